This is an optimization exercise on Yosys and OpenROAD, whose aim is a short achievable clock period and few clock cycles, not a production implementation.
RTL that was checked went through simulation tests only; none was proved equivalent to the original.
Order is by start time. A run may have started before the one above it ended, and the first run may already hold edits.
Some runs may be left out. An edit can pass the tests and still lose a function that they never use.
The RTL of runs 1 to 6 was laid out without a check of its function.
Power and IR drop assume default switching activity.

`design/flow/constraint.sdc`:
```
create_clock -name core_clock -period 18.0 [get_ports {clk}]
set_input_delay 3.6000 -clock core_clock [delete_from_list [all_inputs] [get_ports {clk}]]
set_output_delay 3.6000 -clock core_clock [all_outputs]
set_load 0.01 [all_outputs]
```
`design/flow/config.mk`:
```
export PLATFORM = sky130hd
export DESIGN_NAME = mdc_top
export DESIGN_NICKNAME = mdc_top
export VERILOG_FILES = /design/flow/design.v
export SDC_FILE = /design/flow/constraint.sdc
export NUM_CORES = 4
export LEC_CHECK = 0
export CAP_MARGIN = 20
export CORE_MARGIN = 2
export CORE_UTILIZATION = 40
export SLEW_MARGIN = 20
```
`design/flow/design.v`:
```
`default_nettype none
package mdc_pkg;
    localparam int ENTRY_W = 11;
    localparam int MODE_W = 5;
    localparam int DIM = 4;
    localparam int N_ENTRIES = DIM * DIM;
    localparam int DET2_W = 23;
    localparam int DET3_W = 51;
    localparam int OUT_W = 207;
    typedef logic signed [ENTRY_W-1:0] entry_t;
    typedef logic [MODE_W-1:0] mode_t;
    typedef enum logic [MODE_W-1:0] {
        MODE_DET2 = 5'b00100,
        MODE_DET3 = 5'b00110
    } det_mode_e;
    typedef struct packed {
        entry_t    entry;
        det_mode_e mode;
        logic      last;
    } entry_beat_t;
    typedef entry_t [N_ENTRIES-1:0] matrix_t;
    typedef struct packed {
        det_mode_e mode;
        matrix_t   mat;
    } job_t;
    typedef logic [OUT_W-1:0] result_t;
endpackage
`default_nettype wire
`default_nettype none
module hamming_decoder #(
    parameter int DATA_W = 11,
    parameter int CODE_W = 15
) (
    input  wire logic [CODE_W-1:0] code,
    output logic [DATA_W-1:0]      data
);
    localparam int SYN_W = $clog2(CODE_W + 1);
    logic [SYN_W-1:0]  syndrome;
    logic [CODE_W-1:0] fixed;
    logic [DATA_W-1:0] bits;
    always_comb begin
        syndrome = '0;
        for (int p = 1; p <= CODE_W; p++) begin
            if (code[CODE_W-p]) begin
                syndrome = syndrome ^ SYN_W'(p);
            end
        end
    end
    always_comb begin
        fixed = code;
        if (syndrome != '0 && int'(syndrome) <= CODE_W) begin
            fixed[CODE_W-int'(syndrome)] = ~code[CODE_W-int'(syndrome)];
        end
    end
    always_comb begin
        int k;
        k = DATA_W - 1;
        bits = '0;
        for (int p = 1; p <= CODE_W; p++) begin
            if ((p & (p - 1)) != 0) begin
                bits[k] = fixed[CODE_W-p];
                k = k - 1;
            end
        end
    end
    assign data = bits;
endmodule
`default_nettype wire
`default_nettype none
module mdc_input_stage #(
    parameter int RUN_LEN = mdc_pkg::N_ENTRIES
) (
    input  wire logic                clk,
    input  wire logic                rst_n,
    input  wire logic                in_valid,
    input  wire logic [8:0]          in_mode,
    input  wire logic [14:0]         in_data,
    output mdc_pkg::entry_t          entry,
    output logic [RUN_LEN-1:0]       wr_en,
    output logic                     run_done,
    output logic                     mode3
);
    localparam int CNT_W = $clog2(RUN_LEN);
    localparam logic [CNT_W-1:0] LAST_IDX = CNT_W'(RUN_LEN - 1);
    mdc_pkg::mode_t     mode_dec;
    logic [CNT_W-1:0]   cnt;
    logic               run_ok;
    logic               first;
    logic               mode_ok;
    hamming_decoder #(
        .DATA_W (mdc_pkg::MODE_W),
        .CODE_W (9)
    ) u_mode_dec (
        .code (in_mode),
        .data (mode_dec)
    );
    hamming_decoder #(
        .DATA_W (mdc_pkg::ENTRY_W),
        .CODE_W (15)
    ) u_entry_dec (
        .code (in_data),
        .data (entry)
    );
    assign first   = (cnt == '0);
    assign mode_ok = (mode_dec == mdc_pkg::MODE_DET2) || (mode_dec == mdc_pkg::MODE_DET3);
    always_comb begin
        for (int j = 0; j < RUN_LEN; j++) begin
            wr_en[j] = in_valid && (cnt == CNT_W'(j));
        end
    end
    always_ff @(posedge clk or negedge rst_n) begin
        if (!rst_n) begin
            cnt      <= '0;
            run_ok   <= 1'b0;
            run_done <= 1'b0;
            mode3    <= 1'b0;
        end else begin
            run_done <= in_valid && (cnt == LAST_IDX) && run_ok;
            if (in_valid) begin
                cnt <= cnt + 1'b1;
                if (first) begin
                    run_ok <= mode_ok;
                    mode3  <= (mode_dec == mdc_pkg::MODE_DET3);
                end
            end
        end
    end
endmodule
`default_nettype wire
`default_nettype none
module matrix_buffer #(
    parameter int RUN_LEN = mdc_pkg::N_ENTRIES
) (
    input  wire logic                  clk,
    input  wire mdc_pkg::entry_t       entry,
    input  wire logic [RUN_LEN-1:0]    wr_en,
    output mdc_pkg::matrix_t           mat
);
    always_ff @(posedge clk) begin
        for (int j = 0; j < RUN_LEN; j++) begin
            if (wr_en[j]) begin
                mat[j] <= entry;
            end
        end
    end
endmodule
`default_nettype wire
`default_nettype none
module det_engine (
    input  wire logic              clk,
    input  wire logic              rst_n,
    input  wire logic              run_done,
    input  wire logic              mode3,
    input  wire mdc_pkg::matrix_t  mat,
    output logic                   out_valid,
    output mdc_pkg::result_t       out_data
);
    localparam int ACC_W = 35;
    logic [2:0][4:0][22:0]     mn;
    logic [1:0][4:0][22:0]     mn_q;
    logic [3:0][ACC_W-1:0]     r1_q;
    logic [3:0][ACC_W-1:0]     r2_q;
    logic [3:0][ACC_W-1:0]     d3;
    mdc_pkg::result_t          res2;
    mdc_pkg::result_t          res3;
    function automatic int col1(input int p);
        col1 = (p == 1 || p == 4) ? 1 : (p == 2) ? 2 : 0;
    endfunction
    function automatic int col2(input int p);
        col2 = (p == 0) ? 1 : (p == 1 || p == 3) ? 2 : 3;
    endfunction
    for (genvar r = 0; r < 3; r++) begin : g_mr
        for (genvar p = 0; p < 5; p++) begin : g_mp
            if (r < 2 || p < 3) begin : g_m
                mdc_minor u_minor (
                    .a (mat[4*r + col1(p)]),
                    .b (mat[4*(r+1) + col2(p)]),
                    .c (mat[4*r + col2(p)]),
                    .d (mat[4*(r+1) + col1(p)]),
                    .y (mn[r][p])
                );
            end else begin : g_z
                assign mn[r][p] = '0;
            end
        end
    end
    always_ff @(posedge clk) begin
        mn_q <= mn[1:0];
    end
    for (genvar w = 0; w < 4; w++) begin : g_w
        localparam int R = w / 2;
        localparam int C = w % 2;
        logic [ACC_W-1:0] r1;
        logic [ACC_W-1:0] r2;
        mdc_mul u_r1 (
            .x (mat[4*(R+2) + C]),
            .k (mn_q[R][C + 1]),
            .y (r1)
        );
        mdc_mac_sub u_r2 (
            .x   (mat[4*(R+2) + C + 1]),
            .k   (mn_q[R][C + 3]),
            .acc (r1_q[w]),
            .y   (r2)
        );
        mdc_mac_add u_d3 (
            .x   (mat[4*(R+2) + C + 2]),
            .k   (mn_q[R][C]),
            .acc (r2_q[w]),
            .y   (d3[w])
        );
        always_ff @(posedge clk) begin
            r1_q[w] <= r1;
            r2_q[w] <= r2;
        end
    end
    always_comb begin
        res2 = '0;
        res3 = '0;
        for (int i = 0; i < 9; i++) begin
            res2[206 - 23*i -: 23] = mn[i / 3][i % 3];
        end
        for (int i = 0; i < 4; i++) begin
            res3[203 - 51*i -: 51] = {{(51 - ACC_W){d3[i][ACC_W-1]}}, d3[i]};
        end
    end
    always_ff @(posedge clk or negedge rst_n) begin
        if (!rst_n) begin
            out_valid <= 1'b0;
            out_data  <= '0;
        end else begin
            out_valid <= run_done;
            out_data  <= run_done ? (mode3 ? res3 : res2) : '0;
        end
    end
endmodule
`default_nettype none
module mdc_minor (
    input wire logic [10:0] a,
    input wire logic [10:0] b,
    input wire logic [10:0] c,
    input wire logic [10:0] d,
    output logic [22:0] y
);
    wire t0 = b[0] ^ 1'b0;
    wire t1 = (b[1] & ~b[0] & ~1'b0) | (~b[1] & b[0] & 1'b0);
    wire t2 = b[1] & ~(b[0] & 1'b0);
    wire t3 = ((t0 & a[0]) ^ t2);
    wire t4 = (((t0 & a[1]) | (t1 & a[0])) ^ t2);
    wire t5 = (((t0 & a[2]) | (t1 & a[1])) ^ t2);
    wire t6 = (((t0 & a[3]) | (t1 & a[2])) ^ t2);
    wire t7 = (((t0 & a[4]) | (t1 & a[3])) ^ t2);
    wire t8 = (((t0 & a[5]) | (t1 & a[4])) ^ t2);
    wire t9 = (((t0 & a[6]) | (t1 & a[5])) ^ t2);
    wire t10 = (((t0 & a[7]) | (t1 & a[6])) ^ t2);
    wire t11 = (((t0 & a[8]) | (t1 & a[7])) ^ t2);
    wire t12 = (((t0 & a[9]) | (t1 & a[8])) ^ t2);
    wire t13 = (((t0 & a[10]) | (t1 & a[9])) ^ t2);
    wire t14 = ~(((t0 & a[10]) | (t1 & a[10])) ^ t2);
    wire t15 = b[2] ^ b[1];
    wire t16 = (b[3] & ~b[2] & ~b[1]) | (~b[3] & b[2] & b[1]);
    wire t17 = b[3] & ~(b[2] & b[1]);
    wire t18 = ((t15 & a[0]) ^ t17);
    wire t19 = (((t15 & a[1]) | (t16 & a[0])) ^ t17);
    wire t20 = (((t15 & a[2]) | (t16 & a[1])) ^ t17);
    wire t21 = (((t15 & a[3]) | (t16 & a[2])) ^ t17);
    wire t22 = (((t15 & a[4]) | (t16 & a[3])) ^ t17);
    wire t23 = (((t15 & a[5]) | (t16 & a[4])) ^ t17);
    wire t24 = (((t15 & a[6]) | (t16 & a[5])) ^ t17);
    wire t25 = (((t15 & a[7]) | (t16 & a[6])) ^ t17);
    wire t26 = (((t15 & a[8]) | (t16 & a[7])) ^ t17);
    wire t27 = (((t15 & a[9]) | (t16 & a[8])) ^ t17);
    wire t28 = (((t15 & a[10]) | (t16 & a[9])) ^ t17);
    wire t29 = ~(((t15 & a[10]) | (t16 & a[10])) ^ t17);
    wire t30 = b[4] ^ b[3];
    wire t31 = (b[5] & ~b[4] & ~b[3]) | (~b[5] & b[4] & b[3]);
    wire t32 = b[5] & ~(b[4] & b[3]);
    wire t33 = ((t30 & a[0]) ^ t32);
    wire t34 = (((t30 & a[1]) | (t31 & a[0])) ^ t32);
    wire t35 = (((t30 & a[2]) | (t31 & a[1])) ^ t32);
    wire t36 = (((t30 & a[3]) | (t31 & a[2])) ^ t32);
    wire t37 = (((t30 & a[4]) | (t31 & a[3])) ^ t32);
    wire t38 = (((t30 & a[5]) | (t31 & a[4])) ^ t32);
    wire t39 = (((t30 & a[6]) | (t31 & a[5])) ^ t32);
    wire t40 = (((t30 & a[7]) | (t31 & a[6])) ^ t32);
    wire t41 = (((t30 & a[8]) | (t31 & a[7])) ^ t32);
    wire t42 = (((t30 & a[9]) | (t31 & a[8])) ^ t32);
    wire t43 = (((t30 & a[10]) | (t31 & a[9])) ^ t32);
    wire t44 = ~(((t30 & a[10]) | (t31 & a[10])) ^ t32);
    wire t45 = b[6] ^ b[5];
    wire t46 = (b[7] & ~b[6] & ~b[5]) | (~b[7] & b[6] & b[5]);
    wire t47 = b[7] & ~(b[6] & b[5]);
    wire t48 = ((t45 & a[0]) ^ t47);
    wire t49 = (((t45 & a[1]) | (t46 & a[0])) ^ t47);
    wire t50 = (((t45 & a[2]) | (t46 & a[1])) ^ t47);
    wire t51 = (((t45 & a[3]) | (t46 & a[2])) ^ t47);
    wire t52 = (((t45 & a[4]) | (t46 & a[3])) ^ t47);
    wire t53 = (((t45 & a[5]) | (t46 & a[4])) ^ t47);
    wire t54 = (((t45 & a[6]) | (t46 & a[5])) ^ t47);
    wire t55 = (((t45 & a[7]) | (t46 & a[6])) ^ t47);
    wire t56 = (((t45 & a[8]) | (t46 & a[7])) ^ t47);
    wire t57 = (((t45 & a[9]) | (t46 & a[8])) ^ t47);
    wire t58 = (((t45 & a[10]) | (t46 & a[9])) ^ t47);
    wire t59 = ~(((t45 & a[10]) | (t46 & a[10])) ^ t47);
    wire t60 = b[8] ^ b[7];
    wire t61 = (b[9] & ~b[8] & ~b[7]) | (~b[9] & b[8] & b[7]);
    wire t62 = b[9] & ~(b[8] & b[7]);
    wire t63 = ((t60 & a[0]) ^ t62);
    wire t64 = (((t60 & a[1]) | (t61 & a[0])) ^ t62);
    wire t65 = (((t60 & a[2]) | (t61 & a[1])) ^ t62);
    wire t66 = (((t60 & a[3]) | (t61 & a[2])) ^ t62);
    wire t67 = (((t60 & a[4]) | (t61 & a[3])) ^ t62);
    wire t68 = (((t60 & a[5]) | (t61 & a[4])) ^ t62);
    wire t69 = (((t60 & a[6]) | (t61 & a[5])) ^ t62);
    wire t70 = (((t60 & a[7]) | (t61 & a[6])) ^ t62);
    wire t71 = (((t60 & a[8]) | (t61 & a[7])) ^ t62);
    wire t72 = (((t60 & a[9]) | (t61 & a[8])) ^ t62);
    wire t73 = (((t60 & a[10]) | (t61 & a[9])) ^ t62);
    wire t74 = ~(((t60 & a[10]) | (t61 & a[10])) ^ t62);
    wire t75 = b[10] ^ b[9];
    wire t76 = (b[10] & ~b[10] & ~b[9]) | (~b[10] & b[10] & b[9]);
    wire t77 = b[10] & ~(b[10] & b[9]);
    wire t78 = ((t75 & a[0]) ^ t77);
    wire t79 = (((t75 & a[1]) | (t76 & a[0])) ^ t77);
    wire t80 = (((t75 & a[2]) | (t76 & a[1])) ^ t77);
    wire t81 = (((t75 & a[3]) | (t76 & a[2])) ^ t77);
    wire t82 = (((t75 & a[4]) | (t76 & a[3])) ^ t77);
    wire t83 = (((t75 & a[5]) | (t76 & a[4])) ^ t77);
    wire t84 = (((t75 & a[6]) | (t76 & a[5])) ^ t77);
    wire t85 = (((t75 & a[7]) | (t76 & a[6])) ^ t77);
    wire t86 = (((t75 & a[8]) | (t76 & a[7])) ^ t77);
    wire t87 = (((t75 & a[9]) | (t76 & a[8])) ^ t77);
    wire t88 = (((t75 & a[10]) | (t76 & a[9])) ^ t77);
    wire t89 = ~(((t75 & a[10]) | (t76 & a[10])) ^ t77);
    wire t90 = d[0] ^ 1'b0;
    wire t91 = (d[1] & ~d[0] & ~1'b0) | (~d[1] & d[0] & 1'b0);
    wire t92 = ~d[1] & (d[0] | 1'b0);
    wire t93 = ((t90 & c[0]) ^ t92);
    wire t94 = (((t90 & c[1]) | (t91 & c[0])) ^ t92);
    wire t95 = (((t90 & c[2]) | (t91 & c[1])) ^ t92);
    wire t96 = (((t90 & c[3]) | (t91 & c[2])) ^ t92);
    wire t97 = (((t90 & c[4]) | (t91 & c[3])) ^ t92);
    wire t98 = (((t90 & c[5]) | (t91 & c[4])) ^ t92);
    wire t99 = (((t90 & c[6]) | (t91 & c[5])) ^ t92);
    wire t100 = (((t90 & c[7]) | (t91 & c[6])) ^ t92);
    wire t101 = (((t90 & c[8]) | (t91 & c[7])) ^ t92);
    wire t102 = (((t90 & c[9]) | (t91 & c[8])) ^ t92);
    wire t103 = (((t90 & c[10]) | (t91 & c[9])) ^ t92);
    wire t104 = ~(((t90 & c[10]) | (t91 & c[10])) ^ t92);
    wire t105 = d[2] ^ d[1];
    wire t106 = (d[3] & ~d[2] & ~d[1]) | (~d[3] & d[2] & d[1]);
    wire t107 = ~d[3] & (d[2] | d[1]);
    wire t108 = ((t105 & c[0]) ^ t107);
    wire t109 = (((t105 & c[1]) | (t106 & c[0])) ^ t107);
    wire t110 = (((t105 & c[2]) | (t106 & c[1])) ^ t107);
    wire t111 = (((t105 & c[3]) | (t106 & c[2])) ^ t107);
    wire t112 = (((t105 & c[4]) | (t106 & c[3])) ^ t107);
    wire t113 = (((t105 & c[5]) | (t106 & c[4])) ^ t107);
    wire t114 = (((t105 & c[6]) | (t106 & c[5])) ^ t107);
    wire t115 = (((t105 & c[7]) | (t106 & c[6])) ^ t107);
    wire t116 = (((t105 & c[8]) | (t106 & c[7])) ^ t107);
    wire t117 = (((t105 & c[9]) | (t106 & c[8])) ^ t107);
    wire t118 = (((t105 & c[10]) | (t106 & c[9])) ^ t107);
    wire t119 = ~(((t105 & c[10]) | (t106 & c[10])) ^ t107);
    wire t120 = d[4] ^ d[3];
    wire t121 = (d[5] & ~d[4] & ~d[3]) | (~d[5] & d[4] & d[3]);
    wire t122 = ~d[5] & (d[4] | d[3]);
    wire t123 = ((t120 & c[0]) ^ t122);
    wire t124 = (((t120 & c[1]) | (t121 & c[0])) ^ t122);
    wire t125 = (((t120 & c[2]) | (t121 & c[1])) ^ t122);
    wire t126 = (((t120 & c[3]) | (t121 & c[2])) ^ t122);
    wire t127 = (((t120 & c[4]) | (t121 & c[3])) ^ t122);
    wire t128 = (((t120 & c[5]) | (t121 & c[4])) ^ t122);
    wire t129 = (((t120 & c[6]) | (t121 & c[5])) ^ t122);
    wire t130 = (((t120 & c[7]) | (t121 & c[6])) ^ t122);
    wire t131 = (((t120 & c[8]) | (t121 & c[7])) ^ t122);
    wire t132 = (((t120 & c[9]) | (t121 & c[8])) ^ t122);
    wire t133 = (((t120 & c[10]) | (t121 & c[9])) ^ t122);
    wire t134 = ~(((t120 & c[10]) | (t121 & c[10])) ^ t122);
    wire t135 = d[6] ^ d[5];
    wire t136 = (d[7] & ~d[6] & ~d[5]) | (~d[7] & d[6] & d[5]);
    wire t137 = ~d[7] & (d[6] | d[5]);
    wire t138 = ((t135 & c[0]) ^ t137);
    wire t139 = (((t135 & c[1]) | (t136 & c[0])) ^ t137);
    wire t140 = (((t135 & c[2]) | (t136 & c[1])) ^ t137);
    wire t141 = (((t135 & c[3]) | (t136 & c[2])) ^ t137);
    wire t142 = (((t135 & c[4]) | (t136 & c[3])) ^ t137);
    wire t143 = (((t135 & c[5]) | (t136 & c[4])) ^ t137);
    wire t144 = (((t135 & c[6]) | (t136 & c[5])) ^ t137);
    wire t145 = (((t135 & c[7]) | (t136 & c[6])) ^ t137);
    wire t146 = (((t135 & c[8]) | (t136 & c[7])) ^ t137);
    wire t147 = (((t135 & c[9]) | (t136 & c[8])) ^ t137);
    wire t148 = (((t135 & c[10]) | (t136 & c[9])) ^ t137);
    wire t149 = ~(((t135 & c[10]) | (t136 & c[10])) ^ t137);
    wire t150 = d[8] ^ d[7];
    wire t151 = (d[9] & ~d[8] & ~d[7]) | (~d[9] & d[8] & d[7]);
    wire t152 = ~d[9] & (d[8] | d[7]);
    wire t153 = ((t150 & c[0]) ^ t152);
    wire t154 = (((t150 & c[1]) | (t151 & c[0])) ^ t152);
    wire t155 = (((t150 & c[2]) | (t151 & c[1])) ^ t152);
    wire t156 = (((t150 & c[3]) | (t151 & c[2])) ^ t152);
    wire t157 = (((t150 & c[4]) | (t151 & c[3])) ^ t152);
    wire t158 = (((t150 & c[5]) | (t151 & c[4])) ^ t152);
    wire t159 = (((t150 & c[6]) | (t151 & c[5])) ^ t152);
    wire t160 = (((t150 & c[7]) | (t151 & c[6])) ^ t152);
    wire t161 = (((t150 & c[8]) | (t151 & c[7])) ^ t152);
    wire t162 = (((t150 & c[9]) | (t151 & c[8])) ^ t152);
    wire t163 = (((t150 & c[10]) | (t151 & c[9])) ^ t152);
    wire t164 = ~(((t150 & c[10]) | (t151 & c[10])) ^ t152);
    wire t165 = d[10] ^ d[9];
    wire t166 = (d[10] & ~d[10] & ~d[9]) | (~d[10] & d[10] & d[9]);
    wire t167 = ~d[10] & (d[10] | d[9]);
    wire t168 = ((t165 & c[0]) ^ t167);
    wire t169 = (((t165 & c[1]) | (t166 & c[0])) ^ t167);
    wire t170 = (((t165 & c[2]) | (t166 & c[1])) ^ t167);
    wire t171 = (((t165 & c[3]) | (t166 & c[2])) ^ t167);
    wire t172 = (((t165 & c[4]) | (t166 & c[3])) ^ t167);
    wire t173 = (((t165 & c[5]) | (t166 & c[4])) ^ t167);
    wire t174 = (((t165 & c[6]) | (t166 & c[5])) ^ t167);
    wire t175 = (((t165 & c[7]) | (t166 & c[6])) ^ t167);
    wire t176 = (((t165 & c[8]) | (t166 & c[7])) ^ t167);
    wire t177 = (((t165 & c[9]) | (t166 & c[8])) ^ t167);
    wire t178 = (((t165 & c[10]) | (t166 & c[9])) ^ t167);
    wire t179 = ~(((t165 & c[10]) | (t166 & c[10])) ^ t167);
    wire t180 = t2 ^ t92 ^ t3;
    wire t181 = (t2 & t92) | (t2 & t3) | (t92 & t3);
    wire t182 = t4 ^ t94;
    wire t183 = t4 & t94;
    wire t184 = t17 ^ t107 ^ t5;
    wire t185 = (t17 & t107) | (t17 & t5) | (t107 & t5);
    wire t186 = t18 ^ t95 ^ t108;
    wire t187 = (t18 & t95) | (t18 & t108) | (t95 & t108);
    wire t188 = t183 ^ t184;
    wire t189 = t183 & t184;
    wire t190 = t6 ^ t19 ^ t96;
    wire t191 = (t6 & t19) | (t6 & t96) | (t19 & t96);
    wire t192 = t109 ^ t185 ^ t187;
    wire t193 = (t109 & t185) | (t109 & t187) | (t185 & t187);
    wire t194 = t190 ^ t189;
    wire t195 = t190 & t189;
    wire t196 = t32 ^ t122 ^ t7;
    wire t197 = (t32 & t122) | (t32 & t7) | (t122 & t7);
    wire t198 = t20 ^ t33 ^ t97;
    wire t199 = (t20 & t33) | (t20 & t97) | (t33 & t97);
    wire t200 = t110 ^ t123 ^ t191;
    wire t201 = (t110 & t123) | (t110 & t191) | (t123 & t191);
    wire t202 = t196 ^ t198 ^ t193;
    wire t203 = (t196 & t198) | (t196 & t193) | (t198 & t193);
    wire t204 = t200 ^ t195;
    wire t205 = t200 & t195;
    wire t206 = t8 ^ t21 ^ t34;
    wire t207 = (t8 & t21) | (t8 & t34) | (t21 & t34);
    wire t208 = t98 ^ t111 ^ t124;
    wire t209 = (t98 & t111) | (t98 & t124) | (t111 & t124);
    wire t210 = t197 ^ t199 ^ t206;
    wire t211 = (t197 & t199) | (t197 & t206) | (t199 & t206);
    wire t212 = t208 ^ t201 ^ t210;
    wire t213 = (t208 & t201) | (t208 & t210) | (t201 & t210);
    wire t214 = t203 ^ t212;
    wire t215 = t203 & t212;
    wire t216 = t47 ^ t137 ^ t9;
    wire t217 = (t47 & t137) | (t47 & t9) | (t137 & t9);
    wire t218 = t22 ^ t35 ^ t48;
    wire t219 = (t22 & t35) | (t22 & t48) | (t35 & t48);
    wire t220 = t99 ^ t112 ^ t125;
    wire t221 = (t99 & t112) | (t99 & t125) | (t112 & t125);
    wire t222 = t138 ^ t207 ^ t209;
    wire t223 = (t138 & t207) | (t138 & t209) | (t207 & t209);
    wire t224 = t216 ^ t218 ^ t220;
    wire t225 = (t216 & t218) | (t216 & t220) | (t218 & t220);
    wire t226 = t211 ^ t222 ^ t224;
    wire t227 = (t211 & t222) | (t211 & t224) | (t222 & t224);
    wire t228 = t213 ^ t226;
    wire t229 = t213 & t226;
    wire t230 = t10 ^ t23 ^ t36;
    wire t231 = (t10 & t23) | (t10 & t36) | (t23 & t36);
    wire t232 = t49 ^ t100 ^ t113;
    wire t233 = (t49 & t100) | (t49 & t113) | (t100 & t113);
    wire t234 = t126 ^ t139 ^ t217;
    wire t235 = (t126 & t139) | (t126 & t217) | (t139 & t217);
    wire t236 = t219 ^ t221 ^ t230;
    wire t237 = (t219 & t221) | (t219 & t230) | (t221 & t230);
    wire t238 = t232 ^ t223 ^ t225;
    wire t239 = (t232 & t223) | (t232 & t225) | (t223 & t225);
    wire t240 = t234 ^ t236 ^ t227;
    wire t241 = (t234 & t236) | (t234 & t227) | (t236 & t227);
    wire t242 = t238 ^ t229;
    wire t243 = t238 & t229;
    wire t244 = t62 ^ t152 ^ t11;
    wire t245 = (t62 & t152) | (t62 & t11) | (t152 & t11);
    wire t246 = t24 ^ t37 ^ t50;
    wire t247 = (t24 & t37) | (t24 & t50) | (t37 & t50);
    wire t248 = t63 ^ t101 ^ t114;
    wire t249 = (t63 & t101) | (t63 & t114) | (t101 & t114);
    wire t250 = t127 ^ t140 ^ t153;
    wire t251 = (t127 & t140) | (t127 & t153) | (t140 & t153);
    wire t252 = t231 ^ t233 ^ t244;
    wire t253 = (t231 & t233) | (t231 & t244) | (t233 & t244);
    wire t254 = t246 ^ t248 ^ t250;
    wire t255 = (t246 & t248) | (t246 & t250) | (t248 & t250);
    wire t256 = t235 ^ t237 ^ t252;
    wire t257 = (t235 & t237) | (t235 & t252) | (t237 & t252);
    wire t258 = t254 ^ t239 ^ t256;
    wire t259 = (t254 & t239) | (t254 & t256) | (t239 & t256);
    wire t260 = t241 ^ t258;
    wire t261 = t241 & t258;
    wire t262 = t12 ^ t25 ^ t38;
    wire t263 = (t12 & t25) | (t12 & t38) | (t25 & t38);
    wire t264 = t51 ^ t64 ^ t102;
    wire t265 = (t51 & t64) | (t51 & t102) | (t64 & t102);
    wire t266 = t115 ^ t128 ^ t141;
    wire t267 = (t115 & t128) | (t115 & t141) | (t128 & t141);
    wire t268 = t154 ^ t245 ^ t247;
    wire t269 = (t154 & t245) | (t154 & t247) | (t245 & t247);
    wire t270 = t249 ^ t251 ^ t262;
    wire t271 = (t249 & t251) | (t249 & t262) | (t251 & t262);
    wire t272 = t264 ^ t266 ^ t253;
    wire t273 = (t264 & t266) | (t264 & t253) | (t266 & t253);
    wire t274 = t255 ^ t268 ^ t270;
    wire t275 = (t255 & t268) | (t255 & t270) | (t268 & t270);
    wire t276 = t257 ^ t272 ^ t274;
    wire t277 = (t257 & t272) | (t257 & t274) | (t272 & t274);
    wire t278 = t259 ^ t276;
    wire t279 = t259 & t276;
    wire t280 = t77 ^ t167 ^ t13;
    wire t281 = (t77 & t167) | (t77 & t13) | (t167 & t13);
    wire t282 = t26 ^ t39 ^ t52;
    wire t283 = (t26 & t39) | (t26 & t52) | (t39 & t52);
    wire t284 = t65 ^ t78 ^ t103;
    wire t285 = (t65 & t78) | (t65 & t103) | (t78 & t103);
    wire t286 = t116 ^ t129 ^ t142;
    wire t287 = (t116 & t129) | (t116 & t142) | (t129 & t142);
    wire t288 = t155 ^ t168 ^ t263;
    wire t289 = (t155 & t168) | (t155 & t263) | (t168 & t263);
    wire t290 = t265 ^ t267 ^ t280;
    wire t291 = (t265 & t267) | (t265 & t280) | (t267 & t280);
    wire t292 = t282 ^ t284 ^ t286;
    wire t293 = (t282 & t284) | (t282 & t286) | (t284 & t286);
    wire t294 = t269 ^ t271 ^ t288;
    wire t295 = (t269 & t271) | (t269 & t288) | (t271 & t288);
    wire t296 = t290 ^ t292 ^ t273;
    wire t297 = (t290 & t292) | (t290 & t273) | (t292 & t273);
    wire t298 = t275 ^ t294 ^ t277;
    wire t299 = (t275 & t294) | (t275 & t277) | (t294 & t277);
    wire t300 = t296 ^ t279;
    wire t301 = t296 & t279;
    wire t302 = t14 ^ t27 ^ t40;
    wire t303 = (t14 & t27) | (t14 & t40) | (t27 & t40);
    wire t304 = t53 ^ t66 ^ t79;
    wire t305 = (t53 & t66) | (t53 & t79) | (t66 & t79);
    wire t306 = t104 ^ t117 ^ t130;
    wire t307 = (t104 & t117) | (t104 & t130) | (t117 & t130);
    wire t308 = t143 ^ t156 ^ t169;
    wire t309 = (t143 & t156) | (t143 & t169) | (t156 & t169);
    wire t310 = t281 ^ t283 ^ t285;
    wire t311 = (t281 & t283) | (t281 & t285) | (t283 & t285);
    wire t312 = t287 ^ t302 ^ t304;
    wire t313 = (t287 & t302) | (t287 & t304) | (t302 & t304);
    wire t314 = t306 ^ t308 ^ t289;
    wire t315 = (t306 & t308) | (t306 & t289) | (t308 & t289);
    wire t316 = t291 ^ t293 ^ t310;
    wire t317 = (t291 & t293) | (t291 & t310) | (t293 & t310);
    wire t318 = t312 ^ t295 ^ t314;
    wire t319 = (t312 & t295) | (t312 & t314) | (t295 & t314);
    wire t320 = t316 ^ t297 ^ t318;
    wire t321 = (t316 & t297) | (t316 & t318) | (t297 & t318);
    wire t322 = t299 ^ t320;
    wire t323 = t299 & t320;
    wire t324 = 1'b1 ^ t28 ^ t41;
    wire t325 = (1'b1 & t28) | (1'b1 & t41) | (t28 & t41);
    wire t326 = t54 ^ t67 ^ t80;
    wire t327 = (t54 & t67) | (t54 & t80) | (t67 & t80);
    wire t328 = t118 ^ t131 ^ t144;
    wire t329 = (t118 & t131) | (t118 & t144) | (t131 & t144);
    wire t330 = t157 ^ t170 ^ t303;
    wire t331 = (t157 & t170) | (t157 & t303) | (t170 & t303);
    wire t332 = t305 ^ t307 ^ t309;
    wire t333 = (t305 & t307) | (t305 & t309) | (t307 & t309);
    wire t334 = t324 ^ t326 ^ t328;
    wire t335 = (t324 & t326) | (t324 & t328) | (t326 & t328);
    wire t336 = t311 ^ t313 ^ t330;
    wire t337 = (t311 & t313) | (t311 & t330) | (t313 & t330);
    wire t338 = t332 ^ t334 ^ t315;
    wire t339 = (t332 & t334) | (t332 & t315) | (t334 & t315);
    wire t340 = t317 ^ t336 ^ t319;
    wire t341 = (t317 & t336) | (t317 & t319) | (t336 & t319);
    wire t342 = t338 ^ t321 ^ t340;
    wire t343 = (t338 & t321) | (t338 & t340) | (t321 & t340);
    wire t344 = 1'b1 ^ t29 ^ t42;
    wire t345 = (1'b1 & t29) | (1'b1 & t42) | (t29 & t42);
    wire t346 = t55 ^ t68 ^ t81;
    wire t347 = (t55 & t68) | (t55 & t81) | (t68 & t81);
    wire t348 = t119 ^ t132 ^ t145;
    wire t349 = (t119 & t132) | (t119 & t145) | (t132 & t145);
    wire t350 = t158 ^ t171 ^ t325;
    wire t351 = (t158 & t171) | (t158 & t325) | (t171 & t325);
    wire t352 = t327 ^ t329 ^ t344;
    wire t353 = (t327 & t329) | (t327 & t344) | (t329 & t344);
    wire t354 = t346 ^ t348 ^ t331;
    wire t355 = (t346 & t348) | (t346 & t331) | (t348 & t331);
    wire t356 = t333 ^ t335 ^ t350;
    wire t357 = (t333 & t335) | (t333 & t350) | (t335 & t350);
    wire t358 = t352 ^ t337 ^ t354;
    wire t359 = (t352 & t337) | (t352 & t354) | (t337 & t354);
    wire t360 = t356 ^ t339 ^ t358;
    wire t361 = (t356 & t339) | (t356 & t358) | (t339 & t358);
    wire t362 = t341 ^ t360;
    wire t363 = t341 & t360;
    wire t364 = t43 ^ t56 ^ t69;
    wire t365 = (t43 & t56) | (t43 & t69) | (t56 & t69);
    wire t366 = t82 ^ t133 ^ t146;
    wire t367 = (t82 & t133) | (t82 & t146) | (t133 & t146);
    wire t368 = t159 ^ t172 ^ t345;
    wire t369 = (t159 & t172) | (t159 & t345) | (t172 & t345);
    wire t370 = t347 ^ t349 ^ t364;
    wire t371 = (t347 & t349) | (t347 & t364) | (t349 & t364);
    wire t372 = t366 ^ t351 ^ t353;
    wire t373 = (t366 & t351) | (t366 & t353) | (t351 & t353);
    wire t374 = t368 ^ t370 ^ t355;
    wire t375 = (t368 & t370) | (t368 & t355) | (t370 & t355);
    wire t376 = t357 ^ t372 ^ t359;
    wire t377 = (t357 & t372) | (t357 & t359) | (t372 & t359);
    wire t378 = t374 ^ t361 ^ t376;
    wire t379 = (t374 & t361) | (t374 & t376) | (t361 & t376);
    wire t380 = 1'b1 ^ t44 ^ t57;
    wire t381 = (1'b1 & t44) | (1'b1 & t57) | (t44 & t57);
    wire t382 = t70 ^ t83 ^ t134;
    wire t383 = (t70 & t83) | (t70 & t134) | (t83 & t134);
    wire t384 = t147 ^ t160 ^ t173;
    wire t385 = (t147 & t160) | (t147 & t173) | (t160 & t173);
    wire t386 = t365 ^ t367 ^ t380;
    wire t387 = (t365 & t367) | (t365 & t380) | (t367 & t380);
    wire t388 = t382 ^ t384 ^ t369;
    wire t389 = (t382 & t384) | (t382 & t369) | (t384 & t369);
    wire t390 = t371 ^ t386 ^ t373;
    wire t391 = (t371 & t386) | (t371 & t373) | (t386 & t373);
    wire t392 = t388 ^ t375 ^ t390;
    wire t393 = (t388 & t375) | (t388 & t390) | (t375 & t390);
    wire t394 = t377 ^ t392;
    wire t395 = t377 & t392;
    wire t396 = t58 ^ t71 ^ t84;
    wire t397 = (t58 & t71) | (t58 & t84) | (t71 & t84);
    wire t398 = t148 ^ t161 ^ t174;
    wire t399 = (t148 & t161) | (t148 & t174) | (t161 & t174);
    wire t400 = t381 ^ t383 ^ t385;
    wire t401 = (t381 & t383) | (t381 & t385) | (t383 & t385);
    wire t402 = t396 ^ t398 ^ t387;
    wire t403 = (t396 & t398) | (t396 & t387) | (t398 & t387);
    wire t404 = t400 ^ t389 ^ t402;
    wire t405 = (t400 & t389) | (t400 & t402) | (t389 & t402);
    wire t406 = t391 ^ t404 ^ t393;
    wire t407 = (t391 & t404) | (t391 & t393) | (t404 & t393);
    wire t408 = 1'b1 ^ t59 ^ t72;
    wire t409 = (1'b1 & t59) | (1'b1 & t72) | (t59 & t72);
    wire t410 = t85 ^ t149 ^ t162;
    wire t411 = (t85 & t149) | (t85 & t162) | (t149 & t162);
    wire t412 = t175 ^ t397 ^ t399;
    wire t413 = (t175 & t397) | (t175 & t399) | (t397 & t399);
    wire t414 = t408 ^ t410 ^ t401;
    wire t415 = (t408 & t410) | (t408 & t401) | (t410 & t401);
    wire t416 = t412 ^ t403 ^ t414;
    wire t417 = (t412 & t403) | (t412 & t414) | (t403 & t414);
    wire t418 = t405 ^ t416;
    wire t419 = t405 & t416;
    wire t420 = t73 ^ t86 ^ t163;
    wire t421 = (t73 & t86) | (t73 & t163) | (t86 & t163);
    wire t422 = t176 ^ t409 ^ t411;
    wire t423 = (t176 & t409) | (t176 & t411) | (t409 & t411);
    wire t424 = t420 ^ t413 ^ t422;
    wire t425 = (t420 & t413) | (t420 & t422) | (t413 & t422);
    wire t426 = t415 ^ t424 ^ t417;
    wire t427 = (t415 & t424) | (t415 & t417) | (t424 & t417);
    wire t428 = 1'b1 ^ t74 ^ t87;
    wire t429 = (1'b1 & t74) | (1'b1 & t87) | (t74 & t87);
    wire t430 = t164 ^ t177 ^ t421;
    wire t431 = (t164 & t177) | (t164 & t421) | (t177 & t421);
    wire t432 = t428 ^ t423 ^ t430;
    wire t433 = (t428 & t423) | (t428 & t430) | (t423 & t430);
    wire t434 = t425 ^ t432;
    wire t435 = t425 & t432;
    wire t436 = t88 ^ t178 ^ t429;
    wire t437 = (t88 & t178) | (t88 & t429) | (t178 & t429);
    wire t438 = t431 ^ t436 ^ t433;
    wire t439 = (t431 & t436) | (t431 & t433) | (t436 & t433);
    wire t440 = 1'b1 ^ t89 ^ t179;
    wire t441 = (1'b1 & t89) | (1'b1 & t179) | (t89 & t179);
    wire t442 = t440 ^ t437;
    wire t443 = t440 & t437;
    wire [22:0] ra = {t441, t439, t435, t427, t419, t407, t395, t379, t363, t343, t323, t301, t298, t261, t243, t240, t215, t205, t202, t192, t186, t181, t93};
    wire [22:0] rb = {t443, t442, t438, t434, t426, t418, t406, t394, t378, t362, t342, t322, t300, t278, t260, t242, t228, t214, t204, t194, t188, t182, t180};
    assign y = ra + rb;
endmodule
module mdc_mac_add (
    input wire logic [10:0] x,
    input wire logic [22:0] k,
    input wire logic [34:0] acc,
    output logic [34:0] y
);
    wire t0 = x[0] ^ 1'b0;
    wire t1 = (x[1] & ~x[0] & ~1'b0) | (~x[1] & x[0] & 1'b0);
    wire t2 = x[1] & ~(x[0] & 1'b0);
    wire t3 = ((t0 & k[0]) ^ t2);
    wire t4 = (((t0 & k[1]) | (t1 & k[0])) ^ t2);
    wire t5 = (((t0 & k[2]) | (t1 & k[1])) ^ t2);
    wire t6 = (((t0 & k[3]) | (t1 & k[2])) ^ t2);
    wire t7 = (((t0 & k[4]) | (t1 & k[3])) ^ t2);
    wire t8 = (((t0 & k[5]) | (t1 & k[4])) ^ t2);
    wire t9 = (((t0 & k[6]) | (t1 & k[5])) ^ t2);
    wire t10 = (((t0 & k[7]) | (t1 & k[6])) ^ t2);
    wire t11 = (((t0 & k[8]) | (t1 & k[7])) ^ t2);
    wire t12 = (((t0 & k[9]) | (t1 & k[8])) ^ t2);
    wire t13 = (((t0 & k[10]) | (t1 & k[9])) ^ t2);
    wire t14 = (((t0 & k[11]) | (t1 & k[10])) ^ t2);
    wire t15 = (((t0 & k[12]) | (t1 & k[11])) ^ t2);
    wire t16 = (((t0 & k[13]) | (t1 & k[12])) ^ t2);
    wire t17 = (((t0 & k[14]) | (t1 & k[13])) ^ t2);
    wire t18 = (((t0 & k[15]) | (t1 & k[14])) ^ t2);
    wire t19 = (((t0 & k[16]) | (t1 & k[15])) ^ t2);
    wire t20 = (((t0 & k[17]) | (t1 & k[16])) ^ t2);
    wire t21 = (((t0 & k[18]) | (t1 & k[17])) ^ t2);
    wire t22 = (((t0 & k[19]) | (t1 & k[18])) ^ t2);
    wire t23 = (((t0 & k[20]) | (t1 & k[19])) ^ t2);
    wire t24 = (((t0 & k[21]) | (t1 & k[20])) ^ t2);
    wire t25 = (((t0 & k[22]) | (t1 & k[21])) ^ t2);
    wire t26 = ~(((t0 & k[22]) | (t1 & k[22])) ^ t2);
    wire t27 = x[2] ^ x[1];
    wire t28 = (x[3] & ~x[2] & ~x[1]) | (~x[3] & x[2] & x[1]);
    wire t29 = x[3] & ~(x[2] & x[1]);
    wire t30 = ((t27 & k[0]) ^ t29);
    wire t31 = (((t27 & k[1]) | (t28 & k[0])) ^ t29);
    wire t32 = (((t27 & k[2]) | (t28 & k[1])) ^ t29);
    wire t33 = (((t27 & k[3]) | (t28 & k[2])) ^ t29);
    wire t34 = (((t27 & k[4]) | (t28 & k[3])) ^ t29);
    wire t35 = (((t27 & k[5]) | (t28 & k[4])) ^ t29);
    wire t36 = (((t27 & k[6]) | (t28 & k[5])) ^ t29);
    wire t37 = (((t27 & k[7]) | (t28 & k[6])) ^ t29);
    wire t38 = (((t27 & k[8]) | (t28 & k[7])) ^ t29);
    wire t39 = (((t27 & k[9]) | (t28 & k[8])) ^ t29);
    wire t40 = (((t27 & k[10]) | (t28 & k[9])) ^ t29);
    wire t41 = (((t27 & k[11]) | (t28 & k[10])) ^ t29);
    wire t42 = (((t27 & k[12]) | (t28 & k[11])) ^ t29);
    wire t43 = (((t27 & k[13]) | (t28 & k[12])) ^ t29);
    wire t44 = (((t27 & k[14]) | (t28 & k[13])) ^ t29);
    wire t45 = (((t27 & k[15]) | (t28 & k[14])) ^ t29);
    wire t46 = (((t27 & k[16]) | (t28 & k[15])) ^ t29);
    wire t47 = (((t27 & k[17]) | (t28 & k[16])) ^ t29);
    wire t48 = (((t27 & k[18]) | (t28 & k[17])) ^ t29);
    wire t49 = (((t27 & k[19]) | (t28 & k[18])) ^ t29);
    wire t50 = (((t27 & k[20]) | (t28 & k[19])) ^ t29);
    wire t51 = (((t27 & k[21]) | (t28 & k[20])) ^ t29);
    wire t52 = (((t27 & k[22]) | (t28 & k[21])) ^ t29);
    wire t53 = ~(((t27 & k[22]) | (t28 & k[22])) ^ t29);
    wire t54 = x[4] ^ x[3];
    wire t55 = (x[5] & ~x[4] & ~x[3]) | (~x[5] & x[4] & x[3]);
    wire t56 = x[5] & ~(x[4] & x[3]);
    wire t57 = ((t54 & k[0]) ^ t56);
    wire t58 = (((t54 & k[1]) | (t55 & k[0])) ^ t56);
    wire t59 = (((t54 & k[2]) | (t55 & k[1])) ^ t56);
    wire t60 = (((t54 & k[3]) | (t55 & k[2])) ^ t56);
    wire t61 = (((t54 & k[4]) | (t55 & k[3])) ^ t56);
    wire t62 = (((t54 & k[5]) | (t55 & k[4])) ^ t56);
    wire t63 = (((t54 & k[6]) | (t55 & k[5])) ^ t56);
    wire t64 = (((t54 & k[7]) | (t55 & k[6])) ^ t56);
    wire t65 = (((t54 & k[8]) | (t55 & k[7])) ^ t56);
    wire t66 = (((t54 & k[9]) | (t55 & k[8])) ^ t56);
    wire t67 = (((t54 & k[10]) | (t55 & k[9])) ^ t56);
    wire t68 = (((t54 & k[11]) | (t55 & k[10])) ^ t56);
    wire t69 = (((t54 & k[12]) | (t55 & k[11])) ^ t56);
    wire t70 = (((t54 & k[13]) | (t55 & k[12])) ^ t56);
    wire t71 = (((t54 & k[14]) | (t55 & k[13])) ^ t56);
    wire t72 = (((t54 & k[15]) | (t55 & k[14])) ^ t56);
    wire t73 = (((t54 & k[16]) | (t55 & k[15])) ^ t56);
    wire t74 = (((t54 & k[17]) | (t55 & k[16])) ^ t56);
    wire t75 = (((t54 & k[18]) | (t55 & k[17])) ^ t56);
    wire t76 = (((t54 & k[19]) | (t55 & k[18])) ^ t56);
    wire t77 = (((t54 & k[20]) | (t55 & k[19])) ^ t56);
    wire t78 = (((t54 & k[21]) | (t55 & k[20])) ^ t56);
    wire t79 = (((t54 & k[22]) | (t55 & k[21])) ^ t56);
    wire t80 = ~(((t54 & k[22]) | (t55 & k[22])) ^ t56);
    wire t81 = x[6] ^ x[5];
    wire t82 = (x[7] & ~x[6] & ~x[5]) | (~x[7] & x[6] & x[5]);
    wire t83 = x[7] & ~(x[6] & x[5]);
    wire t84 = ((t81 & k[0]) ^ t83);
    wire t85 = (((t81 & k[1]) | (t82 & k[0])) ^ t83);
    wire t86 = (((t81 & k[2]) | (t82 & k[1])) ^ t83);
    wire t87 = (((t81 & k[3]) | (t82 & k[2])) ^ t83);
    wire t88 = (((t81 & k[4]) | (t82 & k[3])) ^ t83);
    wire t89 = (((t81 & k[5]) | (t82 & k[4])) ^ t83);
    wire t90 = (((t81 & k[6]) | (t82 & k[5])) ^ t83);
    wire t91 = (((t81 & k[7]) | (t82 & k[6])) ^ t83);
    wire t92 = (((t81 & k[8]) | (t82 & k[7])) ^ t83);
    wire t93 = (((t81 & k[9]) | (t82 & k[8])) ^ t83);
    wire t94 = (((t81 & k[10]) | (t82 & k[9])) ^ t83);
    wire t95 = (((t81 & k[11]) | (t82 & k[10])) ^ t83);
    wire t96 = (((t81 & k[12]) | (t82 & k[11])) ^ t83);
    wire t97 = (((t81 & k[13]) | (t82 & k[12])) ^ t83);
    wire t98 = (((t81 & k[14]) | (t82 & k[13])) ^ t83);
    wire t99 = (((t81 & k[15]) | (t82 & k[14])) ^ t83);
    wire t100 = (((t81 & k[16]) | (t82 & k[15])) ^ t83);
    wire t101 = (((t81 & k[17]) | (t82 & k[16])) ^ t83);
    wire t102 = (((t81 & k[18]) | (t82 & k[17])) ^ t83);
    wire t103 = (((t81 & k[19]) | (t82 & k[18])) ^ t83);
    wire t104 = (((t81 & k[20]) | (t82 & k[19])) ^ t83);
    wire t105 = (((t81 & k[21]) | (t82 & k[20])) ^ t83);
    wire t106 = (((t81 & k[22]) | (t82 & k[21])) ^ t83);
    wire t107 = ~(((t81 & k[22]) | (t82 & k[22])) ^ t83);
    wire t108 = x[8] ^ x[7];
    wire t109 = (x[9] & ~x[8] & ~x[7]) | (~x[9] & x[8] & x[7]);
    wire t110 = x[9] & ~(x[8] & x[7]);
    wire t111 = ((t108 & k[0]) ^ t110);
    wire t112 = (((t108 & k[1]) | (t109 & k[0])) ^ t110);
    wire t113 = (((t108 & k[2]) | (t109 & k[1])) ^ t110);
    wire t114 = (((t108 & k[3]) | (t109 & k[2])) ^ t110);
    wire t115 = (((t108 & k[4]) | (t109 & k[3])) ^ t110);
    wire t116 = (((t108 & k[5]) | (t109 & k[4])) ^ t110);
    wire t117 = (((t108 & k[6]) | (t109 & k[5])) ^ t110);
    wire t118 = (((t108 & k[7]) | (t109 & k[6])) ^ t110);
    wire t119 = (((t108 & k[8]) | (t109 & k[7])) ^ t110);
    wire t120 = (((t108 & k[9]) | (t109 & k[8])) ^ t110);
    wire t121 = (((t108 & k[10]) | (t109 & k[9])) ^ t110);
    wire t122 = (((t108 & k[11]) | (t109 & k[10])) ^ t110);
    wire t123 = (((t108 & k[12]) | (t109 & k[11])) ^ t110);
    wire t124 = (((t108 & k[13]) | (t109 & k[12])) ^ t110);
    wire t125 = (((t108 & k[14]) | (t109 & k[13])) ^ t110);
    wire t126 = (((t108 & k[15]) | (t109 & k[14])) ^ t110);
    wire t127 = (((t108 & k[16]) | (t109 & k[15])) ^ t110);
    wire t128 = (((t108 & k[17]) | (t109 & k[16])) ^ t110);
    wire t129 = (((t108 & k[18]) | (t109 & k[17])) ^ t110);
    wire t130 = (((t108 & k[19]) | (t109 & k[18])) ^ t110);
    wire t131 = (((t108 & k[20]) | (t109 & k[19])) ^ t110);
    wire t132 = (((t108 & k[21]) | (t109 & k[20])) ^ t110);
    wire t133 = (((t108 & k[22]) | (t109 & k[21])) ^ t110);
    wire t134 = ~(((t108 & k[22]) | (t109 & k[22])) ^ t110);
    wire t135 = x[10] ^ x[9];
    wire t136 = (x[10] & ~x[10] & ~x[9]) | (~x[10] & x[10] & x[9]);
    wire t137 = x[10] & ~(x[10] & x[9]);
    wire t138 = ((t135 & k[0]) ^ t137);
    wire t139 = (((t135 & k[1]) | (t136 & k[0])) ^ t137);
    wire t140 = (((t135 & k[2]) | (t136 & k[1])) ^ t137);
    wire t141 = (((t135 & k[3]) | (t136 & k[2])) ^ t137);
    wire t142 = (((t135 & k[4]) | (t136 & k[3])) ^ t137);
    wire t143 = (((t135 & k[5]) | (t136 & k[4])) ^ t137);
    wire t144 = (((t135 & k[6]) | (t136 & k[5])) ^ t137);
    wire t145 = (((t135 & k[7]) | (t136 & k[6])) ^ t137);
    wire t146 = (((t135 & k[8]) | (t136 & k[7])) ^ t137);
    wire t147 = (((t135 & k[9]) | (t136 & k[8])) ^ t137);
    wire t148 = (((t135 & k[10]) | (t136 & k[9])) ^ t137);
    wire t149 = (((t135 & k[11]) | (t136 & k[10])) ^ t137);
    wire t150 = (((t135 & k[12]) | (t136 & k[11])) ^ t137);
    wire t151 = (((t135 & k[13]) | (t136 & k[12])) ^ t137);
    wire t152 = (((t135 & k[14]) | (t136 & k[13])) ^ t137);
    wire t153 = (((t135 & k[15]) | (t136 & k[14])) ^ t137);
    wire t154 = (((t135 & k[16]) | (t136 & k[15])) ^ t137);
    wire t155 = (((t135 & k[17]) | (t136 & k[16])) ^ t137);
    wire t156 = (((t135 & k[18]) | (t136 & k[17])) ^ t137);
    wire t157 = (((t135 & k[19]) | (t136 & k[18])) ^ t137);
    wire t158 = (((t135 & k[20]) | (t136 & k[19])) ^ t137);
    wire t159 = (((t135 & k[21]) | (t136 & k[20])) ^ t137);
    wire t160 = (((t135 & k[22]) | (t136 & k[21])) ^ t137);
    wire t161 = ~(((t135 & k[22]) | (t136 & k[22])) ^ t137);
    wire t162 = acc[0] ^ t2;
    wire t163 = acc[0] & t2;
    wire t164 = acc[1] ^ t4;
    wire t165 = acc[1] & t4;
    wire t166 = acc[2] ^ t29 ^ t5;
    wire t167 = (acc[2] & t29) | (acc[2] & t5) | (t29 & t5);
    wire t168 = t30 ^ t165;
    wire t169 = t30 & t165;
    wire t170 = acc[3] ^ t6 ^ t31;
    wire t171 = (acc[3] & t6) | (acc[3] & t31) | (t6 & t31);
    wire t172 = t167 ^ t170;
    wire t173 = t167 & t170;
    wire t174 = acc[4] ^ t56 ^ t7;
    wire t175 = (acc[4] & t56) | (acc[4] & t7) | (t56 & t7);
    wire t176 = t32 ^ t57 ^ t171;
    wire t177 = (t32 & t57) | (t32 & t171) | (t57 & t171);
    wire t178 = t174 ^ t173;
    wire t179 = t174 & t173;
    wire t180 = acc[5] ^ t8 ^ t33;
    wire t181 = (acc[5] & t8) | (acc[5] & t33) | (t8 & t33);
    wire t182 = t58 ^ t175 ^ t180;
    wire t183 = (t58 & t175) | (t58 & t180) | (t175 & t180);
    wire t184 = t177 ^ t182;
    wire t185 = t177 & t182;
    wire t186 = acc[6] ^ t83 ^ t9;
    wire t187 = (acc[6] & t83) | (acc[6] & t9) | (t83 & t9);
    wire t188 = t34 ^ t59 ^ t84;
    wire t189 = (t34 & t59) | (t34 & t84) | (t59 & t84);
    wire t190 = t181 ^ t186 ^ t188;
    wire t191 = (t181 & t186) | (t181 & t188) | (t186 & t188);
    wire t192 = t183 ^ t190;
    wire t193 = t183 & t190;
    wire t194 = acc[7] ^ t10 ^ t35;
    wire t195 = (acc[7] & t10) | (acc[7] & t35) | (t10 & t35);
    wire t196 = t60 ^ t85 ^ t187;
    wire t197 = (t60 & t85) | (t60 & t187) | (t85 & t187);
    wire t198 = t189 ^ t194 ^ t191;
    wire t199 = (t189 & t194) | (t189 & t191) | (t194 & t191);
    wire t200 = t196 ^ t193;
    wire t201 = t196 & t193;
    wire t202 = acc[8] ^ t110 ^ t11;
    wire t203 = (acc[8] & t110) | (acc[8] & t11) | (t110 & t11);
    wire t204 = t36 ^ t61 ^ t86;
    wire t205 = (t36 & t61) | (t36 & t86) | (t61 & t86);
    wire t206 = t111 ^ t195 ^ t202;
    wire t207 = (t111 & t195) | (t111 & t202) | (t195 & t202);
    wire t208 = t204 ^ t197 ^ t206;
    wire t209 = (t204 & t197) | (t204 & t206) | (t197 & t206);
    wire t210 = t199 ^ t208;
    wire t211 = t199 & t208;
    wire t212 = acc[9] ^ t12 ^ t37;
    wire t213 = (acc[9] & t12) | (acc[9] & t37) | (t12 & t37);
    wire t214 = t62 ^ t87 ^ t112;
    wire t215 = (t62 & t87) | (t62 & t112) | (t87 & t112);
    wire t216 = t203 ^ t205 ^ t212;
    wire t217 = (t203 & t205) | (t203 & t212) | (t205 & t212);
    wire t218 = t214 ^ t207 ^ t216;
    wire t219 = (t214 & t207) | (t214 & t216) | (t207 & t216);
    wire t220 = t209 ^ t218;
    wire t221 = t209 & t218;
    wire t222 = acc[10] ^ t137 ^ t13;
    wire t223 = (acc[10] & t137) | (acc[10] & t13) | (t137 & t13);
    wire t224 = t38 ^ t63 ^ t88;
    wire t225 = (t38 & t63) | (t38 & t88) | (t63 & t88);
    wire t226 = t113 ^ t138 ^ t213;
    wire t227 = (t113 & t138) | (t113 & t213) | (t138 & t213);
    wire t228 = t215 ^ t222 ^ t224;
    wire t229 = (t215 & t222) | (t215 & t224) | (t222 & t224);
    wire t230 = t217 ^ t226 ^ t228;
    wire t231 = (t217 & t226) | (t217 & t228) | (t226 & t228);
    wire t232 = t219 ^ t230;
    wire t233 = t219 & t230;
    wire t234 = acc[11] ^ t14 ^ t39;
    wire t235 = (acc[11] & t14) | (acc[11] & t39) | (t14 & t39);
    wire t236 = t64 ^ t89 ^ t114;
    wire t237 = (t64 & t89) | (t64 & t114) | (t89 & t114);
    wire t238 = t139 ^ t223 ^ t225;
    wire t239 = (t139 & t223) | (t139 & t225) | (t223 & t225);
    wire t240 = t234 ^ t236 ^ t227;
    wire t241 = (t234 & t236) | (t234 & t227) | (t236 & t227);
    wire t242 = t229 ^ t238 ^ t231;
    wire t243 = (t229 & t238) | (t229 & t231) | (t238 & t231);
    wire t244 = t240 ^ t233;
    wire t245 = t240 & t233;
    wire t246 = acc[12] ^ t15 ^ t40;
    wire t247 = (acc[12] & t15) | (acc[12] & t40) | (t15 & t40);
    wire t248 = t65 ^ t90 ^ t115;
    wire t249 = (t65 & t90) | (t65 & t115) | (t90 & t115);
    wire t250 = t140 ^ t235 ^ t237;
    wire t251 = (t140 & t235) | (t140 & t237) | (t235 & t237);
    wire t252 = t246 ^ t248 ^ t239;
    wire t253 = (t246 & t248) | (t246 & t239) | (t248 & t239);
    wire t254 = t250 ^ t241 ^ t252;
    wire t255 = (t250 & t241) | (t250 & t252) | (t241 & t252);
    wire t256 = t243 ^ t254;
    wire t257 = t243 & t254;
    wire t258 = acc[13] ^ t16 ^ t41;
    wire t259 = (acc[13] & t16) | (acc[13] & t41) | (t16 & t41);
    wire t260 = t66 ^ t91 ^ t116;
    wire t261 = (t66 & t91) | (t66 & t116) | (t91 & t116);
    wire t262 = t141 ^ t247 ^ t249;
    wire t263 = (t141 & t247) | (t141 & t249) | (t247 & t249);
    wire t264 = t258 ^ t260 ^ t251;
    wire t265 = (t258 & t260) | (t258 & t251) | (t260 & t251);
    wire t266 = t262 ^ t253 ^ t264;
    wire t267 = (t262 & t253) | (t262 & t264) | (t253 & t264);
    wire t268 = t255 ^ t266;
    wire t269 = t255 & t266;
    wire t270 = acc[14] ^ t17 ^ t42;
    wire t271 = (acc[14] & t17) | (acc[14] & t42) | (t17 & t42);
    wire t272 = t67 ^ t92 ^ t117;
    wire t273 = (t67 & t92) | (t67 & t117) | (t92 & t117);
    wire t274 = t142 ^ t259 ^ t261;
    wire t275 = (t142 & t259) | (t142 & t261) | (t259 & t261);
    wire t276 = t270 ^ t272 ^ t263;
    wire t277 = (t270 & t272) | (t270 & t263) | (t272 & t263);
    wire t278 = t274 ^ t265 ^ t276;
    wire t279 = (t274 & t265) | (t274 & t276) | (t265 & t276);
    wire t280 = t267 ^ t278;
    wire t281 = t267 & t278;
    wire t282 = acc[15] ^ t18 ^ t43;
    wire t283 = (acc[15] & t18) | (acc[15] & t43) | (t18 & t43);
    wire t284 = t68 ^ t93 ^ t118;
    wire t285 = (t68 & t93) | (t68 & t118) | (t93 & t118);
    wire t286 = t143 ^ t271 ^ t273;
    wire t287 = (t143 & t271) | (t143 & t273) | (t271 & t273);
    wire t288 = t282 ^ t284 ^ t275;
    wire t289 = (t282 & t284) | (t282 & t275) | (t284 & t275);
    wire t290 = t286 ^ t277 ^ t288;
    wire t291 = (t286 & t277) | (t286 & t288) | (t277 & t288);
    wire t292 = t279 ^ t290;
    wire t293 = t279 & t290;
    wire t294 = acc[16] ^ t19 ^ t44;
    wire t295 = (acc[16] & t19) | (acc[16] & t44) | (t19 & t44);
    wire t296 = t69 ^ t94 ^ t119;
    wire t297 = (t69 & t94) | (t69 & t119) | (t94 & t119);
    wire t298 = t144 ^ t283 ^ t285;
    wire t299 = (t144 & t283) | (t144 & t285) | (t283 & t285);
    wire t300 = t294 ^ t296 ^ t287;
    wire t301 = (t294 & t296) | (t294 & t287) | (t296 & t287);
    wire t302 = t298 ^ t289 ^ t300;
    wire t303 = (t298 & t289) | (t298 & t300) | (t289 & t300);
    wire t304 = t291 ^ t302;
    wire t305 = t291 & t302;
    wire t306 = acc[17] ^ t20 ^ t45;
    wire t307 = (acc[17] & t20) | (acc[17] & t45) | (t20 & t45);
    wire t308 = t70 ^ t95 ^ t120;
    wire t309 = (t70 & t95) | (t70 & t120) | (t95 & t120);
    wire t310 = t145 ^ t295 ^ t297;
    wire t311 = (t145 & t295) | (t145 & t297) | (t295 & t297);
    wire t312 = t306 ^ t308 ^ t299;
    wire t313 = (t306 & t308) | (t306 & t299) | (t308 & t299);
    wire t314 = t310 ^ t301 ^ t312;
    wire t315 = (t310 & t301) | (t310 & t312) | (t301 & t312);
    wire t316 = t303 ^ t314;
    wire t317 = t303 & t314;
    wire t318 = acc[18] ^ t21 ^ t46;
    wire t319 = (acc[18] & t21) | (acc[18] & t46) | (t21 & t46);
    wire t320 = t71 ^ t96 ^ t121;
    wire t321 = (t71 & t96) | (t71 & t121) | (t96 & t121);
    wire t322 = t146 ^ t307 ^ t309;
    wire t323 = (t146 & t307) | (t146 & t309) | (t307 & t309);
    wire t324 = t318 ^ t320 ^ t311;
    wire t325 = (t318 & t320) | (t318 & t311) | (t320 & t311);
    wire t326 = t322 ^ t313 ^ t324;
    wire t327 = (t322 & t313) | (t322 & t324) | (t313 & t324);
    wire t328 = t315 ^ t326;
    wire t329 = t315 & t326;
    wire t330 = acc[19] ^ t22 ^ t47;
    wire t331 = (acc[19] & t22) | (acc[19] & t47) | (t22 & t47);
    wire t332 = t72 ^ t97 ^ t122;
    wire t333 = (t72 & t97) | (t72 & t122) | (t97 & t122);
    wire t334 = t147 ^ t319 ^ t321;
    wire t335 = (t147 & t319) | (t147 & t321) | (t319 & t321);
    wire t336 = t330 ^ t332 ^ t323;
    wire t337 = (t330 & t332) | (t330 & t323) | (t332 & t323);
    wire t338 = t334 ^ t325 ^ t336;
    wire t339 = (t334 & t325) | (t334 & t336) | (t325 & t336);
    wire t340 = t327 ^ t338;
    wire t341 = t327 & t338;
    wire t342 = acc[20] ^ t23 ^ t48;
    wire t343 = (acc[20] & t23) | (acc[20] & t48) | (t23 & t48);
    wire t344 = t73 ^ t98 ^ t123;
    wire t345 = (t73 & t98) | (t73 & t123) | (t98 & t123);
    wire t346 = t148 ^ t331 ^ t333;
    wire t347 = (t148 & t331) | (t148 & t333) | (t331 & t333);
    wire t348 = t342 ^ t344 ^ t335;
    wire t349 = (t342 & t344) | (t342 & t335) | (t344 & t335);
    wire t350 = t346 ^ t337 ^ t348;
    wire t351 = (t346 & t337) | (t346 & t348) | (t337 & t348);
    wire t352 = t339 ^ t350;
    wire t353 = t339 & t350;
    wire t354 = acc[21] ^ t24 ^ t49;
    wire t355 = (acc[21] & t24) | (acc[21] & t49) | (t24 & t49);
    wire t356 = t74 ^ t99 ^ t124;
    wire t357 = (t74 & t99) | (t74 & t124) | (t99 & t124);
    wire t358 = t149 ^ t343 ^ t345;
    wire t359 = (t149 & t343) | (t149 & t345) | (t343 & t345);
    wire t360 = t354 ^ t356 ^ t347;
    wire t361 = (t354 & t356) | (t354 & t347) | (t356 & t347);
    wire t362 = t358 ^ t349 ^ t360;
    wire t363 = (t358 & t349) | (t358 & t360) | (t349 & t360);
    wire t364 = t351 ^ t362;
    wire t365 = t351 & t362;
    wire t366 = acc[22] ^ t25 ^ t50;
    wire t367 = (acc[22] & t25) | (acc[22] & t50) | (t25 & t50);
    wire t368 = t75 ^ t100 ^ t125;
    wire t369 = (t75 & t100) | (t75 & t125) | (t100 & t125);
    wire t370 = t150 ^ t355 ^ t357;
    wire t371 = (t150 & t355) | (t150 & t357) | (t355 & t357);
    wire t372 = t366 ^ t368 ^ t359;
    wire t373 = (t366 & t368) | (t366 & t359) | (t368 & t359);
    wire t374 = t370 ^ t361 ^ t372;
    wire t375 = (t370 & t361) | (t370 & t372) | (t361 & t372);
    wire t376 = t363 ^ t374;
    wire t377 = t363 & t374;
    wire t378 = acc[23] ^ 1'b1 ^ t26;
    wire t379 = (acc[23] & 1'b1) | (acc[23] & t26) | (1'b1 & t26);
    wire t380 = t51 ^ t76 ^ t101;
    wire t381 = (t51 & t76) | (t51 & t101) | (t76 & t101);
    wire t382 = t126 ^ t151 ^ t367;
    wire t383 = (t126 & t151) | (t126 & t367) | (t151 & t367);
    wire t384 = t369 ^ t378 ^ t380;
    wire t385 = (t369 & t378) | (t369 & t380) | (t378 & t380);
    wire t386 = t371 ^ t382 ^ t384;
    wire t387 = (t371 & t382) | (t371 & t384) | (t382 & t384);
    wire t388 = t373 ^ t386 ^ t375;
    wire t389 = (t373 & t386) | (t373 & t375) | (t386 & t375);
    wire t390 = acc[24] ^ 1'b1 ^ t52;
    wire t391 = (acc[24] & 1'b1) | (acc[24] & t52) | (1'b1 & t52);
    wire t392 = t77 ^ t102 ^ t127;
    wire t393 = (t77 & t102) | (t77 & t127) | (t102 & t127);
    wire t394 = t152 ^ t379 ^ t381;
    wire t395 = (t152 & t379) | (t152 & t381) | (t379 & t381);
    wire t396 = t390 ^ t392 ^ t383;
    wire t397 = (t390 & t392) | (t390 & t383) | (t392 & t383);
    wire t398 = t385 ^ t394 ^ t387;
    wire t399 = (t385 & t394) | (t385 & t387) | (t394 & t387);
    wire t400 = t396 ^ t398;
    wire t401 = t396 & t398;
    wire t402 = acc[25] ^ t53 ^ t78;
    wire t403 = (acc[25] & t53) | (acc[25] & t78) | (t53 & t78);
    wire t404 = t103 ^ t128 ^ t153;
    wire t405 = (t103 & t128) | (t103 & t153) | (t128 & t153);
    wire t406 = t391 ^ t393 ^ t402;
    wire t407 = (t391 & t393) | (t391 & t402) | (t393 & t402);
    wire t408 = t404 ^ t395 ^ t406;
    wire t409 = (t404 & t395) | (t404 & t406) | (t395 & t406);
    wire t410 = t397 ^ t408 ^ t399;
    wire t411 = (t397 & t408) | (t397 & t399) | (t408 & t399);
    wire t412 = acc[26] ^ 1'b1 ^ t79;
    wire t413 = (acc[26] & 1'b1) | (acc[26] & t79) | (1'b1 & t79);
    wire t414 = t104 ^ t129 ^ t154;
    wire t415 = (t104 & t129) | (t104 & t154) | (t129 & t154);
    wire t416 = t403 ^ t405 ^ t412;
    wire t417 = (t403 & t405) | (t403 & t412) | (t405 & t412);
    wire t418 = t414 ^ t407 ^ t416;
    wire t419 = (t414 & t407) | (t414 & t416) | (t407 & t416);
    wire t420 = t409 ^ t418;
    wire t421 = t409 & t418;
    wire t422 = acc[27] ^ t80 ^ t105;
    wire t423 = (acc[27] & t80) | (acc[27] & t105) | (t80 & t105);
    wire t424 = t130 ^ t155 ^ t413;
    wire t425 = (t130 & t155) | (t130 & t413) | (t155 & t413);
    wire t426 = t415 ^ t422 ^ t417;
    wire t427 = (t415 & t422) | (t415 & t417) | (t422 & t417);
    wire t428 = t424 ^ t419 ^ t426;
    wire t429 = (t424 & t419) | (t424 & t426) | (t419 & t426);
    wire t430 = acc[28] ^ 1'b1 ^ t106;
    wire t431 = (acc[28] & 1'b1) | (acc[28] & t106) | (1'b1 & t106);
    wire t432 = t131 ^ t156 ^ t423;
    wire t433 = (t131 & t156) | (t131 & t423) | (t156 & t423);
    wire t434 = t430 ^ t425 ^ t432;
    wire t435 = (t430 & t425) | (t430 & t432) | (t425 & t432);
    wire t436 = t427 ^ t434;
    wire t437 = t427 & t434;
    wire t438 = acc[29] ^ t107 ^ t132;
    wire t439 = (acc[29] & t107) | (acc[29] & t132) | (t107 & t132);
    wire t440 = t157 ^ t431 ^ t438;
    wire t441 = (t157 & t431) | (t157 & t438) | (t431 & t438);
    wire t442 = t433 ^ t440 ^ t435;
    wire t443 = (t433 & t440) | (t433 & t435) | (t440 & t435);
    wire t444 = acc[30] ^ 1'b1 ^ t133;
    wire t445 = (acc[30] & 1'b1) | (acc[30] & t133) | (1'b1 & t133);
    wire t446 = t158 ^ t439 ^ t444;
    wire t447 = (t158 & t439) | (t158 & t444) | (t439 & t444);
    wire t448 = t441 ^ t446;
    wire t449 = t441 & t446;
    wire t450 = acc[31] ^ t134 ^ t159;
    wire t451 = (acc[31] & t134) | (acc[31] & t159) | (t134 & t159);
    wire t452 = t445 ^ t450 ^ t447;
    wire t453 = (t445 & t450) | (t445 & t447) | (t450 & t447);
    wire t454 = acc[32] ^ 1'b1 ^ t160;
    wire t455 = (acc[32] & 1'b1) | (acc[32] & t160) | (1'b1 & t160);
    wire t456 = t451 ^ t454;
    wire t457 = t451 & t454;
    wire t458 = acc[33] ^ t161 ^ t455;
    wire t459 = (acc[33] & t161) | (acc[33] & t455) | (t161 & t455);
    wire t460 = acc[34] ^ 1'b1;
    wire [34:0] ra = {t459, t457, t453, t449, t443, t437, t429, t421, t411, t401, t389, t377, t365, t353, t341, t329, t317, t305, t293, t281, t269, t257, t245, t242, t221, t211, t201, t198, t185, t179, t176, t169, t166, t163, t3};
    wire [34:0] rb = {t460, t458, t456, t452, t448, t442, t436, t428, t420, t410, t400, t388, t376, t364, t352, t340, t328, t316, t304, t292, t280, t268, t256, t244, t232, t220, t210, t200, t192, t184, t178, t172, t168, t164, t162};
    assign y = ra + rb;
endmodule
module mdc_mac_sub (
    input wire logic [10:0] x,
    input wire logic [22:0] k,
    input wire logic [34:0] acc,
    output logic [34:0] y
);
    wire t0 = x[0] ^ 1'b0;
    wire t1 = (x[1] & ~x[0] & ~1'b0) | (~x[1] & x[0] & 1'b0);
    wire t2 = ~x[1] & (x[0] | 1'b0);
    wire t3 = ((t0 & k[0]) ^ t2);
    wire t4 = (((t0 & k[1]) | (t1 & k[0])) ^ t2);
    wire t5 = (((t0 & k[2]) | (t1 & k[1])) ^ t2);
    wire t6 = (((t0 & k[3]) | (t1 & k[2])) ^ t2);
    wire t7 = (((t0 & k[4]) | (t1 & k[3])) ^ t2);
    wire t8 = (((t0 & k[5]) | (t1 & k[4])) ^ t2);
    wire t9 = (((t0 & k[6]) | (t1 & k[5])) ^ t2);
    wire t10 = (((t0 & k[7]) | (t1 & k[6])) ^ t2);
    wire t11 = (((t0 & k[8]) | (t1 & k[7])) ^ t2);
    wire t12 = (((t0 & k[9]) | (t1 & k[8])) ^ t2);
    wire t13 = (((t0 & k[10]) | (t1 & k[9])) ^ t2);
    wire t14 = (((t0 & k[11]) | (t1 & k[10])) ^ t2);
    wire t15 = (((t0 & k[12]) | (t1 & k[11])) ^ t2);
    wire t16 = (((t0 & k[13]) | (t1 & k[12])) ^ t2);
    wire t17 = (((t0 & k[14]) | (t1 & k[13])) ^ t2);
    wire t18 = (((t0 & k[15]) | (t1 & k[14])) ^ t2);
    wire t19 = (((t0 & k[16]) | (t1 & k[15])) ^ t2);
    wire t20 = (((t0 & k[17]) | (t1 & k[16])) ^ t2);
    wire t21 = (((t0 & k[18]) | (t1 & k[17])) ^ t2);
    wire t22 = (((t0 & k[19]) | (t1 & k[18])) ^ t2);
    wire t23 = (((t0 & k[20]) | (t1 & k[19])) ^ t2);
    wire t24 = (((t0 & k[21]) | (t1 & k[20])) ^ t2);
    wire t25 = (((t0 & k[22]) | (t1 & k[21])) ^ t2);
    wire t26 = ~(((t0 & k[22]) | (t1 & k[22])) ^ t2);
    wire t27 = x[2] ^ x[1];
    wire t28 = (x[3] & ~x[2] & ~x[1]) | (~x[3] & x[2] & x[1]);
    wire t29 = ~x[3] & (x[2] | x[1]);
    wire t30 = ((t27 & k[0]) ^ t29);
    wire t31 = (((t27 & k[1]) | (t28 & k[0])) ^ t29);
    wire t32 = (((t27 & k[2]) | (t28 & k[1])) ^ t29);
    wire t33 = (((t27 & k[3]) | (t28 & k[2])) ^ t29);
    wire t34 = (((t27 & k[4]) | (t28 & k[3])) ^ t29);
    wire t35 = (((t27 & k[5]) | (t28 & k[4])) ^ t29);
    wire t36 = (((t27 & k[6]) | (t28 & k[5])) ^ t29);
    wire t37 = (((t27 & k[7]) | (t28 & k[6])) ^ t29);
    wire t38 = (((t27 & k[8]) | (t28 & k[7])) ^ t29);
    wire t39 = (((t27 & k[9]) | (t28 & k[8])) ^ t29);
    wire t40 = (((t27 & k[10]) | (t28 & k[9])) ^ t29);
    wire t41 = (((t27 & k[11]) | (t28 & k[10])) ^ t29);
    wire t42 = (((t27 & k[12]) | (t28 & k[11])) ^ t29);
    wire t43 = (((t27 & k[13]) | (t28 & k[12])) ^ t29);
    wire t44 = (((t27 & k[14]) | (t28 & k[13])) ^ t29);
    wire t45 = (((t27 & k[15]) | (t28 & k[14])) ^ t29);
    wire t46 = (((t27 & k[16]) | (t28 & k[15])) ^ t29);
    wire t47 = (((t27 & k[17]) | (t28 & k[16])) ^ t29);
    wire t48 = (((t27 & k[18]) | (t28 & k[17])) ^ t29);
    wire t49 = (((t27 & k[19]) | (t28 & k[18])) ^ t29);
    wire t50 = (((t27 & k[20]) | (t28 & k[19])) ^ t29);
    wire t51 = (((t27 & k[21]) | (t28 & k[20])) ^ t29);
    wire t52 = (((t27 & k[22]) | (t28 & k[21])) ^ t29);
    wire t53 = ~(((t27 & k[22]) | (t28 & k[22])) ^ t29);
    wire t54 = x[4] ^ x[3];
    wire t55 = (x[5] & ~x[4] & ~x[3]) | (~x[5] & x[4] & x[3]);
    wire t56 = ~x[5] & (x[4] | x[3]);
    wire t57 = ((t54 & k[0]) ^ t56);
    wire t58 = (((t54 & k[1]) | (t55 & k[0])) ^ t56);
    wire t59 = (((t54 & k[2]) | (t55 & k[1])) ^ t56);
    wire t60 = (((t54 & k[3]) | (t55 & k[2])) ^ t56);
    wire t61 = (((t54 & k[4]) | (t55 & k[3])) ^ t56);
    wire t62 = (((t54 & k[5]) | (t55 & k[4])) ^ t56);
    wire t63 = (((t54 & k[6]) | (t55 & k[5])) ^ t56);
    wire t64 = (((t54 & k[7]) | (t55 & k[6])) ^ t56);
    wire t65 = (((t54 & k[8]) | (t55 & k[7])) ^ t56);
    wire t66 = (((t54 & k[9]) | (t55 & k[8])) ^ t56);
    wire t67 = (((t54 & k[10]) | (t55 & k[9])) ^ t56);
    wire t68 = (((t54 & k[11]) | (t55 & k[10])) ^ t56);
    wire t69 = (((t54 & k[12]) | (t55 & k[11])) ^ t56);
    wire t70 = (((t54 & k[13]) | (t55 & k[12])) ^ t56);
    wire t71 = (((t54 & k[14]) | (t55 & k[13])) ^ t56);
    wire t72 = (((t54 & k[15]) | (t55 & k[14])) ^ t56);
    wire t73 = (((t54 & k[16]) | (t55 & k[15])) ^ t56);
    wire t74 = (((t54 & k[17]) | (t55 & k[16])) ^ t56);
    wire t75 = (((t54 & k[18]) | (t55 & k[17])) ^ t56);
    wire t76 = (((t54 & k[19]) | (t55 & k[18])) ^ t56);
    wire t77 = (((t54 & k[20]) | (t55 & k[19])) ^ t56);
    wire t78 = (((t54 & k[21]) | (t55 & k[20])) ^ t56);
    wire t79 = (((t54 & k[22]) | (t55 & k[21])) ^ t56);
    wire t80 = ~(((t54 & k[22]) | (t55 & k[22])) ^ t56);
    wire t81 = x[6] ^ x[5];
    wire t82 = (x[7] & ~x[6] & ~x[5]) | (~x[7] & x[6] & x[5]);
    wire t83 = ~x[7] & (x[6] | x[5]);
    wire t84 = ((t81 & k[0]) ^ t83);
    wire t85 = (((t81 & k[1]) | (t82 & k[0])) ^ t83);
    wire t86 = (((t81 & k[2]) | (t82 & k[1])) ^ t83);
    wire t87 = (((t81 & k[3]) | (t82 & k[2])) ^ t83);
    wire t88 = (((t81 & k[4]) | (t82 & k[3])) ^ t83);
    wire t89 = (((t81 & k[5]) | (t82 & k[4])) ^ t83);
    wire t90 = (((t81 & k[6]) | (t82 & k[5])) ^ t83);
    wire t91 = (((t81 & k[7]) | (t82 & k[6])) ^ t83);
    wire t92 = (((t81 & k[8]) | (t82 & k[7])) ^ t83);
    wire t93 = (((t81 & k[9]) | (t82 & k[8])) ^ t83);
    wire t94 = (((t81 & k[10]) | (t82 & k[9])) ^ t83);
    wire t95 = (((t81 & k[11]) | (t82 & k[10])) ^ t83);
    wire t96 = (((t81 & k[12]) | (t82 & k[11])) ^ t83);
    wire t97 = (((t81 & k[13]) | (t82 & k[12])) ^ t83);
    wire t98 = (((t81 & k[14]) | (t82 & k[13])) ^ t83);
    wire t99 = (((t81 & k[15]) | (t82 & k[14])) ^ t83);
    wire t100 = (((t81 & k[16]) | (t82 & k[15])) ^ t83);
    wire t101 = (((t81 & k[17]) | (t82 & k[16])) ^ t83);
    wire t102 = (((t81 & k[18]) | (t82 & k[17])) ^ t83);
    wire t103 = (((t81 & k[19]) | (t82 & k[18])) ^ t83);
    wire t104 = (((t81 & k[20]) | (t82 & k[19])) ^ t83);
    wire t105 = (((t81 & k[21]) | (t82 & k[20])) ^ t83);
    wire t106 = (((t81 & k[22]) | (t82 & k[21])) ^ t83);
    wire t107 = ~(((t81 & k[22]) | (t82 & k[22])) ^ t83);
    wire t108 = x[8] ^ x[7];
    wire t109 = (x[9] & ~x[8] & ~x[7]) | (~x[9] & x[8] & x[7]);
    wire t110 = ~x[9] & (x[8] | x[7]);
    wire t111 = ((t108 & k[0]) ^ t110);
    wire t112 = (((t108 & k[1]) | (t109 & k[0])) ^ t110);
    wire t113 = (((t108 & k[2]) | (t109 & k[1])) ^ t110);
    wire t114 = (((t108 & k[3]) | (t109 & k[2])) ^ t110);
    wire t115 = (((t108 & k[4]) | (t109 & k[3])) ^ t110);
    wire t116 = (((t108 & k[5]) | (t109 & k[4])) ^ t110);
    wire t117 = (((t108 & k[6]) | (t109 & k[5])) ^ t110);
    wire t118 = (((t108 & k[7]) | (t109 & k[6])) ^ t110);
    wire t119 = (((t108 & k[8]) | (t109 & k[7])) ^ t110);
    wire t120 = (((t108 & k[9]) | (t109 & k[8])) ^ t110);
    wire t121 = (((t108 & k[10]) | (t109 & k[9])) ^ t110);
    wire t122 = (((t108 & k[11]) | (t109 & k[10])) ^ t110);
    wire t123 = (((t108 & k[12]) | (t109 & k[11])) ^ t110);
    wire t124 = (((t108 & k[13]) | (t109 & k[12])) ^ t110);
    wire t125 = (((t108 & k[14]) | (t109 & k[13])) ^ t110);
    wire t126 = (((t108 & k[15]) | (t109 & k[14])) ^ t110);
    wire t127 = (((t108 & k[16]) | (t109 & k[15])) ^ t110);
    wire t128 = (((t108 & k[17]) | (t109 & k[16])) ^ t110);
    wire t129 = (((t108 & k[18]) | (t109 & k[17])) ^ t110);
    wire t130 = (((t108 & k[19]) | (t109 & k[18])) ^ t110);
    wire t131 = (((t108 & k[20]) | (t109 & k[19])) ^ t110);
    wire t132 = (((t108 & k[21]) | (t109 & k[20])) ^ t110);
    wire t133 = (((t108 & k[22]) | (t109 & k[21])) ^ t110);
    wire t134 = ~(((t108 & k[22]) | (t109 & k[22])) ^ t110);
    wire t135 = x[10] ^ x[9];
    wire t136 = (x[10] & ~x[10] & ~x[9]) | (~x[10] & x[10] & x[9]);
    wire t137 = ~x[10] & (x[10] | x[9]);
    wire t138 = ((t135 & k[0]) ^ t137);
    wire t139 = (((t135 & k[1]) | (t136 & k[0])) ^ t137);
    wire t140 = (((t135 & k[2]) | (t136 & k[1])) ^ t137);
    wire t141 = (((t135 & k[3]) | (t136 & k[2])) ^ t137);
    wire t142 = (((t135 & k[4]) | (t136 & k[3])) ^ t137);
    wire t143 = (((t135 & k[5]) | (t136 & k[4])) ^ t137);
    wire t144 = (((t135 & k[6]) | (t136 & k[5])) ^ t137);
    wire t145 = (((t135 & k[7]) | (t136 & k[6])) ^ t137);
    wire t146 = (((t135 & k[8]) | (t136 & k[7])) ^ t137);
    wire t147 = (((t135 & k[9]) | (t136 & k[8])) ^ t137);
    wire t148 = (((t135 & k[10]) | (t136 & k[9])) ^ t137);
    wire t149 = (((t135 & k[11]) | (t136 & k[10])) ^ t137);
    wire t150 = (((t135 & k[12]) | (t136 & k[11])) ^ t137);
    wire t151 = (((t135 & k[13]) | (t136 & k[12])) ^ t137);
    wire t152 = (((t135 & k[14]) | (t136 & k[13])) ^ t137);
    wire t153 = (((t135 & k[15]) | (t136 & k[14])) ^ t137);
    wire t154 = (((t135 & k[16]) | (t136 & k[15])) ^ t137);
    wire t155 = (((t135 & k[17]) | (t136 & k[16])) ^ t137);
    wire t156 = (((t135 & k[18]) | (t136 & k[17])) ^ t137);
    wire t157 = (((t135 & k[19]) | (t136 & k[18])) ^ t137);
    wire t158 = (((t135 & k[20]) | (t136 & k[19])) ^ t137);
    wire t159 = (((t135 & k[21]) | (t136 & k[20])) ^ t137);
    wire t160 = (((t135 & k[22]) | (t136 & k[21])) ^ t137);
    wire t161 = ~(((t135 & k[22]) | (t136 & k[22])) ^ t137);
    wire t162 = acc[0] ^ t2;
    wire t163 = acc[0] & t2;
    wire t164 = acc[1] ^ t4;
    wire t165 = acc[1] & t4;
    wire t166 = acc[2] ^ t29 ^ t5;
    wire t167 = (acc[2] & t29) | (acc[2] & t5) | (t29 & t5);
    wire t168 = t30 ^ t165;
    wire t169 = t30 & t165;
    wire t170 = acc[3] ^ t6 ^ t31;
    wire t171 = (acc[3] & t6) | (acc[3] & t31) | (t6 & t31);
    wire t172 = t167 ^ t170;
    wire t173 = t167 & t170;
    wire t174 = acc[4] ^ t56 ^ t7;
    wire t175 = (acc[4] & t56) | (acc[4] & t7) | (t56 & t7);
    wire t176 = t32 ^ t57 ^ t171;
    wire t177 = (t32 & t57) | (t32 & t171) | (t57 & t171);
    wire t178 = t174 ^ t173;
    wire t179 = t174 & t173;
    wire t180 = acc[5] ^ t8 ^ t33;
    wire t181 = (acc[5] & t8) | (acc[5] & t33) | (t8 & t33);
    wire t182 = t58 ^ t175 ^ t180;
    wire t183 = (t58 & t175) | (t58 & t180) | (t175 & t180);
    wire t184 = t177 ^ t182;
    wire t185 = t177 & t182;
    wire t186 = acc[6] ^ t83 ^ t9;
    wire t187 = (acc[6] & t83) | (acc[6] & t9) | (t83 & t9);
    wire t188 = t34 ^ t59 ^ t84;
    wire t189 = (t34 & t59) | (t34 & t84) | (t59 & t84);
    wire t190 = t181 ^ t186 ^ t188;
    wire t191 = (t181 & t186) | (t181 & t188) | (t186 & t188);
    wire t192 = t183 ^ t190;
    wire t193 = t183 & t190;
    wire t194 = acc[7] ^ t10 ^ t35;
    wire t195 = (acc[7] & t10) | (acc[7] & t35) | (t10 & t35);
    wire t196 = t60 ^ t85 ^ t187;
    wire t197 = (t60 & t85) | (t60 & t187) | (t85 & t187);
    wire t198 = t189 ^ t194 ^ t191;
    wire t199 = (t189 & t194) | (t189 & t191) | (t194 & t191);
    wire t200 = t196 ^ t193;
    wire t201 = t196 & t193;
    wire t202 = acc[8] ^ t110 ^ t11;
    wire t203 = (acc[8] & t110) | (acc[8] & t11) | (t110 & t11);
    wire t204 = t36 ^ t61 ^ t86;
    wire t205 = (t36 & t61) | (t36 & t86) | (t61 & t86);
    wire t206 = t111 ^ t195 ^ t202;
    wire t207 = (t111 & t195) | (t111 & t202) | (t195 & t202);
    wire t208 = t204 ^ t197 ^ t206;
    wire t209 = (t204 & t197) | (t204 & t206) | (t197 & t206);
    wire t210 = t199 ^ t208;
    wire t211 = t199 & t208;
    wire t212 = acc[9] ^ t12 ^ t37;
    wire t213 = (acc[9] & t12) | (acc[9] & t37) | (t12 & t37);
    wire t214 = t62 ^ t87 ^ t112;
    wire t215 = (t62 & t87) | (t62 & t112) | (t87 & t112);
    wire t216 = t203 ^ t205 ^ t212;
    wire t217 = (t203 & t205) | (t203 & t212) | (t205 & t212);
    wire t218 = t214 ^ t207 ^ t216;
    wire t219 = (t214 & t207) | (t214 & t216) | (t207 & t216);
    wire t220 = t209 ^ t218;
    wire t221 = t209 & t218;
    wire t222 = acc[10] ^ t137 ^ t13;
    wire t223 = (acc[10] & t137) | (acc[10] & t13) | (t137 & t13);
    wire t224 = t38 ^ t63 ^ t88;
    wire t225 = (t38 & t63) | (t38 & t88) | (t63 & t88);
    wire t226 = t113 ^ t138 ^ t213;
    wire t227 = (t113 & t138) | (t113 & t213) | (t138 & t213);
    wire t228 = t215 ^ t222 ^ t224;
    wire t229 = (t215 & t222) | (t215 & t224) | (t222 & t224);
    wire t230 = t217 ^ t226 ^ t228;
    wire t231 = (t217 & t226) | (t217 & t228) | (t226 & t228);
    wire t232 = t219 ^ t230;
    wire t233 = t219 & t230;
    wire t234 = acc[11] ^ t14 ^ t39;
    wire t235 = (acc[11] & t14) | (acc[11] & t39) | (t14 & t39);
    wire t236 = t64 ^ t89 ^ t114;
    wire t237 = (t64 & t89) | (t64 & t114) | (t89 & t114);
    wire t238 = t139 ^ t223 ^ t225;
    wire t239 = (t139 & t223) | (t139 & t225) | (t223 & t225);
    wire t240 = t234 ^ t236 ^ t227;
    wire t241 = (t234 & t236) | (t234 & t227) | (t236 & t227);
    wire t242 = t229 ^ t238 ^ t231;
    wire t243 = (t229 & t238) | (t229 & t231) | (t238 & t231);
    wire t244 = t240 ^ t233;
    wire t245 = t240 & t233;
    wire t246 = acc[12] ^ t15 ^ t40;
    wire t247 = (acc[12] & t15) | (acc[12] & t40) | (t15 & t40);
    wire t248 = t65 ^ t90 ^ t115;
    wire t249 = (t65 & t90) | (t65 & t115) | (t90 & t115);
    wire t250 = t140 ^ t235 ^ t237;
    wire t251 = (t140 & t235) | (t140 & t237) | (t235 & t237);
    wire t252 = t246 ^ t248 ^ t239;
    wire t253 = (t246 & t248) | (t246 & t239) | (t248 & t239);
    wire t254 = t250 ^ t241 ^ t252;
    wire t255 = (t250 & t241) | (t250 & t252) | (t241 & t252);
    wire t256 = t243 ^ t254;
    wire t257 = t243 & t254;
    wire t258 = acc[13] ^ t16 ^ t41;
    wire t259 = (acc[13] & t16) | (acc[13] & t41) | (t16 & t41);
    wire t260 = t66 ^ t91 ^ t116;
    wire t261 = (t66 & t91) | (t66 & t116) | (t91 & t116);
    wire t262 = t141 ^ t247 ^ t249;
    wire t263 = (t141 & t247) | (t141 & t249) | (t247 & t249);
    wire t264 = t258 ^ t260 ^ t251;
    wire t265 = (t258 & t260) | (t258 & t251) | (t260 & t251);
    wire t266 = t262 ^ t253 ^ t264;
    wire t267 = (t262 & t253) | (t262 & t264) | (t253 & t264);
    wire t268 = t255 ^ t266;
    wire t269 = t255 & t266;
    wire t270 = acc[14] ^ t17 ^ t42;
    wire t271 = (acc[14] & t17) | (acc[14] & t42) | (t17 & t42);
    wire t272 = t67 ^ t92 ^ t117;
    wire t273 = (t67 & t92) | (t67 & t117) | (t92 & t117);
    wire t274 = t142 ^ t259 ^ t261;
    wire t275 = (t142 & t259) | (t142 & t261) | (t259 & t261);
    wire t276 = t270 ^ t272 ^ t263;
    wire t277 = (t270 & t272) | (t270 & t263) | (t272 & t263);
    wire t278 = t274 ^ t265 ^ t276;
    wire t279 = (t274 & t265) | (t274 & t276) | (t265 & t276);
    wire t280 = t267 ^ t278;
    wire t281 = t267 & t278;
    wire t282 = acc[15] ^ t18 ^ t43;
    wire t283 = (acc[15] & t18) | (acc[15] & t43) | (t18 & t43);
    wire t284 = t68 ^ t93 ^ t118;
    wire t285 = (t68 & t93) | (t68 & t118) | (t93 & t118);
    wire t286 = t143 ^ t271 ^ t273;
    wire t287 = (t143 & t271) | (t143 & t273) | (t271 & t273);
    wire t288 = t282 ^ t284 ^ t275;
    wire t289 = (t282 & t284) | (t282 & t275) | (t284 & t275);
    wire t290 = t286 ^ t277 ^ t288;
    wire t291 = (t286 & t277) | (t286 & t288) | (t277 & t288);
    wire t292 = t279 ^ t290;
    wire t293 = t279 & t290;
    wire t294 = acc[16] ^ t19 ^ t44;
    wire t295 = (acc[16] & t19) | (acc[16] & t44) | (t19 & t44);
    wire t296 = t69 ^ t94 ^ t119;
    wire t297 = (t69 & t94) | (t69 & t119) | (t94 & t119);
    wire t298 = t144 ^ t283 ^ t285;
    wire t299 = (t144 & t283) | (t144 & t285) | (t283 & t285);
    wire t300 = t294 ^ t296 ^ t287;
    wire t301 = (t294 & t296) | (t294 & t287) | (t296 & t287);
    wire t302 = t298 ^ t289 ^ t300;
    wire t303 = (t298 & t289) | (t298 & t300) | (t289 & t300);
    wire t304 = t291 ^ t302;
    wire t305 = t291 & t302;
    wire t306 = acc[17] ^ t20 ^ t45;
    wire t307 = (acc[17] & t20) | (acc[17] & t45) | (t20 & t45);
    wire t308 = t70 ^ t95 ^ t120;
    wire t309 = (t70 & t95) | (t70 & t120) | (t95 & t120);
    wire t310 = t145 ^ t295 ^ t297;
    wire t311 = (t145 & t295) | (t145 & t297) | (t295 & t297);
    wire t312 = t306 ^ t308 ^ t299;
    wire t313 = (t306 & t308) | (t306 & t299) | (t308 & t299);
    wire t314 = t310 ^ t301 ^ t312;
    wire t315 = (t310 & t301) | (t310 & t312) | (t301 & t312);
    wire t316 = t303 ^ t314;
    wire t317 = t303 & t314;
    wire t318 = acc[18] ^ t21 ^ t46;
    wire t319 = (acc[18] & t21) | (acc[18] & t46) | (t21 & t46);
    wire t320 = t71 ^ t96 ^ t121;
    wire t321 = (t71 & t96) | (t71 & t121) | (t96 & t121);
    wire t322 = t146 ^ t307 ^ t309;
    wire t323 = (t146 & t307) | (t146 & t309) | (t307 & t309);
    wire t324 = t318 ^ t320 ^ t311;
    wire t325 = (t318 & t320) | (t318 & t311) | (t320 & t311);
    wire t326 = t322 ^ t313 ^ t324;
    wire t327 = (t322 & t313) | (t322 & t324) | (t313 & t324);
    wire t328 = t315 ^ t326;
    wire t329 = t315 & t326;
    wire t330 = acc[19] ^ t22 ^ t47;
    wire t331 = (acc[19] & t22) | (acc[19] & t47) | (t22 & t47);
    wire t332 = t72 ^ t97 ^ t122;
    wire t333 = (t72 & t97) | (t72 & t122) | (t97 & t122);
    wire t334 = t147 ^ t319 ^ t321;
    wire t335 = (t147 & t319) | (t147 & t321) | (t319 & t321);
    wire t336 = t330 ^ t332 ^ t323;
    wire t337 = (t330 & t332) | (t330 & t323) | (t332 & t323);
    wire t338 = t334 ^ t325 ^ t336;
    wire t339 = (t334 & t325) | (t334 & t336) | (t325 & t336);
    wire t340 = t327 ^ t338;
    wire t341 = t327 & t338;
    wire t342 = acc[20] ^ t23 ^ t48;
    wire t343 = (acc[20] & t23) | (acc[20] & t48) | (t23 & t48);
    wire t344 = t73 ^ t98 ^ t123;
    wire t345 = (t73 & t98) | (t73 & t123) | (t98 & t123);
    wire t346 = t148 ^ t331 ^ t333;
    wire t347 = (t148 & t331) | (t148 & t333) | (t331 & t333);
    wire t348 = t342 ^ t344 ^ t335;
    wire t349 = (t342 & t344) | (t342 & t335) | (t344 & t335);
    wire t350 = t346 ^ t337 ^ t348;
    wire t351 = (t346 & t337) | (t346 & t348) | (t337 & t348);
    wire t352 = t339 ^ t350;
    wire t353 = t339 & t350;
    wire t354 = acc[21] ^ t24 ^ t49;
    wire t355 = (acc[21] & t24) | (acc[21] & t49) | (t24 & t49);
    wire t356 = t74 ^ t99 ^ t124;
    wire t357 = (t74 & t99) | (t74 & t124) | (t99 & t124);
    wire t358 = t149 ^ t343 ^ t345;
    wire t359 = (t149 & t343) | (t149 & t345) | (t343 & t345);
    wire t360 = t354 ^ t356 ^ t347;
    wire t361 = (t354 & t356) | (t354 & t347) | (t356 & t347);
    wire t362 = t358 ^ t349 ^ t360;
    wire t363 = (t358 & t349) | (t358 & t360) | (t349 & t360);
    wire t364 = t351 ^ t362;
    wire t365 = t351 & t362;
    wire t366 = acc[22] ^ t25 ^ t50;
    wire t367 = (acc[22] & t25) | (acc[22] & t50) | (t25 & t50);
    wire t368 = t75 ^ t100 ^ t125;
    wire t369 = (t75 & t100) | (t75 & t125) | (t100 & t125);
    wire t370 = t150 ^ t355 ^ t357;
    wire t371 = (t150 & t355) | (t150 & t357) | (t355 & t357);
    wire t372 = t366 ^ t368 ^ t359;
    wire t373 = (t366 & t368) | (t366 & t359) | (t368 & t359);
    wire t374 = t370 ^ t361 ^ t372;
    wire t375 = (t370 & t361) | (t370 & t372) | (t361 & t372);
    wire t376 = t363 ^ t374;
    wire t377 = t363 & t374;
    wire t378 = acc[23] ^ 1'b1 ^ t26;
    wire t379 = (acc[23] & 1'b1) | (acc[23] & t26) | (1'b1 & t26);
    wire t380 = t51 ^ t76 ^ t101;
    wire t381 = (t51 & t76) | (t51 & t101) | (t76 & t101);
    wire t382 = t126 ^ t151 ^ t367;
    wire t383 = (t126 & t151) | (t126 & t367) | (t151 & t367);
    wire t384 = t369 ^ t378 ^ t380;
    wire t385 = (t369 & t378) | (t369 & t380) | (t378 & t380);
    wire t386 = t371 ^ t382 ^ t384;
    wire t387 = (t371 & t382) | (t371 & t384) | (t382 & t384);
    wire t388 = t373 ^ t386 ^ t375;
    wire t389 = (t373 & t386) | (t373 & t375) | (t386 & t375);
    wire t390 = acc[24] ^ 1'b1 ^ t52;
    wire t391 = (acc[24] & 1'b1) | (acc[24] & t52) | (1'b1 & t52);
    wire t392 = t77 ^ t102 ^ t127;
    wire t393 = (t77 & t102) | (t77 & t127) | (t102 & t127);
    wire t394 = t152 ^ t379 ^ t381;
    wire t395 = (t152 & t379) | (t152 & t381) | (t379 & t381);
    wire t396 = t390 ^ t392 ^ t383;
    wire t397 = (t390 & t392) | (t390 & t383) | (t392 & t383);
    wire t398 = t385 ^ t394 ^ t387;
    wire t399 = (t385 & t394) | (t385 & t387) | (t394 & t387);
    wire t400 = t396 ^ t398;
    wire t401 = t396 & t398;
    wire t402 = acc[25] ^ t53 ^ t78;
    wire t403 = (acc[25] & t53) | (acc[25] & t78) | (t53 & t78);
    wire t404 = t103 ^ t128 ^ t153;
    wire t405 = (t103 & t128) | (t103 & t153) | (t128 & t153);
    wire t406 = t391 ^ t393 ^ t402;
    wire t407 = (t391 & t393) | (t391 & t402) | (t393 & t402);
    wire t408 = t404 ^ t395 ^ t406;
    wire t409 = (t404 & t395) | (t404 & t406) | (t395 & t406);
    wire t410 = t397 ^ t408 ^ t399;
    wire t411 = (t397 & t408) | (t397 & t399) | (t408 & t399);
    wire t412 = acc[26] ^ 1'b1 ^ t79;
    wire t413 = (acc[26] & 1'b1) | (acc[26] & t79) | (1'b1 & t79);
    wire t414 = t104 ^ t129 ^ t154;
    wire t415 = (t104 & t129) | (t104 & t154) | (t129 & t154);
    wire t416 = t403 ^ t405 ^ t412;
    wire t417 = (t403 & t405) | (t403 & t412) | (t405 & t412);
    wire t418 = t414 ^ t407 ^ t416;
    wire t419 = (t414 & t407) | (t414 & t416) | (t407 & t416);
    wire t420 = t409 ^ t418;
    wire t421 = t409 & t418;
    wire t422 = acc[27] ^ t80 ^ t105;
    wire t423 = (acc[27] & t80) | (acc[27] & t105) | (t80 & t105);
    wire t424 = t130 ^ t155 ^ t413;
    wire t425 = (t130 & t155) | (t130 & t413) | (t155 & t413);
    wire t426 = t415 ^ t422 ^ t417;
    wire t427 = (t415 & t422) | (t415 & t417) | (t422 & t417);
    wire t428 = t424 ^ t419 ^ t426;
    wire t429 = (t424 & t419) | (t424 & t426) | (t419 & t426);
    wire t430 = acc[28] ^ 1'b1 ^ t106;
    wire t431 = (acc[28] & 1'b1) | (acc[28] & t106) | (1'b1 & t106);
    wire t432 = t131 ^ t156 ^ t423;
    wire t433 = (t131 & t156) | (t131 & t423) | (t156 & t423);
    wire t434 = t430 ^ t425 ^ t432;
    wire t435 = (t430 & t425) | (t430 & t432) | (t425 & t432);
    wire t436 = t427 ^ t434;
    wire t437 = t427 & t434;
    wire t438 = acc[29] ^ t107 ^ t132;
    wire t439 = (acc[29] & t107) | (acc[29] & t132) | (t107 & t132);
    wire t440 = t157 ^ t431 ^ t438;
    wire t441 = (t157 & t431) | (t157 & t438) | (t431 & t438);
    wire t442 = t433 ^ t440 ^ t435;
    wire t443 = (t433 & t440) | (t433 & t435) | (t440 & t435);
    wire t444 = acc[30] ^ 1'b1 ^ t133;
    wire t445 = (acc[30] & 1'b1) | (acc[30] & t133) | (1'b1 & t133);
    wire t446 = t158 ^ t439 ^ t444;
    wire t447 = (t158 & t439) | (t158 & t444) | (t439 & t444);
    wire t448 = t441 ^ t446;
    wire t449 = t441 & t446;
    wire t450 = acc[31] ^ t134 ^ t159;
    wire t451 = (acc[31] & t134) | (acc[31] & t159) | (t134 & t159);
    wire t452 = t445 ^ t450 ^ t447;
    wire t453 = (t445 & t450) | (t445 & t447) | (t450 & t447);
    wire t454 = acc[32] ^ 1'b1 ^ t160;
    wire t455 = (acc[32] & 1'b1) | (acc[32] & t160) | (1'b1 & t160);
    wire t456 = t451 ^ t454;
    wire t457 = t451 & t454;
    wire t458 = acc[33] ^ t161 ^ t455;
    wire t459 = (acc[33] & t161) | (acc[33] & t455) | (t161 & t455);
    wire t460 = acc[34] ^ 1'b1;
    wire [34:0] ra = {t459, t457, t453, t449, t443, t437, t429, t421, t411, t401, t389, t377, t365, t353, t341, t329, t317, t305, t293, t281, t269, t257, t245, t242, t221, t211, t201, t198, t185, t179, t176, t169, t166, t163, t3};
    wire [34:0] rb = {t460, t458, t456, t452, t448, t442, t436, t428, t420, t410, t400, t388, t376, t364, t352, t340, t328, t316, t304, t292, t280, t268, t256, t244, t232, t220, t210, t200, t192, t184, t178, t172, t168, t164, t162};
    assign y = ra + rb;
endmodule
module mdc_mul (
    input wire logic [10:0] x,
    input wire logic [22:0] k,
    output logic [34:0] y
);
    wire t0 = x[0] ^ 1'b0;
    wire t1 = (x[1] & ~x[0] & ~1'b0) | (~x[1] & x[0] & 1'b0);
    wire t2 = x[1] & ~(x[0] & 1'b0);
    wire t3 = ((t0 & k[0]) ^ t2);
    wire t4 = (((t0 & k[1]) | (t1 & k[0])) ^ t2);
    wire t5 = (((t0 & k[2]) | (t1 & k[1])) ^ t2);
    wire t6 = (((t0 & k[3]) | (t1 & k[2])) ^ t2);
    wire t7 = (((t0 & k[4]) | (t1 & k[3])) ^ t2);
    wire t8 = (((t0 & k[5]) | (t1 & k[4])) ^ t2);
    wire t9 = (((t0 & k[6]) | (t1 & k[5])) ^ t2);
    wire t10 = (((t0 & k[7]) | (t1 & k[6])) ^ t2);
    wire t11 = (((t0 & k[8]) | (t1 & k[7])) ^ t2);
    wire t12 = (((t0 & k[9]) | (t1 & k[8])) ^ t2);
    wire t13 = (((t0 & k[10]) | (t1 & k[9])) ^ t2);
    wire t14 = (((t0 & k[11]) | (t1 & k[10])) ^ t2);
    wire t15 = (((t0 & k[12]) | (t1 & k[11])) ^ t2);
    wire t16 = (((t0 & k[13]) | (t1 & k[12])) ^ t2);
    wire t17 = (((t0 & k[14]) | (t1 & k[13])) ^ t2);
    wire t18 = (((t0 & k[15]) | (t1 & k[14])) ^ t2);
    wire t19 = (((t0 & k[16]) | (t1 & k[15])) ^ t2);
    wire t20 = (((t0 & k[17]) | (t1 & k[16])) ^ t2);
    wire t21 = (((t0 & k[18]) | (t1 & k[17])) ^ t2);
    wire t22 = (((t0 & k[19]) | (t1 & k[18])) ^ t2);
    wire t23 = (((t0 & k[20]) | (t1 & k[19])) ^ t2);
    wire t24 = (((t0 & k[21]) | (t1 & k[20])) ^ t2);
    wire t25 = (((t0 & k[22]) | (t1 & k[21])) ^ t2);
    wire t26 = ~(((t0 & k[22]) | (t1 & k[22])) ^ t2);
    wire t27 = x[2] ^ x[1];
    wire t28 = (x[3] & ~x[2] & ~x[1]) | (~x[3] & x[2] & x[1]);
    wire t29 = x[3] & ~(x[2] & x[1]);
    wire t30 = ((t27 & k[0]) ^ t29);
    wire t31 = (((t27 & k[1]) | (t28 & k[0])) ^ t29);
    wire t32 = (((t27 & k[2]) | (t28 & k[1])) ^ t29);
    wire t33 = (((t27 & k[3]) | (t28 & k[2])) ^ t29);
    wire t34 = (((t27 & k[4]) | (t28 & k[3])) ^ t29);
    wire t35 = (((t27 & k[5]) | (t28 & k[4])) ^ t29);
    wire t36 = (((t27 & k[6]) | (t28 & k[5])) ^ t29);
    wire t37 = (((t27 & k[7]) | (t28 & k[6])) ^ t29);
    wire t38 = (((t27 & k[8]) | (t28 & k[7])) ^ t29);
    wire t39 = (((t27 & k[9]) | (t28 & k[8])) ^ t29);
    wire t40 = (((t27 & k[10]) | (t28 & k[9])) ^ t29);
    wire t41 = (((t27 & k[11]) | (t28 & k[10])) ^ t29);
    wire t42 = (((t27 & k[12]) | (t28 & k[11])) ^ t29);
    wire t43 = (((t27 & k[13]) | (t28 & k[12])) ^ t29);
    wire t44 = (((t27 & k[14]) | (t28 & k[13])) ^ t29);
    wire t45 = (((t27 & k[15]) | (t28 & k[14])) ^ t29);
    wire t46 = (((t27 & k[16]) | (t28 & k[15])) ^ t29);
    wire t47 = (((t27 & k[17]) | (t28 & k[16])) ^ t29);
    wire t48 = (((t27 & k[18]) | (t28 & k[17])) ^ t29);
    wire t49 = (((t27 & k[19]) | (t28 & k[18])) ^ t29);
    wire t50 = (((t27 & k[20]) | (t28 & k[19])) ^ t29);
    wire t51 = (((t27 & k[21]) | (t28 & k[20])) ^ t29);
    wire t52 = (((t27 & k[22]) | (t28 & k[21])) ^ t29);
    wire t53 = ~(((t27 & k[22]) | (t28 & k[22])) ^ t29);
    wire t54 = x[4] ^ x[3];
    wire t55 = (x[5] & ~x[4] & ~x[3]) | (~x[5] & x[4] & x[3]);
    wire t56 = x[5] & ~(x[4] & x[3]);
    wire t57 = ((t54 & k[0]) ^ t56);
    wire t58 = (((t54 & k[1]) | (t55 & k[0])) ^ t56);
    wire t59 = (((t54 & k[2]) | (t55 & k[1])) ^ t56);
    wire t60 = (((t54 & k[3]) | (t55 & k[2])) ^ t56);
    wire t61 = (((t54 & k[4]) | (t55 & k[3])) ^ t56);
    wire t62 = (((t54 & k[5]) | (t55 & k[4])) ^ t56);
    wire t63 = (((t54 & k[6]) | (t55 & k[5])) ^ t56);
    wire t64 = (((t54 & k[7]) | (t55 & k[6])) ^ t56);
    wire t65 = (((t54 & k[8]) | (t55 & k[7])) ^ t56);
    wire t66 = (((t54 & k[9]) | (t55 & k[8])) ^ t56);
    wire t67 = (((t54 & k[10]) | (t55 & k[9])) ^ t56);
    wire t68 = (((t54 & k[11]) | (t55 & k[10])) ^ t56);
    wire t69 = (((t54 & k[12]) | (t55 & k[11])) ^ t56);
    wire t70 = (((t54 & k[13]) | (t55 & k[12])) ^ t56);
    wire t71 = (((t54 & k[14]) | (t55 & k[13])) ^ t56);
    wire t72 = (((t54 & k[15]) | (t55 & k[14])) ^ t56);
    wire t73 = (((t54 & k[16]) | (t55 & k[15])) ^ t56);
    wire t74 = (((t54 & k[17]) | (t55 & k[16])) ^ t56);
    wire t75 = (((t54 & k[18]) | (t55 & k[17])) ^ t56);
    wire t76 = (((t54 & k[19]) | (t55 & k[18])) ^ t56);
    wire t77 = (((t54 & k[20]) | (t55 & k[19])) ^ t56);
    wire t78 = (((t54 & k[21]) | (t55 & k[20])) ^ t56);
    wire t79 = (((t54 & k[22]) | (t55 & k[21])) ^ t56);
    wire t80 = ~(((t54 & k[22]) | (t55 & k[22])) ^ t56);
    wire t81 = x[6] ^ x[5];
    wire t82 = (x[7] & ~x[6] & ~x[5]) | (~x[7] & x[6] & x[5]);
    wire t83 = x[7] & ~(x[6] & x[5]);
    wire t84 = ((t81 & k[0]) ^ t83);
    wire t85 = (((t81 & k[1]) | (t82 & k[0])) ^ t83);
    wire t86 = (((t81 & k[2]) | (t82 & k[1])) ^ t83);
    wire t87 = (((t81 & k[3]) | (t82 & k[2])) ^ t83);
    wire t88 = (((t81 & k[4]) | (t82 & k[3])) ^ t83);
    wire t89 = (((t81 & k[5]) | (t82 & k[4])) ^ t83);
    wire t90 = (((t81 & k[6]) | (t82 & k[5])) ^ t83);
    wire t91 = (((t81 & k[7]) | (t82 & k[6])) ^ t83);
    wire t92 = (((t81 & k[8]) | (t82 & k[7])) ^ t83);
    wire t93 = (((t81 & k[9]) | (t82 & k[8])) ^ t83);
    wire t94 = (((t81 & k[10]) | (t82 & k[9])) ^ t83);
    wire t95 = (((t81 & k[11]) | (t82 & k[10])) ^ t83);
    wire t96 = (((t81 & k[12]) | (t82 & k[11])) ^ t83);
    wire t97 = (((t81 & k[13]) | (t82 & k[12])) ^ t83);
    wire t98 = (((t81 & k[14]) | (t82 & k[13])) ^ t83);
    wire t99 = (((t81 & k[15]) | (t82 & k[14])) ^ t83);
    wire t100 = (((t81 & k[16]) | (t82 & k[15])) ^ t83);
    wire t101 = (((t81 & k[17]) | (t82 & k[16])) ^ t83);
    wire t102 = (((t81 & k[18]) | (t82 & k[17])) ^ t83);
    wire t103 = (((t81 & k[19]) | (t82 & k[18])) ^ t83);
    wire t104 = (((t81 & k[20]) | (t82 & k[19])) ^ t83);
    wire t105 = (((t81 & k[21]) | (t82 & k[20])) ^ t83);
    wire t106 = (((t81 & k[22]) | (t82 & k[21])) ^ t83);
    wire t107 = ~(((t81 & k[22]) | (t82 & k[22])) ^ t83);
    wire t108 = x[8] ^ x[7];
    wire t109 = (x[9] & ~x[8] & ~x[7]) | (~x[9] & x[8] & x[7]);
    wire t110 = x[9] & ~(x[8] & x[7]);
    wire t111 = ((t108 & k[0]) ^ t110);
    wire t112 = (((t108 & k[1]) | (t109 & k[0])) ^ t110);
    wire t113 = (((t108 & k[2]) | (t109 & k[1])) ^ t110);
    wire t114 = (((t108 & k[3]) | (t109 & k[2])) ^ t110);
    wire t115 = (((t108 & k[4]) | (t109 & k[3])) ^ t110);
    wire t116 = (((t108 & k[5]) | (t109 & k[4])) ^ t110);
    wire t117 = (((t108 & k[6]) | (t109 & k[5])) ^ t110);
    wire t118 = (((t108 & k[7]) | (t109 & k[6])) ^ t110);
    wire t119 = (((t108 & k[8]) | (t109 & k[7])) ^ t110);
    wire t120 = (((t108 & k[9]) | (t109 & k[8])) ^ t110);
    wire t121 = (((t108 & k[10]) | (t109 & k[9])) ^ t110);
    wire t122 = (((t108 & k[11]) | (t109 & k[10])) ^ t110);
    wire t123 = (((t108 & k[12]) | (t109 & k[11])) ^ t110);
    wire t124 = (((t108 & k[13]) | (t109 & k[12])) ^ t110);
    wire t125 = (((t108 & k[14]) | (t109 & k[13])) ^ t110);
    wire t126 = (((t108 & k[15]) | (t109 & k[14])) ^ t110);
    wire t127 = (((t108 & k[16]) | (t109 & k[15])) ^ t110);
    wire t128 = (((t108 & k[17]) | (t109 & k[16])) ^ t110);
    wire t129 = (((t108 & k[18]) | (t109 & k[17])) ^ t110);
    wire t130 = (((t108 & k[19]) | (t109 & k[18])) ^ t110);
    wire t131 = (((t108 & k[20]) | (t109 & k[19])) ^ t110);
    wire t132 = (((t108 & k[21]) | (t109 & k[20])) ^ t110);
    wire t133 = (((t108 & k[22]) | (t109 & k[21])) ^ t110);
    wire t134 = ~(((t108 & k[22]) | (t109 & k[22])) ^ t110);
    wire t135 = x[10] ^ x[9];
    wire t136 = (x[10] & ~x[10] & ~x[9]) | (~x[10] & x[10] & x[9]);
    wire t137 = x[10] & ~(x[10] & x[9]);
    wire t138 = ((t135 & k[0]) ^ t137);
    wire t139 = (((t135 & k[1]) | (t136 & k[0])) ^ t137);
    wire t140 = (((t135 & k[2]) | (t136 & k[1])) ^ t137);
    wire t141 = (((t135 & k[3]) | (t136 & k[2])) ^ t137);
    wire t142 = (((t135 & k[4]) | (t136 & k[3])) ^ t137);
    wire t143 = (((t135 & k[5]) | (t136 & k[4])) ^ t137);
    wire t144 = (((t135 & k[6]) | (t136 & k[5])) ^ t137);
    wire t145 = (((t135 & k[7]) | (t136 & k[6])) ^ t137);
    wire t146 = (((t135 & k[8]) | (t136 & k[7])) ^ t137);
    wire t147 = (((t135 & k[9]) | (t136 & k[8])) ^ t137);
    wire t148 = (((t135 & k[10]) | (t136 & k[9])) ^ t137);
    wire t149 = (((t135 & k[11]) | (t136 & k[10])) ^ t137);
    wire t150 = (((t135 & k[12]) | (t136 & k[11])) ^ t137);
    wire t151 = (((t135 & k[13]) | (t136 & k[12])) ^ t137);
    wire t152 = (((t135 & k[14]) | (t136 & k[13])) ^ t137);
    wire t153 = (((t135 & k[15]) | (t136 & k[14])) ^ t137);
    wire t154 = (((t135 & k[16]) | (t136 & k[15])) ^ t137);
    wire t155 = (((t135 & k[17]) | (t136 & k[16])) ^ t137);
    wire t156 = (((t135 & k[18]) | (t136 & k[17])) ^ t137);
    wire t157 = (((t135 & k[19]) | (t136 & k[18])) ^ t137);
    wire t158 = (((t135 & k[20]) | (t136 & k[19])) ^ t137);
    wire t159 = (((t135 & k[21]) | (t136 & k[20])) ^ t137);
    wire t160 = (((t135 & k[22]) | (t136 & k[21])) ^ t137);
    wire t161 = ~(((t135 & k[22]) | (t136 & k[22])) ^ t137);
    wire t162 = t29 ^ t5;
    wire t163 = t29 & t5;
    wire t164 = t6 ^ t31;
    wire t165 = t6 & t31;
    wire t166 = t56 ^ t7 ^ t32;
    wire t167 = (t56 & t7) | (t56 & t32) | (t7 & t32);
    wire t168 = t57 ^ t165;
    wire t169 = t57 & t165;
    wire t170 = t8 ^ t33 ^ t58;
    wire t171 = (t8 & t33) | (t8 & t58) | (t33 & t58);
    wire t172 = t167 ^ t170;
    wire t173 = t167 & t170;
    wire t174 = t83 ^ t9 ^ t34;
    wire t175 = (t83 & t9) | (t83 & t34) | (t9 & t34);
    wire t176 = t59 ^ t84 ^ t171;
    wire t177 = (t59 & t84) | (t59 & t171) | (t84 & t171);
    wire t178 = t174 ^ t173;
    wire t179 = t174 & t173;
    wire t180 = t10 ^ t35 ^ t60;
    wire t181 = (t10 & t35) | (t10 & t60) | (t35 & t60);
    wire t182 = t85 ^ t175 ^ t180;
    wire t183 = (t85 & t175) | (t85 & t180) | (t175 & t180);
    wire t184 = t177 ^ t182;
    wire t185 = t177 & t182;
    wire t186 = t110 ^ t11 ^ t36;
    wire t187 = (t110 & t11) | (t110 & t36) | (t11 & t36);
    wire t188 = t61 ^ t86 ^ t111;
    wire t189 = (t61 & t86) | (t61 & t111) | (t86 & t111);
    wire t190 = t181 ^ t186 ^ t188;
    wire t191 = (t181 & t186) | (t181 & t188) | (t186 & t188);
    wire t192 = t183 ^ t190;
    wire t193 = t183 & t190;
    wire t194 = t12 ^ t37 ^ t62;
    wire t195 = (t12 & t37) | (t12 & t62) | (t37 & t62);
    wire t196 = t87 ^ t112 ^ t187;
    wire t197 = (t87 & t112) | (t87 & t187) | (t112 & t187);
    wire t198 = t189 ^ t194 ^ t191;
    wire t199 = (t189 & t194) | (t189 & t191) | (t194 & t191);
    wire t200 = t196 ^ t193;
    wire t201 = t196 & t193;
    wire t202 = t137 ^ t13 ^ t38;
    wire t203 = (t137 & t13) | (t137 & t38) | (t13 & t38);
    wire t204 = t63 ^ t88 ^ t113;
    wire t205 = (t63 & t88) | (t63 & t113) | (t88 & t113);
    wire t206 = t138 ^ t195 ^ t202;
    wire t207 = (t138 & t195) | (t138 & t202) | (t195 & t202);
    wire t208 = t204 ^ t197 ^ t206;
    wire t209 = (t204 & t197) | (t204 & t206) | (t197 & t206);
    wire t210 = t199 ^ t208;
    wire t211 = t199 & t208;
    wire t212 = t14 ^ t39 ^ t64;
    wire t213 = (t14 & t39) | (t14 & t64) | (t39 & t64);
    wire t214 = t89 ^ t114 ^ t139;
    wire t215 = (t89 & t114) | (t89 & t139) | (t114 & t139);
    wire t216 = t203 ^ t205 ^ t212;
    wire t217 = (t203 & t205) | (t203 & t212) | (t205 & t212);
    wire t218 = t214 ^ t207 ^ t216;
    wire t219 = (t214 & t207) | (t214 & t216) | (t207 & t216);
    wire t220 = t209 ^ t218;
    wire t221 = t209 & t218;
    wire t222 = t15 ^ t40 ^ t65;
    wire t223 = (t15 & t40) | (t15 & t65) | (t40 & t65);
    wire t224 = t90 ^ t115 ^ t140;
    wire t225 = (t90 & t115) | (t90 & t140) | (t115 & t140);
    wire t226 = t213 ^ t215 ^ t222;
    wire t227 = (t213 & t215) | (t213 & t222) | (t215 & t222);
    wire t228 = t224 ^ t217 ^ t226;
    wire t229 = (t224 & t217) | (t224 & t226) | (t217 & t226);
    wire t230 = t219 ^ t228;
    wire t231 = t219 & t228;
    wire t232 = t16 ^ t41 ^ t66;
    wire t233 = (t16 & t41) | (t16 & t66) | (t41 & t66);
    wire t234 = t91 ^ t116 ^ t141;
    wire t235 = (t91 & t116) | (t91 & t141) | (t116 & t141);
    wire t236 = t223 ^ t225 ^ t232;
    wire t237 = (t223 & t225) | (t223 & t232) | (t225 & t232);
    wire t238 = t234 ^ t227 ^ t236;
    wire t239 = (t234 & t227) | (t234 & t236) | (t227 & t236);
    wire t240 = t229 ^ t238;
    wire t241 = t229 & t238;
    wire t242 = t17 ^ t42 ^ t67;
    wire t243 = (t17 & t42) | (t17 & t67) | (t42 & t67);
    wire t244 = t92 ^ t117 ^ t142;
    wire t245 = (t92 & t117) | (t92 & t142) | (t117 & t142);
    wire t246 = t233 ^ t235 ^ t242;
    wire t247 = (t233 & t235) | (t233 & t242) | (t235 & t242);
    wire t248 = t244 ^ t237 ^ t246;
    wire t249 = (t244 & t237) | (t244 & t246) | (t237 & t246);
    wire t250 = t239 ^ t248;
    wire t251 = t239 & t248;
    wire t252 = t18 ^ t43 ^ t68;
    wire t253 = (t18 & t43) | (t18 & t68) | (t43 & t68);
    wire t254 = t93 ^ t118 ^ t143;
    wire t255 = (t93 & t118) | (t93 & t143) | (t118 & t143);
    wire t256 = t243 ^ t245 ^ t252;
    wire t257 = (t243 & t245) | (t243 & t252) | (t245 & t252);
    wire t258 = t254 ^ t247 ^ t256;
    wire t259 = (t254 & t247) | (t254 & t256) | (t247 & t256);
    wire t260 = t249 ^ t258;
    wire t261 = t249 & t258;
    wire t262 = t19 ^ t44 ^ t69;
    wire t263 = (t19 & t44) | (t19 & t69) | (t44 & t69);
    wire t264 = t94 ^ t119 ^ t144;
    wire t265 = (t94 & t119) | (t94 & t144) | (t119 & t144);
    wire t266 = t253 ^ t255 ^ t262;
    wire t267 = (t253 & t255) | (t253 & t262) | (t255 & t262);
    wire t268 = t264 ^ t257 ^ t266;
    wire t269 = (t264 & t257) | (t264 & t266) | (t257 & t266);
    wire t270 = t259 ^ t268;
    wire t271 = t259 & t268;
    wire t272 = t20 ^ t45 ^ t70;
    wire t273 = (t20 & t45) | (t20 & t70) | (t45 & t70);
    wire t274 = t95 ^ t120 ^ t145;
    wire t275 = (t95 & t120) | (t95 & t145) | (t120 & t145);
    wire t276 = t263 ^ t265 ^ t272;
    wire t277 = (t263 & t265) | (t263 & t272) | (t265 & t272);
    wire t278 = t274 ^ t267 ^ t276;
    wire t279 = (t274 & t267) | (t274 & t276) | (t267 & t276);
    wire t280 = t269 ^ t278;
    wire t281 = t269 & t278;
    wire t282 = t21 ^ t46 ^ t71;
    wire t283 = (t21 & t46) | (t21 & t71) | (t46 & t71);
    wire t284 = t96 ^ t121 ^ t146;
    wire t285 = (t96 & t121) | (t96 & t146) | (t121 & t146);
    wire t286 = t273 ^ t275 ^ t282;
    wire t287 = (t273 & t275) | (t273 & t282) | (t275 & t282);
    wire t288 = t284 ^ t277 ^ t286;
    wire t289 = (t284 & t277) | (t284 & t286) | (t277 & t286);
    wire t290 = t279 ^ t288;
    wire t291 = t279 & t288;
    wire t292 = t22 ^ t47 ^ t72;
    wire t293 = (t22 & t47) | (t22 & t72) | (t47 & t72);
    wire t294 = t97 ^ t122 ^ t147;
    wire t295 = (t97 & t122) | (t97 & t147) | (t122 & t147);
    wire t296 = t283 ^ t285 ^ t292;
    wire t297 = (t283 & t285) | (t283 & t292) | (t285 & t292);
    wire t298 = t294 ^ t287 ^ t296;
    wire t299 = (t294 & t287) | (t294 & t296) | (t287 & t296);
    wire t300 = t289 ^ t298;
    wire t301 = t289 & t298;
    wire t302 = t23 ^ t48 ^ t73;
    wire t303 = (t23 & t48) | (t23 & t73) | (t48 & t73);
    wire t304 = t98 ^ t123 ^ t148;
    wire t305 = (t98 & t123) | (t98 & t148) | (t123 & t148);
    wire t306 = t293 ^ t295 ^ t302;
    wire t307 = (t293 & t295) | (t293 & t302) | (t295 & t302);
    wire t308 = t304 ^ t297 ^ t306;
    wire t309 = (t304 & t297) | (t304 & t306) | (t297 & t306);
    wire t310 = t299 ^ t308;
    wire t311 = t299 & t308;
    wire t312 = t24 ^ t49 ^ t74;
    wire t313 = (t24 & t49) | (t24 & t74) | (t49 & t74);
    wire t314 = t99 ^ t124 ^ t149;
    wire t315 = (t99 & t124) | (t99 & t149) | (t124 & t149);
    wire t316 = t303 ^ t305 ^ t312;
    wire t317 = (t303 & t305) | (t303 & t312) | (t305 & t312);
    wire t318 = t314 ^ t307 ^ t316;
    wire t319 = (t314 & t307) | (t314 & t316) | (t307 & t316);
    wire t320 = t309 ^ t318;
    wire t321 = t309 & t318;
    wire t322 = t25 ^ t50 ^ t75;
    wire t323 = (t25 & t50) | (t25 & t75) | (t50 & t75);
    wire t324 = t100 ^ t125 ^ t150;
    wire t325 = (t100 & t125) | (t100 & t150) | (t125 & t150);
    wire t326 = t313 ^ t315 ^ t322;
    wire t327 = (t313 & t315) | (t313 & t322) | (t315 & t322);
    wire t328 = t324 ^ t317 ^ t326;
    wire t329 = (t324 & t317) | (t324 & t326) | (t317 & t326);
    wire t330 = t319 ^ t328;
    wire t331 = t319 & t328;
    wire t332 = 1'b1 ^ t26 ^ t51;
    wire t333 = (1'b1 & t26) | (1'b1 & t51) | (t26 & t51);
    wire t334 = t76 ^ t101 ^ t126;
    wire t335 = (t76 & t101) | (t76 & t126) | (t101 & t126);
    wire t336 = t151 ^ t323 ^ t325;
    wire t337 = (t151 & t323) | (t151 & t325) | (t323 & t325);
    wire t338 = t332 ^ t334 ^ t327;
    wire t339 = (t332 & t334) | (t332 & t327) | (t334 & t327);
    wire t340 = t336 ^ t329 ^ t338;
    wire t341 = (t336 & t329) | (t336 & t338) | (t329 & t338);
    wire t342 = 1'b1 ^ t52 ^ t77;
    wire t343 = (1'b1 & t52) | (1'b1 & t77) | (t52 & t77);
    wire t344 = t102 ^ t127 ^ t152;
    wire t345 = (t102 & t127) | (t102 & t152) | (t127 & t152);
    wire t346 = t333 ^ t335 ^ t342;
    wire t347 = (t333 & t335) | (t333 & t342) | (t335 & t342);
    wire t348 = t344 ^ t337 ^ t346;
    wire t349 = (t344 & t337) | (t344 & t346) | (t337 & t346);
    wire t350 = t339 ^ t348;
    wire t351 = t339 & t348;
    wire t352 = t53 ^ t78 ^ t103;
    wire t353 = (t53 & t78) | (t53 & t103) | (t78 & t103);
    wire t354 = t128 ^ t153 ^ t343;
    wire t355 = (t128 & t153) | (t128 & t343) | (t153 & t343);
    wire t356 = t345 ^ t352 ^ t347;
    wire t357 = (t345 & t352) | (t345 & t347) | (t352 & t347);
    wire t358 = t354 ^ t349 ^ t356;
    wire t359 = (t354 & t349) | (t354 & t356) | (t349 & t356);
    wire t360 = 1'b1 ^ t79 ^ t104;
    wire t361 = (1'b1 & t79) | (1'b1 & t104) | (t79 & t104);
    wire t362 = t129 ^ t154 ^ t353;
    wire t363 = (t129 & t154) | (t129 & t353) | (t154 & t353);
    wire t364 = t360 ^ t355 ^ t362;
    wire t365 = (t360 & t355) | (t360 & t362) | (t355 & t362);
    wire t366 = t357 ^ t364;
    wire t367 = t357 & t364;
    wire t368 = t80 ^ t105 ^ t130;
    wire t369 = (t80 & t105) | (t80 & t130) | (t105 & t130);
    wire t370 = t155 ^ t361 ^ t368;
    wire t371 = (t155 & t361) | (t155 & t368) | (t361 & t368);
    wire t372 = t363 ^ t370 ^ t365;
    wire t373 = (t363 & t370) | (t363 & t365) | (t370 & t365);
    wire t374 = 1'b1 ^ t106 ^ t131;
    wire t375 = (1'b1 & t106) | (1'b1 & t131) | (t106 & t131);
    wire t376 = t156 ^ t369 ^ t374;
    wire t377 = (t156 & t369) | (t156 & t374) | (t369 & t374);
    wire t378 = t371 ^ t376;
    wire t379 = t371 & t376;
    wire t380 = t107 ^ t132 ^ t157;
    wire t381 = (t107 & t132) | (t107 & t157) | (t132 & t157);
    wire t382 = t375 ^ t380 ^ t377;
    wire t383 = (t375 & t380) | (t375 & t377) | (t380 & t377);
    wire t384 = 1'b1 ^ t133 ^ t158;
    wire t385 = (1'b1 & t133) | (1'b1 & t158) | (t133 & t158);
    wire t386 = t381 ^ t384;
    wire t387 = t381 & t384;
    wire t388 = t134 ^ t159 ^ t385;
    wire t389 = (t134 & t159) | (t134 & t385) | (t159 & t385);
    wire t390 = 1'b1 ^ t160;
    wire t391 = 1'b1 & t160;
    wire [34:0] ra = {1'b1, t161, t389, t387, t383, t379, t373, t367, t359, t351, t341, t331, t321, t311, t301, t291, t281, t271, t261, t251, t241, t231, t221, t211, t201, t198, t185, t179, t176, t169, t166, t163, t30, t4, t3};
    wire [34:0] rb = {1'b0, t391, t390, t388, t386, t382, t378, t372, t366, t358, t350, t340, t330, t320, t310, t300, t290, t280, t270, t260, t250, t240, t230, t220, t210, t200, t192, t184, t178, t172, t168, t164, t162, 1'b0, t2};
    assign y = ra + rb;
endmodule
`default_nettype wire
`default_nettype none
module mdc_top #(
    parameter int RUN_LEN = mdc_pkg::N_ENTRIES
) (
    input  wire logic         clk,
    input  wire logic         rst_n,
    input  wire logic         in_valid,
    input  wire logic [8:0]   in_mode,
    input  wire logic [14:0]  in_data,
    output logic              out_valid,
    output mdc_pkg::result_t  out_data
);
    mdc_pkg::entry_t      entry;
    logic [RUN_LEN-1:0]   wr_en;
    logic                 run_done;
    logic                 mode3;
    mdc_pkg::matrix_t     mat;
    mdc_input_stage #(
        .RUN_LEN (RUN_LEN)
    ) u_input_stage (
        .clk      (clk),
        .rst_n    (rst_n),
        .in_valid (in_valid),
        .in_mode  (in_mode),
        .in_data  (in_data),
        .entry    (entry),
        .wr_en    (wr_en),
        .run_done (run_done),
        .mode3    (mode3)
    );
    matrix_buffer #(
        .RUN_LEN (RUN_LEN)
    ) u_matrix_buffer (
        .clk   (clk),
        .entry (entry),
        .wr_en (wr_en),
        .mat   (mat)
    );
    det_engine u_det_engine (
        .clk       (clk),
        .rst_n     (rst_n),
        .run_done  (run_done),
        .mode3     (mode3),
        .mat       (mat),
        .out_valid (out_valid),
        .out_data  (out_data)
    );
endmodule
`default_nettype wire
```
`design/flow/run.sh`:
```
#!/bin/bash
# synth_recipe.tcl (not shown) runs the flow's synth.tcl, then flattens the netlist and writes it again
# the make line also repeats each setting of config.mk as NAME=value (left out here)
make -C /OpenROAD-flow-scripts/flow DESIGN_CONFIG=/design/flow/config.mk WORK_HOME=/design/flow/orfs CLKGATE_MAP_FILE= SYNTH_SCRIPT=/design/flow/synth_recipe.tcl finish
```
==> qor.csv, run 1 <==
metric,value,unit
met2RoutedLength,34.3,mm
groute.usage.overall,17.8,%
synth_top_area_cell,ha_1,
synth.top_cell.area_share,31.6,%
worst_ir_drop_vdd,0.0667,mV
antenna_found_initial,1,
yosysWarnings,5,
end_kind,register,
seq_area_frac_synth,29.4,%
wl_per_cell,16.1,um
maximum_level_of_the_cts_h_tree,2,
chipHeight,289,um
flow.area_growth_from_synthesis,15.2,%
synth.avg_cell_area,9.82,sq um
cts_max_path_buffers,3,
route.final.wire_length,74.6,mm
synth-async-reset-ratio,39.7,%
route.layer.met1.wl,36.3,mm
holdPathEnd,u_det_engine.r1_q[121],
met3_length,2.39,mm
slew_headroom,27.2,%
power_per_cell_area,101,nW/um^2
worst_hold_path_type,reg -> reg,
cts.reportedPaths.clkPinSlew,60,ps
final_nets,4394,
antenna_left,0,
synth-edff-count,16,
route.detailed.drc,0,
rsz0062_at_grt,false,
total_leakage_power,19.2,nW
drv_slew,0,
ys_top_cells_by_area,"ha_1, dfxtp_1, dfrtp_1",
dr_total_vias,23500,
clkLatencyLatePin,600,ps
finClkSkew,22.0,ps
initial_core_util,40.4,%
finish.instance_area,37500,sq um
ctsResizeCount,0,
cp.arrival,8050,ps
crit_required,18500,ps
run_status,"complete, no violations",
placeableCoreArea,80500,sq um
fmax,133,MHz
synth_top_cells_by_count,"ha_1, a21oi_1, inv_1",
number_of_hold_buffers_added_after_cts,0,
worst_setup_path_start_kind,input pin,
n_fill_cell,7676,
grt_max_degree,62,
final.period_utilization,41.9,%
placementRows,104,
hpwl,58.9,mm
final_number_of_hold_violating_endpoints,0,
hold_path_startpoint,u_det_engine.mn_q[183],
place.gp.congestion,0.834,
reg2reg_slack,12580,ps
io_pins,235,
r2r_start,u_matrix_buffer.mat[11],
maxCapViolCount,0,
tritoncts,done,
reg2regPathDepth,18,
die_area,83600,sq um
setup_viol_count_final,0,
highest_layer,met5,
most_instantiated_flip_flop_cell_in_the_synthesis_netlist,dfxtp_1,
wire_length_of_the_first_global_routing_pass,120,mm
cts.repair_timing.setup_buffer_count,0,
postSynthCellCount,3313,
share_of_layout_cells_above_drive_strength_1,4.47,%
first_iter_violations,1067,
crit_type,in -> reg,
clkSinkCount,428,
synthesis.nets,4189,
die_width,289,um
post_dp_cell_area,35700,sq um
setup_total_negative_slack,0,ps
min_period,7550,ps
gr-total-overflow,0,
netlist-cell-type-count,94,
first_global_vias,23300,
synth_register_bits,428,
syn_area,32500,sq um
yosysMostFrequentCell,ha_1,
tritoncts.num_buffers,51,
firstDrtPassIters,5,
path_max_fanout,11,
max_slew.worst_pin.slew,1080,ps
detail_route.vias_per_cell,5.09,
port_buffers,234,
worst_r2r_end,u_det_engine.out_data[152],
worstHoldPathCells,1,
buffer_cell_driving_the_clock_tree_root,clkbuf_16,
critical path, stage by stage:
cell and delay, ps:
clkdlybuf4s50_1 590, xnor2_1 490, xor2_1 170, inv_1 180
ha_1 190, inv_1 50, ha_1 520, inv_1 130
nor2_1 130, nand2_1 100, inv_1 80, nand2_1 60
ha_1 330, nor3_1 200, and4_2 260, and4_1 210
a31oi_1 140, a2111oi_4 340, o211ai_2 150, o22ai_2 130
routing by layer:
| layer | track usage [%] | vias up |
|---|---|---|
| met4 | 4.21 | 2 |
| met2 | 30.1 | 317 |
| met1 | 24.1 | 11000 |
| met5 | 0 | - |
| met3 | 2.18 | 95 |
| li1 | - | 12100 |
area by class of cell:
| cell class | instances | area [sq um] | share of cell area, % |
|---|---|---|---|
| diodes | 1 | 2.50 | 0.00668 |
| clock buffers | 77 | 1560 | 4.16 |
| clock inverters | 19 | 193 | 0.514 |
| inverters | 254 | 956 | 2.55 |
| multi-input cells | 2533 | 21400 | 57.1 |
| flip-flops and latches | 428 | 9580 | 25.6 |
| well taps | 1060 | 1330 | 3.54 |
| repair buffers | 250 | 2470 | 6.58 |
worst max-delay path by stage:
stage / start / endpoint / slack (ps) / cells past startpoint
floorplan: in_mode[2] / u_input_stage.mode3 / 11150 / 20
global placement: in_mode[2] / u_input_stage.mode3 / 9830 / 20
detailed placement: in_mode[2] / u_input_stage.mode3 / 9820 / 20
CTS: in_mode[2] / u_input_stage.mode3 / 10440 / 20
global route: in_mode[2] / u_input_stage.mode3 / 10090 / 20
finish: in_mode[2] / u_input_stage.mode3 / 10450 / 20
state kept, by name, indices dropped and copies added, names as in the netlist:
name / flops
u_input_stage.run_done: 1
u_det_engine.mn_q: 74
u_det_engine.r1_q: 28
u_det_engine.out_data: 162
u_input_stage.run_ok: 1
u_input_stage.cnt: 4
u_input_stage.mode3: 1
u_matrix_buffer.mat: 16
u_det_engine.out_valid: 1
u_det_engine.r2_q: 140
cell families (layout without fill, tap and decap cells):
family                     after synthesis  in the layout  synth area share [%]
muxes                                   15             15                 0.465
other                                    0              1                     0
and+or+nand+nor                        714            714                  11.1
buffers and inverters                  352            600                  4.79
xor gates and xnor gates               265            265                  7.31
adders and majority gates              854            854                  33.5
AOI/OAI and AO/OA                      685            685                  13.4
DFF                                    428            428                  29.4
power by group:
group / switching (mW) / internal (mW)
clock: 0.422 / 0.641
combinational: 0.908 / 0.630
sequential: 0.0845 / 1.08
cells in the final DEF, fill, tap and decap left out, types with 13 or more instances in the layout:
master           count
ha_1               821
a21oi_1            272
inv_1              251
dfxtp_1            242
clkdlybuf4s50_1    233
nor2_1             172
dfrtp_1            169
xnor2_1            158
nand2_1            154
xor2_1             102
nor2b_1             82
o21ai_0             75
and2_1              71
a21o_1              71
clkbuf_16           54
a31oi_1             45
nand3_1             45
nor3_1              42
nand2b_1            31
o21ai_1             30
fa_1                28
and3_1              25
o21bai_1            24
nand4_1             23
o21a_1              18
o211ai_1            18
buf_4               16
edfxtp_1            16
or3_1               15
a31o_2              14
mux2i_1             14
a211oi_1            13
clkbuf_8            13
per-stage QoR:
| step | hold WS (ps) | power [mW] | cells | worst slack, ps | utilization (%) |
|---|---|---|---|---|---|
| global route | 441 | 4.07 | 4621 | 10090 | 46.5 |
| detailed placement | 422 | 2.72 | 4525 | 9820 | 44.4 |
| global placement | 418 | 2.72 | 4525 | 9830 | 44.4 |
| floorplan | 352 | 2.34 | 3313 | 11150 | - |
| finish | 432 | 3.77 | 4622 | 10450 | 46.5 |
| CTS | 436 | 3.81 | 4621 | 10440 | 46.5 |
==> run 2, diff against run 1 <==
--- a/design/flow/config.mk
+++ b/design/flow/config.mk
@@ -6,4 +6,5 @@
 export NUM_CORES = 4
 export LEC_CHECK = 0
+export ABC_CLOCK_PERIOD_IN_PS = 4000
 export CAP_MARGIN = 20
 export CORE_MARGIN = 2
==> run 2 against run 1 <==
Still clean. Combinational power hardly changed. Maximum frequency unchanged. Register-to-register slack hardly changed. Clock power about the same. Wire length is the same. Clock skew unchanged. Sequential power about the same. Utilization did not move. Highest routed layer unchanged.
==> qor.csv, run 2 <==
metric,value,unit
run_status,"complete, no violations",
post-place-cells,4525,
final_nets,4394,
ys_top_cells_by_area,"ha_1, dfxtp_1, dfrtp_1",
layout.core_utilization,46.5,%
worst_hold_path_type,reg -> reg,
fmax,133,MHz
synth_top_area_cell,ha_1,
wire_length_of_the_first_global_routing_pass,120,mm
synth-edff-count,16,
clkSinkCount,428,
postSynthCellCount,3313,
largestRegisters,"u_det_engine.out_data: 162 flops, u_det_engine.r2_q: 140 flops, u_det_engine.mn_q: 74 flops",
final_cell_mix,"ha_1, a21oi_1, inv_1, dfxtp_1, clkdlybuf4s50_1",
finClkSkew,22.0,ps
synth.top_cell.area_share,31.6,%
ctsResizeCount,0,
worst_ir_drop_vdd,0.0667,mV
rsz0062_at_grt,false,
detail_route.vias_per_cell,5.09,
cp_cell_sequence,"clkdlybuf4s50_1, xnor2_1, xor2_1, inv_1, ha_1, inv_1, ha_1, inv_1, nor2_1, nand2_1, inv_1, nand2_1, ha_1, nor3_1, and4_2, and4_1, a31oi_1, a2111oi_4, o211ai_2, o22ai_2",
timing.critical_path.buf_inv,5,
synth_register_bits,428,
synth.avg_cell_area,9.82,sq um
drv_slew,0,
slowest_stage_delay_cp,590,ps
antenna_left,0,
crit_type,in -> reg,
multi_input_area,21400,sq um
cp.arrival,8050,ps
regArea,9580,sq um
buffer_cell_driving_the_clock_tree_root,clkbuf_16,
highest_layer,met5,
setup_total_negative_slack,0,ps
seq_area_frac_synth,29.4,%
share_of_layout_cells_above_drive_strength_1,4.47,%
die_area,83600,sq um
wl_per_cell,16.1,um
clkLatencyLatePin,600,ps
met3_length,2.39,mm
maxCapViolCount,0,
path_max_fanout,11,
placementRows,104,
firstDrtPassIters,5,
first_global_vias,23300,
placeableCoreArea,80500,sq um
hpwl,58.9,mm
yosysWarnings,5,
syn_area,32500,sq um
critical-path-top-cell-by-count,inv_1,
final.period_utilization,41.9,%
min_period,7550,ps
n_fill_cell,7676,
first_iter_violations,1067,
finalNonFillerCells,4622,
grt_max_degree,62,
met2RoutedLength,34.3,mm
total_leakage_power,19.2,nW
synthesis.nets,4189,
cp_slowest_cell,clkdlybuf4s50_1,
groute.usage.overall,17.8,%
tritoncts,done,
slew_headroom,27.2,%
worst_setup_path_start_kind,input pin,
tritoncts.num_buffers,51,
die_width,289,um
synth_top_cells_by_count,"ha_1, a21oi_1, inv_1",
dr_total_vias,23500,
initial_core_util,40.4,%
top_register,u_det_engine.out_data,
end_kind,register,
place.gp.congestion,0.834,
yosysMostFrequentCell,ha_1,
power_per_cell_area,101,nW/um^2
path_delay_family,adder cells,
max_slew.worst_pin.slew,1080,ps
port_buffers,234,
route.detailed.drc,0,
most_instantiated_flip_flop_cell_in_the_synthesis_netlist,dfxtp_1,
cts.repair_timing.setup_buffer_count,0,
flow.area_growth_from_synthesis,15.2,%
maximum_level_of_the_cts_h_tree,2,
cts.reportedPaths.clkPinSlew,60,ps
largest_register_ff_count,162,
final_number_of_hold_violating_endpoints,0,
route.final.wire_length,74.6,mm
antenna_found_initial,1,
io_pins,235,
synth-async-reset-ratio,39.7,%
netlist-cell-type-count,94,
setup_viol_count_final,0,
chipHeight,289,um
route.layer.met1.wl,36.3,mm
number_of_hold_buffers_added_after_cts,0,
crit_required,18500,ps
cts_max_path_buffers,3,
gr-total-overflow,0,
final_common_cell,ha_1,
-- run 2: cell counts in the layout (fill, tap and decap cells not counted) --
Identical to the previous run, type by type.
-- run 2: per-layer routing --
layer	GRT usage (%)	vias to the layer above
li1	-	12100
met1	24.1	11000
met2	30.1	317
met3	2.18	95
met4	4.21	2
met5	0	-
-- run 2: per-stage QoR --
| step | worst slack (ps) | area [sq um] | total power [mW] | hold WS, ps |
|---|---|---|---|---|
| 6_report | 10450 | 37500 | 3.77 | 432 |
| 4_1_cts | 10440 | 37500 | 3.81 | 436 |
| 3_3_place_gp | 9830 | 35700 | 2.72 | 418 |
| 5_1_grt | 10090 | 37500 | 4.07 | 441 |
| 2_1_floorplan | 11150 | 32500 | 2.34 | 352 |
| 3_5_place_dp | 9820 | 35700 | 2.72 | 422 |
-- run 2: cell families after synthesis --
group           Yosys count  synth area share, %
compound gates          685                 13.4
xor+xnor                265                 7.31
fa+ha+maj               854                 33.5
buf+inv                 352                 4.79
flops                   428                 29.4
mux                      15                0.465
simple gates            714                 11.1
-- run 2: cell type report --
type	count	area share, %
flip-flops and latches	428	25.6
repair buffers	250	6.58
well taps	1060	3.54
inverters	254	2.55
diodes	1	0.00668
clock inverters	19	0.514
multi-input cells	2533	57.1
clock buffers	77	4.16
-- run 2: path summary, 6_finish.rpt --
kind / from / endpoint / slack (ps) / cells after the start
hold reg to reg: u_det_engine.mn_q[183] / u_det_engine.r1_q[121] / 430 / 1
hold / removal: u_det_engine.mn_q[183] / u_det_engine.r1_q[121] / 430 / 1
setup reg to reg: u_matrix_buffer.mat[11] / u_det_engine.out_data[152] / 12580 / 18
min in group asynchronous: rst_n / u_det_engine.out_data[26] / 2950 / 1
max in group asynchronous: rst_n / u_input_stage.mode3 / 13840 / 2
setup / recovery: in_mode[2] / u_input_stage.mode3 / 10450 / 20
-- run 2: worst register-to-register path, cell delays in order, from the launching register on --
cell,delay (ps)
edfxtp_1,540
and2_1,390
ha_1,250
inv_1,60
fa_1,500
inv_1,50
ha_1,180
ha_1,210
ha_1,280
ha_1,350
nand3_1,90
nor3_1,400
a311oi_2,250
o311ai_2,460
a31oi_2,230
o21ai_1,320
a221oi_2,150
xnor2_2,420
a21oi_1,140
-- run 2: power by group --
group | leakage (nW) | internal [mW] | switching (mW)
registers | 4.55 | 1.08 | 0.0845
clock network | 0.866 | 0.641 | 0.422
logic | 13.8 | 0.630 | 0.908
total | 19.2 | 2.35 | 1.41
==> run 3, diff against run 2 <==
==> design/flow/flow/run.sh (new file) <==
#!/bin/bash
# The standard layout, with repair_timing aiming well below the clock period
set -euo pipefail
bash standard.sh SETUP_SLACK_MARGIN=12.5 finish > standard_flow.log 2>&1
==> design/flow/standard.sh (new file) <==
#!/bin/bash
# synth_recipe.tcl (not shown) runs the flow's synth.tcl, then flattens the netlist and writes it again
# the make line also repeats each setting of config.mk as NAME=value (left out here)
make -C /OpenROAD-flow-scripts/flow DESIGN_CONFIG=/design/flow/config.mk WORK_HOME=/design/flow/orfs CLKGATE_MAP_FILE= SYNTH_SCRIPT=/design/flow/synth_recipe.tcl "${@:-finish}"
--- a/design/flow/config.mk
+++ b/design/flow/config.mk
@@ -6,5 +6,4 @@
 export NUM_CORES = 4
 export LEC_CHECK = 0
-export ABC_CLOCK_PERIOD_IN_PS = 4000
 export CAP_MARGIN = 20
 export CORE_MARGIN = 2
removed: design/flow/run.sh
==> run 3 against run 2 <==
Maximum frequency increased by 23%. Total power increased by 2.1%. Worst setup slack improved by 1400 ps. Clock skew decreased by 3.8 ps. Synthesized cell count unchanged. Clock-buffer cell count decreased by 8. Wire length increased by 0.96%. Worst hold slack got worse by 1.2 ps. Via count increased by 1.2%. Synthesized area unchanged. Die area unchanged. Largest cell class unchanged. Largest power group unchanged.
==> qor.csv, run 3 <==
metric,value,unit
run_status,"complete, no violations",
antenna_left,0,
rsz0062_at_grt,true,
worstHoldPathCells,1,
clkLatencyLatePin,600,ps
antenna_found_initial,1,
worst_ir_drop_vdd,0.0711,mV
number_of_hold_buffers_added_after_cts,0,
final_nets,4434,
final_number_of_hold_violating_endpoints,0,
cts.reportedPaths.clkPinSlew,60,ps
grt_max_degree,68,
synth_top_area_cell,ha_1,
tritoncts,done,
seq_area_frac_synth,29.4,%
detail_route.vias_per_cell,5.11,
io_pins,235,
reg2regPathDepth,19,
r2r_start,u_matrix_buffer.mat[10],
place.gp.congestion,0.831,
hpwl,58.4,mm
total_leakage_power,19.6,nW
die_area,83600,sq um
setup_total_negative_slack,0,ps
chipHeight,289,um
hold_path_startpoint,u_det_engine.mn_q[55],
final_common_cell,ha_1,
crit_type,in -> reg,
maxCapViolCount,0,
groute.usage.overall,17.9,%
firstDrtPassIters,7,
final.period_utilization,34.2,%
multi_input_area,21800,sq um
worst_hold_path_type,reg -> reg,
wl_per_cell,16.1,um
power_per_cell_area,101,nW/um^2
placeableCoreArea,80500,sq um
dr_total_vias,23800,
worst_r2r_end,u_det_engine.out_data[189],
yosysMostFrequentCell,ha_1,
synth-edff-count,16,
max_slew.worst_pin.slew,994,ps
drv_slew,0,
most_instantiated_flip_flop_cell_in_the_synthesis_netlist,dfxtp_1,
share_of_layout_cells_above_drive_strength_1,7.11,%
synth_top_cells_by_count,"ha_1, a21oi_1, inv_1",
port_buffers,234,
tritoncts.num_buffers,52,
worst_setup_path_start_kind,input pin,
die_width,289,um
flow.area_growth_from_synthesis,17.5,%
maximum_level_of_the_cts_h_tree,2,
synth-async-reset-ratio,39.7,%
path_max_fanout,4,
initial_core_util,40.4,%
largestRegisters,"u_det_engine.out_data: 162 flops, u_det_engine.r2_q: 140 flops, u_det_engine.mn_q: 74 flops",
ys_top_cells_by_area,"ha_1, dfxtp_1, dfrtp_1",
finish.instance_area,38200,sq um
setup_viol_count_final,0,
placementRows,104,
final_cell_mix,"ha_1, a21oi_1, inv_1, dfxtp_1, clkdlybuf4s50_1",
netlist-cell-type-count,94,
gr-total-overflow,0,
min_period,6160,ps
clkSinkCount,428,
slew_headroom,33.5,%
postSynthCellCount,3313,
reg2reg_slack,12950,ps
regArea,9580,sq um
post_dp_cell_area,35800,sq um
synthesis.nets,4189,
route.final.wire_length,75.3,mm
cts_max_path_buffers,3,
synth.top_cell.area_share,31.6,%
buffer_cell_driving_the_clock_tree_root,clkbuf_16,
first_global_vias,23400,
n_fill_cell,7607,
fmax,162,MHz
end_kind,register,
synth.avg_cell_area,9.82,sq um
wire_length_of_the_first_global_routing_pass,120,mm
first_iter_violations,1012,
crit_required,18510,ps
holdPathEnd,u_det_engine.r1_q[44],
yosysWarnings,5,
route.detailed.drc,0,
top_register,u_det_engine.out_data,
synth_register_bits,428,
finClkSkew,18.2,ps
syn_area,32500,sq um
cp.arrival,6670,ps
largest_register_ff_count,162,
insertedDiodeCount,0,
## run 3: changes by cell type in the layout (fill, tap and decap cells not counted), sizes merged
cell / change
buf: +45
bufinv: +3
clkbuf: -8
clkdlybuf4s15: +1
clkdlybuf4s50: -19
clkinv: -2
clkinvlp: +6
diode: -1
dlygate4sd2: +10
dlymetal6s2s: +2
inv: +3
## run 3: through the flow
stage	worst slack [ps]	total power, mW	cells	hold WS (ps)	utilization (%)
finish	11840	3.85	4662	431	47.5
global route	11720	4.14	4662	449	47.5
CTS	11950	3.87	4658	434	47.3
detailed placement	10300	2.72	4525	422	44.5
global placement	10400	2.71	4525	416	44.5
floorplan	11350	2.34	3313	352	-
## run 3: logic make-up (layout without fill, tap and decap cells)
group                      Yosys count  in the layout  synth area share (%)
and+or+nand+nor                    714            714                  11.1
AOI/OAI and AO/OA                  685            685                  13.4
DFF                                428            428                  29.4
muxes                               15             15                 0.465
buffers and inverters              352            641                  4.79
adders and majority gates          854            854                  33.5
xor gates and xnor gates           265            265                  7.31
## run 3: worst max-delay path by stage
stage	slack, ps	start	endpoint	cells past startpoint
after floorplan	11350	in_mode[2]	u_input_stage.mode3	17
after global placement	10400	in_mode[2]	u_input_stage.mode3	20
after detailed placement	10300	in_mode[2]	u_input_stage.mode3	20
after CTS	11950	in_mode[3]	u_input_stage.mode3	17
after global routing	11720	in_mode[2]	u_input_stage.mode3	18
final	11840	in_mode[2]	u_input_stage.mode3	20
## run 3: area by class of cell
| cell class | instances | area share, % |
|---|---|---|
| inverter | 254 | 2.50 |
| timing repair buffer | 289 | 7.30 |
| sequential | 428 | 25.1 |
| tap | 1060 | 3.47 |
| multi-input combinational | 2533 | 57.0 |
| clock inverter | 29 | 0.903 |
| clock buffer | 69 | 3.78 |
## run 3: what timing repair did
item	CTS	global route
pin swaps	34	23
gates resized for setup	82	24
setup endpoints to repair	18	35
setup buffers	35	4
## run 3: report_power, final
| group | switching, mW | total [mW] | internal, mW |
|---|---|---|---|
| Clock | 0.436 | 1.09 | 0.655 |
| Sequential | 0.0863 | 1.17 | 1.08 |
| Combinational | 0.926 | 1.59 | 0.661 |
## run 3: critical path, cell delays in order
cell,delay [ps]
buf_12,110
xnor2_4,250
xor2_2,120
inv_2,120
ha_4,140
inv_2,40
ha_4,280
inv_2,70
nor2_4,130
nand2_4,80
ha_4,280
nand2_1,60
nor3_2,160
and4_4,240
buf_6,90
and4_4,220
a31oi_4,90
a2111oi_4,350
o211ai_2,160
o22ai_2,100
## run 3: per-layer routing
| layer | wire (um) | track usage, % | vias up |
|---|---|---|---|
| li1 | - | - | 12200 |
| met2 | 34500 | 29.9 | 407 |
| met5 | 16 | 0 | - |
| met3 | 3650 | 3.19 | 83 |
| met4 | 1660 | 4.70 | 2 |
| met1 | 35500 | 23.7 | 11200 |
==> run 4, diff against run 3 <==
--- a/design/flow/design.v
+++ b/design/flow/design.v
@@ -84,6 +84,6 @@
     localparam logic [CNT_W-1:0] LAST_IDX = CNT_W'(RUN_LEN - 1);
     mdc_pkg::mode_t     mode_dec;
+    logic [8:0]         mode_code;
     logic [CNT_W-1:0]   cnt;
-    logic               run_ok;
     logic               first;
     logic               mode_ok;
@@ -92,5 +92,5 @@
         .CODE_W (9)
     ) u_mode_dec (
-        .code (in_mode),
+        .code (mode_code),
         .data (mode_dec)
     );
@@ -112,18 +112,18 @@
         if (!rst_n) begin
             cnt      <= '0;
-            run_ok   <= 1'b0;
             run_done <= 1'b0;
-            mode3    <= 1'b0;
         end else begin
-            run_done <= in_valid && (cnt == LAST_IDX) && run_ok;
+            run_done <= in_valid && (cnt == LAST_IDX) && mode_ok;
             if (in_valid) begin
                 cnt <= cnt + 1'b1;
-                if (first) begin
-                    run_ok <= mode_ok;
-                    mode3  <= (mode_dec == mdc_pkg::MODE_DET3);
-                end
             end
         end
     end
+    always_ff @(posedge clk) begin
+        if (in_valid && first) begin
+            mode_code <= in_mode;
+        end
+        mode3 <= (mode_dec == mdc_pkg::MODE_DET3);
+    end
 endmodule
 `default_nettype wire
==> design/flow/run.sh (new file) <==
#!/bin/bash
# synth_recipe.tcl (not shown) runs the flow's synth.tcl, then flattens the netlist and writes it again
# the make line also repeats each setting of config.mk as NAME=value (left out here)
make -C /OpenROAD-flow-scripts/flow DESIGN_CONFIG=/design/flow/config.mk WORK_HOME=/design/flow/orfs CLKGATE_MAP_FILE= SYNTH_SCRIPT=/design/flow/synth_recipe.tcl finish
removed: design/flow/flow/run.sh
removed: design/flow/standard.sh
==> run 4 against run 3 <==
Die area rose by 1.5%. Synthesized cell count rose by 1.8%. Total power fell by 2.1%. Worst setup slack improved by 210 ps. Combinational power fell by 6%. Largest power group unchanged.
==> qor.csv, run 4 <==
metric,value,unit
detail_route.vias_per_cell,5.10,
setup_viol_count_final,0,
wl_per_cell,16.1,um
cts.reportedPaths.clkPinSlew,60,ps
first_global_vias,23800,
chipHeight,291,um
slew_headroom,34.7,%
worstHoldPathCells,1,
gr-total-overflow,0,
hpwl,60.3,mm
final_number_of_hold_violating_endpoints,0,
clkSinkCount,436,
antenna_left,0,
tritoncts,done,
critical-path-top-cell-by-count,xnor2_1,
groute.usage.overall,17.8,%
post_synthesis_share_of_cell_area_spent_on_xor_and_xnor_gates,7.32,%
cp.arrival,6270,ps
die_area,84900,sq um
fmax,168,MHz
syn_area,33000,sq um
cts_max_path_buffers,3,
synth_simple_gate_area_share,11.4,%
setup_total_negative_slack,0,ps
rsz0062_at_grt,false,
tritoncts.num_buffers,53,
io_pins,235,
share_of_layout_cells_above_drive_strength_1,4.26,%
dr_total_vias,23900,
path_delay_family,compound AO/OA/AOI/OAI gates,
total_leakage_power,19.3,nW
synth-edff-count,25,
yosysWarnings,5,
n_fill_cell,7834,
largest_family_of_logic_cells_by_synthesized_area,adder cells,
critical_path_cell_count,11,
top_register,u_det_engine.out_data,
wire_length_of_the_first_global_routing_pass,123,mm
synth.avg_cell_area,9.80,sq um
ys_top_cells_by_area,"ha_1, dfxtp_1, dfrtp_1",
timing.critical_path.buf_inv,2,
synth.area.mux_share,0.489,%
cp_cell_sequence,"clkdlybuf4s50_1, xnor2_1, xnor2_1, xnor2_1, inv_1, and3_1, ha_1, nor3_1, nand3_1, o22ai_1, a22o_1",
cp_slowest_cell,clkdlybuf4s50_1,
grt_max_degree,105,
synth_top_cells_by_count,"ha_1, a21oi_1, dfxtp_1",
largestRegisters,"u_det_engine.out_data: 162 flops, u_det_engine.r2_q: 140 flops, u_det_engine.mn_q: 74 flops",
number_of_hold_buffers_added_after_cts,0,
ctsResizeCount,0,
most_instantiated_flip_flop_cell_in_the_synthesis_netlist,dfxtp_1,
finClkSkew,26.8,ps
synthesis.nets,4249,
port_buffers,234,
final.setup.worst_slack,12050,ps
synth_compound_gate_area_share,13.5,%
final.period_utilization,33.1,%
run_status,"complete, no violations",
power_per_cell_area,99.0,nW/um^2
final_common_cell,ha_1,
place.gp.congestion,0.870,
synth_register_bits,436,
largest_register_ff_count,162,
end_kind,register,
buffer_cell_driving_the_clock_tree_root,clkbuf_16,
route.final.wire_length,75.7,mm
placementRows,105,
min_period,5950,ps
crit_required,18320,ps
synth.top_cell.area_share,31.1,%
drv_slew,0,
worst_hold_path_type,reg -> reg,
initial_core_util,40.3,%
yosysMostFrequentCell,ha_1,
die_width,291,um
firstDrtPassIters,5,
cts.repair_timing.setup_buffer_count,0,
path_max_fanout,16,
regArea,9820,sq um
worst_setup_path_start_kind,input pin,
post_synth_fa_ha_maj_area_fraction,32.9,%
synth-async-reset-ratio,38.5,%
route.detailed.drc,0,
maxCapViolCount,0,
worst_ir_drop_vdd,0.0762,mV
netlist-cell-type-count,88,
clkLatencyLatePin,620,ps
first_iter_violations,878,
place_worst_setup_slack,11460,ps
placeableCoreArea,82000,sq um
postSynthCellCount,3373,
flow.area_growth_from_synthesis,15.2,%
seq_area_frac_synth,29.7,%
slowest_stage_delay_cp,520,ps
insertedDiodeCount,0,
crit_type,in -> reg,
whs,432,ps
multi_input_area,21700,sq um
max_slew.worst_pin.slew,972,ps
final_cell_mix,"ha_1, a21oi_1, dfxtp_1, inv_1, clkdlybuf4s50_1",
synth_top_area_cell,ha_1,
maximum_level_of_the_cts_h_tree,2,
reg2regPathDepth,19,
antenna_found_initial,2,
final_nets,4450,
==> run 4: power by group <==
group | switching, mW | internal, mW
registers | 0.0650 | 1.11
clock network | 0.441 | 0.654
logic | 0.860 | 0.640
==> run 4: logic make-up after synthesis <==
family	count (synthesis)
multiplexers	16
XOR/XNOR	270
AO/OA/AOI/OAI	710
buffers and inverters	345
AND/OR/NAND/NOR	742
flip-flops	436
adder cells (fa/ha/maj)	854
==> run 4: final cells by class <==
type	count	area share, %
clock buffers	71	3.88
clock inverters	29	0.878
inverters	243	2.40
multi-input cells	2592	57.1
flip-flops and latches	436	25.8
well taps	1070	3.52
repair buffers	248	6.44
==> run 4: final timing paths <==
kind / startpoint / to / slack (ps)
hold / removal: u_det_engine.mn_q[183] / u_det_engine.r1_q[121] / 430
hold reg to reg: u_det_engine.mn_q[183] / u_det_engine.r1_q[121] / 430
setup reg to reg: u_matrix_buffer.mat[14] / u_det_engine.out_data[97] / 12150
max in group asynchronous: rst_n / u_det_engine.out_data[109] / 13470
min in group asynchronous: rst_n / u_det_engine.out_data[5] / 3120
setup / recovery: in_data[0] / u_matrix_buffer.mat[14] / 12050
==> run 4: worst register-to-register path, cell delays in order (launching register included) <==
cell and delay (ps):
edfxtp_1 320, buf_4 270, and2_1 390, ha_1 240, inv_1 70, fa_1 500
inv_1 40, ha_1 170, ha_1 190, ha_1 270, ha_1 320, and4_1 220
a221oi_1 340, a21oi_1 150, o311ai_0 690, o311a_1 350, a211oi_1 130, a211oi_1 300
mux2i_1 570, o211ai_1 190
==> run 4: metal layers <==
| metal | routed length, um | global-route usage, % | vias up |
|---|---|---|---|
| met4 | 1630 | 4.36 | 0 |
| met1 | 36900 | 24.0 | 11200 |
| li1 | - | - | 12300 |
| met5 | 0 | 0 | - |
| met2 | 34200 | 29.5 | 371 |
| met3 | 3010 | 2.99 | 90 |
==> run 4: through the flow <==
stage / instances / area (sq um) / power (mW) / utilization (%)
after floorplan: 3373 / 33000 / 2.33 / -
after global placement: 4589 / 36200 / 2.68 / 44.2
after detailed placement: 4589 / 36200 / 2.68 / 44.2
after CTS: 4689 / 38000 / 3.81 / 46.4
after global routing: 4689 / 38100 / 4.07 / 46.4
final: 4689 / 38100 / 3.77 / 46.4
==> run 5, diff against run 4 <==
==> design/flow/flow/run.sh (new file) <==
#!/bin/bash
# The standard layout, with repair_timing aiming well below the clock period
set -euo pipefail
bash standard.sh SETUP_SLACK_MARGIN=13 finish > standard_flow.log 2>&1
==> design/flow/standard.sh (new file) <==
#!/bin/bash
# synth_recipe.tcl (not shown) runs the flow's synth.tcl, then flattens the netlist and writes it again
# the make line also repeats each setting of config.mk as NAME=value (left out here)
make -C /OpenROAD-flow-scripts/flow DESIGN_CONFIG=/design/flow/config.mk WORK_HOME=/design/flow/orfs CLKGATE_MAP_FILE= SYNTH_SCRIPT=/design/flow/synth_recipe.tcl "${@:-finish}"
--- a/design/flow/config.mk
+++ b/design/flow/config.mk
@@ -6,4 +6,5 @@
 export NUM_CORES = 4
 export LEC_CHECK = 0
+export ABC_CLOCK_PERIOD_IN_PS = 1500
 export CAP_MARGIN = 20
 export CORE_MARGIN = 2
removed: design/flow/run.sh
==> run 5 against run 4 <==
Clock power is 4% lower. Synthesized area stayed put. Die area stayed put. Design area is 1.0% higher. Critical path depth stayed put. Maximum frequency is 18% higher. Largest cell class unchanged.
==> qor.csv, run 5 <==
metric,value,unit
rsz0062_at_grt,true,
cp_cell_sequence,"clkdlybuf4s15_1, xnor2_2, xnor2_1, xnor2_1, and3_4, ha_4, nand2_2, nor3_4, nand3_4, o22ai_4, a22o_4",
final_number_of_hold_violating_endpoints,0,
min_period,5050,ps
crit_required,18450,ps
tritoncts,done,
finish.instance_area,38400,sq um
worst_hold_path_type,reg -> reg,
setup_total_negative_slack,0,ps
maximum_level_of_the_cts_h_tree,2,
first_iter_violations,956,
die_width,291,um
share_of_layout_cells_above_drive_strength_1,8.22,%
drv_slew,0,
clkLatencyLatePin,620,ps
tritoncts.num_buffers,51,
post_dp_cell_area,36300,sq um
dr_total_vias,24200,
yosysWarnings,5,
end_kind,register,
netlist-cell-type-count,88,
cp.arrival,5500,ps
groute.usage.overall,17.9,%
seq_area_frac_synth,29.7,%
antenna_left,0,
setup_viol_count_final,0,
maxCapViolCount,0,
ys_top_cells_by_area,"ha_1, dfxtp_1, dfrtp_1",
final_cell_mix,"ha_1, a21oi_1, dfxtp_1, inv_1, nor2_1",
postSynthCellCount,3373,
synth-edff-count,25,
critical-path-top-cell-by-count,xnor2_1,
placementRows,105,
synth.avg_cell_area,9.80,sq um
most_instantiated_flip_flop_cell_in_the_synthesis_netlist,dfxtp_1,
yosysMostFrequentCell,ha_1,
cts_max_path_buffers,3,
max_slew.worst_pin.slew,1100,ps
syn_area,33000,sq um
synthesis.nets,4249,
total_leakage_power,20.6,nW
antenna_found_initial,3,
top_register,u_det_engine.out_data,
port_buffers,234,
synth_top_area_cell,ha_1,
power_per_cell_area,98.3,nW/um^2
clkSinkCount,436,
worst_setup_path_start_kind,input pin,
slew_headroom,26.3,%
detail_route.vias_per_cell,5.13,
slowest_stage_delay_cp,250,ps
final.period_utilization,28.0,%
die_area,84900,sq um
synth.top_cell.area_share,31.1,%
insertedDiodeCount,0,
synth-async-reset-ratio,38.5,%
chipHeight,291,um
fmax,198,MHz
placeableCoreArea,82000,sq um
route.final.wire_length,76.9,mm
synth_register_bits,436,
largestRegisters,"u_det_engine.out_data: 162 flops, u_det_engine.r2_q: 140 flops, u_det_engine.mn_q: 74 flops",
hpwl,59.7,mm
flow.area_growth_from_synthesis,16.4,%
run_status,"complete, no violations",
firstDrtPassIters,5,
path_max_fanout,8,
finClkSkew,25.7,ps
synth_top_cells_by_count,"ha_1, a21oi_1, dfxtp_1",
grt_max_degree,104,
first_global_vias,24200,
initial_core_util,40.3,%
wire_length_of_the_first_global_routing_pass,124,mm
final_common_cell,ha_1,
route.detailed.drc,0,
cp_slowest_cell,o22ai_4,
worst_ir_drop_vdd,0.0711,mV
buffer_cell_driving_the_clock_tree_root,clkbuf_16,
place.gp.congestion,0.860,
largest_register_ff_count,162,
cts.reportedPaths.clkPinSlew,60,ps
gr-total-overflow,0,
final_nets,4482,
io_pins,235,
crit_type,in -> reg,
wl_per_cell,16.3,um
-- run 5: cell counts after synthesis --
No cell type changed its count.
-- run 5: cells by family (layout without fill, tap and decap cells) --
logic type	count (synthesis)	count (layout)	share of synthesized area [%]
compound gates	710	711	13.5
xor+xnor	270	270	7.32
fa+ha+maj	854	854	32.9
buf+inv	345	620	4.59
flops	436	436	29.7
mux	16	16	0.488
simple gates	742	742	11.4
-- run 5: report_power, final --
group	leakage [nW]	internal (mW)	switching, mW
Combinational	15.1	0.665	0.884
Clock	0.846	0.609	0.449
Sequential	4.60	1.11	0.0648
Total	20.6	2.38	1.40
-- run 5: critical path: cells and delay by family --
kind / cells / cell delay [ps]
and+or+nand+nor: 4 / 630
AOI/OAI and AO/OA: 2 / 460
adders and majority gates: 1 / 120
buffers and inverters: 1 / 200
xor gates and xnor gates: 3 / 500
-- run 5: metrics by stage --
step / total power [mW] / hold slack (ps) / util [%] / instances / setup WS [ps]
floorplan: 2.34 / 399 / - / 3373 / 12670
global placement: 2.68 / 418 / 44.3 / 4589 / 11860
detailed placement: 2.68 / 421 / 44.3 / 4589 / 11850
CTS: 3.80 / 435 / 46.5 / 4708 / 12910
global route: 4.08 / 442 / 46.9 / 4719 / 12840
finish: 3.78 / 433 / 46.9 / 4719 / 12950
-- run 5: metal layers --
metal,track usage (%),up-vias,part of all wire [%]
met5,0,-,0
met2,30.7,345,46
li1,-,12300,-
met3,2.32,89,3.6
met4,3.85,0,2.1
met1,24.2,11400,48
-- run 5: cell type report --
cell class,count,area (sq um)
Fill cell,7889,43500
Multi-Input combinational cell,2593,22200
Sequential cell,436,9830
Timing Repair Buffer,281,2370
Clock buffer,69,1500
Tap cell,1070,1340
Inverter,243,915
Clock inverter,27,244
-- run 5: worst paths after layout --
kind | start | end | slack [ps] | depth (start not counted)
max | in_data[11] | u_matrix_buffer.mat[8] | 12950 | 11
min in group asynchronous | rst_n | u_det_engine.out_data[5] | 3130 | 1
min | u_det_engine.mn_q[174] | u_det_engine.r1_q[118] | 430 | 1
max reg2reg | u_matrix_buffer.mat[14] | u_det_engine.out_data[97] | 13180 | 22
min reg2reg | u_det_engine.mn_q[174] | u_det_engine.r1_q[118] | 430 | 1
max in group asynchronous | rst_n | u_det_engine.out_data[151] | 13480 | 2
-- run 5: what timing repair did --
item,CTS,global route
hold buffers,0,0
resized for setup,355,88
endpoints found under the hold margin,0,0
cloned,1,0
setup buffers,22,11
pin swaps,29,24
endpoints found under the setup margin,273,120
==> run 6, diff against run 5 <==
==> design/flow/run.sh (new file) <==
#!/bin/bash
# synth_recipe.tcl (not shown) runs the flow's synth.tcl, then flattens the netlist and writes it again
# the make line also repeats each setting of config.mk as NAME=value (left out here)
make -C /OpenROAD-flow-scripts/flow DESIGN_CONFIG=/design/flow/config.mk WORK_HOME=/design/flow/orfs CLKGATE_MAP_FILE= SYNTH_SCRIPT=/design/flow/synth_recipe.tcl finish
removed: design/flow/flow/run.sh
removed: design/flow/standard.sh
==> run 6 against run 5 <==
Still clean. Sequential share of layout area increased by 0.25 points. Worst setup slack got worse by 900 ps. Clock skew increased by 1.1 ps. Synthesized cell count unchanged. Clock-buffer cell count increased by 2. Via count decreased by 1.1%. Cell count decreased by 0.64%. Maximum frequency decreased by 15%. First-iteration DRC count decreased by 8.2%. Global-route usage decreased by 0.19 points. Sequential power about the same. Wire length decreased by 1.6%. Largest cell class unchanged.
==> qor.csv, run 6 <==
metric,value,unit
crit_required,18320,ps
drv_slew,0,
route.final.wire_length,75.7,mm
final_nets,4450,
final_cell_mix,"ha_1, a21oi_1, dfxtp_1, inv_1, clkdlybuf4s50_1",
critical_path.startpoint,in_data[0],
synth-async-reset-ratio,38.5,%
n_fill_cell,7834,
wire_length_of_the_first_global_routing_pass,123,mm
most_instantiated_flip_flop_cell_in_the_synthesis_netlist,dfxtp_1,
route.detailed.drc,0,
flow.area_growth_from_synthesis,15.2,%
finish.instance_area,38100,sq um
insertedDiodeCount,0,
seq_area_frac_synth,29.7,%
number_of_hold_buffers_added_after_cts,0,
worst_r2r_end,u_det_engine.out_data[97],
antenna_left,0,
hpwl,60.3,mm
synth_top_area_cell,ha_1,
reg2reg_slack,12150,ps
die_width,291,um
path_delay_family,compound AO/OA/AOI/OAI gates,
regArea,9820,sq um
syn_area,33000,sq um
max_slew.worst_pin.slew,972,ps
yosysMostFrequentCell,ha_1,
cp.arrival,6270,ps
placementRows,105,
detail_route.vias_per_cell,5.10,
synth-edff-count,25,
clkSinkCount,436,
path_max_fanout,16,
first_global_vias,23800,
io_pins,235,
cts.reportedPaths.clkPinSlew,60,ps
initial_core_util,40.3,%
slowest_stage_delay_cp,520,ps
final_number_of_hold_violating_endpoints,0,
synthesis.nets,4249,
largest_register_ff_count,162,
groute.usage.overall,17.8,%
power_per_cell_area,99.0,nW/um^2
cts.repair_timing.setup_buffer_count,0,
synth_register_bits,436,
critical-path-top-cell-by-count,xnor2_1,
tritoncts.num_buffers,53,
total_leakage_power,19.3,nW
antenna_found_initial,2,
synth.avg_cell_area,9.80,sq um
largestRegisters,"u_det_engine.out_data: 162 flops, u_det_engine.r2_q: 140 flops, u_det_engine.mn_q: 74 flops",
rsz0062_at_grt,false,
share_of_layout_cells_above_drive_strength_1,4.26,%
ys_top_cells_by_area,"ha_1, dfxtp_1, dfrtp_1",
first_iter_violations,878,
tritoncts,done,
ctsResizeCount,0,
top_register,u_det_engine.out_data,
port_buffers,234,
firstDrtPassIters,5,
dr_total_vias,23900,
synth_top_cells_by_count,"ha_1, a21oi_1, dfxtp_1",
critical_path_cell_count,11,
slew_headroom,34.7,%
clkLatencyLatePin,620,ps
place.gp.congestion,0.870,
maxCapViolCount,0,
worst_hold_path_type,reg -> reg,
worst_ir_drop_vdd,0.0762,mV
reg2regPathDepth,19,
postSynthCellCount,3373,
fmax,168,MHz
end_kind,register,
cp_slowest_cell,clkdlybuf4s50_1,
synth.top_cell.area_share,31.1,%
buffer_cell_driving_the_clock_tree_root,clkbuf_16,
wl_per_cell,16.1,um
cp_cell_sequence,"clkdlybuf4s50_1, xnor2_1, xnor2_1, xnor2_1, inv_1, and3_1, ha_1, nor3_1, nand3_1, o22ai_1, a22o_1",
finClkSkew,26.8,ps
final.period_utilization,33.1,%
grt_max_degree,105,
placeableCoreArea,82000,sq um
final_common_cell,ha_1,
die_area,84900,sq um
r2r_start,u_matrix_buffer.mat[14],
setup_total_negative_slack,0,ps
gr-total-overflow,0,
min_period,5950,ps
cts_max_path_buffers,3,
yosysWarnings,5,
multi_input_area,21700,sq um
crit_type,in -> reg,
timing.critical_path.buf_inv,2,
chipHeight,291,um
post_dp_cell_area,36200,sq um
setup_viol_count_final,0,
netlist-cell-type-count,88,
worst_setup_path_start_kind,input pin,
cp-endpoint,u_matrix_buffer.mat[14],
maximum_level_of_the_cts_h_tree,2,
run_status,"complete, no violations",
hold_path_startpoint,u_det_engine.mn_q[183],
layout.core_utilization,46.4,%
run 6: cell counts after synthesis:
Identical to the previous run, type by type.
run 6: kinds of logic (layout without fill, tap and decap cells):
| family | Yosys count | after routing | share of synthesized area, % |
|---|---|---|---|
| xor+xnor | 270 | 270 | 7.32 |
| simple gates | 742 | 742 | 11.4 |
| buf+inv | 345 | 591 | 4.59 |
| fa+ha+maj | 854 | 854 | 32.9 |
| compound gates | 710 | 710 | 13.5 |
| flops | 436 | 436 | 29.7 |
| mux | 16 | 16 | 0.488 |
run 6: area by class of cell:
| class | count | area share [%] |
|---|---|---|
| Timing Repair Buffer | 248 | 6.44 |
| Inverter | 243 | 2.40 |
| Sequential cell | 436 | 25.8 |
| Clock inverter | 29 | 0.878 |
| Tap cell | 1070 | 3.52 |
| Clock buffer | 71 | 3.88 |
| Multi-Input combinational cell | 2592 | 57.1 |
run 6: power by group:
part | switching (mW) | internal, mW | total (mW) | leakage [nW]
Combinational | 0.860 | 0.640 | 1.50 | 13.9
Sequential | 0.0650 | 1.11 | 1.17 | 4.61
Clock | 0.441 | 0.654 | 1.10 | 0.874
run 6: layer usage:
layer  share of wire (%)  global-route usage (%)  wire length [um]  up-vias
li1                    -                       -                 -    12300
met5                   0                       0                 0        -
met1                  49                    24.0             36900    11200
met2                  45                    29.5             34200      371
met4                 2.2                    4.36              1630        0
met3                 4.0                    2.99              3010       90
run 6: worst min path at each step:
stage                     slack [ps]                endpoint  cells past startpoint
after floorplan                  400  u_det_engine.out_valid                      0
after CTS                        440  u_det_engine.r1_q[121]                      1
after detailed placement         420   u_det_engine.r1_q[40]                      1
after global routing             450  u_det_engine.r1_q[121]                      1
after global placement           410  u_det_engine.r1_q[105]                      1
final                            430  u_det_engine.r1_q[121]                      1
run 6: through the flow:
| step | power [mW] | hold WS [ps] | setup slack [ps] | cells |
|---|---|---|---|---|
| 2_1_floorplan | 2.33 | 399 | 12420 | 3373 |
| 3_3_place_gp | 2.68 | 414 | 11480 | 4589 |
| 3_5_place_dp | 2.68 | 421 | 11460 | 4589 |
| 4_1_cts | 3.81 | 436 | 12090 | 4689 |
| 5_1_grt | 4.07 | 449 | 11840 | 4689 |
| 6_report | 3.77 | 432 | 12050 | 4689 |
==> run 7: too many edits to list; what changed since run 6 <==
design/flow/design.v: 2085 -> 2641 lines; modules unchanged: 0
  hamming_decoder: edited, 38 -> 43 lines
  mdc_input_stage: edited, 59 -> 63 lines
  matrix_buffer: edited, 16 -> 16 lines
  det_engine: edited, 88 -> 542 lines, not shown
  mdc_tree_0: new, 209 lines
  mdc_tree_1: new, 279 lines, not shown
  mdc_tree_2: new, 9 lines
  mdc_tree_3: new, 401 lines, not shown
  mdc_tree_4: new, 495 lines, shown in part
  mdc_tree_5: new, 495 lines, not shown
  mdc_top: edited, 47 -> 49 lines
  removed: mdc_minor, mdc_mac_add, mdc_mac_sub, mdc_mul
  code outside the modules changed too, not shown
==> module hamming_decoder as of run 7 <==
module hamming_decoder #(
    parameter int DATA_W = 11,
    parameter int CODE_W = 15
) (
    input  wire logic [CODE_W-1:0] code,
    output logic [DATA_W-1:0]      data
);
    localparam int SYN_W = $clog2(CODE_W + 1);
    logic [SYN_W-1:0]  syndrome;
    logic [CODE_W-1:0] flip;
    logic [CODE_W-1:0] fixed;
    logic [DATA_W-1:0] bits;
    always_comb begin
        for (int b = 0; b < SYN_W; b++) begin
            logic [CODE_W-1:0] mask;
            mask = '0;
            for (int p = 1; p <= CODE_W; p++) begin
                if (((p >> b) & 1) != 0) begin
                    mask[CODE_W-p] = 1'b1;
                end
            end
            syndrome[b] = ^(code & mask);
        end
    end
    always_comb begin
        for (int p = 1; p <= CODE_W; p++) begin
            flip[CODE_W-p] = (syndrome == SYN_W'(p));
        end
    end
    assign fixed = code ^ flip;
    always_comb begin
        int k;
        k = DATA_W - 1;
        bits = '0;
        for (int p = 1; p <= CODE_W; p++) begin
            if ((p & (p - 1)) != 0) begin
                bits[k] = fixed[CODE_W-p];
                k = k - 1;
            end
        end
    end
    assign data = bits;
endmodule
==> module mdc_input_stage as of run 7 <==
module mdc_input_stage #(
    parameter int RUN_LEN = mdc_pkg::N_ENTRIES
) (
    input  wire logic                clk,
    input  wire logic                rst_n,
    input  wire logic                in_valid,
    input  wire logic [8:0]          in_mode,
    input  wire logic [14:0]         in_data,
    output mdc_pkg::entry_t          entry_q,
    output logic [RUN_LEN-1:0]       slot_q,
    output logic                     run_done,
    output logic                     mode3
);
    localparam int CNT_W = $clog2(RUN_LEN);
    localparam logic [CNT_W-1:0] LAST_IDX = CNT_W'(RUN_LEN - 1);
    mdc_pkg::mode_t     mode_dec;
    mdc_pkg::entry_t    entry_dec;
    logic [8:0]         mode_code;
    logic [CNT_W-1:0]   cnt;
    logic               first;
    logic               mode_ok;
    logic               run_last;
    hamming_decoder #(
        .DATA_W (mdc_pkg::MODE_W),
        .CODE_W (9)
    ) u_mode_dec (
        .code (mode_code),
        .data (mode_dec)
    );
    hamming_decoder #(
        .DATA_W (mdc_pkg::ENTRY_W),
        .CODE_W (15)
    ) u_entry_dec (
        .code (in_data),
        .data (entry_dec)
    );
    assign first   = (cnt == '0);
    assign mode_ok = (mode_dec == mdc_pkg::MODE_DET2) || (mode_dec == mdc_pkg::MODE_DET3);
    always_ff @(posedge clk or negedge rst_n) begin
        if (!rst_n) begin
            cnt      <= '0;
            slot_q   <= '0;
            run_last <= 1'b0;
            run_done <= 1'b0;
        end else begin
            run_last <= in_valid && (cnt == LAST_IDX) && mode_ok;
            run_done <= run_last;
            for (int j = 0; j < RUN_LEN; j++) begin
                slot_q[j] <= in_valid && (cnt == CNT_W'(j));
            end
            if (in_valid) begin
                cnt <= cnt + 1'b1;
            end
        end
    end
    always_ff @(posedge clk) begin
        entry_q <= entry_dec;
        if (in_valid && first) begin
            mode_code <= in_mode;
        end
        mode3 <= (mode_dec == mdc_pkg::MODE_DET3);
    end
endmodule
==> module matrix_buffer as of run 7 <==
module matrix_buffer #(
    parameter int RUN_LEN = mdc_pkg::N_ENTRIES
) (
    input  wire logic                        clk,
    input  wire mdc_pkg::entry_t             entry_q,
    input  wire logic [RUN_LEN-1:0]          slot_q,
    output logic [(RUN_LEN-1)*mdc_pkg::ENTRY_W-1:0] mat
);
    always_ff @(posedge clk) begin
        for (int j = 0; j < RUN_LEN - 1; j++) begin
            if (slot_q[j]) begin
                mat[j*mdc_pkg::ENTRY_W +: mdc_pkg::ENTRY_W] <= entry_q;
            end
        end
    end
endmodule
==> module mdc_tree_0 as of run 7 <==
module mdc_tree_0 (
    input wire logic [10:0] x0,
    input wire logic [10:0] k0,
    output logic [22:0] ys,
    output logic [22:0] yc
);
    wire t0 = x0[0] ^ 1'b0;
    wire t1 = (x0[1] & ~x0[0] & ~1'b0) | (~x0[1] & x0[0] & 1'b0);
    wire t2 = ~x0[1] & (x0[0] | 1'b0);
    wire t3 = ((t0 & k0[0]) ^ t2);
    wire t4 = (((t0 & k0[1]) | (t1 & k0[0])) ^ t2);
    wire t5 = (((t0 & k0[2]) | (t1 & k0[1])) ^ t2);
    wire t6 = (((t0 & k0[3]) | (t1 & k0[2])) ^ t2);
    wire t7 = (((t0 & k0[4]) | (t1 & k0[3])) ^ t2);
    wire t8 = (((t0 & k0[5]) | (t1 & k0[4])) ^ t2);
    wire t9 = (((t0 & k0[6]) | (t1 & k0[5])) ^ t2);
    wire t10 = (((t0 & k0[7]) | (t1 & k0[6])) ^ t2);
    wire t11 = (((t0 & k0[8]) | (t1 & k0[7])) ^ t2);
    wire t12 = (((t0 & k0[9]) | (t1 & k0[8])) ^ t2);
    wire t13 = (((t0 & k0[10]) | (t1 & k0[9])) ^ t2);
    wire t14 = ~(((t0 & k0[10]) | (t1 & k0[10])) ^ t2);
    wire t15 = x0[2] ^ x0[1];
    wire t16 = (x0[3] & ~x0[2] & ~x0[1]) | (~x0[3] & x0[2] & x0[1]);
    wire t17 = ~x0[3] & (x0[2] | x0[1]);
    wire t18 = ((t15 & k0[0]) ^ t17);
    wire t19 = (((t15 & k0[1]) | (t16 & k0[0])) ^ t17);
    wire t20 = (((t15 & k0[2]) | (t16 & k0[1])) ^ t17);
    wire t21 = (((t15 & k0[3]) | (t16 & k0[2])) ^ t17);
    wire t22 = (((t15 & k0[4]) | (t16 & k0[3])) ^ t17);
    wire t23 = (((t15 & k0[5]) | (t16 & k0[4])) ^ t17);
    wire t24 = (((t15 & k0[6]) | (t16 & k0[5])) ^ t17);
    wire t25 = (((t15 & k0[7]) | (t16 & k0[6])) ^ t17);
    wire t26 = (((t15 & k0[8]) | (t16 & k0[7])) ^ t17);
    wire t27 = (((t15 & k0[9]) | (t16 & k0[8])) ^ t17);
    wire t28 = (((t15 & k0[10]) | (t16 & k0[9])) ^ t17);
    wire t29 = ~(((t15 & k0[10]) | (t16 & k0[10])) ^ t17);
    wire t30 = x0[4] ^ x0[3];
    wire t31 = (x0[5] & ~x0[4] & ~x0[3]) | (~x0[5] & x0[4] & x0[3]);
    wire t32 = ~x0[5] & (x0[4] | x0[3]);
    wire t33 = ((t30 & k0[0]) ^ t32);
    wire t34 = (((t30 & k0[1]) | (t31 & k0[0])) ^ t32);
    wire t35 = (((t30 & k0[2]) | (t31 & k0[1])) ^ t32);
    wire t36 = (((t30 & k0[3]) | (t31 & k0[2])) ^ t32);
    wire t37 = (((t30 & k0[4]) | (t31 & k0[3])) ^ t32);
    wire t38 = (((t30 & k0[5]) | (t31 & k0[4])) ^ t32);
    wire t39 = (((t30 & k0[6]) | (t31 & k0[5])) ^ t32);
    wire t40 = (((t30 & k0[7]) | (t31 & k0[6])) ^ t32);
    wire t41 = (((t30 & k0[8]) | (t31 & k0[7])) ^ t32);
    wire t42 = (((t30 & k0[9]) | (t31 & k0[8])) ^ t32);
    wire t43 = (((t30 & k0[10]) | (t31 & k0[9])) ^ t32);
    wire t44 = ~(((t30 & k0[10]) | (t31 & k0[10])) ^ t32);
    wire t45 = x0[6] ^ x0[5];
    wire t46 = (x0[7] & ~x0[6] & ~x0[5]) | (~x0[7] & x0[6] & x0[5]);
    wire t47 = ~x0[7] & (x0[6] | x0[5]);
    wire t48 = ((t45 & k0[0]) ^ t47);
    wire t49 = (((t45 & k0[1]) | (t46 & k0[0])) ^ t47);
    wire t50 = (((t45 & k0[2]) | (t46 & k0[1])) ^ t47);
    wire t51 = (((t45 & k0[3]) | (t46 & k0[2])) ^ t47);
    wire t52 = (((t45 & k0[4]) | (t46 & k0[3])) ^ t47);
    wire t53 = (((t45 & k0[5]) | (t46 & k0[4])) ^ t47);
    wire t54 = (((t45 & k0[6]) | (t46 & k0[5])) ^ t47);
    wire t55 = (((t45 & k0[7]) | (t46 & k0[6])) ^ t47);
    wire t56 = (((t45 & k0[8]) | (t46 & k0[7])) ^ t47);
    wire t57 = (((t45 & k0[9]) | (t46 & k0[8])) ^ t47);
    wire t58 = (((t45 & k0[10]) | (t46 & k0[9])) ^ t47);
    wire t59 = ~(((t45 & k0[10]) | (t46 & k0[10])) ^ t47);
    wire t60 = x0[8] ^ x0[7];
    wire t61 = (x0[9] & ~x0[8] & ~x0[7]) | (~x0[9] & x0[8] & x0[7]);
    wire t62 = ~x0[9] & (x0[8] | x0[7]);
    wire t63 = ((t60 & k0[0]) ^ t62);
    wire t64 = (((t60 & k0[1]) | (t61 & k0[0])) ^ t62);
    wire t65 = (((t60 & k0[2]) | (t61 & k0[1])) ^ t62);
    wire t66 = (((t60 & k0[3]) | (t61 & k0[2])) ^ t62);
    wire t67 = (((t60 & k0[4]) | (t61 & k0[3])) ^ t62);
    wire t68 = (((t60 & k0[5]) | (t61 & k0[4])) ^ t62);
    wire t69 = (((t60 & k0[6]) | (t61 & k0[5])) ^ t62);
    wire t70 = (((t60 & k0[7]) | (t61 & k0[6])) ^ t62);
    wire t71 = (((t60 & k0[8]) | (t61 & k0[7])) ^ t62);
    wire t72 = (((t60 & k0[9]) | (t61 & k0[8])) ^ t62);
    wire t73 = (((t60 & k0[10]) | (t61 & k0[9])) ^ t62);
    wire t74 = ~(((t60 & k0[10]) | (t61 & k0[10])) ^ t62);
    wire t75 = x0[10] ^ x0[9];
    wire t76 = (x0[10] & ~x0[10] & ~x0[9]) | (~x0[10] & x0[10] & x0[9]);
    wire t77 = ~x0[10] & (x0[10] | x0[9]);
    wire t78 = ((t75 & k0[0]) ^ t77);
    wire t79 = (((t75 & k0[1]) | (t76 & k0[0])) ^ t77);
    wire t80 = (((t75 & k0[2]) | (t76 & k0[1])) ^ t77);
    wire t81 = (((t75 & k0[3]) | (t76 & k0[2])) ^ t77);
    wire t82 = (((t75 & k0[4]) | (t76 & k0[3])) ^ t77);
    wire t83 = (((t75 & k0[5]) | (t76 & k0[4])) ^ t77);
    wire t84 = (((t75 & k0[6]) | (t76 & k0[5])) ^ t77);
    wire t85 = (((t75 & k0[7]) | (t76 & k0[6])) ^ t77);
    wire t86 = (((t75 & k0[8]) | (t76 & k0[7])) ^ t77);
    wire t87 = (((t75 & k0[9]) | (t76 & k0[8])) ^ t77);
    wire t88 = (((t75 & k0[10]) | (t76 & k0[9])) ^ t77);
    wire t89 = ~(((t75 & k0[10]) | (t76 & k0[10])) ^ t77);
    wire t90 = t17 ^ t5;
    wire t91 = t17 & t5;
    wire t92 = t6 ^ t19;
    wire t93 = t6 & t19;
    wire t94 = t32 ^ t7 ^ t20;
    wire t95 = (t32 & t7) | (t32 & t20) | (t7 & t20);
    wire t96 = t33 ^ t93;
    wire t97 = t33 & t93;
    wire t98 = t8 ^ t21 ^ t34;
    wire t99 = (t8 & t21) | (t8 & t34) | (t21 & t34);
    wire t100 = t95 ^ t98;
    wire t101 = t95 & t98;
    wire t102 = t47 ^ t9 ^ t22;
    wire t103 = (t47 & t9) | (t47 & t22) | (t9 & t22);
    wire t104 = t35 ^ t48 ^ t99;
    wire t105 = (t35 & t48) | (t35 & t99) | (t48 & t99);
    wire t106 = t102 ^ t101;
    wire t107 = t102 & t101;
    wire t108 = t10 ^ t23 ^ t36;
    wire t109 = (t10 & t23) | (t10 & t36) | (t23 & t36);
    wire t110 = t49 ^ t103 ^ t108;
    wire t111 = (t49 & t103) | (t49 & t108) | (t103 & t108);
    wire t112 = t105 ^ t110;
    wire t113 = t105 & t110;
    wire t114 = t62 ^ t11 ^ t24;
    wire t115 = (t62 & t11) | (t62 & t24) | (t11 & t24);
    wire t116 = t37 ^ t50 ^ t63;
    wire t117 = (t37 & t50) | (t37 & t63) | (t50 & t63);
    wire t118 = t109 ^ t114 ^ t116;
    wire t119 = (t109 & t114) | (t109 & t116) | (t114 & t116);
    wire t120 = t111 ^ t118;
    wire t121 = t111 & t118;
    wire t122 = t12 ^ t25 ^ t38;
    wire t123 = (t12 & t25) | (t12 & t38) | (t25 & t38);
    wire t124 = t51 ^ t64 ^ t115;
    wire t125 = (t51 & t64) | (t51 & t115) | (t64 & t115);
    wire t126 = t117 ^ t122 ^ t119;
    wire t127 = (t117 & t122) | (t117 & t119) | (t122 & t119);
    wire t128 = t124 ^ t121;
    wire t129 = t124 & t121;
    wire t130 = t77 ^ t13 ^ t26;
    wire t131 = (t77 & t13) | (t77 & t26) | (t13 & t26);
    wire t132 = t39 ^ t52 ^ t65;
    wire t133 = (t39 & t52) | (t39 & t65) | (t52 & t65);
    wire t134 = t78 ^ t123 ^ t130;
    wire t135 = (t78 & t123) | (t78 & t130) | (t123 & t130);
    wire t136 = t132 ^ t125 ^ t134;
    wire t137 = (t132 & t125) | (t132 & t134) | (t125 & t134);
    wire t138 = t127 ^ t136;
    wire t139 = t127 & t136;
    wire t140 = 1'b1 ^ t14 ^ t27;
    wire t141 = (1'b1 & t14) | (1'b1 & t27) | (t14 & t27);
    wire t142 = t40 ^ t53 ^ t66;
    wire t143 = (t40 & t53) | (t40 & t66) | (t53 & t66);
    wire t144 = t79 ^ t131 ^ t133;
    wire t145 = (t79 & t131) | (t79 & t133) | (t131 & t133);
    wire t146 = t140 ^ t142 ^ t135;
    wire t147 = (t140 & t142) | (t140 & t135) | (t142 & t135);
    wire t148 = t144 ^ t137 ^ t146;
    wire t149 = (t144 & t137) | (t144 & t146) | (t137 & t146);
    wire t150 = 1'b1 ^ t28 ^ t41;
    wire t151 = (1'b1 & t28) | (1'b1 & t41) | (t28 & t41);
    wire t152 = t54 ^ t67 ^ t80;
    wire t153 = (t54 & t67) | (t54 & t80) | (t67 & t80);
    wire t154 = t141 ^ t143 ^ t150;
    wire t155 = (t141 & t143) | (t141 & t150) | (t143 & t150);
    wire t156 = t152 ^ t145 ^ t154;
    wire t157 = (t152 & t145) | (t152 & t154) | (t145 & t154);
    wire t158 = t147 ^ t156;
    wire t159 = t147 & t156;
    wire t160 = t29 ^ t42 ^ t55;
    wire t161 = (t29 & t42) | (t29 & t55) | (t42 & t55);
    wire t162 = t68 ^ t81 ^ t151;
    wire t163 = (t68 & t81) | (t68 & t151) | (t81 & t151);
    wire t164 = t153 ^ t160 ^ t155;
    wire t165 = (t153 & t160) | (t153 & t155) | (t160 & t155);
    wire t166 = t162 ^ t157 ^ t164;
    wire t167 = (t162 & t157) | (t162 & t164) | (t157 & t164);
    wire t168 = 1'b1 ^ t43 ^ t56;
    wire t169 = (1'b1 & t43) | (1'b1 & t56) | (t43 & t56);
    wire t170 = t69 ^ t82 ^ t161;
    wire t171 = (t69 & t82) | (t69 & t161) | (t82 & t161);
    wire t172 = t168 ^ t163 ^ t170;
    wire t173 = (t168 & t163) | (t168 & t170) | (t163 & t170);
    wire t174 = t165 ^ t172;
    wire t175 = t165 & t172;
    wire t176 = t44 ^ t57 ^ t70;
    wire t177 = (t44 & t57) | (t44 & t70) | (t57 & t70);
    wire t178 = t83 ^ t169 ^ t176;
    wire t179 = (t83 & t169) | (t83 & t176) | (t169 & t176);
    wire t180 = t171 ^ t178 ^ t173;
    wire t181 = (t171 & t178) | (t171 & t173) | (t178 & t173);
    wire t182 = 1'b1 ^ t58 ^ t71;
    wire t183 = (1'b1 & t58) | (1'b1 & t71) | (t58 & t71);
    wire t184 = t84 ^ t177 ^ t182;
    wire t185 = (t84 & t177) | (t84 & t182) | (t177 & t182);
    wire t186 = t179 ^ t184;
    wire t187 = t179 & t184;
    wire t188 = t59 ^ t72 ^ t85;
    wire t189 = (t59 & t72) | (t59 & t85) | (t72 & t85);
    wire t190 = t183 ^ t188 ^ t185;
    wire t191 = (t183 & t188) | (t183 & t185) | (t188 & t185);
    wire t192 = 1'b1 ^ t73 ^ t86;
    wire t193 = (1'b1 & t73) | (1'b1 & t86) | (t73 & t86);
    wire t194 = t189 ^ t192;
    wire t195 = t189 & t192;
    wire t196 = t74 ^ t87 ^ t193;
    wire t197 = (t74 & t87) | (t74 & t193) | (t87 & t193);
    wire t198 = 1'b1 ^ t88;
    wire t199 = 1'b1 & t88;
    assign ys = {1'b1, t89, t197, t195, t191, t187, t181, t175, t167, t159, t149, t139, t129, t126, t113, t107, t104, t97, t94, t91, t18, t4, t3};
    assign yc = {1'b0, t199, t198, t196, t194, t190, t186, t180, t174, t166, t158, t148, t138, t128, t120, t112, t106, t100, t96, t92, t90, 1'b0, t2};
endmodule
==> module mdc_tree_2 as of run 7 <==
module mdc_tree_2 (
    input wire logic [22:0] s0,
    input wire logic [22:0] c0,
    output logic [22:0] ys,
    output logic [22:0] yc
);
    assign ys = {s0[22], s0[21], s0[20], s0[19], s0[18], s0[17], s0[16], s0[15], s0[14], s0[13], s0[12], s0[11], s0[10], s0[9], s0[8], s0[7], s0[6], s0[5], s0[4], s0[3], s0[2], s0[1], s0[0]};
    assign yc = {c0[22], c0[21], c0[20], c0[19], c0[18], c0[17], c0[16], c0[15], c0[14], c0[13], c0[12], c0[11], c0[10], c0[9], c0[8], c0[7], c0[6], c0[5], c0[4], c0[3], c0[2], c0[1], c0[0]};
endmodule
==> module mdc_tree_4 as of run 7, first 39 of 495 lines <==
module mdc_tree_4 (
    input wire logic [10:0] x0,
    input wire logic [22:0] k0,
    input wire logic [34:0] s0,
    input wire logic [34:0] c0,
    output logic [34:0] ys,
    output logic [34:0] yc
);
    wire t0 = x0[0] ^ 1'b0;
    wire t1 = (x0[1] & ~x0[0] & ~1'b0) | (~x0[1] & x0[0] & 1'b0);
    wire t2 = ~x0[1] & (x0[0] | 1'b0);
    wire t3 = ((t0 & k0[0]) ^ t2);
    wire t4 = (((t0 & k0[1]) | (t1 & k0[0])) ^ t2);
    wire t5 = (((t0 & k0[2]) | (t1 & k0[1])) ^ t2);
    wire t6 = (((t0 & k0[3]) | (t1 & k0[2])) ^ t2);
    wire t7 = (((t0 & k0[4]) | (t1 & k0[3])) ^ t2);
    wire t8 = (((t0 & k0[5]) | (t1 & k0[4])) ^ t2);
    wire t9 = (((t0 & k0[6]) | (t1 & k0[5])) ^ t2);
    wire t10 = (((t0 & k0[7]) | (t1 & k0[6])) ^ t2);
    wire t11 = (((t0 & k0[8]) | (t1 & k0[7])) ^ t2);
    wire t12 = (((t0 & k0[9]) | (t1 & k0[8])) ^ t2);
    wire t13 = (((t0 & k0[10]) | (t1 & k0[9])) ^ t2);
    wire t14 = (((t0 & k0[11]) | (t1 & k0[10])) ^ t2);
    wire t15 = (((t0 & k0[12]) | (t1 & k0[11])) ^ t2);
    wire t16 = (((t0 & k0[13]) | (t1 & k0[12])) ^ t2);
    wire t17 = (((t0 & k0[14]) | (t1 & k0[13])) ^ t2);
    wire t18 = (((t0 & k0[15]) | (t1 & k0[14])) ^ t2);
    wire t19 = (((t0 & k0[16]) | (t1 & k0[15])) ^ t2);
    wire t20 = (((t0 & k0[17]) | (t1 & k0[16])) ^ t2);
    wire t21 = (((t0 & k0[18]) | (t1 & k0[17])) ^ t2);
    wire t22 = (((t0 & k0[19]) | (t1 & k0[18])) ^ t2);
    wire t23 = (((t0 & k0[20]) | (t1 & k0[19])) ^ t2);
    wire t24 = (((t0 & k0[21]) | (t1 & k0[20])) ^ t2);
    wire t25 = (((t0 & k0[22]) | (t1 & k0[21])) ^ t2);
    wire t26 = ~(((t0 & k0[22]) | (t1 & k0[22])) ^ t2);
    wire t27 = x0[2] ^ x0[1];
    wire t28 = (x0[3] & ~x0[2] & ~x0[1]) | (~x0[3] & x0[2] & x0[1]);
    wire t29 = ~x0[3] & (x0[2] | x0[1]);
    wire t30 = ((t27 & k0[0]) ^ t29);
==> module mdc_top as of run 7 <==
module mdc_top #(
    parameter int RUN_LEN = mdc_pkg::N_ENTRIES
) (
    input  wire logic         clk,
    input  wire logic         rst_n,
    input  wire logic         in_valid,
    input  wire logic [8:0]   in_mode,
    input  wire logic [14:0]  in_data,
    output logic              out_valid,
    output mdc_pkg::result_t  out_data
);
    mdc_pkg::entry_t                                entry_q;
    logic [RUN_LEN-1:0]                             slot_q;
    logic                                           run_done;
    logic                                           mode3;
    logic [(RUN_LEN-1)*mdc_pkg::ENTRY_W-1:0]        mat;
    mdc_input_stage #(
        .RUN_LEN (RUN_LEN)
    ) u_input_stage (
        .clk      (clk),
        .rst_n    (rst_n),
        .in_valid (in_valid),
        .in_mode  (in_mode),
        .in_data  (in_data),
        .entry_q  (entry_q),
        .slot_q   (slot_q),
        .run_done (run_done),
        .mode3    (mode3)
    );
    matrix_buffer #(
        .RUN_LEN (RUN_LEN)
    ) u_matrix_buffer (
        .clk     (clk),
        .entry_q (entry_q),
        .slot_q  (slot_q),
        .mat     (mat)
    );
    det_engine u_det_engine (
        .clk       (clk),
        .rst_n     (rst_n),
        .slot_q    (slot_q),
        .entry_q   (entry_q),
        .mat       (mat),
        .run_done  (run_done),
        .mode3     (mode3),
        .out_valid (out_valid),
        .out_data  (out_data)
    );
endmodule
removed: design/flow/run.sh
==> design/flow/flow/run.sh (new file) <==
#!/bin/bash
# The standard layout; repair_timing aims at a setup slack well above
# zero so that it keeps shortening paths, and port buffers are buf_4
set -euo pipefail
bash standard.sh SETUP_SLACK_MARGIN=13.2 "BUFFER_PORTS_ARGS=-buffer_cell sky130_fd_sc_hd__buf_4" finish > standard_flow.log 2>&1
==> design/flow/standard.sh (new file) <==
#!/bin/bash
# synth_recipe.tcl (not shown) runs the flow's synth.tcl, then flattens the netlist and writes it again
# the make line also repeats each setting of config.mk as NAME=value (left out here)
make -C /OpenROAD-flow-scripts/flow DESIGN_CONFIG=/design/flow/config.mk WORK_HOME=/design/flow/orfs CLKGATE_MAP_FILE= SYNTH_SCRIPT=/design/flow/synth_recipe.tcl "${@:-finish}"
--- a/design/flow/config.mk
+++ b/design/flow/config.mk
@@ -6,7 +6,7 @@
 export NUM_CORES = 4
 export LEC_CHECK = 0
-export ABC_CLOCK_PERIOD_IN_PS = 1500
 export CAP_MARGIN = 20
 export CORE_MARGIN = 2
-export CORE_UTILIZATION = 40
+export CORE_UTILIZATION = 30
 export SLEW_MARGIN = 20
+export TNS_END_PERCENT = 10
==> run 7 against run 6 <==
Critical path type is now reg -> out. Still clean on timing, DRC and antenna. Worst hold slack got worse by 85 ps. Synthesized cell count increased to 6.7 times the previous value. Cell count increased to 6.9 times the previous value. Synthesized area increased to 6.9 times the previous value. Die area increased to 9.1 times the previous value. Global-route usage increased by 3.4 points.
==> qor.csv, run 7 <==
metric,value,unit
synth-async-reset-ratio,8.82,%
finClkSkew,77.4,ps
antenna_left,0,
gr-total-overflow,0,
largestRegisters,"u_det_engine.out_data: 207 flops, u_matrix_buffer.mat: 165 flops",
tritoncts,done,
groute.usage.overall,21.1,%
flow.area_growth_from_synthesis,11.5,%
slew_headroom,10.1,%
die_width,877,um
placeableCoreArea,759000,sq um
whs,347,ps
cts.reportedPaths.clkPinSlew,60,ps
worst_r2r_end,u_det_engine.d3_0_c[13],
detail_route.vias_per_cell,5.23,
die_area,769000,sq um
synth-edff-count,601,
final_cell_mix,"inv_1, fa_1, xnor2_1, a22oi_1, dfxtp_1",
postSynthCellCount,22600,
yosysWarnings,5,
route.final.wire_length,841,mm
grt_max_degree,149,
worst_hold_path_type,reg -> reg,
yosysMostFrequentCell,inv_1,
crit_type,reg -> out,
setup_viol_count_final,0,
holdPathEnd,u_input_stage.run_done,
final.setup.worst_slack,12660,ps
met3_length,99.0,mm
run_status,"complete, no violations",
placementRows,320,
port_buffers,234,
timing.critical_path.buf_inv,1,
wire_length_of_the_first_global_routing_pass,1210,mm
chipHeight,877,um
synth.avg_cell_area,10.1,sq um
cp.arrival,1740,ps
final_nets,26200,
hpwl,592,mm
first_global_vias,174000,
first_iter_violations,19800,
drv_slew,0,
seq_area_frac_synth,26.0,%
synth_top_cells_by_count,"inv_1, fa_1, xnor2_1",
top_register,u_det_engine.out_data,
rsz0062_at_grt,true,
r2r_start,u_matrix_buffer.mat[119],
highest_layer,met5,
met2RoutedLength,356,mm
route.layer.met1.wl,329,mm
hold_path_startpoint,u_input_stage.run_last,
route.detailed.drc,0,
max_slew.worst_pin.slew,1340,ps
synth_top_area_cell,fa_1,
syn_area,229000,sq um
firstDrtPassIters,9,
setup_total_negative_slack,0,ps
maxCapViolCount,0,
wl_per_cell,25.9,um
share_of_layout_cells_above_drive_strength_1,7.68,%
place.gp.congestion,0.922,
largest_register_ff_count,207,
slowest_stage_delay_cp,600,ps
final_number_of_hold_violating_endpoints,0,
place_worst_setup_slack,11920,ps
maximum_level_of_the_cts_h_tree,5,
n_fill_cell,76700,
synth.top_cell.area_share,26.1,%
min_period,5340,ps
reg2regPathDepth,13,
clkLatencyLatePin,1040,ps
cts_max_path_buffers,4,
end_kind,primary output,
synthesis.nets,26700,
dr_total_vias,170000,
path_delay_family,flip-flops,
final_common_cell,inv_1,
tritoncts.num_buffers,315,
io_pins,235,
final.period_utilization,29.7,%
reg2reg_slack,12840,ps
cp_slowest_cell,dfrtp_2,
synth_register_bits,2609,
fmax,187,MHz
path_max_fanout,1,
worst_setup_path_start_kind,register,
most_instantiated_flip_flop_cell_in_the_synthesis_netlist,dfxtp_1,
ys_top_cells_by_area,"fa_1, dfxtp_1, xnor2_1",
clkSinkCount,2609,
worstHoldPathCells,0,
netlist-cell-type-count,87,
crit_required,14400,ps
initial_core_util,30.1,%
antenna_found_initial,72,
number_of_hold_buffers_added_after_cts,0,
cp_cell_sequence,buf_6,
buffer_cell_driving_the_clock_tree_root,clkbuf_16,
==> run 7: cell types whose count changed after synthesis, moves of 576 or more <==
cell,delta
a22oi_1,+2178
xnor2_1,+2448
fa_1,+2948
xor2_1,+947
inv_1,+3558
edfxtp_1,+576
clkbuf_1,+1439
dfxtp_1,+1535
==> run 7: worst max-delay path by stage <==
stage	cells after the start	from	endpoint	slack (ps)
detailed placement	14	u_input_stage.entry_q[5]	u_det_engine.d3_3_c[23]	11920
global route	1	u_det_engine.out_data[102]	out_data[102]	12650
global placement	8	in_data[8]	u_input_stage.entry_q[7]	11060
floorplan	7	in_data[8]	u_input_stage.entry_q[10]	13070
finish	1	u_det_engine.out_data[146]	out_data[146]	12660
CTS	1	u_det_engine.out_data[143]	out_data[143]	12630
==> run 7: cell type report <==
type	count	area, sq um	share of cell area (%)
multi-input combinational	14400	149000	58.6
inverter	3848	14500	5.71
timing repair buffer	871	7520	2.95
clock inverter	146	1850	0.725
sequential	2609	59500	23.4
clock buffer	435	9220	3.62
tap	10100	12700	4.98
antenna	26	65.1	0.0255
==> run 7: metal layers <==
layer | up-vias | global-route usage [%]
li1 | 71300 | -
met1 | 86100 | 27.5
met2 | 10400 | 31.5
met3 | 2286 | 6.10
met4 | 44 | 11.7
met5 | - | 0.148
==> run 7: cells by family after synthesis <==
family	Yosys count	share of synthesized area, %
AO/OA/AOI/OAI	4149	12.6
XOR/XNOR	3662	14.0
adder cells (fa/ha/maj)	4125	32.4
buffers and inverters	5569	9.15
flip-flops	2609	26.0
multiplexers	239	1.05
AND/OR/NAND/NOR	2230	4.78
==> run 7: what timing repair did <==
action / CTS / global route
pin swaps: 15 / 1
resized for setup: 151 / 43
setup buffers: 53 / 27
endpoints found under the setup margin: 826 / 587
gates cloned: 4 / 0
==> run 7: through the flow <==
step	cells	area [sq um]	util, %
after global placement	31800	242000	31.9
after global routing	32500	255000	33.5
after CTS	32400	254000	33.5
final	32500	255000	33.6
after floorplan	22600	229000	-
after detailed placement	31800	242000	31.9
Testbench counts for the RTL of run 7, summed over its fixed seeds: cycles 57,600.
Power of run 7 is not shown: the default activity estimate is doubtful for this run.
==> run 8, diff against run 7 <==
==> design/flow/flow/run.sh (replaced) <==
#!/bin/bash
# The standard layout, in two parts: after placement, each register that
# drives an output port's buffer is moved next to that buffer and the
# placement legalised again (flow/move_out.tcl). repair_timing aims at a setup
# slack well above zero so that it keeps shortening paths; port buffers are
# buf_4. Each tool's output goes to a log file of its own.
set -euo pipefail
EXTRA=(SETUP_SLACK_MARGIN=13.2 "BUFFER_PORTS_ARGS=-buffer_cell sky130_fd_sc_hd__buf_4")
bash standard.sh "${EXTRA[@]}" place > standard_place.log 2>&1
MOVE_ODB=orfs/results/sky130hd/mdc_top/base/3_place.odb \
  openroad -no_init -exit flow/move_out.tcl > move_out.log 2>&1
bash standard.sh "${EXTRA[@]}" finish > standard_finish.log 2>&1
==> design/flow/flow/move_out.tcl (new file) <==
# Move each register that drives an output port's buffer next to that
# buffer, then legalise. The register's input side has slack to spare; its
# output wire is on the path to the port.
set odb $::env(MOVE_ODB)
read_db $odb
set block [ord::get_db_block]
set moved 0
foreach bterm [$block getBTerms] {
  if {[$bterm getIoType] ne "OUTPUT"} { continue }
  set net [$bterm getNet]
  if {$net eq "NULL"} { continue }
  # the port's buffer
  set buf ""
  foreach it [$net getITerms] {
    if {[$it isOutputSignal]} { set buf [$it getInst] }
  }
  if {$buf eq ""} { continue }
  # the buffer's input net and its driver
  foreach it [$buf getITerms] {
    if {[$it isInputSignal] && [$it getNet] ne "NULL"} { set innet [$it getNet] }
  }
  set drv ""
  foreach it [$innet getITerms] {
    if {[$it isOutputSignal]} { set drv [$it getInst] }
  }
  if {$drv eq ""} { continue }
  set master [[$drv getMaster] getName]
  if {![string match "*df*" $master]} { continue }
  set loc [$buf getLocation]
  $drv setLocation [lindex $loc 0] [lindex $loc 1]
  $drv setPlacementStatus PLACED
  incr moved
}
puts "moved $moved registers next to their output buffers"
detailed_placement
check_placement -verbose
write_db $odb
==> run 8 against run 7 <==
Still clean on timing, DRC and antenna. Wire length increased by 0.87%. Synthesized cell count is the same. Clock skew shrank 6.4 ps. Critical path depth is the same. Critical path type unchanged. Highest routed layer unchanged.
==> qor.csv, run 8 <==
metric,value,unit
most_instantiated_flip_flop_cell_in_the_synthesis_netlist,dfxtp_1,
whs,351,ps
chipHeight,877,um
antenna_left,0,
placementRows,320,
io_pins,235,
maximum_level_of_the_cts_h_tree,5,
synth_simple_gate_area_share,4.78,%
post_synthesis_share_of_cell_area_spent_on_xor_and_xnor_gates,14.0,%
layout.core_utilization,33.6,%
die_width,877,um
route.detailed.drc,0,
cp_cell_sequence,buf_4,
place_worst_setup_slack,11920,ps
tritoncts,done,
yosysWarnings,5,
seq_area_frac_synth,26.0,%
path_delay_family,flip-flops,
synth-edff-count,601,
run_status,"complete, no violations",
cp.arrival,1590,ps
crit_required,14400,ps
final_nets,26200,
final_number_of_hold_violating_endpoints,0,
grt_max_degree,149,
synth_top_cells_by_count,"inv_1, fa_1, xnor2_1",
slowest_stage_delay_cp,390,ps
worst_setup_path_start_kind,register,
synth_compound_gate_area_share,12.6,%
die_area,769000,sq um
post_synth_fa_ha_maj_area_fraction,32.4,%
critical_path_cell_count,1,
groute.usage.overall,21.3,%
end_kind,primary output,
final_common_cell,inv_1,
ys_top_cells_by_area,"fa_1, dfxtp_1, xnor2_1",
drv_slew,0,
firstDrtPassIters,6,
path_max_fanout,1,
max_slew.worst_pin.slew,1300,ps
synth_register_bits,2609,
clkSinkCount,2609,
maxCapViolCount,0,
detail_route.vias_per_cell,5.23,
min_period,5190,ps
first_global_vias,175000,
worstHoldPathCells,0,
largest_family_of_logic_cells_by_synthesized_area,adder cells,
share_of_layout_cells_above_drive_strength_1,7.67,%
yosysMostFrequentCell,inv_1,
crit_type,reg -> out,
final.setup.worst_slack,12810,ps
finClkSkew,71.0,ps
worst_hold_path_type,reg -> reg,
final_cell_mix,"inv_1, fa_1, xnor2_1, a22oi_1, dfxtp_1",
syn_area,229000,sq um
rsz0062_at_grt,true,
cp_slowest_cell,dfrtp_1,
tritoncts.num_buffers,326,
dr_total_vias,170000,
wire_length_of_the_first_global_routing_pass,1220,mm
slew_headroom,12.5,%
postSynthCellCount,22600,
place.gp.congestion,0.922,
synth.avg_cell_area,10.1,sq um
synth.area.mux_share,1.05,%
reg2regPathDepth,13,
gr-total-overflow,0,
wl_per_cell,26.1,um
synthesis.nets,26700,
multi_input_area,149000,sq um
top_register,u_det_engine.out_data,
initial_core_util,30.1,%
setup_viol_count_final,0,
hpwl,592,mm
port_buffers,234,
largest_register_ff_count,207,
synth-async-reset-ratio,8.82,%
fmax,193,MHz
cts_max_path_buffers,4,
netlist-cell-type-count,87,
synth.top_cell.area_share,26.1,%
placeableCoreArea,759000,sq um
clkLatencyLatePin,1060,ps
regArea,59500,sq um
buffer_cell_driving_the_clock_tree_root,clkbuf_16,
first_iter_violations,19500,
final.period_utilization,28.8,%
flow.area_growth_from_synthesis,11.7,%
n_fill_cell,76500,
antenna_found_initial,88,
timing.critical_path.buf_inv,1,
setup_total_negative_slack,0,ps
route.final.wire_length,848,mm
largestRegisters,"u_det_engine.out_data: 207 flops, u_matrix_buffer.mat: 165 flops",
synth_top_area_cell,fa_1,
cts.reportedPaths.clkPinSlew,60,ps
run 8: cell counts after synthesis:
Identical to the previous run, type by type.
run 8: logic make-up after synthesis:
group                      count (synthesis)
xor gates and xnor gates                3662
AOI/OAI and AO/OA                       4149
adders and majority gates               4125
buffers and inverters                   5569
muxes                                    239
and+or+nand+nor                         2230
DFF                                     2609
run 8: area by class of cell:
| cell class | instances | area share (%) |
|---|---|---|
| diodes | 30 | 0.0294 |
| clock buffers | 426 | 3.61 |
| clock inverters | 178 | 0.935 |
| inverters | 3848 | 5.70 |
| multi-input cells | 14400 | 58.5 |
| flip-flops and latches | 2609 | 23.3 |
| well taps | 10100 | 4.97 |
| repair buffers | 864 | 2.96 |
run 8: path summary, 6_finish.rpt:
path                            slack (ps)                  startpoint                    endpoint
max in group asynchronous            13380                       rst_n   u_det_engine.out_data[85]
worst min-delay path                   350      u_input_stage.run_last      u_input_stage.run_done
min in group asynchronous             2490                       rst_n  u_det_engine.out_data[119]
worst min register to register         350      u_input_stage.run_last      u_input_stage.run_done
worst max-delay path                 12810  u_det_engine.out_data[178]               out_data[178]
worst max register to register       12830     u_matrix_buffer.mat[59]    u_det_engine.pn_01_c[11]
run 8: per-stage QoR:
stage | instance area, sq um | cells
floorplan | 229000 | 22600
global placement | 242000 | 31800
detailed placement | 242000 | 31800
CTS | 255000 | 32500
global route | 255000 | 32500
finish | 255000 | 32500
run 8: what timing repair did:
| item | in CTS | in global routing |
|---|---|---|
| endpoints found under the setup margin | 881 | 485 |
| pin swaps | 14 | 2 |
| setup buffers | 53 | 16 |
| endpoints found under the hold margin | 0 | 0 |
| gates resized for setup | 134 | 40 |
| cloned | 5 | 2 |
| hold buffers | 0 | 0 |
run 8: layer usage:
metal	up-vias	wire length [um]	track usage [%]
met5	-	427	0.0677
met4	56	55300	11.6
met1	86100	333000	27.5
li1	71200	-	-
met3	2256	99000	6.28
met2	10200	361000	31.9
Power of run 8 is not shown: the default activity estimate is doubtful for this run.
==> run 9, diff against run 8 <==
--- a/design/flow/config.mk
+++ b/design/flow/config.mk
@@ -8,5 +8,5 @@
 export CAP_MARGIN = 20
 export CORE_MARGIN = 2
-export CORE_UTILIZATION = 30
+export CORE_UTILIZATION = 50
 export SLEW_MARGIN = 20
 export TNS_END_PERCENT = 10
==> run 9 against run 8 <==
Synthesized area stayed put. Maximum frequency is 1.2% lower. Flip-flop and latch count stayed put. Critical path type is now reg -> reg. Critical path depth is 9 higher. Register-to-register slack worse by 80 ps. Clock-buffer cell count is 7 higher. Via count is 0.70% lower. Utilization is 21 points higher. Wire length is 3.0% lower. Sequential share of layout area is 0.55 points higher. Highest routed layer unchanged. Worst hold slack better by 1.3 ps. Clock skew is 8.0 ps higher.
==> qor.csv, run 9 <==
metric,value,unit
worst_setup_path_start_kind,register,
route.detailed.drc,0,
place.gp.congestion,0.945,
synth_top_area_cell,fa_1,
final.period_utilization,29.2,%
wire_length_of_the_first_global_routing_pass,1190,mm
syn_area,229000,sq um
crit_required,18880,ps
multi_input_area,149000,sq um
worst_hold_path_type,reg -> reg,
synth_compound_gate_area_share,12.6,%
tritoncts,done,
firstDrtPassIters,9,
route.final.wire_length,823,mm
run_status,"complete, no violations",
largest_register_ff_count,207,
postSynthCellCount,22600,
synth_register_bits,2609,
final_nets,26200,
ys_top_cells_by_area,"fa_1, dfxtp_1, xnor2_1",
min_period,5250,ps
groute.usage.overall,35.0,%
post-place-cells,27600,
cts_max_path_buffers,4,
yosysMostFrequentCell,inv_1,
drv_slew,0,
first_iter_violations,18800,
initial_core_util,50.2,%
final_common_cell,inv_1,
finalNonFillerCells,28400,
largest_family_of_logic_cells_by_synthesized_area,adder cells,
most_instantiated_flip_flop_cell_in_the_synthesis_netlist,dfxtp_1,
maximum_level_of_the_cts_h_tree,5,
placementRows,248,
final_cell_mix,"inv_1, fa_1, xnor2_1, a22oi_1, dfxtp_1",
layout.core_utilization,54.7,%
synth-async-reset-ratio,8.82,%
max_slew.worst_pin.slew,1340,ps
synth_top_cells_by_count,"inv_1, fa_1, xnor2_1",
fmax,190,MHz
setup_viol_count_final,0,
flow.area_growth_from_synthesis,9.14,%
post_synth_fa_ha_maj_area_fraction,32.4,%
placeableCoreArea,456000,sq um
finClkSkew,79.0,ps
top_register,u_det_engine.out_data,
final_number_of_hold_violating_endpoints,0,
io_pins,235,
crit_type,reg -> reg,
gr-total-overflow,0,
port_buffers,234,
antenna_left,0,
hpwl,580,mm
maxCapViolCount,0,
post_synthesis_share_of_cell_area_spent_on_xor_and_xnor_gates,14.0,%
synth.area.mux_share,1.05,%
tritoncts.num_buffers,314,
chipHeight,680,um
buffer_cell_driving_the_clock_tree_root,clkbuf_16,
dr_total_vias,169000,
die_width,680,um
first_global_vias,171000,
synth.avg_cell_area,10.1,sq um
setup_total_negative_slack,0,ps
synthesis.nets,26700,
detail_route.vias_per_cell,5.93,
netlist-cell-type-count,87,
n_fill_cell,40100,
path_max_fanout,48,
number_of_hold_buffers_added_after_cts,0,
rsz0062_at_grt,true,
cp.arrival,6130,ps
largestRegisters,"u_det_engine.out_data: 207 flops, u_matrix_buffer.mat: 165 flops",
cts.reportedPaths.clkPinSlew,60,ps
grt_max_degree,164,
wl_per_cell,28.9,um
share_of_layout_cells_above_drive_strength_1,7.49,%
clkLatencyLatePin,1050,ps
yosysWarnings,5,
regArea,59500,sq um
seq_area_frac_synth,26.0,%
slew_headroom,10.7,%
synth_simple_gate_area_share,4.78,%
synth-edff-count,601,
end_kind,register,
synth.top_cell.area_share,26.1,%
clkSinkCount,2609,
die_area,462000,sq um
antenna_found_initial,83,
[run 9: cell counts after synthesis]
No cell type changed its count.
[run 9: layout make-up]
| cell class | instances | area share, % |
|---|---|---|
| clock buffer | 433 | 3.68 |
| clock inverter | 137 | 0.626 |
| multi-input combinational | 14400 | 59.9 |
| tap | 6000 | 3.01 |
| timing repair buffer | 865 | 3.00 |
| inverter | 3848 | 5.84 |
| sequential | 2609 | 23.8 |
| antenna | 128 | 0.128 |
[run 9: layer usage]
layer / up-vias / GRT usage, % / share of wire, %
met1: 84800 / 44.3 / 38
li1: 71300 / - / -
met2: 10100 / 52.8 / 44
met3: 2412 / 9.27 / 11
met5: - / 0 / 0.025
met4: 30 / 22.8 / 7.6
[run 9: kinds of logic after synthesis]
family	after synthesis
AOI/OAI and AO/OA	4149
xor gates and xnor gates	3662
adders and majority gates	4125
buffers and inverters	5569
DFF	2609
muxes	239
and+or+nand+nor	2230
[run 9: path summary, 6_finish.rpt]
kind / to / slack, ps / depth (start not counted) / from
max in group asynchronous: u_input_stage.slot_q[11] / 13530 / 3 / rst_n
setup reg to reg: u_det_engine.r1_0_c[23] / 12750 / 10 / u_matrix_buffer.mat[90]
setup / recovery: u_det_engine.r1_0_c[23] / 12750 / 10 / u_matrix_buffer.mat[90]
min in group asynchronous: u_det_engine.out_data[71] / 2510 / 1 / rst_n
hold reg to reg: u_input_stage.run_done / 350 / 0 / u_input_stage.run_last
hold / removal: u_input_stage.run_done / 350 / 0 / u_input_stage.run_last
[run 9: per-stage QoR]
stage / hold slack (ps) / worst slack [ps] / area [sq um]
floorplan: 331 / 13070 / 229000
global placement: 336 / 11570 / 236000
detailed placement: 342 / 11910 / 236000
CTS: 355 / 12800 / 248000
global route: 371 / 12800 / 249000
finish: 352 / 12750 / 249000
[run 9: critical path, cell delays in order (launching register included)]
cell and delay [ps]:
edfxtp_1 950, inv_1 500, ha_2 470, buf_4 660, a22oi_1 230, xor2_1 210, fa_1 510, fa_1 430
fa_1 500, inv_1 60, fa_1 480
[run 9: timing repair]
item | CTS | global route
pin swaps | 10 | 17
setup buffers | 16 | 80
endpoints found under the hold margin | 0 | 0
cloned | 3 | 0
resized for setup | 77 | 154
endpoints found under the setup margin | 741 | 682
Power of run 9 is not shown: the default activity estimate is doubtful for this run.

-- separate check: timing with driven ports --
The flow's constraints put no driver on any port. The routed layouts listed below were extracted and timed again, unchanged, in two steps.
Step 1, drivers: a clkbuf_16 drives clk and a buf_2 each remaining input, both assumed.
Step 2 times the ports against the registers' clock, not the clock port: input delays grow and output delays shrink by t, the midpoint of the rising clock arrivals with the driver on.
a / b / c = no drivers / after step 1 / after step 2; a / b = the first two.
run | shift t [ns] | setup WS [ns] | worst hold slack (ns) | slew at the worst register clock pin (ns)
run 1 | 0.653 | 10.454 / 10.497 / 9.845 | 0.432 / 0.432 / 0.432 | 0.06 / 0.06
run 2 | 0.653 | 10.454 / 10.497 / 9.845 | 0.432 / 0.432 / 0.432 | 0.06 / 0.06
run 3 | 0.659 | 11.844 / 11.864 / 11.205 | 0.431 / 0.431 / 0.431 | 0.07 / 0.07
run 4 | 0.663 | 12.051 / 12.081 / 11.417 | 0.432 / 0.432 / 0.432 | 0.06 / 0.06
run 5 | 0.667 | 12.954 / 12.961 / 12.320 | 0.433 / 0.433 / 0.433 | 0.07 / 0.07
run 6 | 0.663 | 12.051 / 12.081 / 11.417 | 0.432 / 0.432 / 0.432 | 0.06 / 0.06
run 7 | 1.131 | 12.656 / 12.519 / 11.954 | 0.347 / 0.347 / 0.347 | 0.07 / 0.07
run 8 | 1.147 | 12.810 / 12.686 / 12.066 | 0.351 / 0.351 / 0.351 | 0.07 / 0.07
run 9 | 1.131 | 12.749 / 12.699 / 11.968 | 0.352 / 0.352 / 0.352 | 0.08 / 0.08
After both steps setup and hold are still met in every run listed. For run 9, which loses most, drivers alone change the setup slack by -0.050 ns; drivers and shift together by -0.781 ns.
